Context: an optimization exercise on an open-source flow, tuned for small area, a short achievable clock period and few clock cycles per item. The choices shown serve that exercise and are no tape-out recipe.
At most, simulation tests tie the RTL to the original design; equivalence was not proved.
The runs stand in the order in which they began. Some may have run side by side, so a run need not build on the results above it, and the first need not be the original design.
The series may have gaps, and a smaller design here may also do less where the tests do not look.
For runs 4 to 6 and 8 to 11, only the layout was checked, not whether the RTL still works.

<file path="flow/run.sh">
#!/bin/bash
# synth_recipe.tcl (not shown) runs the flow's synth.tcl, then flattens the netlist and writes it again
# the make line also repeats each setting of config.mk as NAME=value (left out here)
make -C /OpenROAD-flow-scripts/flow DESIGN_CONFIG=/design/flow/config.mk WORK_HOME=/design/flow/orfs CLKGATE_MAP_FILE= SYNTH_SCRIPT=/design/flow/synth_recipe.tcl finish
</file>
<file path="flow/config.mk">
export PLATFORM = sky130hd
export DESIGN_NAME = peer_retry_backoff_scheduler_top
export DESIGN_NICKNAME = peer_retry_backoff_scheduler_top
export VERILOG_FILES = /design/flow/design.v
export SDC_FILE = /design/flow/constraint.sdc
export NUM_CORES = 4
export LEC_CHECK = 0
export CAP_MARGIN = 20
export CORE_MARGIN = 2
export CORE_UTILIZATION = 40
export SLEW_MARGIN = 20
</file>
<file path="flow/constraint.sdc">
create_clock -name core_clock -period 10.0 [get_ports {clk}]
set_input_delay 2.0000 -clock core_clock [delete_from_list [all_inputs] [get_ports {clk}]]
set_output_delay 2.0000 -clock core_clock [all_outputs]
set_load 0.01 [all_outputs]
</file>
<file path="flow/design.v">
package prbs_pkg;
  localparam int OPC_W      = 2;
  localparam int MAC_W      = 48;
  localparam int LEN_W      = 10;
  localparam int TIME_W     = 32;
  localparam int RET_W      = 4;
  localparam int BASE_W     = 10;
  localparam int CAP_W      = 16;
  localparam int KIND_W     = 2;
  localparam int ERR_W      = 2;
  localparam int PIDX_W     = 3;
  localparam int SLEN_W     = 8;
  localparam int SHIFT_W    = BASE_W + (1 << RET_W) - 1;
  localparam int IN_DATA_W  = 96;
  localparam int OUT_DATA_W = 64;
  localparam int CFG_IDX_W  = 2;
  localparam int CFG_DATA_W = 16;
  localparam int MAX_RESULTS = 8;
  localparam int EMIT_CNT_W  = $clog2(MAX_RESULTS + 1);
  localparam logic [OPC_W-1:0] OP_SEND     = 2'd0;
  localparam logic [OPC_W-1:0] OP_COMPLETE = 2'd1;
  localparam logic [OPC_W-1:0] OP_TICK     = 2'd2;
  localparam logic [KIND_W-1:0] KIND_TRANSMIT   = 2'd0;
  localparam logic [KIND_W-1:0] KIND_RETRANSMIT = 2'd1;
  localparam logic [KIND_W-1:0] KIND_REJECT     = 2'd2;
  localparam logic [ERR_W-1:0] ERR_NONE = 2'd0;
  localparam logic [ERR_W-1:0] ERR_ZERO = 2'd1;
  localparam logic [ERR_W-1:0] ERR_LONG = 2'd2;
  localparam logic [ERR_W-1:0] ERR_FULL = 2'd3;
  localparam logic [CFG_IDX_W-1:0] CFG_RETRY_LIMIT  = 2'd0;
  localparam logic [CFG_IDX_W-1:0] CFG_BACKOFF_BASE = 2'd1;
  localparam logic [CFG_IDX_W-1:0] CFG_BACKOFF_CAP  = 2'd2;
  localparam logic [RET_W-1:0]  RETRY_LIMIT_RST  = 4'd5;
  localparam logic [BASE_W-1:0] BACKOFF_BASE_RST = 10'd30;
  localparam logic [CAP_W-1:0]  BACKOFF_CAP_RST  = 16'd500;
  typedef struct packed {
    logic [KIND_W-1:0] kind;
    logic [ERR_W-1:0]  error_code;
    logic [PIDX_W-1:0] peer_index;
    logic [MAC_W-1:0]  dest_mac;
    logic [SLEN_W-1:0] send_length;
    logic              last;
  } result_t;
  typedef struct packed {
    logic load;
    logic scan_step;
    logic send_commit;
    logic comp_commit;
    logic tick_step;
    logic flush;
  } dp_cmd_t;
  typedef struct packed {
    logic [OPC_W-1:0] op;
    logic             scan_last;
    logic             tick_emit;
    logic             pend_valid;
    logic             out_free;
    logic             emit_full;
  } dp_status_t;
endpackage
module prbs_ctrl (
  input  logic                        clk,
  input  logic                        rst,
  input  logic                        in_valid,
  output logic                        in_ready,
  input  logic [prbs_pkg::OPC_W-1:0]  in_opcode,
  input  prbs_pkg::dp_status_t        status,
  output prbs_pkg::dp_cmd_t           cmd
);
  typedef enum logic [2:0] {
    S_IDLE,
    S_SCAN,
    S_ACT,
    S_TICK,
    S_FLUSH
  } state_t;
  state_t state;
  state_t state_next;
  assign in_ready = (state == S_IDLE);
  always_comb begin
    cmd        = '0;
    state_next = state;
    unique case (state)
      S_IDLE: begin
        if (in_valid) begin
          cmd.load = 1'b1;
          unique case (in_opcode)
            prbs_pkg::OP_SEND,
            prbs_pkg::OP_COMPLETE: state_next = S_SCAN;
            prbs_pkg::OP_TICK:     state_next = S_TICK;
            default:               state_next = S_FLUSH;
          endcase
        end
      end
      S_SCAN: begin
        cmd.scan_step = 1'b1;
        if (status.scan_last) begin
          state_next = S_ACT;
        end
      end
      S_ACT: begin
        if (status.op == prbs_pkg::OP_COMPLETE) begin
          cmd.comp_commit = 1'b1;
          state_next      = S_IDLE;
        end else if (status.out_free) begin
          cmd.send_commit = 1'b1;
          state_next      = S_IDLE;
        end
      end
      S_TICK: begin
        priority if (status.emit_full) begin
          state_next = S_FLUSH;
        end else if (status.tick_emit && status.pend_valid && !status.out_free) begin
          state_next = S_TICK;
        end else begin
          cmd.tick_step = 1'b1;
          if (status.scan_last) begin
            state_next = S_FLUSH;
          end
        end
      end
      S_FLUSH: begin
        if (!status.pend_valid) begin
          state_next = S_IDLE;
        end else if (status.out_free) begin
          cmd.flush  = 1'b1;
          state_next = S_IDLE;
        end
      end
      default: state_next = S_IDLE;
    endcase
  end
  always_ff @(posedge clk) begin
    if (rst) begin
      state <= S_IDLE;
    end else begin
      state <= state_next;
    end
  end
endmodule
module prbs_dp #(
  parameter int PEER_SLOTS  = 8,
  parameter int PAYLOAD_MAX = 250
) (
  input  logic                              clk,
  input  logic                              rst,
  input  logic                              cfg_we,
  input  logic [prbs_pkg::CFG_IDX_W-1:0]    cfg_index,
  input  logic [prbs_pkg::CFG_DATA_W-1:0]   cfg_data,
  input  logic [prbs_pkg::OPC_W-1:0]        in_opcode,
  input  logic [prbs_pkg::MAC_W-1:0]        in_mac,
  input  logic [prbs_pkg::LEN_W-1:0]        in_length,
  input  logic                              in_send_ok,
  input  logic [prbs_pkg::TIME_W-1:0]       in_now,
  input  prbs_pkg::dp_cmd_t                 cmd,
  output prbs_pkg::dp_status_t              status,
  output logic                              out_valid,
  input  logic                              out_ready,
  output prbs_pkg::result_t                 out_res
);
  localparam int IW  = (PEER_SLOTS > 1) ? $clog2(PEER_SLOTS) : 1;
  localparam int SLW = $clog2(PAYLOAD_MAX + 1);
  localparam int EMIT_CNT_W = prbs_pkg::EMIT_CNT_W;
  localparam int LEN_W      = prbs_pkg::LEN_W;
  localparam int PIDX_W     = prbs_pkg::PIDX_W;
  localparam int RET_W      = prbs_pkg::RET_W;
  localparam int SHIFT_W    = prbs_pkg::SHIFT_W;
  localparam int SLEN_W     = prbs_pkg::SLEN_W;
  localparam int TIME_W     = prbs_pkg::TIME_W;
  logic [prbs_pkg::RET_W-1:0]  retry_limit;
  logic [prbs_pkg::BASE_W-1:0] backoff_base;
  logic [prbs_pkg::CAP_W-1:0]  backoff_cap;
  logic                         slot_used  [PEER_SLOTS];
  logic                         slot_armed [PEER_SLOTS];
  logic [prbs_pkg::MAC_W-1:0]   slot_mac   [PEER_SLOTS];
  logic [SLW-1:0]               slot_len   [PEER_SLOTS];
  logic [prbs_pkg::RET_W-1:0]   slot_rem   [PEER_SLOTS];
  logic [prbs_pkg::TIME_W-1:0]  slot_due   [PEER_SLOTS];
  logic [prbs_pkg::OPC_W-1:0]   item_op;
  logic [prbs_pkg::MAC_W-1:0]   item_mac;
  logic [prbs_pkg::LEN_W-1:0]   item_len;
  logic                         item_ok;
  logic [prbs_pkg::TIME_W-1:0]  item_now;
  logic [IW-1:0]                idx;
  logic                         hit;
  logic [IW-1:0]                hit_idx;
  logic                         free_hit;
  logic [IW-1:0]                free_idx;
  logic [prbs_pkg::EMIT_CNT_W-1:0] emit_cnt;
  logic                         pend_valid;
  prbs_pkg::result_t            pend;
  logic [IW-1:0]                rd;
  logic                         s_used;
  logic                         s_armed;
  logic [prbs_pkg::MAC_W-1:0]   s_mac;
  logic [SLW-1:0]               s_len;
  logic [prbs_pkg::RET_W-1:0]   s_rem;
  logic [prbs_pkg::TIME_W-1:0]  s_due;
  logic [prbs_pkg::TIME_W-1:0]  t_diff;
  logic                         t_consider;
  logic                         t_due;
  logic                         tick_emit;
  logic                         tick_disarm;
  logic [prbs_pkg::RET_W-1:0]   rem_dec;
  logic [prbs_pkg::RET_W-1:0]   c_rem;
  logic [prbs_pkg::RET_W-1:0]   d_rem;
  logic [prbs_pkg::CAP_W-1:0]   delay;
  logic [prbs_pkg::TIME_W-1:0]  new_due;
  logic [prbs_pkg::ERR_W-1:0]   send_err;
  logic [IW-1:0]                widx;
  logic                         out_free;
  function automatic logic [prbs_pkg::CAP_W-1:0] backoff(
    input logic [prbs_pkg::RET_W-1:0]  rem,
    input logic [prbs_pkg::RET_W-1:0]  maxr,
    input logic [prbs_pkg::BASE_W-1:0] base,
    input logic [prbs_pkg::CAP_W-1:0]  cap
  );
    logic [prbs_pkg::RET_W-1:0]   used_n;
    logic [prbs_pkg::SHIFT_W-1:0] v;
    used_n = maxr - rem;
    v = SHIFT_W'(base) << used_n;
    if (rem > maxr) begin
      backoff = cap;
    end else if (v > SHIFT_W'(cap)) begin
      backoff = cap;
    end else begin
      backoff = v[prbs_pkg::CAP_W-1:0];
    end
  endfunction
  assign rd      = cmd.comp_commit ? hit_idx : idx;
  assign s_used  = slot_used[rd];
  assign s_armed = slot_armed[rd];
  assign s_mac   = slot_mac[rd];
  assign s_len   = slot_len[rd];
  assign s_rem   = slot_rem[rd];
  assign s_due   = slot_due[rd];
  assign t_diff      = item_now - s_due;
  assign t_due       = !t_diff[prbs_pkg::TIME_W-1];
  assign t_consider  = s_used && s_armed;
  assign tick_emit   = t_consider && (s_len != '0) && t_due && (s_rem != '0);
  assign tick_disarm = t_consider && ((s_len == '0) || (t_due && (s_rem == '0)));
  assign rem_dec     = s_rem - RET_W'(1);
  assign c_rem       = (s_rem == '0) ? retry_limit : s_rem;
  assign d_rem       = cmd.comp_commit ? c_rem : rem_dec;
  assign delay       = backoff(d_rem, retry_limit, backoff_base, backoff_cap);
  assign new_due     = item_now + TIME_W'(delay);
  assign widx        = hit ? hit_idx : free_idx;
  assign out_free    = !out_valid || out_ready;
  always_comb begin
    priority if (item_len == '0) begin
      send_err = prbs_pkg::ERR_ZERO;
    end else if (item_len > LEN_W'(PAYLOAD_MAX)) begin
      send_err = prbs_pkg::ERR_LONG;
    end else if (!hit && !free_hit) begin
      send_err = prbs_pkg::ERR_FULL;
    end else begin
      send_err = prbs_pkg::ERR_NONE;
    end
  end
  assign status.op         = item_op;
  assign status.scan_last  = (idx == IW'(PEER_SLOTS - 1));
  assign status.tick_emit  = tick_emit;
  assign status.pend_valid = pend_valid;
  assign status.out_free   = out_free;
  assign status.emit_full  = (emit_cnt == EMIT_CNT_W'(prbs_pkg::MAX_RESULTS));
  always_ff @(posedge clk) begin
    if (rst) begin
      retry_limit  <= prbs_pkg::RETRY_LIMIT_RST;
      backoff_base <= prbs_pkg::BACKOFF_BASE_RST;
      backoff_cap  <= prbs_pkg::BACKOFF_CAP_RST;
    end else if (cfg_we) begin
      unique case (cfg_index)
        prbs_pkg::CFG_RETRY_LIMIT:  retry_limit  <= cfg_data[prbs_pkg::RET_W-1:0];
        prbs_pkg::CFG_BACKOFF_BASE: backoff_base <= cfg_data[prbs_pkg::BASE_W-1:0];
        prbs_pkg::CFG_BACKOFF_CAP:  backoff_cap  <= cfg_data[prbs_pkg::CAP_W-1:0];
        default: ;
      endcase
    end
  end
  always_ff @(posedge clk) begin
    if (rst) begin
      for (int i = 0; i < PEER_SLOTS; i++) begin
        slot_used[i]  <= 1'b0;
        slot_armed[i] <= 1'b0;
      end
    end else begin
      if (cmd.send_commit && send_err == prbs_pkg::ERR_NONE) begin
        slot_used[widx]  <= 1'b1;
        slot_armed[widx] <= 1'b0;
      end
      if (cmd.comp_commit && hit) begin
        if (item_ok) begin
          slot_armed[hit_idx] <= 1'b0;
        end else if (s_len != '0) begin
          slot_armed[hit_idx] <= 1'b1;
        end
      end
      if (cmd.tick_step && tick_disarm) begin
        slot_armed[idx] <= 1'b0;
      end
    end
  end
  always_ff @(posedge clk) begin
    if (cmd.send_commit && send_err == prbs_pkg::ERR_NONE) begin
      if (!hit) begin
        slot_mac[widx] <= item_mac;
      end
      slot_len[widx] <= SLW'(item_len);
      slot_rem[widx] <= '0;
      slot_due[widx] <= '0;
    end
    if (cmd.comp_commit && hit) begin
      if (item_ok) begin
        slot_rem[hit_idx] <= '0;
      end else if (s_len != '0) begin
        slot_rem[hit_idx] <= c_rem;
        slot_due[hit_idx] <= new_due;
      end
    end
    if (cmd.tick_step && tick_emit) begin
      slot_rem[idx] <= rem_dec;
      slot_due[idx] <= new_due;
    end
  end
  always_ff @(posedge clk) begin
    if (cmd.load) begin
      item_op  <= in_opcode;
      item_mac <= in_mac;
      item_len <= in_length;
      item_ok  <= in_send_ok;
      item_now <= in_now;
      idx      <= '0;
      hit      <= 1'b0;
      free_hit <= 1'b0;
      emit_cnt <= '0;
    end else begin
      if (cmd.scan_step) begin
        if (!hit && s_used && s_mac == item_mac) begin
          hit     <= 1'b1;
          hit_idx <= idx;
        end
        if (!free_hit && !s_used) begin
          free_hit <= 1'b1;
          free_idx <= idx;
        end
        idx <= idx + IW'(1);
      end
      if (cmd.tick_step) begin
        if (tick_emit) begin
          emit_cnt <= emit_cnt + EMIT_CNT_W'(1);
        end
        idx <= idx + IW'(1);
      end
    end
  end
  always_ff @(posedge clk) begin
    if (rst) begin
      pend_valid <= 1'b0;
      out_valid  <= 1'b0;
    end else begin
      if (cmd.send_commit) begin
        out_valid        <= 1'b1;
        out_res.last     <= 1'b1;
        out_res.dest_mac <= item_mac;
        if (send_err == prbs_pkg::ERR_NONE) begin
          out_res.kind        <= prbs_pkg::KIND_TRANSMIT;
          out_res.error_code  <= prbs_pkg::ERR_NONE;
          out_res.peer_index  <= PIDX_W'(widx);
          out_res.send_length <= item_len[prbs_pkg::SLEN_W-1:0];
        end else begin
          out_res.kind        <= prbs_pkg::KIND_REJECT;
          out_res.error_code  <= send_err;
          out_res.peer_index  <= '0;
          out_res.send_length <= '0;
        end
      end else if (cmd.flush && pend_valid) begin
        out_valid           <= 1'b1;
        out_res.kind        <= pend.kind;
        out_res.error_code  <= pend.error_code;
        out_res.peer_index  <= pend.peer_index;
        out_res.dest_mac    <= pend.dest_mac;
        out_res.send_length <= pend.send_length;
        out_res.last        <= 1'b1;
      end else if (cmd.tick_step && tick_emit && pend_valid) begin
        out_valid <= 1'b1;
        out_res   <= pend;
      end else if (out_ready) begin
        out_valid <= 1'b0;
      end
      if (cmd.tick_step && tick_emit) begin
        pend_valid       <= 1'b1;
        pend.kind        <= prbs_pkg::KIND_RETRANSMIT;
        pend.error_code  <= prbs_pkg::ERR_NONE;
        pend.peer_index  <= PIDX_W'(idx);
        pend.dest_mac    <= s_mac;
        pend.send_length <= SLEN_W'(s_len);
        pend.last        <= 1'b0;
      end else if (cmd.flush) begin
        pend_valid <= 1'b0;
      end
    end
  end
endmodule
module peer_retry_backoff_scheduler_top #(
  parameter int PEER_SLOTS  = 8,
  parameter int PAYLOAD_MAX = 250
) (
  input  logic                             clk,
  input  logic                             rst,
  input  logic                             s_tvalid,
  output logic                             s_tready,
  input  logic [prbs_pkg::IN_DATA_W-1:0]   s_tdata,
  input  logic [prbs_pkg::OPC_W-1:0]       s_tuser,
  output logic                             m_tvalid,
  input  logic                             m_tready,
  output logic [prbs_pkg::OUT_DATA_W-1:0]  m_tdata,
  output logic [prbs_pkg::KIND_W-1:0]      m_tuser,
  output logic                             m_tlast,
  input  logic                             cfg_valid,
  output logic                             cfg_ready,
  input  logic [prbs_pkg::CFG_IDX_W-1:0]   cfg_index,
  input  logic [prbs_pkg::CFG_DATA_W-1:0]  cfg_data
);
  prbs_pkg::dp_cmd_t    cmd;
  prbs_pkg::dp_status_t status;
  prbs_pkg::result_t    res;
  assign cfg_ready = 1'b1;
  prbs_ctrl u_ctrl (
    .clk       (clk),
    .rst       (rst),
    .in_valid  (s_tvalid),
    .in_ready  (s_tready),
    .in_opcode (s_tuser),
    .status    (status),
    .cmd       (cmd)
  );
  prbs_dp #(
    .PEER_SLOTS  (PEER_SLOTS),
    .PAYLOAD_MAX (PAYLOAD_MAX)
  ) u_dp (
    .clk        (clk),
    .rst        (rst),
    .cfg_we     (cfg_valid && cfg_ready),
    .cfg_index  (cfg_index),
    .cfg_data   (cfg_data),
    .in_opcode  (s_tuser),
    .in_mac     (s_tdata[47:0]),
    .in_length  (s_tdata[57:48]),
    .in_send_ok (s_tdata[58]),
    .in_now     (s_tdata[90:59]),
    .cmd        (cmd),
    .status     (status),
    .out_valid  (m_tvalid),
    .out_ready  (m_tready),
    .out_res    (res)
  );
  assign m_tdata = {3'b000, res.send_length, res.dest_mac, res.peer_index, res.error_code};
  assign m_tuser = res.kind;
  assign m_tlast = res.last;
endmodule
</file>
==> results of run 1 <==
-- Yosys cell counts (20+ instances only) --
cell,count
a211oi_1,59
a21oi_1,132
a221oi_1,49
a311oi_1,51
a32o_1,51
buf_2,34
clkbuf_1,112
dfxtp_1,52
edfxtp_1,966
ha_1,73
inv_1,38
mux2_2,31
mux2i_1,157
mux4_2,75
nand2_1,341
nand2b_1,112
nand3_1,93
nand4_1,20
nor2_1,118
nor3_1,26
o21ai_0,97
xnor2_1,28
xor2_1,52
-- cell type report --
cell class / instances / share of cell area
clock inverters: 58 / 0.00997
well taps: 1488 / 0.0360
flip-flops and latches: 1018 / 0.581
multi-input cells: 1799 / 0.264
repair buffers: 292 / 0.0519
inverters: 40 / 0.00295
clock buffers: 132 / 0.0540
-- worst max-delay path, delay by kind of cell (launching register included) --
kind	cells	cell delay [ns]
adders and majority gates	5	1.61
AOI/OAI and AO/OA	19	4.05
xor gates and xnor gates	1	0.11
DFF	1	0.42
and+or+nand+nor	10	1.69
buffers and inverters	6	0.97
muxes	1	0.20
-- per-stage QoR --
step                area [um^2]  utilization  setup TNS (ns)
floorplan                 44400            -               0
global placement          48200        0.437               0
detailed placement        48200        0.437          -0.755
CTS                       51600        0.467               0
global route              51700        0.468               0
finish                    51700        0.468               0
-- flip-flops by register name, summed over array words and instances, names as in the netlist, 8 cells and up --
| register | count |
|---|---|
| u_dp.slot_len | 64 |
| u_dp.backoff_cap | 16 |
| u_dp.item_now | 32 |
| u_dp.item_mac | 48 |
| u_dp.slot_used | 8 |
| u_dp.slot_rem | 32 |
| u_dp.slot_armed | 8 |
| u_dp.slot_due | 256 |
| u_dp.slot_mac | 384 |
| u_dp.out_res | 64 |
| u_dp.item_len | 10 |
| u_dp.pend | 59 |
| u_dp.backoff_base | 10 |
-- routing by layer --
layer	wire length (um)	global-route usage
met5	13	0
met4	3160	0.0626
met3	5930	0.0281
met2	57000	0.345
met1	48300	0.260
-- repair_timing --
action	4_1_cts	5_1_grt
gates resized for setup	3	24
endpoints found under the setup margin	64	148
hold buffers	0	0
pin swaps	0	3
setup buffers	3	5
cloned	0	0
-- cells by family (layout without fill, tap and decap cells) --
kind of cell,Yosys count,count (layout),share of synthesized area
muxes,264,264,0.0820
xor gates and xnor gates,82,82,0.0168
AOI/OAI and AO/OA,560,560,0.0910
buffers and inverters,221,522,0.0225
other,2,4,0.000169
adders and majority gates,75,75,0.0215
and+or+nand+nor,814,814,0.0888
DFF,1018,1018,0.677
-- worst paths after layout --
check / start / end / slack (ns) / cells after the start
min reg2reg: u_dp.backoff_cap[13] / u_dp.backoff_cap[13] / 0.47 / 2
max: u_dp.item_op[1] / u_dp.slot_due[3][22] / 0.69 / 42
max reg2reg: u_dp.item_op[1] / u_dp.slot_due[3][22] / 0.69 / 42
min: u_dp.backoff_cap[13] / u_dp.backoff_cap[13] / 0.47 / 2
==> summary.txt, run 1 <==
Critical path
  – CP Capture Type: flip-flop
  – Slowest CP cell: fa_2
  – WP data required: between 10 and 15 ns
  – Worst stage delay on the critical path: approximately 0.51 ns
  – Crit start category: flip-flop
  – Most used cell, CP: o21ai_0
  – Arrival time worst endpoint: roughly 9.8 ns
  – Kind of critical path: reg2reg
  – Maximum fanout along the worst path: 30

Drt
  – Detailed-route via count: between 20k and 30k
  – Post-DRT Antenna Nets: 0
  – Vias per cell: between 5 and 6
  – Residual DRC count: 0
  – Post-Route WL: between 100000 and 150000 um
  – DR WL/cell: 23.7 um
  – Number of DRC markers in iteration 0: about 2.3k
  – Drt pass-1 iters: 8

Global routing
  – First-pass GRT wire length: about 170000 um
  – GRT Util Overall: 0.200
  – Grt ovf: 0
  – Vias in the first global route: 26.6k
  – Antenna violations before repair: 3
  – Largest net degree at the start of global routing: 93

Floorplanning
  – Io pins: between 150 and 200
  – Placeable Area: 110000 um^2
  – # rows: between 100 and 150
  – Initial Util: 0.402
  – Die Footprint: approximately 110000 um^2
  – Die Y: ~340 um
  – Die extent in x: between 300 and 400 um

Timing
  – Final Hold Viols: 0
  – Tcrit/Tclk final: 0.931
  – Setup WS post-layout: around 0.69 ns
  – Finish-stage setup viols: 0
  – Pins Over Slew Limit: 0
  – Worst hold slack: 0.470 ns
  – RSZ-0062 raised after global routing: no
  – Tightest Pin Transition: around 1.1 ns
  – Slew margin rel.: 0.256
  – Fin crit period: between 9 and 10 ns
  – F_max: 107 MHz
  – Clock skew: between 0.03 and 0.04 ns

Clock network
  – Later-pin clock latency in the skew report: 0.71 ns
  – H-tree Lvls: 3
  – Root Driver: clkbuf_16
  – Clock sink count: a little over 1k
  – Clock transition at path regs: ~0.06 ns
  – Clock Tree Buf Depth: 3
  – CTS tree: built
  – CTS buffer count: roughly 110

Yosys
  – Unique masters post-synth: 94
  – Syn_area_per_cell: ~15 um^2
  – EDFF count, synth: approximately 970
  – Top_reg_cell synth: edfxtp_1
  – Cell count after synthesis: between 3k and 4k
  – Flops & latches, synth: approximately 1.0k
  – Seq/Total Area, Yosys: 0.677
  – Synth area leader: edfxtp_1
  – Cell area after synthesis: about 44000 um^2
  – Area contributors post-synth: edfxtp_1 (65%), mux4_2 (3.8%), mux2i_1 (3.5%), nand2_1 (2.9%), dfxtp_1 (2.3%)
  – Top-area cell type share of the netlist area: 0.654
  – Yosys warnings: 2
  – Post-synth ARST share: 0

Job
  – Max cap viols: 0

Final layout
  – Most frequent cells in the layout: edfxtp_1 (966), nand2_1 (340), clkdlybuf4s50_1 (180)
  – Area Overhead vs Synth: 16.5%
  – Most common cell after layout, fill and taps aside: edfxtp_1
  – Finished Layout Cells: approximately 4.8k
  – Multi-input gate area: ~14000 um^2
  – Register area: around 30000 um^2
  – Diode count: 0
  – Filler cells: 9497
  – Share of layout cells above drive strength 1: 0.135
  – Final #Nets: around 3.5k

Placed design
  – PortBufs: 181
  – Final HPWL from detailed placement: ~68000 um
  – RD Place Congestion: 0.848
  – Dpl ws: -0.0430 ns
  – Dpl cells: 4628

Status
  – Outcome: finished clean

Worst hold path
  – Tightest Hold Check Type: reg2reg
Testbench counts, summed over its fixed seeds: cycles 78,896, items 8,000.
Power of run 1 is not shown: the default activity estimate is doubtful for this run.
==> run 2: changes to the inputs <==
==> flow/design.v (replaced) <==
package prbs_pkg;
  localparam int OPC_W      = 2;
  localparam int MAC_W      = 48;
  localparam int LEN_W      = 10;
  localparam int TIME_W     = 32;
  localparam int RET_W      = 4;
  localparam int BASE_W     = 10;
  localparam int CAP_W      = 16;
  localparam int KIND_W     = 2;
  localparam int ERR_W      = 2;
  localparam int PIDX_W     = 3;
  localparam int SLEN_W     = 8;
  localparam int SHIFT_W    = BASE_W + (1 << RET_W) - 1;
  localparam int IN_DATA_W  = 96;
  localparam int OUT_DATA_W = 64;
  localparam int CFG_IDX_W  = 2;
  localparam int CFG_DATA_W = 16;
  localparam int MAX_RESULTS = 8;
  localparam int EMIT_CNT_W  = $clog2(MAX_RESULTS + 1);
  localparam logic [OPC_W-1:0] OP_SEND     = 2'd0;
  localparam logic [OPC_W-1:0] OP_COMPLETE = 2'd1;
  localparam logic [OPC_W-1:0] OP_TICK     = 2'd2;
  localparam logic [KIND_W-1:0] KIND_TRANSMIT   = 2'd0;
  localparam logic [KIND_W-1:0] KIND_RETRANSMIT = 2'd1;
  localparam logic [KIND_W-1:0] KIND_REJECT     = 2'd2;
  localparam logic [ERR_W-1:0] ERR_NONE = 2'd0;
  localparam logic [ERR_W-1:0] ERR_ZERO = 2'd1;
  localparam logic [ERR_W-1:0] ERR_LONG = 2'd2;
  localparam logic [ERR_W-1:0] ERR_FULL = 2'd3;
  localparam logic [CFG_IDX_W-1:0] CFG_RETRY_LIMIT  = 2'd0;
  localparam logic [CFG_IDX_W-1:0] CFG_BACKOFF_BASE = 2'd1;
  localparam logic [CFG_IDX_W-1:0] CFG_BACKOFF_CAP  = 2'd2;
  localparam logic [RET_W-1:0]  RETRY_LIMIT_RST  = 4'd5;
  localparam logic [BASE_W-1:0] BACKOFF_BASE_RST = 10'd30;
  localparam logic [CAP_W-1:0]  BACKOFF_CAP_RST  = 16'd500;
  typedef struct packed {
    logic [KIND_W-1:0] kind;
    logic [ERR_W-1:0]  error_code;
    logic [PIDX_W-1:0] peer_index;
    logic [MAC_W-1:0]  dest_mac;
    logic [SLEN_W-1:0] send_length;
    logic              last;
  } result_t;
  typedef struct packed {
    logic load;
    logic scan_step;
    logic send_commit;
    logic comp_commit;
    logic tick_step;
    logic flush;
  } dp_cmd_t;
  typedef struct packed {
    logic [OPC_W-1:0] op;
    logic             scan_last;
    logic             tick_emit;
    logic             pend_valid;
    logic             out_free;
    logic             emit_full;
  } dp_status_t;
endpackage
module peer_retry_backoff_scheduler_top (
  input  logic         clk,
  input  logic         rst,
  input  logic         s_tvalid,
  output logic         s_tready,
  input  logic [95:0]  s_tdata,
  input  logic [1:0]   s_tuser,
  output logic         m_tvalid,
  input  logic         m_tready,
  output logic [63:0]  m_tdata,
  output logic [1:0]   m_tuser,
  output logic         m_tlast,
  input  logic         cfg_valid,
  output logic         cfg_ready,
  input  logic [1:0]   cfg_index,
  input  logic [15:0]  cfg_data
);
  localparam int N = 8;
  logic [3:0]  retry_limit;
  logic [9:0]  backoff_base;
  logic [15:0] backoff_cap;
  logic [N-1:0] used, armed;
  logic [47:0]  mac [N];
  logic [7:0]   len [N];
  logic [3:0]   rem [N];
  logic [31:0]  due [N];
  logic        iv;
  logic [1:0]  iop;
  logic [47:0] imac;
  logic [7:0]  ilen;
  logic        izero, ilong, iok;
  logic [31:0] inow;
  logic [N-1:0] drain;
  logic         pv;
  logic [N-1:0] psel;
  logic [3:0]   pshift;
  logic         pcap;
  logic [31:0]  pnow;
  logic        ov;
  logic [1:0]  okind, oerr;
  logic [2:0]  oidx;
  logic [47:0] omac;
  logic [7:0]  olen;
  logic        olast;
  assign cfg_ready = 1'b1;
  assign m_tvalid  = ov;
  assign m_tdata   = {3'b000, olen, omac, oidx, oerr};
  assign m_tuser   = okind;
  assign m_tlast   = olast;
  wire out_free = !ov || m_tready;
  wire drain_busy = |drain;
  wire is_send = iv && iop == 2'd0;
  wire is_comp = iv && iop == 2'd1;
  wire is_tick = iv && iop == 2'd2;
  wire tick_wait = pv;
  wire run_pre   = !drain_busy && !(is_tick && tick_wait);
  wire need_out  = is_send || is_tick;
  wire run       = iv && run_pre && (!need_out || out_free);
  assign s_tready = !iv || (run_pre && (!need_out || !ov || m_tready));
  logic [N-1:0] hit, freev, due_ok, remz;
  logic [31:0]  lag [N];
  always_comb begin
    for (int i = 0; i < N; i++) begin
      hit[i]    = used[i] && (mac[i] == imac);
      freev[i]  = !used[i];
      lag[i]    = inow - due[i];
      due_ok[i] = !lag[i][31];
      remz[i]   = (rem[i] == 4'd0);
    end
  end
  logic [N-1:0] free1;    
  always_comb begin
    free1 = freev & ~(freev - N'(1)) ;
  end
  wire any_hit  = |hit;
  wire any_free = |freev;
  wire [N-1:0] wsel = any_hit ? hit : free1;
  wire send_ok  = !izero && !ilong && (any_hit || any_free);
  wire [1:0] send_err = izero ? 2'd1 : ilong ? 2'd2 : (!any_hit && !any_free) ? 2'd3 : 2'd0;
  wire [N-1:0] t_emit   = armed & due_ok & ~remz;
  wire [N-1:0] t_disarm = armed & due_ok & remz;
  wire tick_first = run && is_tick;
  wire [N-1:0] eset = drain_busy ? drain : t_emit;      
  wire [N-1:0] e1   = eset & ~(eset - N'(1));           
  wire [N-1:0] erest = eset & ~e1;
  wire emit_now = (drain_busy && out_free) || (tick_first && |t_emit);
  function automatic logic [2:0] enc(input logic [N-1:0] v);
    enc = 3'd0;
    for (int i = 0; i < N; i++) if (v[i]) enc = enc | 3'(i);
  endfunction
  wire [N-1:0] usel = emit_now ? e1 : hit;
  logic [3:0]  rsel;
  logic [47:0] msel;
  logic [7:0]  lsel;
  always_comb begin
    rsel = '0; msel = '0; lsel = '0;
    for (int i = 0; i < N; i++) begin
      if (usel[i]) begin
        rsel = rsel | rem[i];
      end
      if (e1[i]) begin
        msel = msel | mac[i];
        lsel = lsel | len[i];
      end
    end
  end
  wire comp_run  = run && is_comp && any_hit;
  wire comp_fail = comp_run && !iok;
  wire [3:0] c_rem = (rsel == 4'd0) ? retry_limit : rsel;
  wire [3:0] t_rem = rsel - 4'd1;
  logic [24:0] bv;
  logic [15:0] delay;
  always_comb begin
    bv = 25'(backoff_base) << pshift;
    if (pcap || bv > 25'(backoff_cap)) delay = backoff_cap;
    else delay = bv[15:0];
  end
  wire [31:0] new_due = pnow + 32'(delay);
  always_ff @(posedge clk) begin
    if (rst) begin
      retry_limit  <= 4'd5;
      backoff_base <= 10'd30;
      backoff_cap  <= 16'd500;
    end else if (cfg_valid) begin
      case (cfg_index)
        2'd0: retry_limit  <= cfg_data[3:0];
        2'd1: backoff_base <= cfg_data[9:0];
        2'd2: backoff_cap  <= cfg_data[15:0];
        default: ;
      endcase
    end
  end
  always_ff @(posedge clk) begin
    if (rst) iv <= 1'b0;
    else if (s_tready) iv <= s_tvalid;
    if (s_tready) begin
      iop   <= s_tuser;
      imac  <= s_tdata[47:0];
      ilen  <= s_tdata[55:48];
      izero <= (s_tdata[57:48] == 10'd0);
      ilong <= (s_tdata[57:48] > 10'd250);
      iok   <= s_tdata[58];
      inow  <= s_tdata[90:59];
    end
  end
  always_ff @(posedge clk) begin
    for (int i = 0; i < N; i++) begin
      if (rst) begin
        used[i]  <= 1'b0;
        armed[i] <= 1'b0;
      end else begin
        if (run && is_send && send_ok && wsel[i]) begin
          used[i]  <= 1'b1;
          armed[i] <= 1'b0;
        end
        if (comp_run && hit[i]) armed[i] <= !iok;
        if (tick_first && t_disarm[i]) armed[i] <= 1'b0;
      end
      if (run && is_send && send_ok && wsel[i]) begin
        if (!any_hit) mac[i] <= imac;
        len[i] <= ilen;
        rem[i] <= 4'd0;
      end
      if (comp_run && hit[i]) rem[i] <= iok ? 4'd0 : c_rem;
      if (emit_now && e1[i]) rem[i] <= t_rem;
      if (pv && psel[i]) due[i] <= new_due;
    end
  end
  always_ff @(posedge clk) begin
    if (rst) begin
      drain <= '0;
      pv    <= 1'b0;
    end else begin
      if (tick_first) drain <= t_emit & ~e1;
      else if (drain_busy && out_free) drain <= erest;
      pv <= comp_fail || emit_now;
    end
    if (comp_fail || emit_now) psel <= usel;
    if (comp_fail) begin
      pshift <= (rsel == 4'd0) ? 4'd0 : retry_limit - rsel;
      pcap   <= (rsel != 4'd0) && (rsel > retry_limit);
    end else begin
      pshift <= retry_limit - t_rem;
      pcap   <= t_rem > retry_limit;
    end
    if (run) pnow <= inow;
  end
  always_ff @(posedge clk) begin
    if (rst) ov <= 1'b0;
    else if (emit_now || (run && is_send)) ov <= 1'b1;
    else if (m_tready) ov <= 1'b0;
    if (run && is_send) begin
      okind <= send_ok ? 2'd0 : 2'd2;
      oerr  <= send_err;
      oidx  <= send_ok ? enc(wsel) : 3'd0;
      omac  <= imac;
      olen  <= send_ok ? ilen : 8'd0;
      olast <= 1'b1;
    end else if (emit_now) begin
      okind <= 2'd1;
      oerr  <= 2'd0;
      oidx  <= enc(e1);
      omac  <= msel;
      olen  <= lsel;
      olast <= (erest == '0);
    end
  end
endmodule
==> run 2 against run 1 <==
Net effect:
- final cell count is 19% higher
- routed wire length rose by 34%
- worst hold slack better by 0.0039 ns
- area after synthesis increased by 8.4%
- highest routed layer unchanged
==> summary.txt, run 2 <==
Drt
  – Number of DRC markers in iteration 0: 3737 (+61%)
  – Post-DRT Antenna Nets: 0 (unchanged)
  – Detailed-route via count: 32.8k (+22%)
  – Vias per cell: 5.74 (+3.3%)
  – Drt pass-1 iters: 6 (-2)
  – Post-Route WL: 153000 um (+34%)
  – Residual DRC count: 0 (unchanged)
  – DR WL/cell: 26.7 um (+13%)

Final layout
  – Share of layout cells above drive strength 1: 0.0688 (-0.0660)
  – Final Util: 0.463 (-0.00521)
  – Area Overhead vs Synth: 15.2%
  – Max FFs per register: 384 (unchanged)
  – Filler cells: 10.7k (+13%)
  – Most frequent cells in the layout: edfxtp_1 (932), inv_1 (350), ha_1 (282)
  – Top reg by flops: mac
  – Final #Nets: 4426 (+28%)
  – Register area: 29200 um^2 (-2.7%)
  – Most common cell after layout, fill and taps aside: edfxtp_1
  – Biggest regs: mac: 384 flops, due: 256 flops, len: 64 flops
  – Multi-input gate area: 17100 um^2 (+25%)

Critical path
  – Most used cell, CP: a21oi_1
  – CP Capture Type: flip-flop
  – Reg2reg path depth: 35 (-17%)
  – R2R setup slack: 1.52 ns (+0.83 ns)
  – Crit path launch: pshift[1]
  – R2r endpoint: due[2][26]
  – Worst stage delay on the critical path: 0.82 ns (+0.31 ns)
  – Slowest CP cell: dfxtp_1
  – WP data required: 10.40 ns (-0.09 ns)
  – Worst r2r src: pshift[1]
  – Maximum fanout along the worst path: 20 (-33%)
  – Arrival time worst endpoint: 8.88 ns (-0.91 ns)
  – Crit start category: flip-flop
  – Kind of critical path: reg2reg

Yosys
  – Flops & latches, synth: 995 (-2.3%)
  – Area contributors post-synth: edfxtp_1 (58%), ha_1 (7.3%), xor2_1 (3.8%), xnor2_1 (2.8%), inv_1 (2.7%)
  – Commonest cells in the synthesized netlist: edfxtp_1 (932), inv_1 (350), ha_1 (282), a21oi_1 (241), nand2_1 (213)
  – Top_reg_cell synth: edfxtp_1
  – Seq/Total Area, Yosys: 0.608 (-0.0692)
  – Top-area cell type share of the netlist area: 0.582 (-0.0719)
  – Syn_area_per_cell: 12.6 um^2 (-14%)
  – Cell area after synthesis: 48100 um^2 (+8.4%)
  – Yosys warnings: 6 (+4)
  – Most common cell in the netlist: edfxtp_1
  – Synth area leader: edfxtp_1
  – EDFF count, synth: 932 (-3.5%)
  – Unique masters post-synth: 89 (-5.3%)
  – Cell count after synthesis: 3832 (+26%)
  – Post-synth ARST share: 0 (unchanged)

Timing
  – Fin crit period: 8.48 ns (-0.828 ns)
  – RSZ-0062 raised after global routing: no
  – Finish-stage setup viols: 0 (unchanged)
  – Slew margin rel.: 0.263 (+0.00659)
  – Setup WS post-layout: 1.52 ns (+0.828 ns)
  – Clock skew: 0.0380 ns (-0.000262 ns)
  – F_max: 118 MHz (+9.8%)
  – Final Hold Viols: 0 (unchanged)
  – Final TNS setup: 0 ns (unchanged)
  – Tcrit/Tclk final: 0.848 (-0.0828)
  – Tightest Pin Transition: 1.11 ns (-0.00577 ns)
  – Pins Over Slew Limit: 0 (unchanged)

Global routing
  – Largest net degree at the start of global routing: 58 (-38%)
  – Antenna violations before repair: 6 (+3)
  – First-pass GRT wire length: 218000 um (+29%)
  – Vias in the first global route: 31.5k (+19%)
  – GRT Util Overall: 0.245 (+0.0450)
  – Grt ovf: 0 (unchanged)

Worst hold path
  – HP Start: backoff_cap[1]
  – Hold path endpoint: backoff_cap[1]
  – WHS Path Cells: 2 (unchanged)
  – Tightest Hold Check Type: reg2reg

Job
  – Max cap viols: 0 (unchanged)

Floorplanning
  – Die Footprint: 123000 um^2 (+8.3%)
  – Die extent in x: 351 um (+4.1%)
  – Initial Util: 0.402 (about the same)
  – Die Y: 351 um (+4.1%)
  – Placeable Area: 120000 um^2 (+8.4%)
  – Io pins: 191 (unchanged)
  – # rows: 127 (+4.1%)

Clock network
  – H-tree Lvls: 3 (unchanged)
  – Later-pin clock latency in the skew report: 0.73 ns (+0.02 ns)
  – Hold buffers post-CTS: 0 (unchanged)
  – Root Driver: clkbuf_16
  – Clock sink count: 995 (-2.3%)
  – # resized after CTS: 0 (-3)
  – Total setup buffers inserted after CTS: 0 (-3)
  – Clock Tree Buf Depth: 3 (unchanged)
  – Clock transition at path regs: 0.06 ns (about the same)
  – CTS tree: built
  – CTS buffer count: 110 (+2.8%)

Placed design
  – Final HPWL from detailed placement: 106000 um (+56%)
  – PortBufs: 181 (unchanged)
  – RD Place Congestion: 0.995 (+17%)
  – Dpl ws: 1.51 ns (+1.55 ns)

Status
  – Outcome: finished clean
## run 2: cell type report
class                   count  share of cell area
diodes                      1           0.0000452
clock buffers             138              0.0519
clock inverters            67              0.0131
inverters                 354              0.0240
multi-input cells        2332               0.308
flip-flops and latches    995               0.528
well taps                1612              0.0364
repair buffers            227              0.0391
## run 2: how the worst max path moves through the flow
| stage | to | cells past startpoint |
|---|---|---|
| 6_report | due[2][26] | 35 |
| 5_1_grt | due[3][26] | 36 |
| 4_1_cts | due[0][27] | 35 |
| 3_5_place_dp | due[7][26] | 36 |
| 3_3_place_gp | due[7][26] | 35 |
| 2_1_floorplan | due[0][30] | 37 |
## run 2: routing by layer
metal | vias to the layer above | share of wire | GRT usage
met5 | - | 0.00013 | 0
li1 | 14700 | - | -
met2 | 1560 | 0.46 | 0.395
met4 | 4 | 0.050 | 0.109
met3 | 335 | 0.082 | 0.0425
met1 | 16200 | 0.41 | 0.323
## run 2: cell families after synthesis
kind of cell,share of synthesized area
and+or+nand+nor,0.0896
muxes,0.00981
DFF,0.608
other,0.000156
xor gates and xnor gates,0.0668
buffers and inverters,0.0407
AOI/OAI and AO/OA,0.110
adders and majority gates,0.0746
## run 2: critical path, delay by kind of cell, from the launching register on
family,cells,cell delay [ns]
compound gates,23,4.55
mux,2,0.86
flops,1,0.82
fa+ha+maj,2,0.75
xor+xnor,1,0.55
simple gates,6,0.44
buf+inv,1,0.22
## run 2: stage by stage
stage	hold slack [ns]	cell area, um^2	instances
floorplan	0.421	48100	3834
global placement	0.463	51800	5520
detailed placement	0.465	51800	5520
CTS	0.473	55400	5725
global route	0.490	55400	5725
finish	0.474	55400	5726
Testbench counts for the RTL of run 2, summed over its fixed seeds: cycles 10,336, items 8,000.
Power of run 2 is not shown: the default activity estimate is doubtful for this run.
==> run 3: changes to the inputs <==
--- a/flow/config.mk
+++ b/flow/config.mk
@@ -7,2 +7,3 @@
 export LEC_CHECK = 0
+export ABC_CLOCK_PERIOD_IN_PS = 3000
 export CAP_MARGIN = 20
@@ -10,2 +11,3 @@
 export CORE_UTILIZATION = 40
+export SETUP_SLACK_MARGIN = 5
 export SLEW_MARGIN = 20
==> run 3 against run 2 <==
Net effect:
- still clean on timing, DRC and antenna
- global-route usage up 1.7 points
- cell area rose by 9.1%
- register-to-register slack better by 1.8 ns
- via count is 5.9% higher
- critical path depth rose by 2
- first-iteration DRC count rose by 6.8%
- non-clock buffer count rose by 317
- core utilization up 4.2 points
- sequential share of layout area is 4.4 points lower
- worst hold slack better by 0.0027 ns
- die area stayed put
- critical path type unchanged
- largest cell class unchanged
- highest routed layer unchanged
==> summary.txt, run 3 <==
Global routing
  – Grt ovf: 0 (unchanged)
  – Vias in the first global route: 33.2k (+5.2%)
  – Largest net degree at the start of global routing: 59 (+1.7%)
  – First-pass GRT wire length: 231000 um (+5.9%)
  – Antenna violations before repair: 6 (unchanged)
  – GRT Util Overall: 0.261 (+0.0166)

Critical path
  – Worst r2r src: pshift[0]
  – CP Capture Type: flip-flop
  – Crit start category: flip-flop
  – Crit path max-delay family: compound AO/OA/AOI/OAI gates
  – Arrival time worst endpoint: 7.09 ns (-1.79 ns)
  – Reg2reg path depth: 37 (+5.7%)
  – R2R setup slack: 3.36 ns (+1.84 ns)
  – Worst stage delay on the critical path: 0.37 ns (-0.45 ns)
  – Slowest CP cell: dfxtp_4
  – WP data required: 10.45 ns (+0.05 ns)
  – Maximum fanout along the worst path: 8 (-60%)
  – Crit path buf inv count: 3 (+2)
  – Kind of critical path: reg2reg
  – Most used cell, CP: a21oi_2
  – R2r endpoint: due[3][22]

Yosys
  – Cell count after synthesis: 3832 (unchanged)
  – Cell area after synthesis: 48100 um^2 (unchanged)
  – Area contributors post-synth: edfxtp_1 (58%), ha_1 (7.3%), xor2_1 (3.8%), xnor2_1 (2.8%), inv_1 (2.7%)
  – Flops & latches, synth: 995 (unchanged)
  – Most common cell in the netlist: edfxtp_1
  – Synth area leader: edfxtp_1
  – EDFF count, synth: 932 (unchanged)
  – Top_reg_cell synth: edfxtp_1
  – Top-area cell type share of the netlist area: 0.582 (unchanged)
  – Yosys warnings: 6 (unchanged)
  – Unique masters post-synth: 89 (unchanged)
  – Post-synth ARST share: 0 (unchanged)
  – Commonest cells in the synthesized netlist: edfxtp_1 (932), inv_1 (350), ha_1 (282), a21oi_1 (241), nand2_1 (213)
  – Syn_area_per_cell: 12.6 um^2 (unchanged)
  – Seq/Total Area, Yosys: 0.608 (unchanged)

Worst hold path
  – Tightest Hold Check Type: reg2reg
  – HP Start: backoff_cap[3]
  – Hold path endpoint: backoff_cap[3]
  – WHS Path Cells: 2 (unchanged)

Final layout
  – Most common cell after layout, fill and taps aside: edfxtp_1
  – Filler cells: 10.3k (-4.1%)
  – Biggest regs: mac: 384 flops, due: 256 flops, len: 64 flops
  – Final #Nets: 4752 (+7.4%)
  – Share of layout cells above drive strength 1: 0.193 (+0.124)
  – Max FFs per register: 384 (unchanged)
  – Most frequent cells in the layout: edfxtp_1 (932), inv_1 (348), buf_4 (284)
  – Area Overhead vs Synth: 25.7%
  – Top reg by flops: mac

Timing
  – Clock skew: 0.0385 ns (+0.000568 ns)
  – Slew margin rel.: 0.284 (+0.0212)
  – F_max: 151 MHz (+28%)
  – Tcrit/Tclk final: 0.664 (-0.184)
  – Final TNS setup: 0 ns (unchanged)
  – Finish-stage setup viols: 0 (unchanged)
  – Tightest Pin Transition: 1.07 ns (-0.0329 ns)
  – Pins Over Slew Limit: 0 (unchanged)
  – RSZ-0062 raised after global routing: yes
  – Fin crit period: 6.64 ns (-1.84 ns)
  – Final Hold Viols: 0 (unchanged)

Clock network
  – H-tree Lvls: 3 (unchanged)
  – Later-pin clock latency in the skew report: 0.73 ns (about the same)
  – Root Driver: clkbuf_16
  – CTS tree: built
  – Clock Tree Buf Depth: 3 (unchanged)
  – Clock sink count: 995 (unchanged)
  – Clock transition at path regs: 0.06 ns (about the same)
  – CTS buffer count: 108 (-1.8%)

Job
  – Max cap viols: 0 (unchanged)

Status
  – Outcome: finished clean

Floorplanning
  – Io pins: 191 (unchanged)
  – # rows: 127 (unchanged)
  – Die Y: 351 um (unchanged)
  – Die extent in x: 351 um (unchanged)
  – Die Footprint: 123000 um^2 (unchanged)
  – Placeable Area: 120000 um^2 (unchanged)
  – Initial Util: 0.402 (unchanged)

Drt
  – DR WL/cell: 27.2 um (+1.9%)
  – Drt pass-1 iters: 7 (+1)
  – Vias per cell: 5.75 (+0.19%)
  – Number of DRC markers in iteration 0: 3991 (+6.8%)
  – Detailed-route via count: 34.8k (+5.9%)
  – Post-Route WL: 165000 um (+7.7%)
  – Residual DRC count: 0 (unchanged)
  – Post-DRT Antenna Nets: 0 (unchanged)

Placed design
  – RD Place Congestion: 1.03 (+3.7%)
  – PortBufs: 181 (unchanged)
  – Final HPWL from detailed placement: 106000 um (+0.57%)
==> run 3: worst reg2reg max path: cells and delay by family (launching register included) <==
family	cells	cell delay (ns)
fa+ha+maj	2	0.65
xor+xnor	1	0.17
simple gates	6	0.72
flops	1	0.37
mux	2	0.53
compound gates	23	3.47
buf+inv	3	0.45
==> run 3: kinds of logic after synthesis <==
family | Yosys count | synth area share
adder cells (fa/ha/maj) | 285 | 0.0746
other | 2 | 0.000156
AND/OR/NAND/NOR | 861 | 0.0896
multiplexers | 42 | 0.00981
AO/OA/AOI/OAI | 775 | 0.110
flip-flops | 995 | 0.608
buffers and inverters | 507 | 0.0407
XOR/XNOR | 365 | 0.0668
==> run 3: final cells by class <==
class                           count  area (um^2)  area share
Sequential cell                   995        29300       0.484
Multi-Input combinational cell   2343        19200       0.318
Timing Repair Buffer              544         5160      0.0853
Clock buffer                      133         2870      0.0475
Tap cell                         1612         2020      0.0334
Inverter                          354         1340      0.0222
Clock inverter                     67          588     0.00973
Antenna cell                        4         10.0    0.000166
==> run 3: what timing repair did <==
action	4_1_cts	5_1_grt
hold endpoints to repair	0	0
pin swaps	79	98
hold buffers	0	0
gates resized for setup	227	159
setup buffers	239	81
setup endpoints to repair	924	670
cloned	11	0
==> run 3: worst max path at each step <==
stage	from	endpoint	cells after the start
floorplan	pshift[1]	due[0][30]	37
global placement	pshift[0]	due[2][30]	36
detailed placement	pshift[1]	due[4][30]	36
CTS	pshift[1]	due[0][20]	36
global route	pshift[0]	due[6][30]	37
finish	pshift[0]	due[3][22]	37
==> run 3: per-stage QoR <==
stage	hold WS [ns]	cell area, um^2	worst slack, ns	utilization	instances
floorplan	0.421	48600	3.52	-	3834
global placement	0.462	52100	2.28	0.436	5516
detailed placement	0.471	52100	2.20	0.436	5517
CTS	0.478	59000	3.31	0.493	5967
global route	0.505	60500	2.97	0.505	6049
finish	0.476	60500	3.36	0.505	6052
==> run 3: routing by layer <==
metal / up-vias / routed length, um / track usage
met2: 1708 / 76300 / 0.417
met4: 4 / 9580 / 0.136
met5: - / 25 / 0
met3: 404 / 14900 / 0.0506
li1: 15400 / - / -
met1: 17300 / 63700 / 0.338
Power of run 3 is not shown: the default activity estimate is doubtful for this run.
==> run 4: changes to the inputs <==
--- a/flow/design.v
+++ b/flow/design.v
@@ -92,2 +92,4 @@
   logic [31:0] inow;
+  logic [15:0] flo;
+  logic        fb0, fb1;
   logic [N-1:0] drain;
@@ -98,14 +100,25 @@
   logic [31:0]  pnow;
-  logic        ov;
-  logic [1:0]  okind, oerr;
-  logic [2:0]  oidx;
-  logic [47:0] omac;
-  logic [7:0]  olen;
-  logic        olast;
+  logic         ov;
+  logic [1:0]   okind, oerr;
+  logic [2:0]   oidx;
+  logic [47:0]  omac;
+  logic [7:0]   olen;
+  logic         olast;
+  logic [N-1:0] osel;
+  logic [47:0] tmac;
+  logic [7:0]  tlen;
+  always_comb begin
+    tmac = '0; tlen = '0;
+    for (int i = 0; i < N; i++) if (osel[i]) begin
+      tmac = tmac | mac[i];
+      tlen = tlen | len[i];
+    end
+  end
+  wire oretx = |osel;
   assign cfg_ready = 1'b1;
   assign m_tvalid  = ov;
-  assign m_tdata   = {3'b000, olen, omac, oidx, oerr};
+  assign m_tdata   = {3'b000, oretx ? tlen : olen, oretx ? tmac : omac, oidx, oerr};
   assign m_tuser   = okind;
   assign m_tlast   = olast;
-  wire out_free = !ov || m_tready;
+  wire out_free   = !ov || m_tready;
   wire drain_busy = |drain;
@@ -114,7 +127,16 @@
   wire is_tick = iv && iop == 2'd2;
-  wire tick_wait = pv;
-  wire run_pre   = !drain_busy && !(is_tick && tick_wait);
-  wire need_out  = is_send || is_tick;
-  wire run       = iv && run_pre && (!need_out || out_free);
+  wire run_pre  = !drain_busy;
+  wire need_out = is_send || is_tick;
+  wire run      = iv && run_pre && (!need_out || out_free);
   assign s_tready = !iv || (run_pre && (!need_out || !ov || m_tready));
+  wire take = s_tready && s_tvalid;
+  logic [24:0] bv;
+  logic [15:0] delay;
+  always_comb begin
+    bv = 25'(backoff_base) << pshift;
+    if (pcap || bv > 25'(backoff_cap)) delay = backoff_cap;
+    else delay = bv[15:0];
+  end
+  wire [31:0] new_due = pnow + 32'(delay);
+  wire fwd_due = !((flo >= delay) ? fb0 : fb1);
   logic [N-1:0] hit, freev, due_ok, remz;
@@ -126,3 +148,3 @@
       lag[i]    = inow - due[i];
-      due_ok[i] = !lag[i][31];
+      due_ok[i] = (pv && psel[i]) ? fwd_due : !lag[i][31];
       remz[i]   = (rem[i] == 4'd0);
@@ -130,6 +152,3 @@
   end
-  logic [N-1:0] free1;    
-  always_comb begin
-    free1 = freev & ~(freev - N'(1)) ;
-  end
+  wire [N-1:0] free1 = freev & ~(freev - N'(1));    
   wire any_hit  = |hit;
@@ -142,4 +161,4 @@
   wire tick_first = run && is_tick;
-  wire [N-1:0] eset = drain_busy ? drain : t_emit;      
-  wire [N-1:0] e1   = eset & ~(eset - N'(1));           
+  wire [N-1:0] eset  = drain_busy ? drain : t_emit;     
+  wire [N-1:0] e1    = eset & ~(eset - N'(1));          
   wire [N-1:0] erest = eset & ~e1;
@@ -152,15 +171,5 @@
   logic [3:0]  rsel;
-  logic [47:0] msel;
-  logic [7:0]  lsel;
-  always_comb begin
-    rsel = '0; msel = '0; lsel = '0;
-    for (int i = 0; i < N; i++) begin
-      if (usel[i]) begin
-        rsel = rsel | rem[i];
-      end
-      if (e1[i]) begin
-        msel = msel | mac[i];
-        lsel = lsel | len[i];
-      end
-    end
+  always_comb begin
+    rsel = '0;
+    for (int i = 0; i < N; i++) if (usel[i]) rsel = rsel | rem[i];
   end
@@ -170,10 +179,2 @@
   wire [3:0] t_rem = rsel - 4'd1;
-  logic [24:0] bv;
-  logic [15:0] delay;
-  always_comb begin
-    bv = 25'(backoff_base) << pshift;
-    if (pcap || bv > 25'(backoff_cap)) delay = backoff_cap;
-    else delay = bv[15:0];
-  end
-  wire [31:0] new_due = pnow + 32'(delay);
   always_ff @(posedge clk) begin
@@ -192,2 +193,4 @@
   end
+  wire [31:0] s_now = s_tdata[90:59];
+  wire [31:0] fd    = s_now - inow;
   always_ff @(posedge clk) begin
@@ -195,3 +198,3 @@
     else if (s_tready) iv <= s_tvalid;
-    if (s_tready) begin
+    if (take) begin
       iop   <= s_tuser;
@@ -202,3 +205,6 @@
       iok   <= s_tdata[58];
-      inow  <= s_tdata[90:59];
+      inow  <= s_now;
+      flo   <= fd[15:0];
+      fb0   <= fd[31];
+      fb1   <= fd[31] ^ (fd[30:16] == 15'd0) ^ (fd[31:16] == 16'h8000);
     end
@@ -258,2 +264,3 @@
       olast <= 1'b1;
+      osel  <= '0;
     end else if (emit_now) begin
@@ -262,5 +269,4 @@
       oidx  <= enc(e1);
-      omac  <= msel;
-      olen  <= lsel;
       olast <= (erest == '0);
+      osel  <= e1;
     end
==> run 4 against run 3 <==
Net effect:
- critical path type unchanged
- flip-flop and latch count is 26 higher
- clock skew up 0.0091 ns
- register-to-register slack worse by 2.1 ns
- largest cell class unchanged
- routed wire length up 8.5%
- clock-buffer cell count rose by 12
- area after synthesis increased by 6.9%
- sequential share of layout area fell by 2.0 points
- worst hold slack gained 0.0061 ns
- die area grew 6.8%
- core utilization up 0.12 points
==> summary.txt, run 4 <==
Global routing
  – Met1 usage in global routing: 0.343 (+0.00485)
  – GRT Util Overall: 0.266 (+0.00479)
  – Largest net degree at the start of global routing: 63 (+6.8%)
  – Vias in the first global route: 36.1k (+8.9%)
  – Grt ovf: 0 (unchanged)
  – Grt peak-use layer: met2
  – GR Util met2: 0.430 (+0.0134)
  – Antenna violations before repair: 12 (+6)
  – Grt met3 use: 0.0469 (-0.00365)
  – First-pass GRT wire length: 253000 um (+9.5%)

Timing
  – Clock skew: 0.0476 ns (+0.00908 ns)
  – Slew margin rel.: 0.250 (-0.0337)
  – Final TNS setup: 0 ns (unchanged)
  – Pins Over Slew Limit: 0 (unchanged)
  – Tcrit/Tclk final: 0.871 (+0.207)
  – Tightest Pin Transition: 1.11 ns (+0.0372 ns)
  – Finish-stage setup viols: 0 (unchanged)
  – Fin crit period: 8.71 ns (+2.07 ns)
  – Final Hold Viols: 0 (unchanged)
  – RSZ-0062 raised after global routing: yes
  – F_max: 115 MHz (-24%)

Critical path
  – Kind of critical path: reg2reg
  – CP Capture Type: flip-flop
  – Slowest CP cell: or4b_4
  – Worst stage delay on the critical path: 0.61 ns (+0.24 ns)
  – WP data required: 10.61 ns (+0.16 ns)
  – Arrival time worst endpoint: 9.33 ns (+2.24 ns)
  – Crit start category: flip-flop
  – Maximum fanout along the worst path: 7 (-1)
  – Most used cell, CP: o21a_1

Drt
  – Number of DRC markers in iteration 0: 3910 (-2.0%)
  – Drt pass-1 iters: 8 (+1)
  – Post-Route WL: 179000 um (+8.5%)
  – Post-DRT Antenna Nets: 0 (unchanged)
  – Vias per cell: 5.85 (+1.8%)
  – DR WL/cell: 27.8 um (+2.1%)
  – Detailed-route via count: 37.7k (+8.3%)
  – Residual DRC count: 0 (unchanged)

Yosys
  – Adder-Cell Fraction of Synth Area: 0.0818 (+0.00721)
  – Top-area cell type share of the netlist area: 0.555 (-0.0270)
  – Most common cell in the netlist: edfxtp_1
  – EDFF count, synth: 950 (+1.9%)
  – Syn_area_per_cell: 12.3 um^2 (-2.1%)
  – Seq/Total Area, Yosys: 0.582 (-0.0256)
  – Flops & latches, synth: 1021 (+2.6%)
  – Main combinational cell family by area after synthesis: compound AO/OA/AOI/OAI gates
  – Area contributors post-synth: edfxtp_1 (55%), ha_1 (8.0%), xnor2_1 (4.0%), xor2_1 (3.0%), inv_1 (2.8%)
  – Top_reg_cell synth: edfxtp_1
  – Mux contribution to synthesized area: 0.00847 (-0.00134)
  – Commonest cells in the synthesized netlist: edfxtp_1 (950), inv_1 (390), ha_1 (329), xnor2_1 (234), nand2_1 (219)
  – Simple-Gate Fraction of Synth Area: 0.0941 (+0.00449)
  – Post-synth ARST share: 0 (unchanged)
  – Xor and xnor fraction of the mapped netlist area: 0.0703 (+0.00355)
  – Synth area leader: edfxtp_1
  – Unique masters post-synth: 102 (+15%)
  – Area fraction in compound gates after synthesis: 0.122 (+0.0115)
  – Cell area after synthesis: 51400 um^2 (+6.9%)
  – Yosys warnings: 6 (unchanged)
  – Cell count after synthesis: 4184 (+9.2%)

Final layout
  – Most common cell after layout, fill and taps aside: edfxtp_1
  – Share of layout cells above drive strength 1: 0.187 (-0.00638)
  – Top reg by flops: mac
  – Area Overhead vs Synth: 25.6% (about the same)
  – Max FFs per register: 384 (unchanged)
  – Final #Nets: 5134 (+8.0%)
  – Biggest regs: mac: 384 flops, due: 256 flops, len: 64 flops
  – Most frequent cells in the layout: edfxtp_1 (950), inv_1 (382), ha_1 (318)

Clock network
  – Root Driver: clkbuf_16
  – Hold buffers post-CTS: 0 (unchanged)
  – CTS tree: built
  – CTS buffer count: 111 (+2.8%)
  – Clock transition at path regs: 0.06 ns (about the same)
  – H-tree Lvls: 3 (unchanged)
  – Clock sink count: 1021 (+2.6%)
  – Clock Tree Buf Depth: 3 (unchanged)
  – Later-pin clock latency in the skew report: 0.76 ns (+0.03 ns)

Floorplanning
  – Initial Util: 0.403 (+0.00121)
  – Die Y: 363 um (+3.4%)
  – Die extent in x: 363 um (+3.4%)
  – Die Footprint: 131000 um^2 (+6.8%)
  – # rows: 131 (+3.1%)
  – Placeable Area: 128000 um^2 (+6.6%)
  – Io pins: 191 (unchanged)

Status
  – Outcome: finished clean

Placed design
  – PortBufs: 181 (unchanged)
  – RD Place Congestion: 0.955 (-7.5%)
  – Final HPWL from detailed placement: 117000 um (+10%)

Job
  – Max cap viols: 0 (unchanged)

Worst hold path
  – Tightest Hold Check Type: reg2reg
-- run 4: cell count changes after synthesis, moves of 52 or more --
cell and change:
a21oi_1 -55, a221oi_1 +53, a22o_1 +115, a22oi_1 -52, a31oi_1 +68, nand3_1 -75
xnor2_1 +82
-- run 4: metrics by stage --
stage | instances | hold WS (ns) | worst slack, ns | util | area (um^2)
floorplan | 4186 | 0.421 | 1.51 | - | 52200
global placement | 5933 | 0.463 | 0.299 | 0.438 | 55800
detailed placement | 5934 | 0.474 | 0.331 | 0.438 | 55900
CTS | 6368 | 0.482 | 1.27 | 0.498 | 63500
global route | 6432 | 0.504 | 0.773 | 0.506 | 64600
finish | 6433 | 0.482 | 1.29 | 0.506 | 64600
-- run 4: final timing paths --
kind	startpoint	to	slack, ns	depth (start not counted)
max reg2reg	pshift[0]	pshift[2]	1.29	41
min reg2reg	armed[0]	armed[0]	0.48	2
max	pshift[0]	pshift[2]	1.29	41
min	armed[0]	armed[0]	0.48	2
-- run 4: kinds of logic after synthesis --
| logic type | count (synthesis) |
|---|---|
| DFF | 1021 |
| and+or+nand+nor | 945 |
| AOI/OAI and AO/OA | 878 |
| buffers and inverters | 551 |
| xor gates and xnor gates | 412 |
| adders and majority gates | 334 |
| muxes | 41 |
| other | 2 |
-- run 4: area by class of cell --
type | instances | area (um^2)
fill | 11100 | 62900
sequential | 1021 | 30000
timing repair buffer | 531 | 5400
multi-input combinational | 2621 | 22000
clock buffer | 145 | 2980
tap | 1662 | 2080
antenna | 1 | 2.50
timing repair inverter | 1 | 8.76
clock inverter | 58 | 606
inverter | 393 | 1500
-- run 4: routing by layer --
layer / wire (um) / vias to the layer above / share of wire
met2: 83000 / 1694 / 0.46
met5: 53 / - / 0.00030
li1: - / 16700 / -
met4: 10400 / 8 / 0.058
met1: 71800 / 18800 / 0.40
met3: 13300 / 439 / 0.074
-- run 4: what timing repair did --
action | 4_1_cts | 5_1_grt
endpoints found under the setup margin | 892 | 729
cloned | 18 | 1
pin swaps | 119 | 61
setup buffers | 213 | 62
gates resized for setup | 385 | 102
-- run 4: critical path, delay by kind of cell (launching register included) --
kind / cells / cell delay, ns
AND/OR/NAND/NOR: 9 / 2.35
adder cells (fa/ha/maj): 4 / 1.18
XOR/XNOR: 1 / 0.13
buffers and inverters: 8 / 1.23
flip-flops: 1 / 0.41
multiplexers: 3 / 0.64
AO/OA/AOI/OAI: 16 / 2.66
Power of run 4 is not shown: the default activity estimate is doubtful for this run.
==> run 5: changes to the inputs <==
--- a/flow/design.v
+++ b/flow/design.v
@@ -60,2 +60,70 @@
 endpackage
+module prbs_ge #(parameter int W = 16) (
+  input  logic [W-1:0] a,
+  input  logic [W-1:0] b,
+  output logic         ge
+);
+  localparam int L = $clog2(W);
+  localparam int P = 1 << L;
+  logic [L:0][P-1:0] g;
+  logic [L:0][P-1:0] p;
+  always_comb begin
+    g = '0;
+    p = '0;
+    for (int i = 0; i < P; i++) begin
+      if (i < W) begin
+        g[0][i] = a[i] & ~b[i];
+        p[0][i] = a[i] | ~b[i];
+      end else begin
+        g[0][i] = 1'b0;
+        p[0][i] = 1'b1;
+      end
+    end
+    for (int l = 1; l <= L; l++) begin
+      for (int i = 0; i < (P >> l); i++) begin
+        g[l][i] = g[l-1][2*i+1] | (p[l-1][2*i+1] & g[l-1][2*i]);
+        p[l][i] = p[l-1][2*i+1] & p[l-1][2*i];
+      end
+    end
+    ge = g[L][0] | p[L][0];
+  end
+endmodule
+module prbs_add #(parameter int W = 16) (
+  input  logic [W-1:0] a,
+  input  logic [W-1:0] b,
+  output logic [W-1:0] s,
+  output logic         co
+);
+  localparam int L = $clog2(W);
+  logic [L:0][W-1:0] g;
+  logic [L:0][W-1:0] p;
+  always_comb begin
+    g[0] = a & b;
+    p[0] = a | b;
+    for (int l = 1; l <= L; l++) begin
+      for (int i = 0; i < W; i++) begin
+        if (i >= (1 << (l-1))) begin
+          g[l][i] = g[l-1][i] | (p[l-1][i] & g[l-1][i - (1 << (l-1))]);
+          p[l][i] = p[l-1][i] & p[l-1][i - (1 << (l-1))];
+        end else begin
+          g[l][i] = g[l-1][i];
+          p[l][i] = p[l-1][i];
+        end
+      end
+    end
+    s  = a ^ b ^ {g[L][W-2:0], 1'b0};
+    co = g[L][W-1];
+  end
+endmodule
+module prbs_inc #(parameter int W = 16) (
+  input  logic [W-1:0] a,
+  output logic [W-1:0] s
+);
+  logic [W-1:0] c;
+  always_comb begin
+    c[0] = 1'b1;
+    for (int i = 1; i < W; i++) c[i] = c[i-1] & a[i-1];
+    s = a ^ c;
+  end
+endmodule
 module peer_retry_backoff_scheduler_top (
@@ -92,4 +160,2 @@
   logic [31:0] inow;
-  logic [15:0] flo;
-  logic        fb0, fb1;
   logic [N-1:0] drain;
@@ -97,20 +163,16 @@
   logic [N-1:0] psel;
-  logic [3:0]   pshift;
-  logic         pcap;
+  logic [15:0]  pbv;     
+  logic         pbig;    
   logic [31:0]  pnow;
-  logic         ov;
-  logic [1:0]   okind, oerr;
-  logic [2:0]   oidx;
-  logic [47:0]  omac;
-  logic [7:0]   olen;
-  logic         olast;
-  logic [N-1:0] osel;
+  logic         ov, sv;
+  logic [1:0]   okind, oerr, skind, serr;
+  logic [2:0]   oidx, sidx;
+  logic [47:0]  omac, smac;
+  logic [7:0]   olen, slen;
+  logic         olast, slast;
+  logic [N-1:0] osel, ksel;
   logic [47:0] tmac;
-  logic [7:0]  tlen;
   always_comb begin
-    tmac = '0; tlen = '0;
-    for (int i = 0; i < N; i++) if (osel[i]) begin
-      tmac = tmac | mac[i];
-      tlen = tlen | len[i];
-    end
+    tmac = '0;
+    for (int i = 0; i < N; i++) if (osel[i]) tmac = tmac | mac[i];
   end
@@ -119,6 +181,5 @@
   assign m_tvalid  = ov;
-  assign m_tdata   = {3'b000, oretx ? tlen : olen, oretx ? tmac : omac, oidx, oerr};
+  assign m_tdata   = {3'b000, olen, oretx ? tmac : omac, oidx, oerr};
   assign m_tuser   = okind;
   assign m_tlast   = olast;
-  wire out_free   = !ov || m_tready;
   wire drain_busy = |drain;
@@ -127,18 +188,19 @@
   wire is_tick = iv && iop == 2'd2;
-  wire run_pre  = !drain_busy;
-  wire need_out = is_send || is_tick;
-  wire run      = iv && run_pre && (!need_out || out_free);
-  assign s_tready = !iv || (run_pre && (!need_out || !ov || m_tready));
+  wire run = iv && !drain_busy && !(is_tick && pv) && !((is_send || is_tick) && sv);
+  assign s_tready = !iv || run;
   wire take = s_tready && s_tvalid;
-  logic [24:0] bv;
-  logic [15:0] delay;
-  always_comb begin
-    bv = 25'(backoff_base) << pshift;
-    if (pcap || bv > 25'(backoff_cap)) delay = backoff_cap;
-    else delay = bv[15:0];
-  end
-  wire [31:0] new_due = pnow + 32'(delay);
-  wire fwd_due = !((flo >= delay) ? fb0 : fb1);
-  logic [N-1:0] hit, freev, due_ok, remz;
-  logic [31:0]  lag [N];
+  logic        cap_ge_bv;
+  prbs_ge #(16) u_ovf (.a(backoff_cap), .b(pbv), .ge(cap_ge_bv));
+  wire use_cap = pbig || !cap_ge_bv;
+  logic [15:0] nd_b, nd_c, pnow_inc;
+  logic        nd_bc, nd_cc;
+  prbs_add #(16) u_nd_b   (.a(pnow[15:0]), .b(pbv),         .s(nd_b), .co(nd_bc));
+  prbs_add #(16) u_nd_c   (.a(pnow[15:0]), .b(backoff_cap), .s(nd_c), .co(nd_cc));
+  prbs_inc #(16) u_nd_inc (.a(pnow[31:16]), .s(pnow_inc));
+  wire        nd_carry = use_cap ? nd_cc : nd_bc;
+  wire [31:0] new_due  = {nd_carry ? pnow_inc : pnow[31:16], use_cap ? nd_c : nd_b};
+  logic [N-1:0] hit, freev, due_ok, remz, ge_due;
+  for (genvar i = 0; i < N; i++) begin : g_slot
+    prbs_ge #(31) u_due (.a(inow[30:0]), .b(due[i][30:0]), .ge(ge_due[i]));
+  end
   always_comb begin
@@ -147,4 +209,3 @@
       freev[i]  = !used[i];
-      lag[i]    = inow - due[i];
-      due_ok[i] = (pv && psel[i]) ? fwd_due : !lag[i][31];
+      due_ok[i] = inow[31] ^ due[i][31] ^ ge_due[i];
       remz[i]   = (rem[i] == 4'd0);
@@ -152,3 +213,15 @@
   end
-  wire [N-1:0] free1 = freev & ~(freev - N'(1));    
+  function automatic logic [N-1:0] lowest(input logic [N-1:0] v);
+    logic seen;
+    seen = 1'b0;
+    for (int i = 0; i < N; i++) begin
+      lowest[i] = v[i] && !seen;
+      seen = seen || v[i];
+    end
+  endfunction
+  function automatic logic [2:0] enc(input logic [N-1:0] v);
+    enc = 3'd0;
+    for (int i = 0; i < N; i++) if (v[i]) enc = enc | 3'(i);
+  endfunction
+  wire [N-1:0] free1 = lowest(freev);
   wire any_hit  = |hit;
@@ -162,19 +235,39 @@
   wire [N-1:0] eset  = drain_busy ? drain : t_emit;     
-  wire [N-1:0] e1    = eset & ~(eset - N'(1));          
+  wire [N-1:0] e1    = lowest(eset);                    
   wire [N-1:0] erest = eset & ~e1;
-  wire emit_now = (drain_busy && out_free) || (tick_first && |t_emit);
-  function automatic logic [2:0] enc(input logic [N-1:0] v);
-    enc = 3'd0;
-    for (int i = 0; i < N; i++) if (v[i]) enc = enc | 3'(i);
-  endfunction
-  wire [N-1:0] usel = emit_now ? e1 : hit;
-  logic [3:0]  rsel;
-  always_comb begin
-    rsel = '0;
-    for (int i = 0; i < N; i++) if (usel[i]) rsel = rsel | rem[i];
-  end
+  wire drain_step = drain_busy && !sv;
+  wire emit_now = drain_step || (tick_first && |t_emit);
+  wire send_run  = run && is_send;
+  wire send_wr   = send_run && send_ok;
   wire comp_run  = run && is_comp && any_hit;
   wire comp_fail = comp_run && !iok;
-  wire [3:0] c_rem = (rsel == 4'd0) ? retry_limit : rsel;
-  wire [3:0] t_rem = rsel - 4'd1;
+  wire comp_ctx = is_comp && !drain_busy;
+  logic [3:0] sh_i [N];
+  logic       cp_i [N];
+  always_comb begin
+    for (int i = 0; i < N; i++) begin
+      if (comp_ctx) begin
+        sh_i[i] = remz[i] ? 4'd0 : retry_limit - rem[i];
+        cp_i[i] = !remz[i] && (rem[i] > retry_limit);
+      end else begin
+        sh_i[i] = retry_limit - (rem[i] - 4'd1);
+        cp_i[i] = (rem[i] - 4'd1) > retry_limit;
+      end
+    end
+  end
+  wire [N-1:0] usel = (drain_busy || tick_first) ? e1 : hit;
+  logic [3:0] ssel;
+  logic       csel;
+  logic [7:0] lsel;
+  always_comb begin
+    ssel = '0; csel = 1'b0; lsel = '0;
+    for (int i = 0; i < N; i++) begin
+      if (usel[i]) begin
+        ssel = ssel | sh_i[i];
+        csel = csel | cp_i[i];
+      end
+      if (e1[i]) lsel = lsel | len[i];
+    end
+  end
+  wire [24:0] bv = 25'(backoff_base) << ssel;
   always_ff @(posedge clk) begin
@@ -193,4 +286,2 @@
   end
-  wire [31:0] s_now = s_tdata[90:59];
-  wire [31:0] fd    = s_now - inow;
   always_ff @(posedge clk) begin
@@ -205,6 +296,3 @@
       iok   <= s_tdata[58];
-      inow  <= s_now;
-      flo   <= fd[15:0];
-      fb0   <= fd[31];
-      fb1   <= fd[31] ^ (fd[30:16] == 15'd0) ^ (fd[31:16] == 16'h8000);
+      inow  <= s_tdata[90:59];
     end
@@ -217,3 +305,3 @@
       end else begin
-        if (run && is_send && send_ok && wsel[i]) begin
+        if (send_wr && wsel[i]) begin
           used[i]  <= 1'b1;
@@ -224,9 +312,9 @@
       end
-      if (run && is_send && send_ok && wsel[i]) begin
+      if (send_wr && wsel[i]) begin
         if (!any_hit) mac[i] <= imac;
         len[i] <= ilen;
-        rem[i] <= 4'd0;
       end
-      if (comp_run && hit[i]) rem[i] <= iok ? 4'd0 : c_rem;
-      if (emit_now && e1[i]) rem[i] <= t_rem;
+      if ((send_wr && wsel[i]) || (comp_run && hit[i] && iok)) rem[i] <= 4'd0;
+      else if (comp_fail && hit[i]) rem[i] <= remz[i] ? retry_limit : rem[i];
+      else if (emit_now && e1[i]) rem[i] <= rem[i] - 4'd1;
       if (pv && psel[i]) due[i] <= new_due;
@@ -239,4 +327,4 @@
     end else begin
-      if (tick_first) drain <= t_emit & ~e1;
-      else if (drain_busy && out_free) drain <= erest;
+      if (tick_first) drain <= erest;
+      else if (drain_step) drain <= erest;
       pv <= comp_fail || emit_now;
@@ -244,29 +332,50 @@
     if (comp_fail || emit_now) psel <= usel;
-    if (comp_fail) begin
-      pshift <= (rsel == 4'd0) ? 4'd0 : retry_limit - rsel;
-      pcap   <= (rsel != 4'd0) && (rsel > retry_limit);
+    pbv  <= bv[15:0];
+    pbig <= csel || (|bv[24:16]);
+    if (run) pnow <= inow;
+  end
+  wire          pw = emit_now || send_run;
+  logic [1:0]   pkind, perr;
+  logic [2:0]   pidx;
+  logic [7:0]   plen;
+  logic         plast;
+  logic [N-1:0] psl;
+  always_comb begin
+    if (emit_now) begin
+      pkind = 2'd1;
+      perr  = 2'd0;
+      pidx  = enc(e1);
+      plen  = lsel;
+      plast = (erest == '0);
+      psl   = e1;
     end else begin
-      pshift <= retry_limit - t_rem;
-      pcap   <= t_rem > retry_limit;
+      pkind = send_ok ? 2'd0 : 2'd2;
+      perr  = send_err;
+      pidx  = send_ok ? enc(wsel) : 3'd0;
+      plen  = send_ok ? ilen : 8'd0;
+      plast = 1'b1;
+      psl   = '0;
     end
-    if (run) pnow <= inow;
   end
+  wire omove = !ov || m_tready;    
   always_ff @(posedge clk) begin
-    if (rst) ov <= 1'b0;
-    else if (emit_now || (run && is_send)) ov <= 1'b1;
-    else if (m_tready) ov <= 1'b0;
-    if (run && is_send) begin
-      okind <= send_ok ? 2'd0 : 2'd2;
-      oerr  <= send_err;
-      oidx  <= send_ok ? enc(wsel) : 3'd0;
-      omac  <= imac;
-      olen  <= send_ok ? ilen : 8'd0;
-      olast <= 1'b1;
-      osel  <= '0;
-    end else if (emit_now) begin
-      okind <= 2'd1;
-      oerr  <= 2'd0;
-      oidx  <= enc(e1);
-      olast <= (erest == '0);
-      osel  <= e1;
+    if (rst) begin
+      ov <= 1'b0;
+      sv <= 1'b0;
+    end else if (omove) begin
+      ov <= sv || pw;
+      sv <= sv && pw;
+    end else if (pw) begin
+      sv <= 1'b1;
+    end
+    if (omove && sv) begin
+      okind <= skind; oerr <= serr; oidx <= sidx; omac <= smac;
+      olen  <= slen;  olast <= slast; osel <= ksel;
+    end else if (omove && pw) begin
+      okind <= pkind; oerr <= perr; oidx <= pidx; omac <= imac;
+      olen  <= plen;  olast <= plast; osel <= psl;
+    end
+    if (pw && (sv || !omove)) begin
+      skind <= pkind; serr <= perr; sidx <= pidx; smac <= imac;
+      slen  <= plen;  slast <= plast; ksel <= psl;
     end
--- a/flow/config.mk
+++ b/flow/config.mk
@@ -7,3 +7,2 @@
 export LEC_CHECK = 0
-export ABC_CLOCK_PERIOD_IN_PS = 3000
 export CAP_MARGIN = 20
@@ -11,3 +10,2 @@
 export CORE_UTILIZATION = 40
-export SETUP_SLACK_MARGIN = 5
 export SLEW_MARGIN = 20
==> run 5 against run 4 <==
Net effect:
- non-clock buffer count down 276
- critical path depth shrank 27
- worst setup slack improved by 1.3 ns
- first-iteration DRC count grew 16%
- area after synthesis increased by 3.9%
- global-route usage is 1.5 points lower
- worst hold slack got worse by 0.031 ns
- register-to-register slack improved by 1.3 ns
- via count is 0.56% higher
- critical path type unchanged
- maximum frequency up 18%
- die area grew 3.8%
- core utilization down 4.7 points
==> summary.txt, run 5 <==
Status
  – Outcome: finished clean

Yosys
  – Seq/Total Area, Yosys: 0.591 (+0.00889)
  – Area contributors post-synth: edfxtp_1 (55%), dfxtp_1 (4.0%), xor2_1 (3.7%), ha_1 (3.5%), xnor2_1 (3.4%)
  – Cell count after synthesis: 4382 (+4.7%)
  – Most common cell in the netlist: edfxtp_1
  – EDFF count, synth: 981 (+3.3%)
  – Top_reg_cell synth: edfxtp_1
  – Syn_area_per_cell: 12.2 um^2 (-0.83%)
  – Post-synth ARST share: 0 (unchanged)
  – Unique masters post-synth: 100 (-2.0%)
  – Commonest cells in the synthesized netlist: edfxtp_1 (981), nor2_1 (281), nand2_1 (269), inv_1 (243), xor2_1 (228)
  – Yosys warnings: 17 (+11)
  – Top-area cell type share of the netlist area: 0.552 (-0.00320)
  – Cell area after synthesis: 53400 um^2 (+3.9%)
  – Flops & latches, synth: 1087 (+6.5%)
  – Synth area leader: edfxtp_1

Final layout
  – Biggest regs: mac: 384 flops, due: 256 flops, len: 64 flops
  – Most common cell after layout, fill and taps aside: edfxtp_1
  – Top reg by flops: mac
  – Most frequent cells in the layout: edfxtp_1 (981), nor2_1 (276), nand2_1 (267)
  – Max FFs per register: 384 (unchanged)
  – Final #Nets: 4839 (-5.7%)
  – Area Overhead vs Synth: 14.3%
  – Filler cells: 12.0k (+8.3%)
  – Share of layout cells above drive strength 1: 0.0750 (-0.112)

Clock network
  – Later-pin clock latency in the skew report: 0.81 ns (+0.05 ns)
  – # resized after CTS: 0 (-100%)
  – Root Driver: clkbuf_16
  – Clock transition at path regs: 0.06 ns (about the same)
  – CTS buffer count: 118 (+6.3%)
  – CTS tree: built
  – Total setup buffers inserted after CTS: 0 (-100%)
  – Clock sink count: 1087 (+6.5%)
  – Clock Tree Buf Depth: 3 (unchanged)
  – Hold buffers post-CTS: 0 (unchanged)
  – H-tree Lvls: 3 (unchanged)

Critical path
  – Crit-path cells: xnor2_1 -> nand4_1 -> nor4_1 -> nand4_1 -> nor4_1 -> nand4b_1 -> or4_1 -> nor4_1 -> and4_1 -> a31oi_1 -> nor2b_1 -> and3_1 -> nor2b_4 -> buf_4
  – Slowest CP cell: nor2b_4
  – R2r endpoint: mac[1][25]
  – Crit path capture: mac[1][25]
  – WP data required: 10.43 ns (-0.18 ns)
  – Crit start category: flip-flop
  – Maximum fanout along the worst path: 26 (+19)
  – CP Capture Type: flip-flop
  – Most used cell, CP: nor4_1
  – Reg2reg path depth: 14 (-66%)
  – Arrival time worst endpoint: 7.81 ns (-1.52 ns)
  – Crit path launch: imac[13]
  – Worst r2r src: imac[13]
  – Kind of critical path: reg2reg
  – R2R setup slack: 2.63 ns (+1.34 ns)
  – Worst stage delay on the critical path: 1.02 ns (+0.41 ns)

Drt
  – Post-DRT Antenna Nets: 0 (unchanged)
  – DR WL/cell: 27.3 um (-1.7%)
  – Post-Route WL: 175000 um (-1.9%)
  – Vias per cell: 5.90 (+0.75%)
  – Number of DRC markers in iteration 0: 4534 (+16%)
  – Residual DRC count: 0 (unchanged)
  – Detailed-route via count: 37.9k (+0.56%)
  – Drt pass-1 iters: 7 (-1)

Floorplanning
  – Die Y: 369 um (+1.9%)
  – Initial Util: 0.402 (-0.00155)
  – Io pins: 191 (unchanged)
  – Die extent in x: 369 um (+1.9%)
  – # rows: 134 (+2.3%)
  – Placeable Area: 133000 um^2 (+4.3%)
  – Die Footprint: 136000 um^2 (+3.8%)

Placed design
  – Final HPWL from detailed placement: 122000 um (+3.5%)
  – PortBufs: 181 (unchanged)
  – RD Place Congestion: 0.960 (+0.52%)

Global routing
  – GRT Util Overall: 0.251 (-0.0152)
  – Vias in the first global route: 36.1k (-0.24%)
  – Antenna violations before repair: 4 (-8)
  – First-pass GRT wire length: 250000 um (-1.3%)
  – Largest net degree at the start of global routing: 60 (-4.8%)
  – Grt ovf: 0 (unchanged)

Timing
  – Pins Over Slew Limit: 0 (unchanged)
  – Final Hold Viols: 0 (unchanged)
  – Tightest Pin Transition: 1.12 ns (+0.00610 ns)
  – Clock skew: 0.0992 ns (+0.0516 ns)
  – Slew margin rel.: 0.237 (-0.0136)
  – Fin crit period: 7.37 ns (-1.34 ns)
  – Final TNS setup: 0 ns (unchanged)
  – Tcrit/Tclk final: 0.737 (-0.134)
  – F_max: 136 MHz (+18%)
  – RSZ-0062 raised after global routing: no
  – Finish-stage setup viols: 0 (unchanged)

Job
  – Max cap viols: 0 (unchanged)

Worst hold path
  – Tightest Hold Check Type: reg2reg
## run 5: cell types whose count changed after synthesis, moves of 35 or more
cell | previous run | this run
dfxtp_1 | 71 | 106
ha_1 | 329 | 148
inv_1 | 390 | 243
maj3_1 | 1 | 59
nand2_1 | 219 | 269
nand2b_1 | 27 | 76
nand4_1 | 105 | 48
nor2_1 | 214 | 281
o21ai_0 | 85 | 136
xor2_1 | 177 | 228
## run 5: stage by stage
stage / std cells / utilization / worst slack (ns) / cell area [um^2] / hold WS [ns]
after floorplan: 4384 / - / 2.32 / 53400 / 0.421
after global placement: 6200 / 0.431 / 2.92 / 57300 / 0.440
after detailed placement: 6200 / 0.431 / 2.79 / 57300 / 0.440
after CTS: 6420 / 0.459 / 2.76 / 61100 / 0.455
after global routing: 6420 / 0.459 / 2.29 / 61100 / 0.481
final: 6421 / 0.459 / 2.63 / 61100 / 0.452
## run 5: worst min path at each step
stage	start	to	slack, ns	cells past startpoint
after floorplan	inow[1]	pnow[1]	0.42	0
after global placement	inow[17]	pnow[17]	0.44	0
after detailed placement	inow[17]	pnow[17]	0.44	0
after CTS	inow[17]	pnow[17]	0.45	0
after global routing	inow[17]	pnow[17]	0.48	0
final	inow[17]	pnow[17]	0.45	0
## run 5: kinds of logic (layout without fill, tap and decap cells)
group | Yosys count | after routing | synth area share
other | 2 | 5 | 0.000141
buffers and inverters | 468 | 736 | 0.0342
adder cells (fa/ha/maj) | 230 | 230 | 0.0535
flip-flops | 1087 | 1087 | 0.591
multiplexers | 79 | 79 | 0.0158
XOR/XNOR | 433 | 433 | 0.0710
AND/OR/NAND/NOR | 1070 | 1070 | 0.0988
AO/OA/AOI/OAI | 1013 | 1013 | 0.135
## run 5: layout make-up
type	instances	area (um^2)	area share
clock buffers	141	3040	0.0498
repair buffers	255	2360	0.0387
well taps	1768	2210	0.0362
inverters	261	982	0.0161
clock inverters	79	737	0.0121
diodes	1	2.50	0.0000410
flip-flops and latches	1087	31600	0.517
multi-input cells	2829	20100	0.330
## run 5: worst max-delay path: cells and delay by family (launching register included)
| family | cells | cell delay (ns) |
|---|---|---|
| XOR/XNOR | 1 | 0.69 |
| buffers and inverters | 1 | 0.53 |
| AO/OA/AOI/OAI | 1 | 0.21 |
| flip-flops | 1 | 0.68 |
| AND/OR/NAND/NOR | 11 | 4.89 |
## run 5: layer usage
layer  GRT usage  vias to the layer above  part of all wire  wire [um]
li1            -                    16800                 -          -
met1       0.353                    18900              0.43      74600
met2       0.376                     1835              0.44      76600
met3      0.0583                      288             0.099      17300
met4      0.0932                        0             0.038       6720
met5           0                        -                 0          0
Power of run 5 is not shown: the default activity estimate is doubtful for this run.
==> run 6: changes to the inputs <==
--- a/flow/config.mk
+++ b/flow/config.mk
@@ -10,2 +10,3 @@
 export CORE_UTILIZATION = 40
+export SETUP_SLACK_MARGIN = 5
 export SLEW_MARGIN = 20
==> run 6 against run 5 <==
Net effect:
- still clean
- critical path depth grew 1
- clock-buffer cell count grew 6
- die area stayed put
- core utilization rose by 4.1 points
- global-route usage up 1.6 points
- non-clock buffer count increased by 367
- cell area rose by 8.9%
- area after synthesis unchanged
- clock skew up 0.028 ns
- register-to-register slack better by 2.0 ns
- maximum frequency grew 38%
- synthesized cell count unchanged
==> summary.txt, run 6 <==
Final layout
  – Final #Nets: 5217 (+7.8%)
  – Max FFs per register: 384 (unchanged)
  – Most common cell after layout, fill and taps aside: edfxtp_1
  – Area Overhead vs Synth: 24.5%
  – Filler cells: 11.5k (-4.7%)
  – Most frequent cells in the layout: edfxtp_1 (981), buf_4 (371), nand2_1 (265)
  – Share of layout cells above drive strength 1: 0.187 (+0.112)
  – Top reg by flops: mac
  – Biggest regs: mac: 384 flops, due: 256 flops, len: 64 flops

Yosys
  – Commonest cells in the synthesized netlist: edfxtp_1 (981), nor2_1 (281), nand2_1 (269), inv_1 (243), xor2_1 (228)
  – Cell count after synthesis: 4382 (unchanged)
  – Flops & latches, synth: 1087 (unchanged)
  – Most common cell in the netlist: edfxtp_1
  – Post-synth ARST share: 0 (unchanged)
  – EDFF count, synth: 981 (unchanged)
  – Synth area leader: edfxtp_1
  – Top-area cell type share of the netlist area: 0.552 (unchanged)
  – Mux contribution to synthesized area: 0.0158 (unchanged)
  – Unique masters post-synth: 100 (unchanged)
  – Main combinational cell family by area after synthesis: compound AO/OA/AOI/OAI gates
  – Cell area after synthesis: 53400 um^2 (unchanged)
  – Adder-Cell Fraction of Synth Area: 0.0535 (unchanged)
  – Yosys warnings: 17 (unchanged)
  – Top_reg_cell synth: edfxtp_1
  – Xor and xnor fraction of the mapped netlist area: 0.0710 (unchanged)
  – Simple-Gate Fraction of Synth Area: 0.0988 (unchanged)
  – Area contributors post-synth: edfxtp_1 (55%), dfxtp_1 (4.0%), xor2_1 (3.7%), ha_1 (3.5%), xnor2_1 (3.4%)
  – Seq/Total Area, Yosys: 0.591 (unchanged)
  – Syn_area_per_cell: 12.2 um^2 (unchanged)
  – Area fraction in compound gates after synthesis: 0.135 (unchanged)

Critical path
  – R2R setup slack: 4.67 ns (+2.05 ns)
  – Reg2reg path depth: 15 (+1)
  – R2r endpoint: pbig
  – Worst stage delay on the critical path: 0.69 ns (-0.33 ns)
  – Crit-path cells: buf_4 -> xnor2_1 -> nand4_1 -> or4_4 -> nor2_1 -> a22o_1 -> a31oi_4 -> buf_4 -> a211oi_1 -> or4_4 -> buf_6 -> nor2b_1 -> a222oi_1 -> o31ai_1 -> o31a_1
  – Crit start category: flip-flop
  – WP data required: 10.59 ns (+0.16 ns)
  – Arrival time worst endpoint: 5.92 ns (-1.89 ns)
  – Slowest CP cell: or4_4
  – Kind of critical path: reg2reg
  – Maximum fanout along the worst path: 6 (-77%)
  – CP Capture Type: flip-flop
  – Worst r2r src: imac[3]

Floorplanning
  – Die Footprint: 136000 um^2 (unchanged)
  – Die Y: 369 um (unchanged)
  – # rows: 134 (unchanged)
  – Io pins: 191 (unchanged)
  – Placeable Area: 133000 um^2 (unchanged)
  – Die extent in x: 369 um (unchanged)
  – Initial Util: 0.402 (unchanged)

Global routing
  – Grt ovf: 0 (unchanged)
  – First-pass GRT wire length: 265000 um (+6.2%)
  – Antenna violations before repair: 9 (+5)
  – GRT Util Overall: 0.267 (+0.0157)
  – Vias in the first global route: 38.2k (+5.9%)
  – Largest net degree at the start of global routing: 59 (-1.7%)

Worst hold path
  – Hold path endpoint: omac[9]
  – HP Start: smac[9]
  – WHS Path Cells: 2 (+2)
  – Tightest Hold Check Type: reg2reg

Drt
  – Residual DRC count: 0 (unchanged)
  – Number of DRC markers in iteration 0: 5561 (+23%)
  – Post-Route WL: 188000 um (+7.4%)
  – Post-DRT Antenna Nets: 0 (unchanged)
  – Detailed-route via count: 40.4k (+6.8%)
  – Vias per cell: 5.95 (+0.81%)
  – DR WL/cell: 27.7 um (+1.4%)
  – Drt pass-1 iters: 6 (-1)

Timing
  – Fin crit period: 5.33 ns (-2.05 ns)
  – Clock skew: 0.127 ns (+0.0277 ns)
  – Final Hold Viols: 0 (unchanged)
  – Tcrit/Tclk final: 0.533 (-0.205)
  – RSZ-0062 raised after global routing: yes
  – Finish-stage setup viols: 0 (unchanged)
  – Final TNS setup: 0 ns (unchanged)
  – Slew margin rel.: 0.290 (+0.0529)
  – Pins Over Slew Limit: 0 (unchanged)
  – F_max: 188 MHz (+38%)
  – Tightest Pin Transition: 1.05 ns (-0.0616 ns)

Clock network
  – Clock sink count: 1087 (unchanged)
  – Clock transition at path regs: 0.06 ns (about the same)
  – Root Driver: clkbuf_16
  – H-tree Lvls: 3 (unchanged)
  – CTS tree: built
  – CTS buffer count: 118 (unchanged)
  – Later-pin clock latency in the skew report: 0.82 ns (about the same)
  – Clock Tree Buf Depth: 3 (unchanged)

Status
  – Outcome: finished clean

Placed design
  – PortBufs: 181 (unchanged)
  – RD Place Congestion: 0.984 (+2.5%)
  – Final HPWL from detailed placement: 121000 um (-0.48%)

Job
  – Max cap viols: 0 (unchanged)
==> run 6: cell count changes in the layout (fill, tap and decap cells not counted), sizes merged, moves of 3 or more <==
cell           previous run  this run
buf                      75       431
bufbuf                    0         7
bufinv                    9        12
clkbuf                  141       151
clkdlybuf4s50           180       133
clkinv                   65        60
clkinvlp                  2        14
dlygate4sd2               0        43
inv                     264       252
nand2                   269       273
==> run 6: timing repair <==
item | 4_1_cts | 5_1_grt
endpoints found under the setup margin | 905 | 712
cloned | 18 | 4
setup buffers | 298 | 56
pin swaps | 72 | 45
hold buffers | 0 | 0
resized for setup | 376 | 85
==> run 6: worst max-delay path: cells and delay by family (launching register included) <==
family                    cells  cell delay, ns
and+or+nand+nor               5            1.87
xor gates and xnor gates      1            0.36
AOI/OAI and AO/OA             6            1.80
buffers and inverters         3            0.53
DFF                           1            0.53
==> run 6: routing by layer <==
metal / global-route usage / vias up / wire length, um
li1: - / 17700 / -
met1: 0.381 / 20200 / 79000
met2: 0.393 / 2202 / 81100
met3: 0.0627 / 352 / 20200
met4: 0.0980 / 2 / 7750
met5: 0 / - / 11
==> run 6: through the flow <==
stage / hold slack [ns] / setup WS (ns) / cell area (um^2) / util / cells
after floorplan: 0.421 / 4.99 / 53600 / - / 4384
after global placement: 0.439 / 2.71 / 57400 / 0.432 / 6202
after detailed placement: 0.443 / 2.69 / 57400 / 0.432 / 6202
after CTS: 0.455 / 4.86 / 65600 / 0.494 / 6741
after global routing: 0.490 / 4.63 / 66500 / 0.500 / 6801
final: 0.454 / 4.67 / 66500 / 0.500 / 6803
==> run 6: layout make-up <==
| cell class | instances | area (um^2) | area share |
|---|---|---|---|
| flip-flops and latches | 1087 | 31600 | 0.475 |
| clock inverters | 76 | 853 | 0.0128 |
| repair inverters | 1 | 5.00 | 0.0000753 |
| repair buffers | 622 | 5810 | 0.0874 |
| multi-input cells | 2839 | 21900 | 0.330 |
| clock buffers | 147 | 3060 | 0.0460 |
| inverters | 261 | 1040 | 0.0157 |
| diodes | 2 | 5.00 | 0.0000753 |
| well taps | 1768 | 2210 | 0.0333 |
==> run 6: cell families (layout without fill, tap and decap cells) <==
logic type / after synthesis / after routing
AOI/OAI and AO/OA: 1013 / 1013
buffers and inverters: 468 / 1107
muxes: 79 / 80
other: 2 / 6
and+or+nand+nor: 1070 / 1079
DFF: 1087 / 1087
xor gates and xnor gates: 433 / 433
adders and majority gates: 230 / 230
==> run 6: worst max-delay path by stage <==
stage,from,endpoint,slack (ns),depth (start not counted)
2_1_floorplan,imac[14],mac[4][0],4.99,17
3_3_place_gp,imac[13],mac[1][19],2.71,14
3_5_place_dp,imac[13],mac[1][19],2.69,14
4_1_cts,osel[5],m_tdata[5],4.86,6
5_1_grt,inow[11],pbig,4.63,19
6_report,imac[3],pbig,4.67,15
Power of run 6 is not shown: the default activity estimate is doubtful for this run.
==> run 7: changes to the inputs <==
--- a/flow/design.v
+++ b/flow/design.v
@@ -93,2 +93,3 @@
   input  logic [W-1:0] b,
+  input  logic         ci,
   output logic [W-1:0] s,
@@ -102,2 +103,3 @@
     p[0] = a | b;
+    g[0][0] = g[0][0] | (p[0][0] & ci);
     for (int l = 1; l <= L; l++) begin
@@ -113,3 +115,3 @@
     end
-    s  = a ^ b ^ {g[L][W-2:0], 1'b0};
+    s  = a ^ b ^ {g[L][W-2:0], ci};
     co = g[L][W-1];
@@ -154,8 +156,11 @@
   logic [31:0]  due [N];
-  logic        iv;
-  logic [1:0]  iop;
-  logic [47:0] imac;
-  logic [7:0]  ilen;
-  logic        izero, ilong, iok;
-  logic [31:0] inow;
+  logic         iv;
+  logic [1:0]   iop;
+  logic [47:0]  imac;
+  logic [7:0]   ilen;
+  logic         izero, ilong, iok;
+  logic [31:0]  inow;
+  logic [N-1:0] imatch;    
+  logic         iprev;     
+  logic [N-1:0] ialloc;    
   logic [N-1:0] drain;
@@ -163,12 +168,12 @@
   logic [N-1:0] psel;
-  logic [15:0]  pbv;     
-  logic         pbig;    
+  logic [3:0]   pshift;
+  logic         pcap;
   logic [31:0]  pnow;
-  logic         ov, sv;
-  logic [1:0]   okind, oerr, skind, serr;
-  logic [2:0]   oidx, sidx;
-  logic [47:0]  omac, smac;
-  logic [7:0]   olen, slen;
-  logic         olast, slast;
-  logic [N-1:0] osel, ksel;
+  logic         ov;
+  logic [1:0]   okind, oerr;
+  logic [2:0]   oidx;
+  logic [47:0]  omac;
+  logic [7:0]   olen;
+  logic         olast;
+  logic [N-1:0] osel;
   logic [47:0] tmac;
@@ -185,2 +190,3 @@
   wire drain_busy = |drain;
+  wire out_free   = !ov || m_tready;
   wire is_send = iv && iop == 2'd0;
@@ -188,12 +194,15 @@
   wire is_tick = iv && iop == 2'd2;
-  wire run = iv && !drain_busy && !(is_tick && pv) && !((is_send || is_tick) && sv);
+  wire run_pre  = !drain_busy && !(is_tick && pv);
+  wire need_out = is_send || is_tick;
+  wire run      = iv && run_pre && (!need_out || out_free);
   assign s_tready = !iv || run;
   wire take = s_tready && s_tvalid;
-  logic        cap_ge_bv;
-  prbs_ge #(16) u_ovf (.a(backoff_cap), .b(pbv), .ge(cap_ge_bv));
-  wire use_cap = pbig || !cap_ge_bv;
+  wire [24:0] bv     = 25'(backoff_base) << pshift;
+  logic       cap_ge_bv;
+  prbs_ge #(16) u_ovf (.a(backoff_cap), .b(bv[15:0]), .ge(cap_ge_bv));
+  wire use_cap = pcap || (|bv[24:16]) || !cap_ge_bv;
   logic [15:0] nd_b, nd_c, pnow_inc;
   logic        nd_bc, nd_cc;
-  prbs_add #(16) u_nd_b   (.a(pnow[15:0]), .b(pbv),         .s(nd_b), .co(nd_bc));
-  prbs_add #(16) u_nd_c   (.a(pnow[15:0]), .b(backoff_cap), .s(nd_c), .co(nd_cc));
+  prbs_add #(16) u_nd_b   (.a(pnow[15:0]), .b(bv[15:0]),    .ci(1'b0), .s(nd_b), .co(nd_bc));
+  prbs_add #(16) u_nd_c   (.a(pnow[15:0]), .b(backoff_cap), .ci(1'b0), .s(nd_c), .co(nd_cc));
   prbs_inc #(16) u_nd_inc (.a(pnow[31:16]), .s(pnow_inc));
@@ -207,3 +216,3 @@
     for (int i = 0; i < N; i++) begin
-      hit[i]    = used[i] && (mac[i] == imac);
+      hit[i]    = used[i] && (ialloc[i] ? iprev : imatch[i]);
       freev[i]  = !used[i];
@@ -237,3 +246,3 @@
   wire [N-1:0] erest = eset & ~e1;
-  wire drain_step = drain_busy && !sv;
+  wire drain_step = drain_busy && out_free;
   wire emit_now = drain_step || (tick_first && |t_emit);
@@ -243,31 +252,17 @@
   wire comp_fail = comp_run && !iok;
-  wire comp_ctx = is_comp && !drain_busy;
-  logic [3:0] sh_i [N];
-  logic       cp_i [N];
-  always_comb begin
-    for (int i = 0; i < N; i++) begin
-      if (comp_ctx) begin
-        sh_i[i] = remz[i] ? 4'd0 : retry_limit - rem[i];
-        cp_i[i] = !remz[i] && (rem[i] > retry_limit);
-      end else begin
-        sh_i[i] = retry_limit - (rem[i] - 4'd1);
-        cp_i[i] = (rem[i] - 4'd1) > retry_limit;
-      end
-    end
-  end
-  wire [N-1:0] usel = (drain_busy || tick_first) ? e1 : hit;
-  logic [3:0] ssel;
-  logic       csel;
+  wire [N-1:0] alloc = (send_wr && !any_hit) ? free1 : '0;
+  wire [N-1:0] usel = (drain_busy || is_tick) ? e1 : hit;
+  logic [3:0] rsel;
   logic [7:0] lsel;
   always_comb begin
-    ssel = '0; csel = 1'b0; lsel = '0;
+    rsel = '0; lsel = '0;
     for (int i = 0; i < N; i++) begin
-      if (usel[i]) begin
-        ssel = ssel | sh_i[i];
-        csel = csel | cp_i[i];
-      end
-      if (e1[i]) lsel = lsel | len[i];
+      if (usel[i]) rsel = rsel | rem[i];
+      if (e1[i])   lsel = lsel | len[i];
     end
   end
-  wire [24:0] bv = 25'(backoff_base) << ssel;
+  wire        comp_ctx = !drain_busy && !is_tick;
+  wire [3:0]  r_new    = comp_ctx ? ((rsel == 4'd0) ? retry_limit : rsel) : rsel - 4'd1;
+  wire [3:0]  ssel     = retry_limit - r_new;
+  wire        csel     = r_new > retry_limit;
   always_ff @(posedge clk) begin
@@ -286,2 +281,6 @@
   end
+  logic [N-1:0] smatch;
+  always_comb begin
+    for (int i = 0; i < N; i++) smatch[i] = (mac[i] == s_tdata[47:0]);
+  end
   always_ff @(posedge clk) begin
@@ -290,9 +289,12 @@
     if (take) begin
-      iop   <= s_tuser;
-      imac  <= s_tdata[47:0];
-      ilen  <= s_tdata[55:48];
-      izero <= (s_tdata[57:48] == 10'd0);
-      ilong <= (s_tdata[57:48] > 10'd250);
-      iok   <= s_tdata[58];
-      inow  <= s_tdata[90:59];
+      iop    <= s_tuser;
+      imac   <= s_tdata[47:0];
+      ilen   <= s_tdata[55:48];
+      izero  <= (s_tdata[57:48] == 10'd0);
+      ilong  <= (s_tdata[57:48] > 10'd250);
+      iok    <= s_tdata[58];
+      inow   <= s_tdata[90:59];
+      imatch <= smatch;
+      iprev  <= (imac == s_tdata[47:0]);
+      ialloc <= alloc;
     end
@@ -312,6 +314,4 @@
       end
-      if (send_wr && wsel[i]) begin
-        if (!any_hit) mac[i] <= imac;
-        len[i] <= ilen;
-      end
+      if (alloc[i]) mac[i] <= imac;
+      if (send_wr && wsel[i]) len[i] <= ilen;
       if ((send_wr && wsel[i]) || (comp_run && hit[i] && iok)) rem[i] <= 4'd0;
@@ -327,55 +327,29 @@
     end else begin
-      if (tick_first) drain <= erest;
-      else if (drain_step) drain <= erest;
+      if (tick_first || drain_step) drain <= erest;
       pv <= comp_fail || emit_now;
     end
-    if (comp_fail || emit_now) psel <= usel;
-    pbv  <= bv[15:0];
-    pbig <= csel || (|bv[24:16]);
+    psel   <= usel;
+    pshift <= ssel;
+    pcap   <= csel;
     if (run) pnow <= inow;
   end
-  wire          pw = emit_now || send_run;
-  logic [1:0]   pkind, perr;
-  logic [2:0]   pidx;
-  logic [7:0]   plen;
-  logic         plast;
-  logic [N-1:0] psl;
-  always_comb begin
-    if (emit_now) begin
-      pkind = 2'd1;
-      perr  = 2'd0;
-      pidx  = enc(e1);
-      plen  = lsel;
-      plast = (erest == '0);
-      psl   = e1;
-    end else begin
-      pkind = send_ok ? 2'd0 : 2'd2;
-      perr  = send_err;
-      pidx  = send_ok ? enc(wsel) : 3'd0;
-      plen  = send_ok ? ilen : 8'd0;
-      plast = 1'b1;
-      psl   = '0;
-    end
-  end
-  wire omove = !ov || m_tready;    
   always_ff @(posedge clk) begin
-    if (rst) begin
-      ov <= 1'b0;
-      sv <= 1'b0;
-    end else if (omove) begin
-      ov <= sv || pw;
-      sv <= sv && pw;
-    end else if (pw) begin
-      sv <= 1'b1;
-    end
-    if (omove && sv) begin
-      okind <= skind; oerr <= serr; oidx <= sidx; omac <= smac;
-      olen  <= slen;  olast <= slast; osel <= ksel;
-    end else if (omove && pw) begin
-      okind <= pkind; oerr <= perr; oidx <= pidx; omac <= imac;
-      olen  <= plen;  olast <= plast; osel <= psl;
-    end
-    if (pw && (sv || !omove)) begin
-      skind <= pkind; serr <= perr; sidx <= pidx; smac <= imac;
-      slen  <= plen;  slast <= plast; ksel <= psl;
+    if (rst) ov <= 1'b0;
+    else if (emit_now || send_run) ov <= 1'b1;
+    else if (m_tready) ov <= 1'b0;
+    if (emit_now) begin
+      okind <= 2'd1;
+      oerr  <= 2'd0;
+      oidx  <= enc(e1);
+      olen  <= lsel;
+      olast <= (erest == '0);
+      osel  <= e1;
+    end else if (send_run) begin
+      okind <= send_ok ? 2'd0 : 2'd2;
+      oerr  <= send_err;
+      oidx  <= send_ok ? enc(wsel) : 3'd0;
+      omac  <= imac;
+      olen  <= send_ok ? ilen : 8'd0;
+      olast <= 1'b1;
+      osel  <= '0;
     end
==> run 7 against run 6 <==
Net effect:
- maximum frequency down 0.77%
- cell area decreased by 12%
- flip-flop and latch count decreased by 68
- clock skew fell by 0.042 ns
- first-iteration DRC count is 19% lower
- final cell count shrank 13%
- global-route usage down 0.65 points
- critical endpoint is now pshift[2]
- highest routed layer unchanged
==> summary.txt, run 7 <==
Timing
  – Setup WS post-layout: 4.63 ns (-0.0413 ns)
  – Slew margin rel.: 0.234 (-0.0561)
  – RSZ-0062 raised after global routing: yes
  – Tcrit/Tclk final: 0.537 (+0.00413)
  – Tightest Pin Transition: 1.14 ns (+0.0848 ns)
  – Clock skew: 0.0846 ns (-0.0424 ns)
  – Final Hold Viols: 0 (unchanged)
  – Pins Over Slew Limit: 0 (unchanged)
  – Final TNS setup: 0 ns (unchanged)
  – Fin crit period: 5.37 ns (+0.0413 ns)
  – Worst hold slack: 0.443 ns (-0.0105 ns)
  – Finish-stage setup viols: 0 (unchanged)
  – F_max: 186 MHz (-0.77%)

Critical path
  – Crit start category: flip-flop
  – Reg2reg path depth: 25 (+10)
  – Maximum fanout along the worst path: 5 (-1)
  – Worst r2r src: inow[3]
  – CP Capture Type: flip-flop
  – Kind of critical path: reg2reg
  – R2r endpoint: pshift[2]
  – R2R setup slack: 4.63 ns (-0.04 ns)
  – WP data required: 10.64 ns (+0.05 ns)
  – Arrival time worst endpoint: 6.01 ns (+0.09 ns)

Yosys
  – EDFF count, synth: 914 (-6.8%)
  – Top-area cell type share of the netlist area: 0.562 (+0.0107)
  – Yosys warnings: 13 (-4)
  – Cell area after synthesis: 48800 um^2 (-8.6%)
  – Most common cell in the netlist: edfxtp_1
  – Unique masters post-synth: 100 (unchanged)
  – Commonest cells in the synthesized netlist: edfxtp_1 (914), xor2_1 (451), nor2_1 (216), inv_1 (202), a21oi_1 (160)
  – Synth area leader: edfxtp_1
  – Area contributors post-synth: edfxtp_1 (56%), xor2_1 (8.1%), dfxtp_1 (4.3%), ha_1 (2.3%), a221oi_1 (2.0%)
  – Top_reg_cell synth: edfxtp_1
  – Syn_area_per_cell: 12.6 um^2 (+3.3%)
  – Seq/Total Area, Yosys: 0.605 (+0.0141)
  – Cell count after synthesis: 3876 (-12%)
  – Post-synth ARST share: 0 (unchanged)
  – Flops & latches, synth: 1019 (-6.3%)

Clock network
  – H-tree Lvls: 3 (unchanged)
  – Clock Tree Buf Depth: 3 (unchanged)
  – Root Driver: clkbuf_16
  – CTS buffer count: 110 (-6.8%)
  – CTS tree: built
  – Clock transition at path regs: 0.06 ns (about the same)
  – Clock sink count: 1019 (-6.3%)
  – Hold buffers post-CTS: 0 (unchanged)
  – Later-pin clock latency in the skew report: 0.76 ns (-0.06 ns)

Floorplanning
  – Initial Util: 0.402 (about the same)
  – Placeable Area: 121000 um^2 (-8.7%)
  – Die extent in x: 353 um (-4.4%)
  – Io pins: 191 (unchanged)
  – # rows: 128 (-4.5%)
  – Die Footprint: 125000 um^2 (-8.5%)
  – Die Y: 353 um (-4.4%)

Final layout
  – Most common cell after layout, fill and taps aside: edfxtp_1
  – Finished Layout Cells: 5911 (-13%)
  – Multi-input gate area: 18800 um^2 (-14%)
  – Area Overhead vs Synth: 20.3%
  – Final #Nets: 4400 (-16%)
  – Register area: 29600 um^2 (-6.4%)
  – Biggest regs: mac: 384 flops, due: 256 flops, len: 64 flops
  – Filler cells: 10.8k (-5.8%)
  – Share of layout cells above drive strength 1: 0.138 (-0.0483)
  – Max FFs per register: 384 (unchanged)
  – Top reg by flops: mac
  – Most frequent cells in the layout: edfxtp_1 (914), xor2_1 (450), nor2_1 (203)

Worst hold path
  – WHS Path Cells: 2 (unchanged)
  – HP Start: okind[0]
  – Tightest Hold Check Type: reg2reg
  – Hold path endpoint: okind[0]

Placed design
  – PortBufs: 181 (unchanged)
  – Final HPWL from detailed placement: 110000 um (-9.3%)
  – RD Place Congestion: 0.963 (-2.1%)
  – Dpl cells: 5550 (-11%)
  – Dpl ws: 3.15 ns (+0.459 ns)

Global routing
  – GRT Util Overall: 0.260 (-0.00646)
  – Largest net degree at the start of global routing: 79 (+34%)
  – Grt ovf: 0 (unchanged)
  – Vias in the first global route: 33.9k (-11%)
  – Antenna violations before repair: 8 (-1)
  – First-pass GRT wire length: 238000 um (-10%)

Drt
  – Detailed-route via count: 35.5k (-12%)
  – Post-DRT Antenna Nets: 0 (unchanged)
  – Residual DRC count: 0 (unchanged)
  – Drt pass-1 iters: 6 (unchanged)
  – Vias per cell: 6.01 (+1.1%)
  – Post-Route WL: 168000 um (-11%)
  – Number of DRC markers in iteration 0: 4504 (-19%)
  – DR WL/cell: 28.4 um (+2.8%)

Job
  – Max cap viols: 0 (unchanged)

Status
  – Outcome: finished clean
[run 7: metal layers]
metal	track usage	vias to the layer above	wire [um]
li1	-	15400	-
met1	0.351	17900	67800
met2	0.409	1876	76000
met3	0.0469	359	15800
met4	0.118	10	8320
met5	0	-	64
[run 7: final cells by class]
type / count / share of cell area
sequential: 1019 / 0.503
multi-input combinational: 2471 / 0.321
timing repair buffer: 372 / 0.0613
clock buffer: 147 / 0.0540
tap: 1625 / 0.0346
inverter: 213 / 0.0144
clock inverter: 62 / 0.0111
antenna: 2 / 0.0000853
[run 7: how the worst max path moves through the flow]
stage	startpoint	to	slack, ns	cells past startpoint
finish	inow[3]	pshift[2]	4.63	25
global route	inow[3]	pcap	4.44	23
CTS	inow[19]	pcap	4.75	21
detailed placement	inow[3]	pcap	3.15	20
global placement	inow[3]	pcap	3.23	20
floorplan	m_tready	ialloc[1]	4.08	7
[run 7: what timing repair did]
item | 4_1_cts | 5_1_grt
cloned | 9 | 1
pin swaps | 48 | 25
endpoints found under the setup margin | 256 | 215
setup buffers | 126 | 14
gates resized for setup | 239 | 42
[run 7: cells by family (layout without fill, tap and decap cells)]
logic type	Yosys count	count (layout)	synth area share
DFF	1019	1019	0.605
xor gates and xnor gates	477	477	0.0856
buffers and inverters	389	794	0.0309
and+or+nand+nor	900	901	0.0965
other	2	6	0.000154
muxes	80	80	0.0176
AOI/OAI and AO/OA	866	866	0.129
adders and majority gates	143	143	0.0345
[run 7: metrics by stage]
step,util,instance area [um^2]
floorplan,-,49000
global placement,0.432,52500
global route,0.483,58700
detailed placement,0.432,52500
finish,0.484,58700
CTS,0.481,58400
[run 7: worst max-delay path, stage by stage, from the launching register on]
cell,delay [ns]
edfxtp_1,0.42
clkinvlp_4,0.13
buf_4,0.15
buf_4,0.14
a222oi_1,0.36
a2111oi_2,0.16
or3_1,0.41
a31o_2,0.30
o311a_4,0.16
xnor2_4,0.18
a31oi_4,0.26
nor3_2,0.06
buf_4,0.15
and3_4,0.17
a311o_1,0.33
a21oi_2,0.20
ha_2,0.25
inv_2,0.04
nor3_4,0.20
mux2i_1,0.20
mux2_4,0.19
ha_4,0.13
inv_4,0.04
fa_2,0.37
buf_6,0.13
xor2_1,0.13
Testbench counts for the RTL of run 7, summed over its fixed seeds: cycles 10,336, items 8,000.
Power of run 7 is not shown: the default activity estimate is doubtful for this run.
==> run 8: changes to the inputs <==
--- a/flow/design.v
+++ b/flow/design.v
@@ -168,4 +168,2 @@
   logic [N-1:0] psel;
-  logic [3:0]   pshift;
-  logic         pcap;
   logic [31:0]  pnow;
@@ -199,3 +197,10 @@
   wire take = s_tready && s_tvalid;
-  wire [24:0] bv     = 25'(backoff_base) << pshift;
+  logic [24:0] base_l;
+  logic [3:0]  prem;
+  always_comb begin
+    prem = '0;
+    for (int i = 0; i < N; i++) if (psel[i]) prem = prem | rem[i];
+  end
+  wire        pcap = prem > retry_limit;
+  wire [24:0] bv   = base_l >> prem;
   logic       cap_ge_bv;
@@ -254,15 +259,7 @@
   wire [N-1:0] usel = (drain_busy || is_tick) ? e1 : hit;
-  logic [3:0] rsel;
   logic [7:0] lsel;
   always_comb begin
-    rsel = '0; lsel = '0;
-    for (int i = 0; i < N; i++) begin
-      if (usel[i]) rsel = rsel | rem[i];
-      if (e1[i])   lsel = lsel | len[i];
-    end
+    lsel = '0;
+    for (int i = 0; i < N; i++) if (e1[i]) lsel = lsel | len[i];
   end
-  wire        comp_ctx = !drain_busy && !is_tick;
-  wire [3:0]  r_new    = comp_ctx ? ((rsel == 4'd0) ? retry_limit : rsel) : rsel - 4'd1;
-  wire [3:0]  ssel     = retry_limit - r_new;
-  wire        csel     = r_new > retry_limit;
   always_ff @(posedge clk) begin
@@ -281,2 +278,3 @@
   end
+  always_ff @(posedge clk) base_l <= 25'(backoff_base) << retry_limit;
   logic [N-1:0] smatch;
@@ -330,5 +328,3 @@
     end
-    psel   <= usel;
-    pshift <= ssel;
-    pcap   <= csel;
+    psel <= usel;
     if (run) pnow <= inow;
--- a/flow/config.mk
+++ b/flow/config.mk
@@ -9,3 +9,4 @@
 export CORE_MARGIN = 2
-export CORE_UTILIZATION = 40
+export CORE_UTILIZATION = 60
+export PLACE_DENSITY = 0.72
 export SETUP_SLACK_MARGIN = 5
==> run 8 against run 7 <==
Net effect:
- still clean on timing, DRC and antenna
- clock-buffer cell count shrank 4
- flip-flop and latch count grew 20
- worst hold slack gained 0.015 ns
- register-to-register slack gained 0.34 ns
- die area shrank 31%
- synthesized cell count grew 4.3%
- global-route usage grew 12 points
- via count grew 5.8%
- cell area grew 0.38%
- final cell count shrank 7.4%
- first-iteration DRC count grew 30%
- non-clock buffer count shrank 39
- highest routed layer unchanged
==> summary.txt, run 8 <==
Drt
  – Number of DRC markers in iteration 0: 5873 (+30%)
  – Residual DRC count: 0 (unchanged)
  – Detailed-route via count: 37.6k (+5.8%)
  – Vias per cell: 6.87 (+14%)
  – Post-Route WL: 168000 um (about the same)
  – DR WL/cell: 30.7 um (+8.0%)
  – Post-DRT Antenna Nets: 0 (unchanged)
  – Drt pass-1 iters: 6 (unchanged)

Global routing
  – GRT Util Overall: 0.380 (+0.120)
  – Antenna violations before repair: 9 (+1)
  – Grt met3 use: 0.0889 (+0.0420)
  – Largest net degree at the start of global routing: 57 (-28%)
  – Grt ovf: 0 (unchanged)
  – GR Util met2: 0.572 (+0.163)
  – Grt peak-use layer: met2
  – First-pass GRT wire length: 238000 um (+0.12%)
  – Vias in the first global route: 34.9k (+3.1%)
  – Met1 usage in global routing: 0.519 (+0.168)

Critical path
  – Slowest CP cell: mux2_4
  – Worst r2r src: psel[0]
  – R2R setup slack: 4.98 ns (+0.34 ns)
  – Crit path max-delay family: compound AO/OA/AOI/OAI gates
  – Crit path buf inv count: 7 (unchanged)
  – Kind of critical path: reg2reg
  – WP depth: 25 (unchanged)
  – Reg2reg path depth: 25 (unchanged)
  – Maximum fanout along the worst path: 8 (+3)
  – Crit start category: flip-flop
  – Most used cell, CP: buf_12
  – Arrival time worst endpoint: 5.45 ns (-0.56 ns)
  – CP Capture Type: flip-flop
  – WP data required: 10.43 ns (-0.21 ns)
  – Worst stage delay on the critical path: 0.37 ns (-0.05 ns)
  – R2r endpoint: due[3][19]

Yosys
  – Simple-Gate Fraction of Synth Area: 0.0985 (+0.00192)
  – Area fraction in compound gates after synthesis: 0.139 (+0.00992)
  – Xor and xnor fraction of the mapped netlist area: 0.0830 (-0.00262)
  – Syn_area_per_cell: 12.4 um^2 (-1.3%)
  – Cell count after synthesis: 4041 (+4.3%)
  – Top-area cell type share of the netlist area: 0.546 (-0.0161)
  – Synth area leader: edfxtp_1
  – Yosys warnings: 13 (unchanged)
  – Most common cell in the netlist: edfxtp_1
  – Cell area after synthesis: 50200 um^2 (+2.9%)
  – Flops & latches, synth: 1039 (+2.0%)
  – Top_reg_cell synth: edfxtp_1
  – Seq/Total Area, Yosys: 0.596 (-0.00935)
  – EDFF count, synth: 914 (unchanged)
  – Adder-Cell Fraction of Synth Area: 0.0352 (+0.000705)
  – Mux contribution to synthesized area: 0.0171 (-0.000554)
  – Main combinational cell family by area after synthesis: compound AO/OA/AOI/OAI gates
  – Commonest cells in the synthesized netlist: edfxtp_1 (914), xor2_1 (450), nand2_1 (218), nor2_1 (211), inv_1 (173)
  – Area contributors post-synth: edfxtp_1 (55%), xor2_1 (7.8%), dfxtp_1 (5.0%), ha_1 (2.2%), a221oi_1 (1.9%)
  – Unique masters post-synth: 105 (+5.0%)
  – Post-synth ARST share: 0 (unchanged)

Floorplanning
  – Initial Util: 0.603 (+0.201)
  – # rows: 106 (-17%)
  – Placeable Area: 83300 um^2 (-31%)
  – Die Y: 293 um (-17%)
  – Die Footprint: 86100 um^2 (-31%)
  – Die extent in x: 293 um (-17%)
  – Io pins: 191 (unchanged)

Final layout
  – Top reg by flops: mac
  – Most common cell after layout, fill and taps aside: edfxtp_1
  – Final #Nets: 4509 (+2.5%)
  – Biggest regs: mac: 384 flops, due: 256 flops, len: 64 flops
  – Most frequent cells in the layout: edfxtp_1 (914), xor2_1 (450), nand2_1 (215)
  – Max FFs per register: 384 (unchanged)
  – Share of layout cells above drive strength 1: 0.131 (-0.00781)
  – Area Overhead vs Synth: 17.3%

Clock network
  – Clock sink count: 1039 (+2.0%)
  – CTS tree: built
  – CTS buffer count: 108 (-1.8%)
  – Later-pin clock latency in the skew report: 0.71 ns (-0.05 ns)
  – Hold buffers post-CTS: 0 (unchanged)
  – H-tree Lvls: 3 (unchanged)
  – Root Driver: clkbuf_16
  – Clock transition at path regs: 0.06 ns (about the same)
  – Clock Tree Buf Depth: 3 (unchanged)

Timing
  – RSZ-0062 raised after global routing: yes
  – Final Hold Viols: 0 (unchanged)
  – Finish-stage setup viols: 0 (unchanged)
  – F_max: 199 MHz (+6.9%)
  – Tightest Pin Transition: 1.30 ns (+0.166 ns)
  – Slew margin rel.: 0.122 (-0.112)
  – Final TNS setup: 0 ns (unchanged)
  – Pins Over Slew Limit: 0 (unchanged)
  – Fin crit period: 5.02 ns (-0.344 ns)
  – Setup WS post-layout: 4.98 ns (+0.344 ns)
  – Clock skew: 0.0375 ns (-0.0471 ns)
  – Tcrit/Tclk final: 0.502 (-0.0344)

Placed design
  – RD Place Congestion: 1.02 (+5.9%)
  – Dpl ws: 3.42 ns (+0.275 ns)
  – Final HPWL from detailed placement: 109000 um (-0.24%)
  – PortBufs: 181 (unchanged)

Job
  – Max cap viols: 0 (unchanged)

Worst hold path
  – WHS Path Cells: 2 (unchanged)
  – HP Start: okind[0]
  – Tightest Hold Check Type: reg2reg
  – Hold path endpoint: okind[0]

Status
  – Outcome: finished clean
run 8: changes by cell type in the layout (fill, tap and decap cells not counted), moves of 12 or more:
cell	previous run	this run
a211oi_1	28	41
a21oi_1	152	127
a22oi_1	20	33
buf_4	163	111
inv_1	191	169
inv_2	6	19
maj3_1	47	63
mux2i_1	45	32
nand2_1	152	215
nor3_1	42	54
o221ai_1	9	21
run 8: cells by family (layout without fill, tap and decap cells):
| kind of cell | Yosys count | count (layout) |
|---|---|---|
| DFF | 1039 | 1039 |
| and+or+nand+nor | 963 | 965 |
| AOI/OAI and AO/OA | 938 | 938 |
| muxes | 82 | 82 |
| buffers and inverters | 388 | 730 |
| other | 2 | 8 |
| xor gates and xnor gates | 476 | 476 |
| adders and majority gates | 153 | 153 |
run 8: repair_timing:
action	in CTS	in global routing
gates resized for setup	218	120
pin swaps	28	43
cloned	13	3
setup buffers	41	57
endpoints found under the setup margin	697	542
run 8: worst min-delay path, stage by stage (launching register included):
cell,delay (ns)
dfxtp_1,0.31
nand2_1,0.05
nand2_1,0.05
run 8: how the worst max path moves through the flow:
stage               startpoint          end  slack (ns)
floorplan             m_tready    ialloc[2]        4.68
global placement      m_tready   mac[7][45]        3.17
detailed placement    m_tready   mac[1][46]        3.42
CTS                    osel[2]  m_tdata[39]        4.96
global route         rem[7][0]   due[5][26]        4.77
finish                 psel[0]   due[3][19]        4.98
run 8: final cells by class:
type	count	area [um^2]
Sequential cell	1039	30000
Fill cell	5849	24400
Multi-Input combinational cell	2618	19900
Timing Repair Buffer	333	3420
Clock buffer	143	2910
Tap cell	1080	1350
Inverter	195	778
Clock inverter	55	509
Timing Repair inverter	4	33.8
Antenna cell	4	10.0
run 8: per-stage QoR:
stage	cells	instance area, um^2	hold slack (ns)	utilization
2_1_floorplan	4043	50400	0.421	-
3_3_place_gp	5153	53100	0.454	0.637
3_5_place_dp	5154	53100	0.455	0.637
5_1_grt	5470	58900	0.512	0.707
6_report	5471	58900	0.459	0.707
4_1_cts	5406	57900	0.468	0.695
run 8: metal layers:
layer,vias to the layer above,wire length [um],share of wire
met5,-,57,0.00034
met4,8,10400,0.062
met3,499,20800,0.12
met2,2565,73600,0.44
met1,18500,63000,0.38
li1,16000,-,-
Power of run 8 is not shown: the default activity estimate is doubtful for this run.
==> run 9: changes to the inputs <==
--- a/flow/design.v
+++ b/flow/design.v
@@ -164,3 +164,3 @@
   logic         iprev;     
-  logic [N-1:0] ialloc;    
+  logic         ialloc;    
   logic [N-1:0] drain;
@@ -168,2 +168,3 @@
   logic [N-1:0] psel;
+  logic [3:0]   prem;      
   logic [31:0]  pnow;
@@ -175,12 +176,5 @@
   logic         olast;
-  logic [N-1:0] osel;
-  logic [47:0] tmac;
-  always_comb begin
-    tmac = '0;
-    for (int i = 0; i < N; i++) if (osel[i]) tmac = tmac | mac[i];
-  end
-  wire oretx = |osel;
   assign cfg_ready = 1'b1;
   assign m_tvalid  = ov;
-  assign m_tdata   = {3'b000, olen, oretx ? tmac : omac, oidx, oerr};
+  assign m_tdata   = {3'b000, olen, omac, oidx, oerr};
   assign m_tuser   = okind;
@@ -195,10 +189,6 @@
   wire run      = iv && run_pre && (!need_out || out_free);
-  assign s_tready = !iv || run;
+  wire rdy_a = !iv || (run_pre && (!need_out || !ov));
+  assign s_tready = rdy_a || (run_pre && m_tready);
   wire take = s_tready && s_tvalid;
   logic [24:0] base_l;
-  logic [3:0]  prem;
-  always_comb begin
-    prem = '0;
-    for (int i = 0; i < N; i++) if (psel[i]) prem = prem | rem[i];
-  end
   wire        pcap = prem > retry_limit;
@@ -221,3 +211,3 @@
     for (int i = 0; i < N; i++) begin
-      hit[i]    = used[i] && (ialloc[i] ? iprev : imatch[i]);
+      hit[i]    = used[i] && ((ialloc && (i == N-1 || !used[(i+1)%N])) ? iprev : imatch[i]);
       freev[i]  = !used[i];
@@ -257,8 +247,24 @@
   wire comp_fail = comp_run && !iok;
-  wire [N-1:0] alloc = (send_wr && !any_hit) ? free1 : '0;
+  wire send_pre = is_send && !drain_busy && send_ok;
+  wire [N-1:0] alloc = (send_pre && !any_hit) ? free1 : '0;
   wire [N-1:0] usel = (drain_busy || is_tick) ? e1 : hit;
-  logic [7:0] lsel;
+  wire comp_ctx = !drain_busy && !is_tick;
+  logic [3:0] rnext [N];
+  logic [3:0] rsel;
+  always_comb begin
+    rsel = '0;
+    for (int i = 0; i < N; i++) begin
+      rnext[i] = comp_ctx ? (remz[i] ? retry_limit : rem[i]) : rem[i] - 4'd1;
+      if (usel[i]) rsel = rsel | rnext[i];
+    end
+  end
+  logic [7:0]  lsel;
+  logic [47:0] msel;
   always_comb begin
     lsel = '0;
-    for (int i = 0; i < N; i++) if (e1[i]) lsel = lsel | len[i];
+    msel = '0;
+    for (int i = 0; i < N; i++) if (e1[i]) begin
+      lsel = lsel | len[i];
+      msel = msel | mac[i];
+    end
   end
@@ -296,3 +302,3 @@
       iprev  <= (imac == s_tdata[47:0]);
-      ialloc <= alloc;
+      ialloc <= |alloc;
     end
@@ -313,6 +319,5 @@
       if (alloc[i]) mac[i] <= imac;
-      if (send_wr && wsel[i]) len[i] <= ilen;
-      if ((send_wr && wsel[i]) || (comp_run && hit[i] && iok)) rem[i] <= 4'd0;
-      else if (comp_fail && hit[i]) rem[i] <= remz[i] ? retry_limit : rem[i];
-      else if (emit_now && e1[i]) rem[i] <= rem[i] - 4'd1;
+      if (send_pre && wsel[i]) len[i] <= ilen;
+      if ((send_pre && wsel[i]) || (comp_run && hit[i] && iok)) rem[i] <= 4'd0;
+      else if ((comp_fail && hit[i]) || (emit_now && e1[i])) rem[i] <= rnext[i];
       if (pv && psel[i]) due[i] <= new_due;
@@ -329,2 +334,3 @@
     psel <= usel;
+    prem <= rsel;
     if (run) pnow <= inow;
@@ -340,4 +346,4 @@
       olen  <= lsel;
+      omac  <= msel;
       olast <= (erest == '0);
-      osel  <= e1;
     end else if (send_run) begin
@@ -349,3 +355,2 @@
       olast <= 1'b1;
-      osel  <= '0;
     end
--- a/flow/config.mk
+++ b/flow/config.mk
@@ -9,4 +9,3 @@
 export CORE_MARGIN = 2
-export CORE_UTILIZATION = 60
-export PLACE_DENSITY = 0.72
+export CORE_UTILIZATION = 40
 export SETUP_SLACK_MARGIN = 5
==> run 9 against run 8 <==
Net effect:
- still clean on timing, DRC and antenna
- via count down 1.9%
- flip-flop and latch count shrank 11
- core utilization fell by 24 points
- routed wire length rose by 4.7%
- sequential share of layout area down 0.70 points
- first-iteration DRC count is 18% lower
- synthesized cell count grew 4.4%
- worst hold slack gained 0.010 ns
- final cell count rose by 12%
==> summary.txt, run 9 <==
Status
  – Outcome: finished clean

Worst hold path
  – Tightest Hold Check Type: reg2reg

Clock network
  – CTS buffer count: 109 (+0.93%)
  – H-tree Lvls: 3 (unchanged)
  – Later-pin clock latency in the skew report: 0.75 ns (+0.04 ns)
  – Clock Tree Buf Depth: 3 (unchanged)
  – Clock transition at path regs: 0.06 ns (about the same)
  – Clock sink count: 1028 (-1.1%)
  – Root Driver: clkbuf_16
  – CTS tree: built

Critical path
  – Crit path capture: omac[45]
  – Crit start category: flip-flop
  – CP Capture Type: flip-flop
  – Worst stage delay on the critical path: 0.54 ns (+0.17 ns)
  – R2R setup slack: 5.06 ns (+0.09 ns)
  – Worst r2r src: inow[0]
  – Crit-path cells: nand2b_1 -> maj3_1 -> a211oi_1 -> o211ai_1 -> a211oi_2 -> mux2i_1 -> a2bb2oi_1 -> o21ai_2 -> or3_4 -> nor3_4 -> buf_8 -> a21oi_1 -> a31oi_2
  – Arrival time worst endpoint: 5.42 ns (-0.03 ns)
  – Reg2reg path depth: 13 (-48%)
  – R2r endpoint: omac[45]
  – Maximum fanout along the worst path: 40 (+32)
  – Kind of critical path: reg2reg
  – Crit path launch: inow[0]
  – WP data required: 10.49 ns (+0.06 ns)
  – Slowest CP cell: edfxtp_1

Timing
  – RSZ-0062 raised after global routing: no
  – Fin crit period: 4.94 ns (-0.0886 ns)
  – Pins Over Slew Limit: 0 (unchanged)
  – Final TNS setup: 0 ns (unchanged)
  – Slew margin rel.: 0.264 (+0.142)
  – Tcrit/Tclk final: 0.494 (-0.00886)
  – Final Hold Viols: 0 (unchanged)
  – Clock skew: 0.0313 ns (-0.00619 ns)
  – Tightest Pin Transition: 1.10 ns (-0.201 ns)
  – F_max: 203 MHz (+1.8%)
  – Finish-stage setup viols: 0 (unchanged)

Yosys
  – Seq/Total Area, Yosys: 0.581 (-0.0155)
  – Post-synth ARST share: 0 (unchanged)
  – Top-area cell type share of the netlist area: 0.530 (-0.0164)
  – Most common cell in the netlist: edfxtp_1
  – Synth area leader: edfxtp_1
  – Cell area after synthesis: 50900 um^2 (+1.4%)
  – EDFF count, synth: 899 (-1.6%)
  – Cell count after synthesis: 4220 (+4.4%)
  – Top_reg_cell synth: edfxtp_1
  – Flops & latches, synth: 1028 (-1.1%)
  – Yosys warnings: 15 (+2)
  – Area contributors post-synth: edfxtp_1 (53%), xor2_1 (7.8%), dfxtp_1 (5.1%), a21oi_1 (2.2%), ha_1 (2.2%)
  – Unique masters post-synth: 94 (-10%)
  – Commonest cells in the synthesized netlist: edfxtp_1 (899), xor2_1 (454), nor2_1 (260), a21oi_1 (223), nand2_1 (217)
  – Syn_area_per_cell: 12.1 um^2 (-2.9%)

Floorplanning
  – Die extent in x: 361 um (+23%)
  – Initial Util: 0.404 (-0.199)
  – Placeable Area: 126000 um^2 (+51%)
  – Die Y: 361 um (+23%)
  – Die Footprint: 130000 um^2 (+51%)
  – Io pins: 191 (unchanged)
  – # rows: 130 (+23%)

Final layout
  – Max FFs per register: 384 (unchanged)
  – Most common cell after layout, fill and taps aside: edfxtp_1
  – Register area: 29600 um^2 (-1.3%)
  – Top reg by flops: mac
  – Filler cells: 11.2k (+92%)
  – Final Util: 0.468 (-0.240)
  – Share of layout cells above drive strength 1: 0.0998 (-0.0308)
  – Most frequent cells in the layout: edfxtp_1 (899), xor2_1 (453), nor2_1 (256)
  – Multi-input gate area: 20200 um^2 (+1.4%)
  – Area Overhead vs Synth: 15.7%
  – Biggest regs: mac: 384 flops, due: 256 flops, len: 64 flops
  – Final #Nets: 4610 (+2.2%)

Global routing
  – First-pass GRT wire length: 251000 um (+5.3%)
  – GRT Util Overall: 0.263 (-0.117)
  – Grt ovf: 0 (unchanged)
  – Vias in the first global route: 35.2k (+0.76%)
  – Antenna violations before repair: 11 (+2)
  – Largest net degree at the start of global routing: 62 (+8.8%)

Drt
  – DR WL/cell: 28.6 um (-6.8%)
  – Number of DRC markers in iteration 0: 4834 (-18%)
  – Post-Route WL: 176000 um (+4.7%)
  – Post-DRT Antenna Nets: 0 (unchanged)
  – Vias per cell: 6.00 (-13%)
  – Detailed-route via count: 36.9k (-1.9%)
  – Drt pass-1 iters: 8 (+2)
  – Residual DRC count: 0 (unchanged)

Placed design
  – RD Place Congestion: 0.986 (-3.3%)
  – PortBufs: 181 (unchanged)
  – Final HPWL from detailed placement: 120000 um (+9.6%)

Job
  – Max cap viols: 0 (unchanged)
[run 9: cells by family (layout without fill, tap and decap cells)]
group,after synthesis,after routing,synth area share
adder cells (fa/ha/maj),151,151,0.0345
other,2,11,0.000147
AND/OR/NAND/NOR,1134,1134,0.116
flip-flops,1028,1028,0.581
XOR/XNOR,477,477,0.0820
buffers and inverters,401,667,0.0317
AO/OA/AOI/OAI,920,920,0.127
multiplexers,107,107,0.0281
[run 9: how the worst min path moves through the flow]
stage | slack (ns) | start | to | cells past startpoint
6_report | 0.47 | drain[4] | drain[4] | 2
5_1_grt | 0.49 | inow[25] | pnow[25] | 0
2_1_floorplan | 0.42 | inow[26] | pnow[26] | 0
3_3_place_gp | 0.46 | drain[4] | drain[4] | 2
4_1_cts | 0.47 | drain[4] | drain[4] | 2
3_5_place_dp | 0.46 | drain[4] | drain[4] | 2
[run 9: what timing repair did]
item	4_1_cts	5_1_grt
setup buffers	29	33
endpoints found under the hold margin	0	0
hold buffers	0	0
setup endpoints to repair	317	318
pin swaps	5	7
resized for setup	78	45
[run 9: through the flow]
step	hold slack [ns]	cell area (um^2)	std cells	worst slack, ns
floorplan	0.421	51000	4222	5.00
global placement	0.459	54400	5876	3.65
detailed placement	0.461	54400	5876	3.63
CTS	0.470	58500	6105	4.79
global route	0.490	59000	6142	5.00
finish	0.469	59000	6145	5.06
[run 9: metal layers]
metal | vias to the layer above | track usage | share of wire
met3 | 363 | 0.0447 | 0.082
met2 | 1851 | 0.426 | 0.47
met4 | 10 | 0.134 | 0.056
li1 | 16300 | - | -
met1 | 18300 | 0.340 | 0.39
met5 | - | 0 | 0.00036
[run 9: layout make-up]
class                      instances  area share
sequential                      1028       0.502
multi-input combinational       2793       0.343
timing repair buffer             289      0.0471
clock buffer                     127      0.0483
clock inverter                    73      0.0124
tap                             1650      0.0350
antenna                            7    0.000297
inverter                         178      0.0122
[run 9: critical path: cells and delay by family (launching register included)]
kind | cells | cell delay [ns]
compound gates | 7 | 2.06
buf+inv | 1 | 0.35
mux | 1 | 0.27
fa+ha+maj | 1 | 0.43
simple gates | 3 | 0.99
flops | 1 | 0.54
Power of run 9 is not shown: the default activity estimate is doubtful for this run.
==> run 10: changes to the inputs <==
--- a/flow/config.mk
+++ b/flow/config.mk
@@ -9,3 +9,4 @@
 export CORE_MARGIN = 2
-export CORE_UTILIZATION = 40
+export CORE_UTILIZATION = 60
+export PLACE_DENSITY = 0.72
 export SETUP_SLACK_MARGIN = 5
==> run 10 against run 9 <==
Net effect:
- global-route usage grew 13 points
- core utilization grew 22 points
- synthesized cell count is the same
- first-iteration DRC count increased by 5.0%
- register-to-register slack worse by 0.08 ns
- worst hold slack gained 0.0047 ns
- critical endpoint unchanged
- clock-buffer cell count increased by 2
- maximum frequency down 1.6%
- via count increased by 2.3%
- non-clock buffer count shrank 24
- sequential share of layout area is 1.0 points higher
- highest routed layer unchanged
==> summary.txt, run 10 <==
Final layout
  – Most frequent cells in the layout: edfxtp_1 (899), xor2_1 (453), nor2_1 (255)
  – Max FFs per register: 384 (unchanged)
  – Top reg by flops: mac
  – Area Overhead vs Synth: 13.5%
  – Design area: 57800 um^2 (-2.0%)
  – Most common cell after layout, fill and taps aside: edfxtp_1
  – Filler cells: 6183 (-45%)
  – Final #Nets: 4585 (-0.54%)
  – Share of layout cells above drive strength 1: 0.0910 (-0.00885)
  – Biggest regs: mac: 384 flops, due: 256 flops, len: 64 flops

Critical path
  – Worst r2r src: inow[21]
  – R2R setup slack: 4.98 ns (-0.08 ns)
  – Crit start category: flip-flop
  – CP Capture Type: flip-flop
  – R2r endpoint: omac[45]
  – Reg2reg path depth: 14 (+1)
  – Maximum fanout along the worst path: 43 (+7.5%)
  – Kind of critical path: reg2reg
  – Worst stage delay on the critical path: 0.55 ns (about the same)
  – Arrival time worst endpoint: 5.46 ns (+0.04 ns)
  – WP data required: 10.44 ns (-0.05 ns)
  – Most used cell, CP: a31oi_1
  – Crit-path cells: inv_1 -> o22ai_1 -> a211oi_1 -> o21ai_0 -> a21o_1 -> or2_2 -> a31oi_1 -> a31oi_4 -> or3_4 -> nor3_4 -> buf_4 -> buf_12 -> a21oi_1 -> a31oi_1
  – Slowest CP cell: or3_4

Global routing
  – Largest net degree at the start of global routing: 85 (+37%)
  – Antenna violations before repair: 5 (-6)
  – Vias in the first global route: 35.5k (+0.99%)
  – First-pass GRT wire length: 244000 um (-2.5%)
  – Grt ovf: 0 (unchanged)
  – GRT Util Overall: 0.391 (+0.128)

Yosys
  – Yosys warnings: 15 (unchanged)
  – Cell area after synthesis: 50900 um^2 (unchanged)
  – Flops & latches, synth: 1028 (unchanged)
  – Commonest cells in the synthesized netlist: edfxtp_1 (899), xor2_1 (454), nor2_1 (260), a21oi_1 (223), nand2_1 (217)
  – Synth area leader: edfxtp_1
  – Post-synth ARST share: 0 (unchanged)
  – Cell count after synthesis: 4220 (unchanged)
  – Area contributors post-synth: edfxtp_1 (53%), xor2_1 (7.8%), dfxtp_1 (5.1%), a21oi_1 (2.2%), ha_1 (2.2%)
  – Syn_area_per_cell: 12.1 um^2 (unchanged)
  – Top_reg_cell synth: edfxtp_1
  – Most common cell in the netlist: edfxtp_1
  – Unique masters post-synth: 94 (unchanged)
  – Seq/Total Area, Yosys: 0.581 (unchanged)
  – EDFF count, synth: 899 (unchanged)
  – Top-area cell type share of the netlist area: 0.530 (unchanged)

Worst hold path
  – Hold path endpoint: drain[4]
  – Tightest Hold Check Type: reg2reg
  – HP Start: drain[4]
  – WHS Path Cells: 2 (unchanged)

Floorplanning
  – Io pins: 191 (unchanged)
  – Initial Util: 0.608 (+0.204)
  – Die extent in x: 295 um (-18%)
  – Die Y: 295 um (-18%)
  – # rows: 106 (-18%)
  – Placeable Area: 83800 um^2 (-34%)
  – Die Footprint: 87300 um^2 (-33%)

Drt
  – Detailed-route via count: 37.7k (+2.3%)
  – DR WL met3: 16600 um (+15%)
  – Drt pass-1 iters: 9 (+1)
  – M1 WL: 62400 um (-9.3%)
  – Vias per cell: 6.74 (+12%)
  – Post-DRT Antenna Nets: 0 (unchanged)
  – Post-Route WL: 173000 um (-1.4%)
  – DR WL/cell: 31.0 um (+8.2%)
  – Top sig layer: met5
  – Met2 routed WL: 79700 um (-3.6%)
  – Number of DRC markers in iteration 0: 5077 (+5.0%)
  – Residual DRC count: 0 (unchanged)

Clock network
  – Clock Tree Buf Depth: 3 (unchanged)
  – Later-pin clock latency in the skew report: 0.71 ns (-0.04 ns)
  – Hold buffers post-CTS: 0 (unchanged)
  – Clock sink count: 1028 (unchanged)
  – Clock transition at path regs: 0.06 ns (about the same)
  – H-tree Lvls: 3 (unchanged)
  – CTS buffer count: 106 (-2.8%)
  – CTS tree: built
  – Root Driver: clkbuf_16

Job
  – Max cap viols: 0 (unchanged)

Timing
  – Clock skew: 0.0300 ns (-0.00130 ns)
  – Finish-stage setup viols: 0 (unchanged)
  – F_max: 199 MHz (-1.6%)
  – RSZ-0062 raised after global routing: yes
  – Tightest Pin Transition: 1.31 ns (+0.210 ns)
  – Final TNS setup: 0 ns (unchanged)
  – Slew margin rel.: 0.116 (-0.148)
  – Fin crit period: 5.02 ns (+0.0827 ns)
  – Pins Over Slew Limit: 0 (unchanged)
  – Tcrit/Tclk final: 0.502 (+0.00827)
  – Final Hold Viols: 0 (unchanged)

Placed design
  – Final HPWL from detailed placement: 116000 um (-3.0%)
  – RD Place Congestion: 1.05 (+6.6%)
  – PortBufs: 181 (unchanged)
  – Placed cell areas: 53700 um^2 (-1.2%)

Status
  – Outcome: finished clean
## run 10: worst max-delay path by stage
| stage | startpoint | end | slack, ns | depth (start not counted) |
|---|---|---|---|---|
| finish | inow[21] | omac[45] | 4.98 | 14 |
| global route | inow[27] | omac[7] | 4.95 | 14 |
| CTS | prem[3] | due[7][16] | 5.00 | 17 |
| detailed placement | inow[6] | omac[7] | 3.18 | 14 |
| global placement | inow[6] | omac[7] | 3.21 | 14 |
| floorplan | inow[0] | oidx[0] | 5.00 | 13 |
## run 10: cell families (layout without fill, tap and decap cells)
group / count (synthesis) / after routing / share of synthesized area
other: 2 / 7 / 0.000147
DFF: 1028 / 1028 / 0.581
muxes: 107 / 107 / 0.0281
adders and majority gates: 151 / 151 / 0.0345
xor gates and xnor gates: 477 / 477 / 0.0820
buffers and inverters: 401 / 640 / 0.0317
and+or+nand+nor: 1134 / 1135 / 0.116
AOI/OAI and AO/OA: 920 / 921 / 0.127
## run 10: metal layers
| metal | GRT usage | vias up |
|---|---|---|
| li1 | - | 16300 |
| met1 | 0.492 | 18600 |
| met2 | 0.622 | 2361 |
| met3 | 0.0618 | 527 |
| met4 | 0.279 | 4 |
| met5 | 0 | - |
## run 10: layout make-up
type / count / area [um^2] / share of cell area
clock inverters: 68 / 596 / 0.0103
multi-input cells: 2795 / 20200 / 0.349
clock buffers: 129 / 2750 / 0.0476
diodes: 3 / 7.51 / 0.000130
repair buffers: 265 / 2580 / 0.0446
flip-flops and latches: 1028 / 29600 / 0.512
well taps: 1134 / 1420 / 0.0245
inverters: 178 / 698 / 0.0121
## run 10: worst max-delay path: cells and delay by family, from the launching register on
| kind | cells | cell delay (ns) |
|---|---|---|
| flops | 1 | 0.50 |
| buf+inv | 3 | 0.89 |
| compound gates | 8 | 2.30 |
| simple gates | 3 | 1.03 |
## run 10: per-stage QoR
step / setup slack [ns] / hold WS (ns) / utilization / std cells
floorplan: 5.00 / 0.421 / - / 4222
global placement: 3.21 / 0.457 / 0.641 / 5358
detailed placement: 3.18 / 0.457 / 0.641 / 5358
CTS: 5.00 / 0.471 / 0.685 / 5575
global route: 4.95 / 0.486 / 0.690 / 5598
finish: 4.98 / 0.473 / 0.690 / 5600
## run 10: repair_timing
item | in CTS | in global routing
resized for setup | 59 | 39
cloned | 1 | 2
pin swaps | 5 | 10
setup buffers | 19 | 20
setup endpoints to repair | 301 | 347
Power of run 10 is not shown: the default activity estimate is doubtful for this run.
==> run 11: changes to the inputs <==
==> flow/flow/run.sh (new file) <==
#!/bin/bash
set -euo pipefail
sed 's/SETUP_SLACK_MARGIN=[0-9.]*/SETUP_SLACK_MARGIN=5.7/' standard.sh > standard_margin.sh
grep -q 'SETUP_SLACK_MARGIN=5.7' standard_margin.sh
bash standard_margin.sh > layout.log 2>&1
==> flow/standard.sh (new file) <==
#!/bin/bash
# synth_recipe.tcl (not shown) runs the flow's synth.tcl, then flattens the netlist and writes it again
# the make line also repeats each setting of config.mk as NAME=value (left out here)
make -C /OpenROAD-flow-scripts/flow DESIGN_CONFIG=/design/flow/config.mk WORK_HOME=/design/flow/orfs CLKGATE_MAP_FILE= SYNTH_SCRIPT=/design/flow/synth_recipe.tcl "${@:-finish}"
removed: flow/run.sh
==> run 11 against run 10 <==
Net effect:
- still clean
- worst setup slack better by 0.096 ns
- cell area up 7.3%
- sequential share of layout area down 3.4 points
- clock-buffer cell count up 6
- clock skew up 0.0038 ns
- maximum frequency up 2.0%
- global-route usage up 2.3 points
- first-iteration DRC count up 16%
- worst hold slack better by 0.0020 ns
- highest routed layer unchanged
==> summary.txt, run 11 <==
Status
  – Outcome: finished clean

Final layout
  – Top reg by flops: mac
  – Most frequent cells in the layout: edfxtp_1 (899), xor2_1 (453), nor2_1 (226)
  – Area Overhead vs Synth: 21.7%
  – Final #Nets: 4806 (+4.8%)
  – Most common cell after layout, fill and taps aside: edfxtp_1
  – Share of layout cells above drive strength 1: 0.177 (+0.0859)
  – Finished Layout Cells: 5824 (+4.0%)
  – Max FFs per register: 384 (unchanged)
  – Final Util: 0.740 (+0.0501)
  – Biggest regs: mac: 384 flops, due: 256 flops, len: 64 flops

Timing
  – Final TNS setup: 0 ns (unchanged)
  – Tcrit/Tclk final: 0.492 (-0.00961)
  – RSZ-0062 raised after global routing: yes
  – F_max: 203 MHz (+2.0%)
  – Finish-stage setup viols: 0 (unchanged)
  – Slew margin rel.: 0.148 (+0.0312)
  – Tightest Pin Transition: 1.28 ns (-0.0360 ns)
  – Pins Over Slew Limit: 0 (unchanged)
  – Final Hold Viols: 0 (unchanged)
  – Fin crit period: 4.92 ns (-0.0961 ns)
  – Clock skew: 0.0338 ns (+0.00382 ns)

Yosys
  – Unique masters post-synth: 94 (unchanged)
  – Commonest cells in the synthesized netlist: edfxtp_1 (899), xor2_1 (454), nor2_1 (260), a21oi_1 (223), nand2_1 (217)
  – Area contributors post-synth: edfxtp_1 (53%), xor2_1 (7.8%), dfxtp_1 (5.1%), a21oi_1 (2.2%), ha_1 (2.2%)
  – Synth area leader: edfxtp_1
  – Yosys warnings: 15 (unchanged)
  – Seq/Total Area, Yosys: 0.581 (unchanged)
  – Syn_area_per_cell: 12.1 um^2 (unchanged)
  – Top_reg_cell synth: edfxtp_1
  – Flops & latches, synth: 1028 (unchanged)
  – Top-area cell type share of the netlist area: 0.530 (unchanged)
  – Most common cell in the netlist: edfxtp_1
  – Post-synth ARST share: 0 (unchanged)
  – Cell area after synthesis: 50900 um^2 (unchanged)
  – EDFF count, synth: 899 (unchanged)
  – Cell count after synthesis: 4220 (unchanged)

Floorplanning
  – # rows: 106 (unchanged)
  – Initial Util: 0.608 (unchanged)
  – Placeable Area: 83800 um^2 (unchanged)
  – Io pins: 191 (unchanged)
  – Die extent in x: 295 um (unchanged)
  – Die Footprint: 87300 um^2 (unchanged)
  – Die Y: 295 um (unchanged)

Critical path
  – Most used cell, CP: buf_6
  – Arrival time worst endpoint: 2.92 ns (-2.54 ns)
  – Crit path max-delay family: compound AO/OA/AOI/OAI gates
  – Maximum fanout along the worst path: 2 (-95%)
  – CP Capture Type: output port
  – Kind of critical path: in2out
  – Crit-path cells: buf_6 -> nand2b_4 -> a21boi_4 -> o21ai_4 -> nand2_2 -> buf_6
  – WP data required: 8.00 ns (-2.44 ns)
  – Slowest CP cell: o21ai_4
  – Crit path buf inv count: 2 (-1)
  – Crit start category: input pin
  – Worst stage delay on the critical path: 0.25 ns (-0.30 ns)

Global routing
  – Antenna violations before repair: 11 (+6)
  – Largest net degree at the start of global routing: 62 (-27%)
  – Vias in the first global route: 37.2k (+4.8%)
  – Grt ovf: 0 (unchanged)
  – First-pass GRT wire length: 256000 um (+4.8%)
  – GRT Util Overall: 0.414 (+0.0226)

Drt
  – Drt pass-1 iters: 9 (unchanged)
  – Residual DRC count: 0 (unchanged)
  – Post-Route WL: 190000 um (+9.7%)
  – Post-DRT Antenna Nets: 0 (unchanged)
  – Number of DRC markers in iteration 0: 5886 (+16%)
  – Vias per cell: 6.90 (+2.4%)
  – Detailed-route via count: 40.2k (+6.5%)
  – DR WL/cell: 32.7 um (+5.5%)

Clock network
  – Later-pin clock latency in the skew report: 0.70 ns (about the same)
  – Clock Tree Buf Depth: 3 (unchanged)
  – CTS buffer count: 104 (-1.9%)
  – Hold buffers post-CTS: 0 (unchanged)
  – CTS tree: built
  – Root Driver: clkbuf_16
  – Clock transition at path regs: 0.06 ns (about the same)
  – H-tree Lvls: 3 (unchanged)
  – Clock sink count: 1028 (unchanged)

Placed design
  – PortBufs: 181 (unchanged)
  – Final HPWL from detailed placement: 114000 um (-1.5%)
  – RD Place Congestion: 1.06 (+0.65%)
  – Dpl cells: 5361 (+0.056%)

Job
  – Max cap viols: 0 (unchanged)

Worst hold path
  – Tightest Hold Check Type: reg2reg
## run 11: final cells by class
class	instances	area (um^2)
multi-input combinational	2797	21500
antenna	8	20.0
fill	5578	21800
sequential	1028	29600
tap	1134	1420
clock inverter	58	608
timing repair buffer	486	5320
clock buffer	135	2820
inverter	178	738
## run 11: kinds of logic (layout without fill, tap and decap cells)
kind of cell,count (synthesis),count (layout),share of synthesized area
compound gates,920,922,0.127
xor+xnor,477,477,0.0820
fa+ha+maj,151,151,0.0345
buf+inv,401,857,0.0317
flops,1028,1028,0.581
mux,107,107,0.0281
other cells,2,12,0.000147
simple gates,1134,1136,0.116
## run 11: layer usage
layer | track usage | share of wire | wire (um) | vias to the layer above
li1 | - | - | - | 16700
met1 | 0.500 | 0.33 | 63600 | 19600
met2 | 0.640 | 0.44 | 84300 | 3084
met3 | 0.0918 | 0.12 | 23500 | 809
met4 | 0.339 | 0.10 | 19000 | 4
met5 | 0 | 0.00024 | 46 | -
## run 11: what timing repair did
item                       in CTS  in global routing
setup endpoints to repair     801                671
setup buffers                 153                 75
pin swaps                      69                110
cloned                         17                 16
gates resized for setup       240                240
## run 11: final timing paths
path                   startpoint         endpoint  slack (ns)  cells past startpoint
setup / recovery         m_tready         s_tready        5.08                      6
hold / removal    backoff_base[7]  backoff_base[7]        0.48                      2
setup reg to reg         inow[22]          omac[7]        5.22                     17
hold reg to reg   backoff_base[7]  backoff_base[7]        0.48                      2
## run 11: stage by stage
stage	hold WS, ns	setup WS (ns)	area [um^2]
4_1_cts	0.479	5.11	59900
2_1_floorplan	0.421	5.21	51000
5_1_grt	0.508	5.07	62000
3_3_place_gp	0.461	3.54	53800
6_report	0.475	5.08	62000
3_5_place_dp	0.471	3.46	53800
## run 11: worst register-to-register path, stage by stage, from the launching register on
cell        delay [ns]
edfxtp_1          0.48
clkinvlp_4        0.22
a222oi_1          0.45
buf_4             0.19
o21ai_0           0.09
o21ai_2           0.32
a211o_1           0.35
nor2_2            0.10
a31oi_4           0.27
a31oi_4           0.18
buf_6             0.20
or3_4             0.40
nor3_4            0.25
buf_6             0.18
buf_12            0.15
buf_12            0.13
a21oi_4           0.07
a31oi_4           0.48
Power of run 11 is not shown: the default activity estimate is doubtful for this run.
==> run 12: changes to the inputs <==
--- a/flow/design.v
+++ b/flow/design.v
@@ -189,4 +189,4 @@
   wire run      = iv && run_pre && (!need_out || out_free);
-  wire rdy_a = !iv || (run_pre && (!need_out || !ov));
-  assign s_tready = rdy_a || (run_pre && m_tready);
+  logic rdy_a, rdy_b;
+  assign s_tready = rdy_a || (rdy_b && m_tready);
   wire take = s_tready && s_tvalid;
@@ -251,2 +251,3 @@
   wire comp_ctx = !drain_busy && !is_tick;
+  logic [3:0] cnext [N];
   logic [3:0] rnext [N];
@@ -256,3 +257,4 @@
     for (int i = 0; i < N; i++) begin
-      rnext[i] = comp_ctx ? (remz[i] ? retry_limit : rem[i]) : rem[i] - 4'd1;
+      cnext[i] = remz[i] ? retry_limit : rem[i];
+      rnext[i] = comp_ctx ? cnext[i] : drain_busy ? rem[i] : rem[i] - 4'd1;
       if (usel[i]) rsel = rsel | rnext[i];
@@ -321,3 +323,4 @@
       if ((send_pre && wsel[i]) || (comp_run && hit[i] && iok)) rem[i] <= 4'd0;
-      else if ((comp_fail && hit[i]) || (emit_now && e1[i])) rem[i] <= rnext[i];
+      else if (comp_fail && hit[i]) rem[i] <= cnext[i];
+      else if (tick_first && t_emit[i]) rem[i] <= rem[i] - 4'd1;
       if (pv && psel[i]) due[i] <= new_due;
@@ -337,2 +340,17 @@
   end
+  wire [N-1:0] drain_n = (tick_first || drain_step) ? erest : drain;
+  wire         iv_n    = s_tready ? s_tvalid : iv;
+  wire [1:0]   iop_n   = take ? s_tuser : iop;
+  wire         pv_n    = comp_fail || emit_now;
+  wire         ov_n    = (emit_now || send_run) || (ov && !m_tready);
+  wire         pre_n   = !(|drain_n) && !(iop_n == 2'd2 && pv_n);
+  always_ff @(posedge clk) begin
+    if (rst) begin
+      rdy_a <= 1'b1;
+      rdy_b <= 1'b0;
+    end else begin
+      rdy_a <= !iv_n || (pre_n && (!(iop_n == 2'd0 || iop_n == 2'd2) || !ov_n));
+      rdy_b <= pre_n;
+    end
+  end
   always_ff @(posedge clk) begin
@@ -347,3 +365,3 @@
       omac  <= msel;
-      olast <= (erest == '0);
+      olast <= drain_busy ? (erest == '0) : ((t_emit & (t_emit - N'(1))) == '0);
     end else if (send_run) begin
==> flow/run.sh (new file) <==
#!/bin/bash
# synth_recipe.tcl (not shown) runs the flow's synth.tcl, then flattens the netlist and writes it again
# the make line also repeats each setting of config.mk as NAME=value (left out here)
make -C /OpenROAD-flow-scripts/flow DESIGN_CONFIG=/design/flow/config.mk WORK_HOME=/design/flow/orfs CLKGATE_MAP_FILE= SYNTH_SCRIPT=/design/flow/synth_recipe.tcl finish
--- a/flow/config.mk
+++ b/flow/config.mk
@@ -9,4 +9,3 @@
 export CORE_MARGIN = 2
-export CORE_UTILIZATION = 60
-export PLACE_DENSITY = 0.72
+export CORE_UTILIZATION = 40
 export SETUP_SLACK_MARGIN = 5
removed: flow/flow/run.sh
removed: flow/standard.sh
==> run 12 against run 11 <==
Net effect:
- largest cell class unchanged
- routed wire length down 6.9%
- still clean on timing, DRC and antenna
- worst hold slack worse by 0.00086 ns
- cell area down 4.4%
- register-to-register slack worse by 0.15 ns
==> summary.txt, run 12 <==
Status
  – Outcome: finished clean

Critical path
  – Crit start category: flip-flop
  – WP data required: 10.44 ns (+2.44 ns)
  – Arrival time worst endpoint: 5.37 ns (+2.45 ns)
  – Maximum fanout along the worst path: 33 (+31)
  – R2R setup slack: 5.07 ns (-0.15 ns)
  – CP Capture Type: flip-flop
  – Kind of critical path: reg2reg

Floorplanning
  – Io pins: 191 (unchanged)
  – Die Footprint: 131000 um^2 (+50%)
  – Placeable Area: 127000 um^2 (+52%)
  – Initial Util: 0.402 (-0.206)
  – Die extent in x: 362 um (+22%)
  – Die Y: 362 um (+22%)
  – # rows: 131 (+24%)

Yosys
  – Post-synth ARST share: 0 (unchanged)
  – Syn_area_per_cell: 12.2 um^2 (+0.72%)
  – Most common cell in the netlist: edfxtp_1
  – Commonest cells in the synthesized netlist: edfxtp_1 (897), xor2_1 (451), nor2_1 (294), nand2_1 (255), a21oi_1 (169)
  – Top_reg_cell synth: edfxtp_1
  – Yosys warnings: 17 (+2)
  – Cell area after synthesis: 51200 um^2 (+0.51%)
  – Area contributors post-synth: edfxtp_1 (53%), xor2_1 (7.7%), dfxtp_1 (5.2%), nor2_1 (2.2%), ha_1 (2.2%)
  – Cell count after synthesis: 4211 (-0.21%)
  – EDFF count, synth: 897 (-0.22%)
  – Seq/Total Area, Yosys: 0.578 (-0.00214)
  – Top-area cell type share of the netlist area: 0.526 (-0.00384)
  – Unique masters post-synth: 101 (+7.4%)
  – Synth area leader: edfxtp_1
  – Flops & latches, synth: 1031 (+0.29%)

Final layout
  – Area Overhead vs Synth: 15.8%
  – Biggest regs: mac: 384 flops, due: 256 flops, len: 64 flops
  – Filler cells: 11.5k (+110%)
  – Most common cell after layout, fill and taps aside: edfxtp_1
  – Most frequent cells in the layout: edfxtp_1 (897), xor2_1 (450), nor2_1 (285)
  – Max FFs per register: 384 (unchanged)
  – Final #Nets: 4612 (-4.0%)
  – Share of layout cells above drive strength 1: 0.115 (-0.0621)
  – Top reg by flops: mac

Job
  – Max cap viols: 0 (unchanged)

Clock network
  – CTS tree: built
  – Hold buffers post-CTS: 0 (unchanged)
  – CTS buffer count: 111 (+6.7%)
  – Clock Tree Buf Depth: 3 (unchanged)
  – Later-pin clock latency in the skew report: 0.75 ns (+0.05 ns)
  – Root Driver: clkbuf_16
  – H-tree Lvls: 3 (unchanged)
  – Clock transition at path regs: 0.06 ns (about the same)
  – Clock sink count: 1031 (+0.29%)

Placed design
  – Dpl ws: 3.70 ns (+0.235 ns)
  – Final HPWL from detailed placement: 121000 um (+5.5%)
  – PortBufs: 181 (unchanged)
  – RD Place Congestion: 1.02 (-3.7%)

Timing
  – F_max: 203 MHz (-0.20%)
  – Fin crit period: 4.93 ns (+0.00985 ns)
  – RSZ-0062 raised after global routing: no
  – Finish-stage setup viols: 0 (unchanged)
  – Pins Over Slew Limit: 0 (unchanged)
  – Final TNS setup: 0 ns (unchanged)
  – Slew margin rel.: 0.259 (+0.111)
  – Clock skew: 0.0389 ns (+0.00507 ns)
  – Setup WS post-layout: 5.07 ns (-0.00985 ns)
  – Tightest Pin Transition: 1.10 ns (-0.175 ns)
  – Final Hold Viols: 0 (unchanged)
  – Tcrit/Tclk final: 0.493 (+0.000985)

Worst hold path
  – Tightest Hold Check Type: reg2reg

Global routing
  – GRT Util Overall: 0.263 (-0.151)
  – Largest net degree at the start of global routing: 99 (+60%)
  – Antenna violations before repair: 6 (-5)
  – Vias in the first global route: 35.4k (-4.9%)
  – Grt ovf: 0 (unchanged)
  – First-pass GRT wire length: 252000 um (-1.7%)

Drt
  – Drt pass-1 iters: 7 (-2)
  – DR WL/cell: 28.8 um (-12%)
  – Post-DRT Antenna Nets: 0 (unchanged)
  – Post-Route WL: 177000 um (-6.9%)
  – Number of DRC markers in iteration 0: 4377 (-26%)
  – Vias per cell: 6.03 (-13%)
  – Detailed-route via count: 37.2k (-7.5%)
  – Residual DRC count: 0 (unchanged)
run 12: area by class of cell:
cell class | instances | area (um^2) | share of cell area
sequential | 1031 | 29600 | 0.500
multi-input combinational | 2787 | 20500 | 0.345
clock buffer | 146 | 3080 | 0.0520
timing repair buffer | 291 | 2770 | 0.0467
tap | 1662 | 2080 | 0.0351
inverter | 178 | 707 | 0.0119
clock inverter | 61 | 573 | 0.00966
antenna | 3 | 7.51 | 0.000127
timing repair inverter | 1 | 5.00 | 0.0000844
run 12: cells by family after synthesis:
family                     synth area share
other                              0.000147
xor gates and xnor gates             0.0824
muxes                                0.0267
adders and majority gates            0.0359
DFF                                   0.578
AOI/OAI and AO/OA                     0.135
and+or+nand+nor                       0.110
buffers and inverters                0.0315
run 12: final timing paths:
path / startpoint / end / depth (start not counted)
worst max-delay path: inow[27] / omac[44] / 14
worst min-delay path: backoff_base[7] / backoff_base[7] / 2
worst max register to register: inow[27] / omac[44] / 14
worst min register to register: backoff_base[7] / backoff_base[7] / 2
run 12: critical path, stage by stage, from the launching register on:
cell        delay (ns)
edfxtp_1          0.45
clkinvlp_4        0.23
buf_4             0.20
a222oi_1          0.50
nand4_1           0.34
nor2_1            0.28
nand3_2           0.22
a21o_1            0.27
a31oi_4           0.33
and3b_1           0.25
nor2b_4           0.13
clkbuf_8          0.26
buf_12            0.27
a222oi_1          0.62
a41oi_2           0.21
run 12: what timing repair did:
action,CTS,global route
resized for setup,53,53
pin swaps,10,14
setup buffers,20,36
cloned,3,2
endpoints found under the setup margin,276,263
run 12: routing by layer:
layer,vias to the layer above,global-route usage,share of wire
met3,368,0.0427,0.077
met5,-,0,0
met2,1719,0.437,0.48
li1,16400,-,-
met4,0,0.125,0.056
met1,18600,0.336,0.39
run 12: per-stage QoR:
step | hold slack [ns] | area (um^2) | cells | utilization
2_1_floorplan | 0.421 | 51200 | 4213 | -
6_report | 0.475 | 59300 | 6160 | 0.466
5_1_grt | 0.516 | 59300 | 6158 | 0.466
3_5_place_dp | 0.473 | 54700 | 5889 | 0.430
3_3_place_gp | 0.462 | 54700 | 5888 | 0.430
4_1_cts | 0.482 | 58800 | 6119 | 0.462
Testbench counts for the RTL of run 12, summed over its fixed seeds: cycles 10,336, items 8,000.
Power of run 12 is not shown: the default activity estimate is doubtful for this run.
==> run 13: changes to the inputs <==
--- a/flow/config.mk
+++ b/flow/config.mk
@@ -10,2 +10,3 @@
 export CORE_UTILIZATION = 40
+export CTS_BUF_LIST = sky130_fd_sc_hd__clkbuf_4 sky130_fd_sc_hd__clkbuf_8
 export SETUP_SLACK_MARGIN = 5
==> run 13 against run 12 <==
Net effect:
- still clean
- area after synthesis did not move
- cell area down 0.48%
- final cell count is 1.7% higher
- core utilization decreased by 0.23 points
- via count up 1.3%
- sequential share of layout area up 0.24 points
- critical endpoint unchanged
==> summary.txt, run 13 <==
Global routing
  – Vias in the first global route: 36.2k (+2.2%)
  – GRT Util Overall: 0.266 (+0.00229)
  – First-pass GRT wire length: 253000 um (+0.57%)
  – Grt ovf: 0 (unchanged)
  – Antenna violations before repair: 8 (+2)
  – Largest net degree at the start of global routing: 99 (unchanged)

Timing
  – Clock skew: 0.0440 ns (+0.00516 ns)
  – Final TNS setup: 0 ns (unchanged)
  – Finish-stage setup viols: 0 (unchanged)
  – F_max: 204 MHz (+0.62%)
  – RSZ-0062 raised after global routing: no
  – Worst hold slack: 0.475 ns (+0.000632 ns)
  – Pins Over Slew Limit: 0 (unchanged)
  – Slew margin rel.: 0.247 (-0.0114)
  – Tightest Pin Transition: 1.12 ns (+0.0169 ns)
  – Final Hold Viols: 0 (unchanged)
  – Tcrit/Tclk final: 0.490 (-0.00306)
  – Fin crit period: 4.90 ns (-0.0306 ns)

Worst hold path
  – WHS Path Cells: 2 (unchanged)
  – Tightest Hold Check Type: reg2reg

Floorplanning
  – Die extent in x: 362 um (unchanged)
  – Die Footprint: 131000 um^2 (unchanged)
  – Placeable Area: 127000 um^2 (unchanged)
  – # rows: 131 (unchanged)
  – Io pins: 191 (unchanged)
  – Die Y: 362 um (unchanged)
  – Initial Util: 0.402 (unchanged)

Critical path
  – Reg2reg path depth: 14 (unchanged)
  – WP depth: 14 (unchanged)
  – Crit-path cells: inv_1 -> o22ai_1 -> a211oi_1 -> a2bb2oi_2 -> a22oi_2 -> buf_4 -> mux2_2 -> a31oi_4 -> and3b_1 -> nor2b_4 -> buf_6 -> buf_8 -> a222oi_1 -> a41oi_2
  – Arrival time worst endpoint: 5.53 ns (+0.16 ns)
  – Crit start category: flip-flop
  – WP data required: 10.63 ns (+0.19 ns)
  – Crit path max-delay family: compound AO/OA/AOI/OAI gates
  – CP Capture Type: flip-flop
  – Maximum fanout along the worst path: 33 (unchanged)
  – Crit path buf inv count: 4 (unchanged)
  – Kind of critical path: reg2reg
  – Slowest CP cell: a222oi_1
  – Worst stage delay on the critical path: 0.62 ns (about the same)

Yosys
  – Flops & latches, synth: 1031 (unchanged)
  – Top_reg_cell synth: edfxtp_1
  – Post-synth ARST share: 0 (unchanged)
  – EDFF count, synth: 897 (unchanged)
  – Seq/Total Area, Yosys: 0.578 (unchanged)
  – Yosys warnings: 17 (unchanged)
  – Cell area after synthesis: 51200 um^2 (unchanged)
  – Syn_area_per_cell: 12.2 um^2 (unchanged)
  – Cell count after synthesis: 4211 (unchanged)
  – Top-area cell type share of the netlist area: 0.526 (unchanged)
  – Commonest cells in the synthesized netlist: edfxtp_1 (897), xor2_1 (451), nor2_1 (294), nand2_1 (255), a21oi_1 (169)
  – Synth area leader: edfxtp_1
  – Unique masters post-synth: 101 (unchanged)
  – Most common cell in the netlist: edfxtp_1
  – Area contributors post-synth: edfxtp_1 (53%), xor2_1 (7.7%), dfxtp_1 (5.2%), nor2_1 (2.2%), ha_1 (2.2%)

Final layout
  – Top reg by flops: mac
  – Biggest regs: mac: 384 flops, due: 256 flops, len: 64 flops
  – Area Overhead vs Synth: 15.3%
  – Share of layout cells above drive strength 1: 0.135 (+0.0204)
  – Design area: 59000 um^2 (-0.48%)
  – Max FFs per register: 384 (unchanged)
  – Final #Nets: 4677 (+1.4%)
  – Most common cell after layout, fill and taps aside: edfxtp_1
  – Most frequent cells in the layout: edfxtp_1 (897), xor2_1 (450), nor2_1 (285)
  – Final Util: 0.463 (-0.00225)

Clock network
  – Clock Tree Buf Depth: 3 (unchanged)
  – Clock transition at path regs: 0.07 ns (about the same)
  – Clock sink count: 1031 (unchanged)
  – CTS buffer count: 176 (+59%)
  – Later-pin clock latency in the skew report: 0.94 ns (+0.19 ns)
  – CTS tree: built
  – Root Driver: clkbuf_8
  – H-tree Lvls: 4 (+1)

Drt
  – Drt pass-1 iters: 7 (unchanged)
  – Detailed-route via count: 37.7k (+1.3%)
  – Post-DRT Antenna Nets: 0 (unchanged)
  – Post-Route WL: 179000 um (+0.82%)
  – Vias per cell: 6.01 (-0.41%)
  – Number of DRC markers in iteration 0: 4505 (+2.9%)
  – DR WL/cell: 28.5 um (-0.90%)
  – Residual DRC count: 0 (unchanged)

Status
  – Outcome: finished clean

Job
  – Max cap viols: 0 (unchanged)

Placed design
  – Final HPWL from detailed placement: 121000 um (unchanged)
  – Placed cell areas: 54700 um^2 (unchanged)
  – PortBufs: 181 (unchanged)
  – RD Place Congestion: 1.02 (unchanged)
-- run 13: cell counts after synthesis --
No cell type changed its count.
-- run 13: logic make-up (layout without fill, tap and decap cells) --
group	count (synthesis)	in the layout	share of synthesized area
fa+ha+maj	159	159	0.0359
flops	1031	1031	0.578
simple gates	1121	1122	0.110
buf+inv	398	783	0.0315
compound gates	917	919	0.135
mux	101	101	0.0267
other cells	2	8	0.000147
xor+xnor	482	482	0.0824
-- run 13: area by class of cell --
class	count	area [um^2]
multi-input combinational	2787	20500
antenna	4	10.0
tap	1662	2080
timing repair buffer	292	2760
inverter	178	707
clock buffer	248	2990
fill	11600	68300
clock inverter	65	378
sequential	1031	29600
-- run 13: what timing repair did --
item                                    4_1_cts  5_1_grt
gates cloned                                  3        1
pin swaps                                    11       15
endpoints found under the setup margin      279      257
gates resized for setup                      55       48
setup buffers                                24       33
hold buffers                                  0        0
endpoints found under the hold margin         0        0
-- run 13: final timing paths --
check	slack, ns	end	startpoint
min reg2reg	0.48	backoff_base[7]	backoff_base[7]
max	5.10	omac[44]	inow[13]
min	0.48	backoff_base[7]	backoff_base[7]
max reg2reg	5.10	omac[44]	inow[13]
-- run 13: through the flow --
step | std cells | setup WS [ns]
floorplan | 4213 | 4.03
global placement | 5888 | 3.62
detailed placement | 5889 | 3.70
CTS | 6229 | 4.85
global route | 6266 | 4.99
finish | 6267 | 5.10
-- run 13: worst register-to-register path, cell delays in order, from the launching register on --
cell       delay (ns)
edfxtp_1         0.56
inv_1            0.44
o22ai_1          0.20
a211oi_1         0.34
a2bb2oi_2        0.35
a22oi_2          0.09
buf_4            0.19
mux2_2           0.37
a31oi_4          0.29
and3b_1          0.25
nor2b_4          0.13
buf_6            0.20
buf_8            0.30
a222oi_1         0.70
a41oi_2          0.21
-- run 13: metal layers --
metal	global-route usage	up-vias	wire length, um
li1	-	16600	-
met1	0.336	18800	69500
met2	0.439	1868	85300
met3	0.0453	363	14600
met4	0.134	2	9140
met5	0	-	20
Power of run 13 is not shown: the default activity estimate is doubtful for this run.
==> run 14: changes to the inputs <==
--- a/flow/config.mk
+++ b/flow/config.mk
@@ -10,3 +10,4 @@
 export CORE_UTILIZATION = 40
-export CTS_BUF_LIST = sky130_fd_sc_hd__clkbuf_4 sky130_fd_sc_hd__clkbuf_8
+export CTS_CLUSTER_DIAMETER = 80
+export CTS_CLUSTER_SIZE = 30
 export SETUP_SLACK_MARGIN = 5
==> run 14 against run 13 <==
Net effect:
- worst setup slack lost 0.051 ns
- via count shrank 2.8%
- still clean
- global-route usage shrank 0.59 points
- clock skew shrank 0.0043 ns
- final cell count shrank 3.7%
==> summary.txt, run 14 <==
Yosys
  – Flops & latches, synth: 1031 (unchanged)
  – Unique masters post-synth: 101 (unchanged)
  – Most common cell in the netlist: edfxtp_1
  – Adder-Cell Fraction of Synth Area: 0.0359 (unchanged)
  – Post-synth ARST share: 0 (unchanged)
  – Simple-Gate Fraction of Synth Area: 0.110 (unchanged)
  – Area fraction in compound gates after synthesis: 0.135 (unchanged)
  – Commonest cells in the synthesized netlist: edfxtp_1 (897), xor2_1 (451), nor2_1 (294), nand2_1 (255), a21oi_1 (169)
  – Syn_area_per_cell: 12.2 um^2 (unchanged)
  – Synth area leader: edfxtp_1
  – Top_reg_cell synth: edfxtp_1
  – Yosys warnings: 17 (unchanged)
  – Top-area cell type share of the netlist area: 0.526 (unchanged)
  – EDFF count, synth: 897 (unchanged)
  – Main combinational cell family by area after synthesis: compound AO/OA/AOI/OAI gates
  – Seq/Total Area, Yosys: 0.578 (unchanged)
  – Xor and xnor fraction of the mapped netlist area: 0.0824 (unchanged)
  – Area contributors post-synth: edfxtp_1 (53%), xor2_1 (7.7%), dfxtp_1 (5.2%), nor2_1 (2.2%), ha_1 (2.2%)
  – Cell area after synthesis: 51200 um^2 (unchanged)
  – Mux contribution to synthesized area: 0.0267 (unchanged)
  – Cell count after synthesis: 4211 (unchanged)

Final layout
  – Final Util: 0.450 (-0.0129)
  – Top reg by flops: mac
  – Area Overhead vs Synth: 12.0%
  – Most frequent cells in the layout: edfxtp_1 (897), xor2_1 (450), nor2_1 (285)
  – Biggest regs: mac: 384 flops, due: 256 flops, len: 64 flops
  – Share of layout cells above drive strength 1: 0.0952 (-0.0400)
  – Final #Nets: 4547 (-2.8%)
  – Max FFs per register: 384 (unchanged)
  – Most common cell after layout, fill and taps aside: edfxtp_1

Timing
  – F_max: 202 MHz (-1.0%)
  – Tcrit/Tclk final: 0.495 (+0.00505)
  – Finish-stage setup viols: 0 (unchanged)
  – Fin crit period: 4.95 ns (+0.0505 ns)
  – Tightest Pin Transition: 1.12 ns (-0.00298 ns)
  – RSZ-0062 raised after global routing: yes
  – Final TNS setup: 0 ns (unchanged)
  – Pins Over Slew Limit: 0 (unchanged)
  – Clock skew: 0.0397 ns (-0.00433 ns)
  – Final Hold Viols: 0 (unchanged)
  – Slew margin rel.: 0.256 (+0.00887)

Worst hold path
  – Hold path endpoint: backoff_base[7]
  – Tightest Hold Check Type: reg2reg
  – WHS Path Cells: 2 (unchanged)
  – HP Start: backoff_base[7]

Clock network
  – H-tree Lvls: 2 (-2)
  – Hold buffers post-CTS: 0 (unchanged)
  – Clock Tree Buf Depth: 3 (unchanged)
  – Clock transition at path regs: 0.11 ns (+0.04 ns)
  – CTS buffer count: 51 (-71%)
  – CTS tree: built
  – Later-pin clock latency in the skew report: 0.71 ns (-0.23 ns)
  – Root Driver: clkbuf_16
  – Clock sink count: 1031 (unchanged)

Critical path
  – Crit path launch: inow[6]
  – Crit-path cells: buf_4 -> nor2b_1 -> maj3_1 -> maj3_1 -> o21ai_0 -> a31oi_4 -> o211a_1 -> or4b_1 -> nor4b_4 -> clkbuf_8 -> buf_8 -> a221oi_1 -> a41oi_1
  – Reg2reg path depth: 13 (-1)
  – Slowest CP cell: or4b_1
  – Arrival time worst endpoint: 5.41 ns (-0.12 ns)
  – Crit start category: flip-flop
  – CP Capture Type: flip-flop
  – WP data required: 10.45 ns (-0.18 ns)
  – R2r endpoint: omac[0]
  – Most used cell, CP: maj3_1
  – Kind of critical path: reg2reg
  – Maximum fanout along the worst path: 32 (-3.0%)
  – R2R setup slack: 5.05 ns (-0.05 ns)
  – Worst stage delay on the critical path: 0.52 ns (-0.10 ns)
  – Worst r2r src: inow[6]

Global routing
  – Grt peak-use layer: met2
  – First-pass GRT wire length: 249000 um (-1.7%)
  – Met1 usage in global routing: 0.334 (-0.00246)
  – GR Util met2: 0.435 (-0.00452)
  – GRT Util Overall: 0.260 (-0.00585)
  – Vias in the first global route: 35.1k (-3.2%)
  – Largest net degree at the start of global routing: 99 (unchanged)
  – Grt met3 use: 0.0342 (-0.0110)
  – Antenna violations before repair: 5 (-3)
  – Grt ovf: 0 (unchanged)

Drt
  – Number of DRC markers in iteration 0: 4475 (-0.67%)
  – DR WL/cell: 29.0 um (+1.9%)
  – Residual DRC count: 0 (unchanged)
  – Detailed-route via count: 36.6k (-2.8%)
  – Drt pass-1 iters: 9 (+2)
  – Post-DRT Antenna Nets: 0 (unchanged)
  – Post-Route WL: 175000 um (-1.9%)
  – Vias per cell: 6.07 (+0.97%)

Job
  – Max cap viols: 0 (unchanged)

Floorplanning
  – Initial Util: 0.402 (unchanged)
  – Die Y: 362 um (unchanged)
  – # rows: 131 (unchanged)
  – Placeable Area: 127000 um^2 (unchanged)
  – Io pins: 191 (unchanged)
  – Die extent in x: 362 um (unchanged)
  – Die Footprint: 131000 um^2 (unchanged)

Placed design
  – RD Place Congestion: 1.02 (unchanged)
  – Final HPWL from detailed placement: 121000 um (unchanged)
  – PortBufs: 181 (unchanged)

Status
  – Outcome: finished clean
run 14: routing by layer:
metal / wire [um] / up-vias
li1: - / 16200
met1: 69200 / 18400
met2: 83600 / 1653
met3: 13000 / 309
met4: 9410 / 0
met5: 0 / -
run 14: worst max-delay path by stage:
stage                 to  depth (start not counted)  slack [ns]
2_1_floorplan  rem[3][1]                         13        4.03
3_3_place_gp     omac[2]                         13        3.62
3_5_place_dp     omac[2]                         13        3.70
4_1_cts         s_tready                          4        5.01
5_1_grt          omac[0]                         13        4.96
6_report         omac[0]                         13        5.05
run 14: kinds of logic after synthesis:
logic type	Yosys count
buffers and inverters	398
AO/OA/AOI/OAI	917
XOR/XNOR	482
other	2
adder cells (fa/ha/maj)	159
AND/OR/NAND/NOR	1121
multiplexers	101
flip-flops	1031
run 14: cell type report:
type                    instances  area [um^2]
flip-flops and latches       1031        29600
repair buffers                287         2740
clock inverters                31          462
well taps                    1662         2080
inverters                     178          703
diodes                          1         2.50
clock buffers                  58         1320
fillers                     11600        70000
multi-input cells            2787        20400
run 14: through the flow:
| stage | instances | cell area (um^2) | hold slack, ns | worst slack, ns |
|---|---|---|---|---|
| 2_1_floorplan | 4213 | 51200 | 0.421 | 4.03 |
| 3_3_place_gp | 5888 | 54700 | 0.462 | 3.62 |
| 3_5_place_dp | 5889 | 54700 | 0.473 | 3.70 |
| 4_1_cts | 6003 | 56900 | 0.486 | 5.01 |
| 5_1_grt | 6035 | 57400 | 0.521 | 4.96 |
| 6_report | 6035 | 57400 | 0.479 | 5.05 |
run 14: repair_timing:
item | 4_1_cts | 5_1_grt
resized for setup | 55 | 41
pin swaps | 10 | 14
setup buffers | 22 | 30
cloned | 3 | 1
setup endpoints to repair | 275 | 263
hold endpoints to repair | 0 | 0
run 14: critical path, delay by kind of cell, from the launching register on:
kind | cells | cell delay [ns]
compound gates | 5 | 1.61
buf+inv | 3 | 0.99
simple gates | 3 | 0.89
fa+ha+maj | 2 | 0.72
flops | 1 | 0.48
Power of run 14 is not shown: the default activity estimate is doubtful for this run.
==> run 15: changes to the inputs <==
==> flow/flow/run.sh (new file) <==
#!/bin/bash
set -euo pipefail
sed 's/SETUP_SLACK_MARGIN=[0-9.]*/SETUP_SLACK_MARGIN=5.6/' standard.sh > standard_margin.sh
grep -q 'SETUP_SLACK_MARGIN=5.6' standard_margin.sh
bash standard_margin.sh > layout.log 2>&1
==> flow/standard.sh (new file) <==
#!/bin/bash
# synth_recipe.tcl (not shown) runs the flow's synth.tcl, then flattens the netlist and writes it again
# the make line also repeats each setting of config.mk as NAME=value (left out here)
make -C /OpenROAD-flow-scripts/flow DESIGN_CONFIG=/design/flow/config.mk WORK_HOME=/design/flow/orfs CLKGATE_MAP_FILE= SYNTH_SCRIPT=/design/flow/synth_recipe.tcl "${@:-finish}"
--- a/flow/config.mk
+++ b/flow/config.mk
@@ -10,4 +10,2 @@
 export CORE_UTILIZATION = 40
-export CTS_CLUSTER_DIAMETER = 80
-export CTS_CLUSTER_SIZE = 30
 export SETUP_SLACK_MARGIN = 5
removed: flow/run.sh
==> run 15 against run 14 <==
Net effect:
- still clean on timing, DRC and antenna
- critical path depth increased by 12
- cell area rose by 7.3%
- core utilization increased by 3.3 points
- area after synthesis stayed put
- first-iteration DRC count up 12%
- clock skew decreased by 0.018 ns
- worst setup slack gained 0.44 ns
- worst hold slack better by 0.017 ns
- maximum frequency grew 9.7%
- flip-flop and latch count stayed put
- critical endpoint is now due[7][16]
- largest cell class unchanged
==> summary.txt, run 15 <==
Placed design
  – PortBufs: 181 (unchanged)
  – RD Place Congestion: 0.944 (-7.3%)
  – Final HPWL from detailed placement: 120000 um (-0.57%)

Critical path
  – Worst stage delay on the critical path: 0.38 ns (-0.14 ns)
  – WP data required: 10.49 ns (+0.04 ns)
  – Crit path max-delay family: buffers and inverters
  – Slowest CP cell: mux2_4
  – Crit path launch: prem[3]
  – Crit start category: flip-flop
  – Crit path capture: due[7][16]
  – R2R setup slack: 5.49 ns (+0.44 ns)
  – Maximum fanout along the worst path: 10 (-69%)
  – R2r endpoint: due[7][16]
  – WP depth: 25 (+12)
  – Arrival time worst endpoint: 5.00 ns (-0.41 ns)
  – Worst r2r src: prem[3]
  – Crit path buf inv count: 14 (+11)
  – CP Capture Type: flip-flop
  – Most used cell, CP: buf_4
  – Kind of critical path: reg2reg
  – Reg2reg path depth: 25 (+12)

Drt
  – Vias per cell: 6.09 (+0.36%)
  – Top sig layer: met5
  – Detailed-route via count: 38.3k (+4.6%)
  – Drt pass-1 iters: 8 (-1)
  – DR WL met3: 15700 um (+21%)
  – Post-Route WL: 185000 um (+5.5%)
  – Post-DRT Antenna Nets: 0 (unchanged)
  – Number of DRC markers in iteration 0: 4991 (+12%)
  – DR WL/cell: 29.4 um (+1.3%)
  – Met2 routed WL: 89100 um (+6.6%)
  – Residual DRC count: 0 (unchanged)
  – M1 WL: 70400 um (+1.8%)

Clock network
  – CTS tree: built
  – CTS buffer count: 110 (+120%)
  – Clock sink count: 1031 (unchanged)
  – Later-pin clock latency in the skew report: 0.74 ns (+0.03 ns)
  – Hold buffers post-CTS: 0 (unchanged)
  – Clock transition at path regs: 0.06 ns (-0.05 ns)
  – Clock Tree Buf Depth: 3 (unchanged)
  – H-tree Lvls: 3 (+1)
  – Root Driver: clkbuf_16

Timing
  – RSZ-0062 raised after global routing: yes
  – Pins Over Slew Limit: 0 (unchanged)
  – Clock skew: 0.0221 ns (-0.0176 ns)
  – Finish-stage setup viols: 0 (unchanged)
  – Final Hold Viols: 0 (unchanged)
  – Fin crit period: 4.51 ns (-0.439 ns)
  – Tightest Pin Transition: 1.21 ns (+0.0981 ns)
  – Tcrit/Tclk final: 0.451 (-0.0439)
  – Final TNS setup: 0 ns (unchanged)
  – Slew margin rel.: 0.183 (-0.0729)
  – F_max: 222 MHz (+9.7%)

Yosys
  – Mux contribution to synthesized area: 0.0267 (unchanged)
  – Top-area cell type share of the netlist area: 0.526 (unchanged)
  – Top_reg_cell synth: edfxtp_1
  – Cell count after synthesis: 4211 (unchanged)
  – Adder-Cell Fraction of Synth Area: 0.0359 (unchanged)
  – Area contributors post-synth: edfxtp_1 (53%), xor2_1 (7.7%), dfxtp_1 (5.2%), nor2_1 (2.2%), ha_1 (2.2%)
  – Main combinational cell family by area after synthesis: compound AO/OA/AOI/OAI gates
  – Seq/Total Area, Yosys: 0.578 (unchanged)
  – Syn_area_per_cell: 12.2 um^2 (unchanged)
  – Area fraction in compound gates after synthesis: 0.135 (unchanged)
  – Xor and xnor fraction of the mapped netlist area: 0.0824 (unchanged)
  – Most common cell in the netlist: edfxtp_1
  – Commonest cells in the synthesized netlist: edfxtp_1 (897), xor2_1 (451), nor2_1 (294), nand2_1 (255), a21oi_1 (169)
  – Post-synth ARST share: 0 (unchanged)
  – Synth area leader: edfxtp_1
  – EDFF count, synth: 897 (unchanged)
  – Flops & latches, synth: 1031 (unchanged)
  – Unique masters post-synth: 101 (unchanged)
  – Cell area after synthesis: 51200 um^2 (unchanged)
  – Simple-Gate Fraction of Synth Area: 0.110 (unchanged)
  – Yosys warnings: 17 (unchanged)

Floorplanning
  – Die Y: 362 um (unchanged)
  – Die Footprint: 131000 um^2 (unchanged)
  – Die extent in x: 362 um (unchanged)
  – Placeable Area: 127000 um^2 (unchanged)
  – Initial Util: 0.402 (unchanged)
  – # rows: 131 (unchanged)
  – Io pins: 191 (unchanged)

Final layout
  – Biggest regs: mac: 384 flops, due: 256 flops, len: 64 flops
  – Top reg by flops: mac
  – Share of layout cells above drive strength 1: 0.160 (+0.0651)
  – Filler cells: 11.2k (-3.4%)
  – Most common cell after layout, fill and taps aside: edfxtp_1
  – Area Overhead vs Synth: 20.2%
  – Max FFs per register: 384 (unchanged)
  – Most frequent cells in the layout: edfxtp_1 (897), xor2_1 (450), nor2_1 (261)
  – Final #Nets: 4747 (+4.4%)

Global routing
  – Antenna violations before repair: 9 (+4)
  – GRT Util Overall: 0.268 (+0.00816)
  – Largest net degree at the start of global routing: 102 (+3.0%)
  – Vias in the first global route: 36.3k (+3.4%)
  – First-pass GRT wire length: 256000 um (+2.7%)
  – Grt ovf: 0 (unchanged)

Status
  – Outcome: finished clean

Job
  – Max cap viols: 0 (unchanged)

Worst hold path
  – Tightest Hold Check Type: reg2reg
  – HP Start: backoff_base[9]
## run 15: cell counts after synthesis
Identical to the previous run, type by type.
## run 15: worst min path at each step
| stage | endpoint | depth (start not counted) |
|---|---|---|
| 5_1_grt | rem[2][0] | 2 |
| 3_3_place_gp | rem[2][0] | 2 |
| 4_1_cts | rem[2][0] | 2 |
| 2_1_floorplan | pnow[2] | 0 |
| 3_5_place_dp | backoff_base[5] | 2 |
| 6_report | backoff_base[9] | 2 |
## run 15: metrics by stage
stage / cells / area (um^2) / worst slack, ns / util / hold slack (ns)
6_report: 6290 / 61600 / 5.49 / 0.483 / 0.496
2_1_floorplan: 4213 / 51300 / 5.21 / - / 0.421
3_3_place_gp: 5886 / 54700 / 3.62 / 0.430 / 0.475
4_1_cts: 6225 / 60300 / 5.44 / 0.474 / 0.492
5_1_grt: 6290 / 61600 / 5.39 / 0.483 / 0.514
3_5_place_dp: 5886 / 54700 / 3.73 / 0.430 / 0.478
## run 15: repair_timing
item                                    4_1_cts  5_1_grt
cloned                                       11       12
setup buffers                               129       48
pin swaps                                    47       50
gates resized for setup                     191      129
endpoints found under the setup margin      793      358
## run 15: cells by family after synthesis
| group | count (synthesis) |
|---|---|
| other | 2 |
| DFF | 1031 |
| AOI/OAI and AO/OA | 917 |
| and+or+nand+nor | 1121 |
| muxes | 101 |
| xor gates and xnor gates | 482 |
| buffers and inverters | 398 |
| adders and majority gates | 159 |
## run 15: layout make-up
cell class / instances / area, um^2 / area share
Clock inverter: 45 / 432 / 0.00701
Inverter: 178 / 741 / 0.0120
Tap cell: 1662 / 2080 / 0.0338
Sequential cell: 1031 / 29600 / 0.481
Timing Repair Buffer: 424 / 4330 / 0.0704
Multi-Input combinational cell: 2791 / 21300 / 0.346
Antenna cell: 5 / 12.5 / 0.000203
Clock buffer: 154 / 3050 / 0.0496
## run 15: worst min-delay path, delay by kind of cell, from the launching register on
family	cells	cell delay (ns)
AOI/OAI and AO/OA	1	0.05
DFF	1	0.33
and+or+nand+nor	1	0.06
## run 15: routing by layer
metal,up-vias,track usage
met2,1980,0.451
met4,2,0.124
met3,388,0.0387
li1,16700,-
met5,-,0
met1,19200,0.342
Power of run 15 is not shown: the default activity estimate is doubtful for this run.
==> run 16: changes to the inputs <==
==> flow/flow/run.sh (replaced) <==
#!/bin/bash
set -euo pipefail
sed 's/SETUP_SLACK_MARGIN=[0-9.]*/SETUP_SLACK_MARGIN=5.8/' standard.sh > standard_margin.sh
grep -q 'SETUP_SLACK_MARGIN=5.8' standard_margin.sh
bash standard_margin.sh > layout.log 2>&1
--- a/flow/config.mk
+++ b/flow/config.mk
@@ -10,2 +10,4 @@
 export CORE_UTILIZATION = 40
+export CTS_CLUSTER_DIAMETER = 80
+export CTS_CLUSTER_SIZE = 30
 export SETUP_SLACK_MARGIN = 5
==> run 16 against run 15 <==
Net effect:
- flip-flop and latch count unchanged
- clock skew rose by 0.039 ns
- first-iteration DRC count up 17%
- synthesized cell count unchanged
- still clean
- sequential share of layout area decreased by 0.66 points
- largest cell class unchanged
==> summary.txt, run 16 <==
Final layout
  – Finished Layout Cells: 6300 (+0.16%)
  – Filler cells: 11.1k (-1.3%)
  – Final #Nets: 4804 (+1.2%)
  – Max FFs per register: 384 (unchanged)
  – Register area: 29600 um^2 (about the same)
  – Top reg by flops: mac
  – Biggest regs: mac: 384 flops, due: 256 flops, len: 64 flops
  – Most common cell after layout, fill and taps aside: edfxtp_1
  – Area Overhead vs Synth: 21.9%
  – Multi-input gate area: 22400 um^2 (+5.4%)
  – Most frequent cells in the layout: edfxtp_1 (897), xor2_1 (450), nand2_1 (240)
  – Design area: 62400 um^2 (+1.4%)
  – Share of layout cells above drive strength 1: 0.193 (+0.0325)

Drt
  – Post-DRT Antenna Nets: 0 (unchanged)
  – Post-Route WL: 194000 um (+4.8%)
  – DR WL/cell: 30.7 um (+4.6%)
  – Vias per cell: 6.23 (+2.2%)
  – Residual DRC count: 0 (unchanged)
  – Detailed-route via count: 39.2k (+2.4%)
  – Drt pass-1 iters: 9 (+1)
  – Number of DRC markers in iteration 0: 5853 (+17%)

Placed design
  – RD Place Congestion: 1.01 (+6.9%)
  – Dpl cells: 5881 (-0.085%)
  – Placed cell areas: 54700 um^2 (about the same)
  – Final HPWL from detailed placement: 120000 um (-0.52%)
  – PortBufs: 181 (unchanged)

Global routing
  – Antenna violations before repair: 7 (-2)
  – GRT Util Overall: 0.275 (+0.00674)
  – Largest net degree at the start of global routing: 86 (-16%)
  – Vias in the first global route: 36.4k (+0.40%)
  – First-pass GRT wire length: 262000 um (+2.4%)
  – Grt ovf: 0 (unchanged)

Timing
  – Clock skew: 0.0615 ns (+0.0394 ns)
  – Final Hold Viols: 0 (unchanged)
  – Final TNS setup: 0 ns (unchanged)
  – Pins Over Slew Limit: 0 (unchanged)
  – Fin crit period: 4.53 ns (+0.0160 ns)
  – RSZ-0062 raised after global routing: yes
  – F_max: 221 MHz (-0.35%)
  – Tightest Pin Transition: 1.09 ns (-0.127 ns)
  – Tcrit/Tclk final: 0.453 (+0.00160)
  – Slew margin rel.: 0.276 (+0.0924)
  – Worst hold slack: 0.507 ns (+0.0103 ns)
  – Finish-stage setup viols: 0 (unchanged)

Yosys
  – Commonest cells in the synthesized netlist: edfxtp_1 (897), xor2_1 (451), nor2_1 (294), nand2_1 (255), a21oi_1 (169)
  – Flops & latches, synth: 1031 (unchanged)
  – Cell area after synthesis: 51200 um^2 (unchanged)
  – Seq/Total Area, Yosys: 0.578 (unchanged)
  – Unique masters post-synth: 101 (unchanged)
  – Most common cell in the netlist: edfxtp_1
  – Post-synth ARST share: 0 (unchanged)
  – Area contributors post-synth: edfxtp_1 (53%), xor2_1 (7.7%), dfxtp_1 (5.2%), nor2_1 (2.2%), ha_1 (2.2%)
  – Yosys warnings: 17 (unchanged)
  – Top_reg_cell synth: edfxtp_1
  – Synth area leader: edfxtp_1
  – Top-area cell type share of the netlist area: 0.526 (unchanged)
  – Cell count after synthesis: 4211 (unchanged)
  – Syn_area_per_cell: 12.2 um^2 (unchanged)
  – EDFF count, synth: 897 (unchanged)

Floorplanning
  – Io pins: 191 (unchanged)
  – Initial Util: 0.402 (unchanged)
  – # rows: 131 (unchanged)
  – Placeable Area: 127000 um^2 (unchanged)
  – Die Y: 362 um (unchanged)
  – Die Footprint: 131000 um^2 (unchanged)
  – Die extent in x: 362 um (unchanged)

Critical path
  – Worst stage delay on the critical path: 0.95 ns (+0.57 ns)
  – R2R setup slack: 5.60 ns (+0.11 ns)
  – Slowest CP cell: clkdlybuf4s50_1
  – Reg2reg path depth: 15 (-40%)
  – R2r endpoint: omac[7]
  – CP Capture Type: flip-flop
  – Arrival time worst endpoint: 5.00 ns (about the same)
  – Crit path capture: imatch[5]
  – Maximum fanout along the worst path: 10 (unchanged)
  – WP data required: 10.47 ns (-0.02 ns)
  – Crit path launch: s_tdata[9]
  – Kind of critical path: in2reg
  – Worst r2r src: inow[0]
  – Crit-path cells: clkdlybuf4s50_1 -> xor2_1 -> nor4_2 -> nand4_1 -> nor3_1
  – Crit start category: input pin

Clock network
  – Root Driver: clkbuf_16
  – Clock transition at path regs: 0.12 ns (+0.06 ns)
  – Clock sink count: 1031 (unchanged)
  – Clock Tree Buf Depth: 3 (unchanged)
  – Later-pin clock latency in the skew report: 0.73 ns (about the same)
  – Hold buffers post-CTS: 0 (unchanged)
  – CTS buffer count: 50 (-55%)
  – H-tree Lvls: 2 (-1)
  – CTS tree: built

Job
  – Max cap viols: 0 (unchanged)

Worst hold path
  – Tightest Hold Check Type: reg2reg

Status
  – Outcome: finished clean
==> run 16: cell counts after synthesis <==
Identical to the previous run, type by type.
==> run 16: layout make-up <==
class | count | area share
inverters | 178 | 0.0120
repair buffers | 535 | 0.0917
clock inverters | 32 | 0.00732
diodes | 6 | 0.000241
well taps | 1662 | 0.0333
flip-flops and latches | 1031 | 0.475
clock buffers | 59 | 0.0214
multi-input cells | 2797 | 0.359
==> run 16: routing by layer <==
metal / global-route usage / vias up / part of all wire / routed length (um)
li1: - / 16800 / - / -
met1: 0.353 / 19500 / 0.37 / 71600
met2: 0.452 / 2428 / 0.47 / 90400
met3: 0.0434 / 483 / 0.10 / 19800
met4: 0.135 / 2 / 0.062 / 12000
met5: 0 / - / 0.000057 / 11
==> run 16: critical path, delay by kind of cell <==
family | cells | cell delay (ns)
and+or+nand+nor | 3 | 1.76
xor gates and xnor gates | 1 | 0.28
buffers and inverters | 1 | 0.95
==> run 16: how the worst min path moves through the flow <==
stage	startpoint	end	slack, ns	cells after the start
after floorplan	inow[2]	pnow[2]	0.42	0
after global placement	armed[4]	armed[4]	0.47	1
after detailed placement	rem[2][0]	rem[2][0]	0.49	2
after CTS	backoff_base[0]	backoff_base[0]	0.50	2
after global routing	backoff_base[5]	backoff_base[5]	0.53	2
final	backoff_base[0]	backoff_base[0]	0.51	2
==> run 16: kinds of logic (layout without fill, tap and decap cells) <==
family                     count (synthesis)  count (layout)  share of synthesized area
and+or+nand+nor                         1121            1124                      0.110
DFF                                     1031            1031                      0.578
AOI/OAI and AO/OA                        917             927                      0.135
xor gates and xnor gates                 482             482                     0.0824
buffers and inverters                    398             804                     0.0315
adders and majority gates                159             159                     0.0359
muxes                                    101             101                     0.0267
other                                      2              10                   0.000147
==> run 16: metrics by stage <==
step                       util  worst slack (ns)
after floorplan               -              5.21
after global placement    0.430              3.46
after detailed placement  0.430              3.48
after CTS                 0.473              5.55
after global routing      0.490              5.49
final                     0.490              5.47
==> run 16: what timing repair did <==
action                     4_1_cts  5_1_grt
pin swaps                       52       78
setup endpoints to repair      506      402
gates cloned                    23       24
hold endpoints to repair         0        0
setup buffers                  199       76
gates resized for setup        324      216
Power of run 16 is not shown: the default activity estimate is doubtful for this run.
==> run 17: changes to the inputs <==
==> flow/flow/run.sh (replaced) <==
#!/bin/bash
set -euo pipefail
sed 's/SETUP_SLACK_MARGIN=[0-9.]*/SETUP_SLACK_MARGIN=5.6/' standard.sh > standard_margin.sh
grep -q 'SETUP_SLACK_MARGIN=5.6' standard_margin.sh
bash standard_margin.sh > layout.log 2>&1
--- a/flow/config.mk
+++ b/flow/config.mk
@@ -10,4 +10,4 @@
 export CORE_UTILIZATION = 40
-export CTS_CLUSTER_DIAMETER = 80
-export CTS_CLUSTER_SIZE = 30
+export CTS_CLUSTER_DIAMETER = 60
+export CTS_CLUSTER_SIZE = 20
 export SETUP_SLACK_MARGIN = 5
==> run 17 against run 16 <==
Net effect:
- still clean
- register-to-register slack worse by 0.05 ns
- first-iteration DRC count down 15%
- worst hold slack worse by 0.010 ns
- clock-buffer cell count up 48
- die area unchanged
- core utilization down 0.45 points
- flip-flop and latch count unchanged
- global-route usage down 0.67 points
- cell area down 0.91%
- sequential share of layout area up 0.43 points
==> summary.txt, run 17 <==
Drt
  – Post-Route WL: 186000 um (-3.9%)
  – Number of DRC markers in iteration 0: 4962 (-15%)
  – M1 WL: 70500 um (-1.5%)
  – Met2 routed WL: 89500 um (-0.93%)
  – Drt pass-1 iters: 10 (+1)
  – DR WL/cell: 29.6 um (-3.9%)
  – DR WL met3: 15800 um (-20%)
  – Detailed-route via count: 38.5k (-1.8%)
  – Vias per cell: 6.12 (-1.7%)
  – Post-DRT Antenna Nets: 0 (unchanged)
  – Residual DRC count: 0 (unchanged)
  – Top sig layer: met5

Timing
  – Final Hold Viols: 0 (unchanged)
  – Clock skew: 0.0385 ns (-0.0229 ns)
  – RSZ-0062 raised after global routing: yes
  – Tightest Pin Transition: 1.15 ns (+0.0585 ns)
  – Final TNS setup: 0 ns (unchanged)
  – Setup WS post-layout: 5.53 ns (+0.0606 ns)
  – Tcrit/Tclk final: 0.447 (-0.00606)
  – Slew margin rel.: 0.230 (-0.0460)
  – Pins Over Slew Limit: 0 (unchanged)
  – F_max: 224 MHz (+1.4%)
  – Finish-stage setup viols: 0 (unchanged)
  – Fin crit period: 4.47 ns (-0.0606 ns)

Yosys
  – Cell area after synthesis: 51200 um^2 (unchanged)
  – Unique masters post-synth: 101 (unchanged)
  – Synth area leader: edfxtp_1
  – Most common cell in the netlist: edfxtp_1
  – Seq/Total Area, Yosys: 0.578 (unchanged)
  – Commonest cells in the synthesized netlist: edfxtp_1 (897), xor2_1 (451), nor2_1 (294), nand2_1 (255), a21oi_1 (169)
  – Top_reg_cell synth: edfxtp_1
  – EDFF count, synth: 897 (unchanged)
  – Top-area cell type share of the netlist area: 0.526 (unchanged)
  – Cell count after synthesis: 4211 (unchanged)
  – Flops & latches, synth: 1031 (unchanged)
  – Syn_area_per_cell: 12.2 um^2 (unchanged)
  – Post-synth ARST share: 0 (unchanged)
  – Area contributors post-synth: edfxtp_1 (53%), xor2_1 (7.7%), dfxtp_1 (5.2%), nor2_1 (2.2%), ha_1 (2.2%)
  – Yosys warnings: 17 (unchanged)

Worst hold path
  – Tightest Hold Check Type: reg2reg

Clock network
  – Later-pin clock latency in the skew report: 0.73 ns (about the same)
  – CTS buffer count: 95 (+90%)
  – Clock sink count: 1031 (unchanged)
  – Root Driver: clkbuf_16
  – H-tree Lvls: 3 (+1)
  – CTS tree: built
  – Hold buffers post-CTS: 0 (unchanged)
  – Clock Tree Buf Depth: 3 (unchanged)
  – Clock transition at path regs: 0.09 ns (-0.03 ns)

Critical path
  – Kind of critical path: in2reg
  – WP data required: 10.50 ns (+0.03 ns)
  – Arrival time worst endpoint: 4.97 ns (-0.03 ns)
  – Crit start category: input pin
  – CP Capture Type: flip-flop
  – Maximum fanout along the worst path: 10 (unchanged)

Floorplanning
  – Die Y: 362 um (unchanged)
  – Die extent in x: 362 um (unchanged)
  – Io pins: 191 (unchanged)
  – Placeable Area: 127000 um^2 (unchanged)
  – Die Footprint: 131000 um^2 (unchanged)
  – Initial Util: 0.402 (unchanged)
  – # rows: 131 (unchanged)

Global routing
  – Antenna violations before repair: 8 (+1)
  – First-pass GRT wire length: 256000 um (-2.3%)
  – GRT Util Overall: 0.268 (-0.00670)
  – Largest net degree at the start of global routing: 102 (+19%)
  – Vias in the first global route: 36.3k (-0.38%)
  – Grt ovf: 0 (unchanged)

Job
  – Max cap viols: 0 (unchanged)

Placed design
  – Dpl ws: 3.73 ns (+0.251 ns)
  – RD Place Congestion: 0.944 (-6.5%)
  – PortBufs: 181 (unchanged)
  – Final HPWL from detailed placement: 120000 um (+0.53%)

Final layout
  – Final #Nets: 4761 (-0.90%)
  – Most common cell after layout, fill and taps aside: edfxtp_1
  – Area Overhead vs Synth: 20.8%
  – Top reg by flops: mac
  – Most frequent cells in the layout: edfxtp_1 (897), xor2_1 (450), nor2_1 (264)
  – Filler cells: 11.1k (+0.47%)
  – Biggest regs: mac: 384 flops, due: 256 flops, len: 64 flops
  – Share of layout cells above drive strength 1: 0.172 (-0.0209)
  – Max FFs per register: 384 (unchanged)

Status
  – Outcome: finished clean
[run 17: area by class of cell]
class                      count  area [um^2]  share of cell area
antenna                        3         7.51            0.000121
clock buffer                 107         2510              0.0407
clock inverter                71          917              0.0148
inverter                     178          746              0.0121
multi-input combinational   2794        21400               0.346
sequential                  1031        29600               0.479
tap                         1662         2080              0.0336
timing repair buffer         450         4560              0.0737
[run 17: per-layer routing]
layer / vias up / track usage
li1: 16800 / -
met1: 19300 / 0.340
met2: 2009 / 0.451
met3: 389 / 0.0398
met4: 2 / 0.127
met5: - / 0
[run 17: final timing paths]
| check | start | end | slack, ns | depth (start not counted) |
|---|---|---|---|---|
| max | s_tdata[0] | imatch[0] | 5.53 | 5 |
| min | rem[2][0] | rem[2][0] | 0.50 | 2 |
| max reg2reg | inow[18] | omac[0] | 5.55 | 15 |
| min reg2reg | rem[2][0] | rem[2][0] | 0.50 | 2 |
[run 17: stage by stage]
step / util / hold slack [ns] / std cells / cell area (um^2)
detailed placement: 0.430 / 0.478 / 5886 / 54700
floorplan: - / 0.421 / 4213 / 51300
global route: 0.486 / 0.516 / 6295 / 61900
finish: 0.486 / 0.496 / 6296 / 61900
global placement: 0.430 / 0.475 / 5886 / 54700
CTS: 0.474 / 0.494 / 6214 / 60400
[run 17: cells by family (layout without fill, tap and decap cells)]
kind of cell / after synthesis / after routing / synth area share
AND/OR/NAND/NOR: 1121 / 1129 / 0.110
XOR/XNOR: 482 / 482 / 0.0824
multiplexers: 101 / 101 / 0.0267
flip-flops: 1031 / 1031 / 0.578
buffers and inverters: 398 / 806 / 0.0315
other: 2 / 7 / 0.000147
AO/OA/AOI/OAI: 917 / 919 / 0.135
adder cells (fa/ha/maj): 159 / 159 / 0.0359
[run 17: repair_timing]
item,4_1_cts,5_1_grt
setup buffers,138,63
setup endpoints to repair,747,360
pin swaps,40,63
gates resized for setup,193,148
gates cloned,12,16
[run 17: critical path, stage by stage]
cell	delay (ns)
clkdlybuf4s50_1	0.97
xor2_1	0.37
nor4_1	1.00
nand4_1	0.24
nor3_1	0.37
Power of run 17 is not shown: the default activity estimate is doubtful for this run.
==> run 18: changes to the inputs <==
==> flow/flow/run.sh (replaced) <==
#!/bin/bash
set -euo pipefail
sed 's/SETUP_SLACK_MARGIN=[0-9.]*/SETUP_SLACK_MARGIN=5.8/' standard.sh > standard_margin.sh
grep -q 'SETUP_SLACK_MARGIN=5.8' standard_margin.sh
bash standard_margin.sh > layout.log 2>&1
--- a/flow/config.mk
+++ b/flow/config.mk
@@ -10,5 +10,4 @@
 export CORE_UTILIZATION = 40
-export CTS_CLUSTER_DIAMETER = 60
-export CTS_CLUSTER_SIZE = 20
 export SETUP_SLACK_MARGIN = 5
 export SLEW_MARGIN = 20
+export TNS_END_PERCENT = 30
==> run 18 against run 17 <==
Net effect:
- still clean
- critical path depth fell by 1
- worst setup slack lost 0.040 ns
- maximum frequency is 0.88% lower
- area after synthesis stayed put
- register-to-register slack got worse by 0.03 ns
- cell area increased by 1.3%
- via count rose by 0.94%
- flip-flop and latch count stayed put
- core utilization is 0.61 points higher
- critical path type is now in2out
- largest cell class unchanged
- highest routed layer unchanged
==> summary.txt, run 18 <==
Status
  – Outcome: finished clean

Clock network
  – Root Driver: clkbuf_16
  – CTS tree: built
  – Hold buffers post-CTS: 0 (unchanged)
  – Clock Tree Buf Depth: 3 (unchanged)
  – CTS buffer count: 110 (+16%)
  – Clock transition at path regs: 0.06 ns (-0.03 ns)
  – Later-pin clock latency in the skew report: 0.75 ns (+0.02 ns)
  – H-tree Lvls: 3 (unchanged)
  – Clock sink count: 1031 (unchanged)

Drt
  – Drt pass-1 iters: 9 (-1)
  – Vias per cell: 6.10 (-0.33%)
  – Number of DRC markers in iteration 0: 5335 (+7.5%)
  – Post-Route WL: 187000 um (+0.24%)
  – DR WL/cell: 29.3 um (-1.0%)
  – Detailed-route via count: 38.9k (+0.94%)
  – Post-DRT Antenna Nets: 0 (unchanged)
  – Residual DRC count: 0 (unchanged)

Global routing
  – Vias in the first global route: 37.0k (+2.1%)
  – Antenna violations before repair: 5 (-3)
  – Grt ovf: 0 (unchanged)
  – Largest net degree at the start of global routing: 61 (-40%)
  – GRT Util Overall: 0.275 (+0.00711)
  – First-pass GRT wire length: 262000 um (+2.6%)

Critical path
  – CP Capture Type: output port
  – Crit-path cells: buf_2 -> a21oi_2 -> inv_1 -> buf_2
  – Maximum fanout along the worst path: 2 (-8)
  – Slowest CP cell: a21oi_2
  – Kind of critical path: in2out
  – WP data required: 8.00 ns (-2.50 ns)
  – Crit start category: input pin
  – Worst stage delay on the critical path: 0.16 ns (-0.84 ns)
  – Arrival time worst endpoint: 2.51 ns (-2.46 ns)
  – Most used cell, CP: buf_2

Yosys
  – Seq/Total Area, Yosys: 0.578 (unchanged)
  – Top_reg_cell synth: edfxtp_1
  – Unique masters post-synth: 101 (unchanged)
  – Area contributors post-synth: edfxtp_1 (53%), xor2_1 (7.7%), dfxtp_1 (5.2%), nor2_1 (2.2%), ha_1 (2.2%)
  – Post-synth ARST share: 0 (unchanged)
  – Syn_area_per_cell: 12.2 um^2 (unchanged)
  – Commonest cells in the synthesized netlist: edfxtp_1 (897), xor2_1 (451), nor2_1 (294), nand2_1 (255), a21oi_1 (169)
  – Cell area after synthesis: 51200 um^2 (unchanged)
  – EDFF count, synth: 897 (unchanged)
  – Cell count after synthesis: 4211 (unchanged)
  – Flops & latches, synth: 1031 (unchanged)
  – Top-area cell type share of the netlist area: 0.526 (unchanged)
  – Yosys warnings: 17 (unchanged)
  – Synth area leader: edfxtp_1
  – Most common cell in the netlist: edfxtp_1

Final layout
  – Most common cell after layout, fill and taps aside: edfxtp_1
  – Design area: 62600 um^2 (+1.3%)
  – Max FFs per register: 384 (unchanged)
  – Top reg by flops: mac
  – Area Overhead vs Synth: 22.3%
  – Final #Nets: 4837 (+1.6%)
  – Biggest regs: mac: 384 flops, due: 256 flops, len: 64 flops
  – Most frequent cells in the layout: edfxtp_1 (897), xor2_1 (450), buf_4 (258)
  – Share of layout cells above drive strength 1: 0.182 (+0.0104)

Floorplanning
  – Die Y: 362 um (unchanged)
  – Initial Util: 0.402 (unchanged)
  – # rows: 131 (unchanged)
  – Die Footprint: 131000 um^2 (unchanged)
  – Placeable Area: 127000 um^2 (unchanged)
  – Die extent in x: 362 um (unchanged)
  – Io pins: 191 (unchanged)

Timing
  – Clock skew: 0.0327 ns (-0.00581 ns)
  – Pins Over Slew Limit: 0 (unchanged)
  – F_max: 222 MHz (-0.88%)
  – Tcrit/Tclk final: 0.451 (+0.00397)
  – Final Hold Viols: 0 (unchanged)
  – Slew margin rel.: 0.277 (+0.0470)
  – Final TNS setup: 0 ns (unchanged)
  – Finish-stage setup viols: 0 (unchanged)
  – Tightest Pin Transition: 1.09 ns (-0.0600 ns)
  – Fin crit period: 4.51 ns (+0.0397 ns)
  – RSZ-0062 raised after global routing: yes

Placed design
  – RD Place Congestion: 0.962 (+1.9%)
  – Final HPWL from detailed placement: 122000 um (+1.1%)
  – Placed cell areas: 54700 um^2 (about the same)
  – PortBufs: 181 (unchanged)

Worst hold path
  – Tightest Hold Check Type: reg2reg

Job
  – Max cap viols: 0 (unchanged)
[run 18: cell counts after synthesis]
No cell type changed its count.
[run 18: worst paths after layout]
check                                     start               to  slack (ns)  cells past startpoint
worst max register to register         drain[1]            rdy_a        5.52                     13
worst max-delay path                   m_tready         s_tready        5.49                      4
worst min-delay path            backoff_base[7]  backoff_base[7]        0.48                      2
worst min register to register  backoff_base[7]  backoff_base[7]        0.48                      2
[run 18: cell type report]
| cell class | instances | area [um^2] |
|---|---|---|
| repair buffers | 515 | 5120 |
| well taps | 1662 | 2080 |
| multi-input cells | 2789 | 21700 |
| clock inverters | 44 | 344 |
| repair inverters | 1 | 7.51 |
| flip-flops and latches | 1031 | 29600 |
| diodes | 2 | 5.00 |
| inverters | 178 | 752 |
| clock buffers | 154 | 3030 |
| fillers | 11100 | 64700 |
[run 18: timing repair]
| item | in CTS | in global routing |
|---|---|---|
| cloned | 15 | 5 |
| setup endpoints to repair | 498 | 822 |
| setup buffers | 226 | 44 |
| pin swaps | 87 | 53 |
| endpoints found under the hold margin | 0 | 0 |
| resized for setup | 301 | 106 |
[run 18: stage by stage]
step                cells  setup WS [ns]  utilization  hold slack (ns)
CTS                  6325           5.52        0.484            0.489
global placement     5886           3.56        0.429            0.462
detailed placement   5886           3.58        0.429            0.480
finish               6376           5.49        0.492            0.482
floorplan            4213           5.21            -            0.421
global route         6375           5.43        0.492            0.492
[run 18: cell families (layout without fill, tap and decap cells)]
logic type	Yosys count	after routing	synth area share
compound gates	917	919	0.135
fa+ha+maj	159	159	0.0359
simple gates	1121	1124	0.110
mux	101	101	0.0267
other cells	2	6	0.000147
buf+inv	398	892	0.0315
xor+xnor	482	482	0.0824
flops	1031	1031	0.578
[run 18: routing by layer]
metal  global-route usage  part of all wire  wire, um  vias up
met5                    0          0.000070        13        -
met4                0.139             0.061     11400        2
met1                0.342              0.38     70200    19300
li1                     -                 -         -    16900
met2                0.458              0.47     88600     2135
met3               0.0517             0.088     16400      474
[run 18: critical path: cells and delay by family]
| family | cells | cell delay, ns |
|---|---|---|
| AO/OA/AOI/OAI | 1 | 0.16 |
| buffers and inverters | 3 | 0.34 |
Power of run 18 is not shown: the default activity estimate is doubtful for this run.
==> run 19: changes to the inputs <==
==> flow/flow/run.sh (replaced) <==
#!/bin/bash
set -euo pipefail
sed 's/SETUP_SLACK_MARGIN=[0-9.]*/SETUP_SLACK_MARGIN=5.5/' standard.sh > standard_margin.sh
grep -q 'SETUP_SLACK_MARGIN=5.5' standard_margin.sh
bash standard_margin.sh > layout.log 2>&1
--- a/flow/config.mk
+++ b/flow/config.mk
@@ -10,4 +10,5 @@
 export CORE_UTILIZATION = 40
+export CTS_CLUSTER_DIAMETER = 60
+export CTS_CLUSTER_SIZE = 20
 export SETUP_SLACK_MARGIN = 5
 export SLEW_MARGIN = 20
-export TNS_END_PERCENT = 30
==> run 19 against run 18 <==
Net effect:
- global-route usage shrank 0.59 points
- final cell count shrank 2.1%
- area after synthesis is the same
- first-iteration DRC count shrank 6.5%
- core utilization shrank 1.3 points
- cell area shrank 2.7%
- clock skew shrank 0.0024 ns
- clock-buffer cell count shrank 55
- routed wire length shrank 1.5%
- critical path type is now reg2reg
- largest cell class unchanged
==> summary.txt, run 19 <==
Yosys
  – Unique masters post-synth: 101 (unchanged)
  – Cell area after synthesis: 51200 um^2 (unchanged)
  – Top-area cell type share of the netlist area: 0.526 (unchanged)
  – Cell count after synthesis: 4211 (unchanged)
  – Seq/Total Area, Yosys: 0.578 (unchanged)
  – Top_reg_cell synth: edfxtp_1
  – Commonest cells in the synthesized netlist: edfxtp_1 (897), xor2_1 (451), nor2_1 (294), nand2_1 (255), a21oi_1 (169)
  – Most common cell in the netlist: edfxtp_1
  – EDFF count, synth: 897 (unchanged)
  – Yosys warnings: 17 (unchanged)
  – Flops & latches, synth: 1031 (unchanged)
  – Post-synth ARST share: 0 (unchanged)
  – Area contributors post-synth: edfxtp_1 (53%), xor2_1 (7.7%), dfxtp_1 (5.2%), nor2_1 (2.2%), ha_1 (2.2%)
  – Syn_area_per_cell: 12.2 um^2 (unchanged)
  – Synth area leader: edfxtp_1

Final layout
  – Finished Layout Cells: 6240 (-2.1%)
  – Max FFs per register: 384 (unchanged)
  – Most common cell after layout, fill and taps aside: edfxtp_1
  – Final #Nets: 4709 (-2.6%)
  – Multi-input gate area: 21100 um^2 (-2.8%)
  – Design area: 60900 um^2 (-2.7%)
  – Top reg by flops: mac
  – Most frequent cells in the layout: edfxtp_1 (897), xor2_1 (450), nor2_1 (281)
  – Biggest regs: mac: 384 flops, due: 256 flops, len: 64 flops
  – Share of layout cells above drive strength 1: 0.153 (-0.0298)
  – Register area: 29600 um^2 (about the same)
  – Filler cells: 11.3k (+1.6%)
  – Area Overhead vs Synth: 19.0%

Global routing
  – Grt met3 use: 0.0411 (-0.0106)
  – Met1 usage in global routing: 0.346 (+0.00422)
  – Grt peak-use layer: met2
  – Grt ovf: 0 (unchanged)
  – GRT Util Overall: 0.269 (-0.00589)
  – First-pass GRT wire length: 257000 um (-2.0%)
  – Largest net degree at the start of global routing: 94 (+54%)
  – Antenna violations before repair: 6 (+1)
  – Vias in the first global route: 36.2k (-2.2%)
  – GR Util met2: 0.447 (-0.0104)

Critical path
  – Most used cell, CP: mux2_4
  – Worst stage delay on the critical path: 0.48 ns (+0.32 ns)
  – WP data required: 10.43 ns (+2.43 ns)
  – Arrival time worst endpoint: 5.05 ns (+2.54 ns)
  – CP Capture Type: flip-flop
  – Slowest CP cell: mux4_2
  – Maximum fanout along the worst path: 8 (+6)
  – Crit path max-delay family: multiplexers
  – Crit-path cells: buf_12 -> buf_4 -> mux4_2 -> mux2_4 -> mux2i_4 -> buf_4 -> ha_1 -> o21bai_4 -> a21oi_2 -> o21ai_2 -> a221oi_2 -> o211ai_1 -> a311o_1 -> a21oi_2 -> nor2_1 -> nor2_1 -> mux2_4 -> buf_12 -> mux2_4
  – Crit path buf inv count: 4 (+1)
  – Crit start category: flip-flop
  – Kind of critical path: reg2reg

Drt
  – Drt pass-1 iters: 9 (unchanged)
  – DR WL/cell: 29.4 um (+0.61%)
  – Number of DRC markers in iteration 0: 4990 (-6.5%)
  – Detailed-route via count: 38.1k (-2.0%)
  – Residual DRC count: 0 (unchanged)
  – Vias per cell: 6.10 (+0.12%)
  – Post-DRT Antenna Nets: 0 (unchanged)
  – Post-Route WL: 184000 um (-1.5%)

Worst hold path
  – Tightest Hold Check Type: reg2reg

Placed design
  – RD Place Congestion: 0.997 (+3.7%)
  – Placed cell areas: 54700 um^2 (about the same)
  – Final HPWL from detailed placement: 121000 um (-0.27%)
  – PortBufs: 181 (unchanged)
  – Dpl cells: 5888 (+0.034%)

Timing
  – Clock skew: 0.0304 ns (-0.00236 ns)
  – Finish-stage setup viols: 0 (unchanged)
  – Final Hold Viols: 0 (unchanged)
  – Fin crit period: 4.61 ns (+0.104 ns)
  – Pins Over Slew Limit: 0 (unchanged)
  – Tcrit/Tclk final: 0.461 (+0.0104)
  – RSZ-0062 raised after global routing: yes
  – Tightest Pin Transition: 1.18 ns (+0.0903 ns)
  – Final TNS setup: 0 ns (unchanged)
  – Worst hold slack: 0.497 ns (+0.0145 ns)
  – F_max: 217 MHz (-2.2%)
  – Slew margin rel.: 0.209 (-0.0674)

Floorplanning
  – Die extent in x: 362 um (unchanged)
  – Io pins: 191 (unchanged)
  – Initial Util: 0.402 (unchanged)
  – Die Footprint: 131000 um^2 (unchanged)
  – Die Y: 362 um (unchanged)
  – Placeable Area: 127000 um^2 (unchanged)
  – # rows: 131 (unchanged)

Clock network
  – Hold buffers post-CTS: 0 (unchanged)
  – H-tree Lvls: 3 (unchanged)
  – Root Driver: clkbuf_16
  – CTS buffer count: 92 (-16%)
  – Clock sink count: 1031 (unchanged)
  – CTS tree: built
  – Clock transition at path regs: 0.08 ns (+0.02 ns)
  – Later-pin clock latency in the skew report: 0.72 ns (-0.03 ns)
  – Clock Tree Buf Depth: 3 (unchanged)

Job
  – Max cap viols: 0 (unchanged)

Status
  – Outcome: finished clean
-- run 19: worst paths after layout --
check / from / slack, ns / depth (start not counted) / end
max: prem[1] / 5.39 / 19 / due[4][19]
min: backoff_base[0] / 0.50 / 2 / backoff_base[0]
min reg2reg: backoff_base[0] / 0.50 / 2 / backoff_base[0]
max reg2reg: prem[1] / 5.39 / 19 / due[4][19]
-- run 19: stage by stage --
step,utilization,setup slack (ns)
after floorplan,-,4.03
after global placement,0.430,3.43
after detailed placement,0.430,3.43
after CTS,0.471,5.35
after global routing,0.478,5.28
final,0.478,5.39
-- run 19: final cells by class --
class	instances	area share
sequential	1031	0.486
inverter	178	0.0120
clock buffer	99	0.0400
antenna	2	0.0000821
multi-input combinational	2789	0.346
timing repair inverter	1	0.000123
tap	1662	0.0341
clock inverter	73	0.0147
timing repair buffer	405	0.0668
-- run 19: worst register-to-register path, stage by stage, from the launching register on --
cell	delay (ns)
dfxtp_4	0.36
buf_12	0.12
buf_4	0.11
mux4_2	0.48
mux2_4	0.30
mux2i_4	0.22
buf_4	0.16
ha_1	0.20
o21bai_4	0.08
a21oi_2	0.21
o21ai_2	0.10
a221oi_2	0.33
o211ai_1	0.20
a311o_1	0.34
a21oi_2	0.15
nor2_1	0.05
nor2_1	0.09
mux2_4	0.25
buf_12	0.18
mux2_4	0.40
-- run 19: cell families after synthesis --
group | count (synthesis) | synth area share
AO/OA/AOI/OAI | 917 | 0.135
XOR/XNOR | 482 | 0.0824
adder cells (fa/ha/maj) | 159 | 0.0359
buffers and inverters | 398 | 0.0315
flip-flops | 1031 | 0.578
multiplexers | 101 | 0.0267
other | 2 | 0.000147
AND/OR/NAND/NOR | 1121 | 0.110
-- run 19: repair_timing --
action | 4_1_cts | 5_1_grt
pin swaps | 42 | 46
setup buffers | 109 | 49
cloned | 12 | 8
gates resized for setup | 187 | 68
setup endpoints to repair | 377 | 321
-- run 19: per-layer routing --
metal / vias to the layer above / routed length, um
met5: - / 24
met4: 4 / 10000
met3: 398 / 14600
met2: 1964 / 87500
met1: 19100 / 71500
li1: 16700 / -
Power of run 19 is not shown: the default activity estimate is doubtful for this run.

-- re-timing with driven ports --
How much do the figures lean on ideal ports? The routed layouts below were timed once more, with nothing changed but the port constraints. Step 1 sets driving cells, clkbuf_16 on the clock port and buf_2 on the other inputs (assumed; they add their load-dependent delay and slew). Step 2, shift: input delay + t, output delay - t, t = (earliest + latest rising clock arrival at the registers) / 2. This alone moves slack from input paths to output paths. a / b / c = ideal / step 1 / step 2; a / b = the first two.
| run | shift t [ns] | setup slack, ns | latest minus earliest clock arrival (ns) | worst slew at a driven data input, ns |
|---|---|---|---|---|
| run 1 | 0.763 | 0.695 / 0.695 / 0.695 | 0.038 / 0.038 | 0.07 |
| run 2 | 0.783 | 1.522 / 1.522 / 1.522 | 0.038 / 0.038 | 0.16 |
| run 3 | 0.783 | 3.361 / 3.361 / 3.361 | 0.042 / 0.042 | 0.10 |
| run 4 | 0.812 | 1.289 / 1.289 / 1.289 | 0.050 / 0.050 | 0.06 |
| run 5 | 0.834 | 2.625 / 2.625 / 2.625 | 0.099 / 0.100 | 0.05 |
| run 6 | 0.834 | 4.673 / 4.673 / 4.673 | 0.127 / 0.127 | 0.06 |
| run 7 | 0.786 | 4.632 / 4.632 / 4.563 | 0.090 / 0.090 | 0.15 |
| run 8 | 0.760 | 4.976 / 4.976 / 4.630 | 0.038 / 0.039 | 0.13 |
| run 9 | 0.812 | 5.064 / 5.064 / 4.744 | 0.032 / 0.032 | 0.19 |
| run 10 | 0.770 | 4.982 / 4.971 / 4.626 | 0.031 / 0.031 | 0.18 |
| run 11 | 0.756 | 5.078 / 5.046 / 4.787 | 0.036 / 0.036 | 0.18 |
| run 12 | 0.797 | 5.068 / 5.068 / 4.721 | 0.039 / 0.039 | 0.12 |
| run 13 | 0.996 | 5.099 / 5.099 / 4.623 | 0.044 / 0.044 | 0.12 |
| run 14 | 0.759 | 5.048 / 5.048 / 4.791 | 0.041 / 0.042 | 0.12 |
| run 15 | 0.801 | 5.487 / 5.487 / 4.806 | 0.022 / 0.022 | 0.19 |
| run 16 | 0.767 | 5.471 / 5.484 / 4.751 | 0.064 / 0.064 | 0.17 |
| run 17 | 0.776 | 5.532 / 5.495 / 4.802 | 0.041 / 0.041 | 0.19 |
| run 18 | 0.802 | 5.492 / 5.459 / 4.778 | 0.033 / 0.033 | 0.12 |
| run 19 | 0.776 | 5.389 / 5.389 / 4.670 | 0.035 / 0.035 | 0.18 |
After both steps every run listed still meets setup and hold. For run 17, which loses most, drivers alone change the setup slack by -0.037 ns; drivers and shift together by -0.730 ns.
